Source: an optimization exercise on an open RTL-to-GDS flow (aim: small area). Production flows keep margins and buffers that such runs may drop.
At most, simulation tests tie the RTL to the original design; equivalence was not proved.
Order is by start time. A run may have started before the one above it ended, and the first run may already hold edits.
Not every run is shown, and edits may drop behaviour that the tests do not exercise.
Only the layout flow was run in runs 9 and 10; the RTL was not checked for function there.
No activity file was given, so power comes from the tool's default toggle rates.

### flow/design.v
package sme_pkg;
    typedef logic [7:0] char_t;
    localparam char_t char_any   = 8'h2E;  
    localparam char_t char_head  = 8'h5E;  
    localparam char_t char_tail  = 8'h24;  
    localparam char_t char_space = 8'h20;
    typedef enum logic [1:0] {
        st_idle = 2'd0,
        st_scan = 2'd1,
        st_done = 2'd2
    } engine_state_t;
endpackage
module string_buffer #(
    parameter int max_string_len  = 32,
    parameter int max_pattern_len = 8
) (
    input  logic                                       clk,
    input  logic                                       reset,
    input  sme_pkg::char_t                                      chardata,
    input  logic                                       isstring,
    input  logic [$clog2(max_string_len+1)-1:0]        window_start,
    output sme_pkg::char_t [max_pattern_len:0]                  window_chars,
    output sme_pkg::char_t                                      char_before,
    output logic [$clog2(max_string_len+1)-1:0]        string_len
);
    localparam int idx_w = $clog2(max_string_len);
    localparam int len_w = $clog2(max_string_len + 1);
    localparam int pos_w = $clog2(max_string_len + max_pattern_len + 1);
    typedef logic [idx_w-1:0] index_t;
    typedef logic [len_w-1:0] len_t;
    typedef logic [pos_w-1:0] pos_t;
    sme_pkg::char_t  mem [max_string_len];
    logic   isstring_d;
    logic   first_char;
    logic   wr_en;
    index_t wr_addr;
    pos_t   rd_pos;
    assign first_char = isstring && !isstring_d;  
    assign wr_en      = first_char || (isstring && string_len < max_string_len);
    assign wr_addr    = first_char ? '0 : string_len[idx_w-1:0];
    always_ff @(posedge clk or posedge reset) begin
        if (reset) begin
            isstring_d <= 1'b0;
            string_len <= '0;
        end else begin
            isstring_d <= isstring;
            if (first_char) begin
                string_len <= len_t'(1);
            end else if (wr_en) begin
                string_len <= string_len + 1'b1;
            end
        end
    end
    always_ff @(posedge clk) begin
        if (wr_en) begin
            mem[wr_addr] <= chardata;
        end
    end
    always_comb begin
        for (int i = 0; i <= max_pattern_len; i++) begin
            rd_pos = pos_t'(window_start) + pos_t'(i);
            window_chars[i] = (rd_pos < string_len) ? mem[rd_pos[idx_w-1:0]] : sme_pkg::char_space;
        end
    end
    always_comb begin
        if (window_start == '0 || len_t'(window_start) > string_len) begin
            char_before = sme_pkg::char_space;  
        end else begin
            char_before = mem[index_t'(window_start - 1'b1)];
        end
    end
endmodule
module pattern_decoder #(
    parameter int max_pattern_len = 8
) (
    input  logic                                        clk,
    input  logic                                        reset,
    input  sme_pkg::char_t                                       chardata,
    input  logic                                        ispattern,
    output sme_pkg::char_t [max_pattern_len-1:0]                 lane_chars,
    output logic  [max_pattern_len-1:0]                 lane_any,
    output logic  [$clog2(max_pattern_len+1)-1:0]       core_len,
    output logic                                        anchor_head,
    output logic                                        anchor_tail,
    output logic                                        pattern_ready
);
    localparam int pidx_w = $clog2(max_pattern_len);
    localparam int cnt_w  = $clog2(max_pattern_len + 1);
    typedef logic [pidx_w-1:0] pidx_t;
    typedef logic [cnt_w-1:0]  cnt_t;
    sme_pkg::char_t raw [max_pattern_len];
    cnt_t  raw_len;
    logic  ispattern_d;
    logic  first_char;
    logic  wr_en;
    pidx_t wr_addr;
    logic  run_end;
    pidx_t last_idx;
    sme_pkg::char_t [max_pattern_len-1:0] lane_chars_c;
    logic  [max_pattern_len-1:0] lane_any_c;
    logic                        head_c;
    logic                        tail_c;
    cnt_t                        core_c;
    assign first_char = ispattern && !ispattern_d;
    assign wr_en      = first_char || (ispattern && raw_len < max_pattern_len);
    assign wr_addr    = first_char ? '0 : raw_len[pidx_w-1:0];
    assign run_end    = ispattern_d && !ispattern;
    assign last_idx   = pidx_t'(raw_len - cnt_t'(1));
    always_ff @(posedge clk) begin
        if (wr_en) begin
            raw[wr_addr] <= chardata;
        end
    end
    always_comb begin
        head_c = (raw_len != '0) && (raw[0] == sme_pkg::char_head);
        tail_c = (raw_len != '0) && (raw[last_idx] == sme_pkg::char_tail);
        core_c = raw_len - cnt_t'(head_c) - cnt_t'(tail_c);
        for (int k = 0; k < max_pattern_len; k++) begin
            if (k < core_c) begin
                lane_chars_c[k] = raw[pidx_t'(k + int'(head_c))];  
                lane_any_c[k]   = (lane_chars_c[k] == sme_pkg::char_any);
            end else begin
                lane_chars_c[k] = sme_pkg::char_space;
                lane_any_c[k]   = 1'b0;
            end
        end
    end
    always_ff @(posedge clk or posedge reset) begin
        if (reset) begin
            ispattern_d   <= 1'b0;
            raw_len       <= '0;
            pattern_ready <= 1'b0;
            core_len      <= '0;
            anchor_head   <= 1'b0;
            anchor_tail   <= 1'b0;
        end else begin
            ispattern_d   <= ispattern;
            pattern_ready <= run_end;
            if (first_char) begin
                raw_len <= cnt_t'(1);
            end else if (wr_en) begin
                raw_len <= raw_len + 1'b1;
            end
            if (run_end) begin
                core_len    <= core_c;
                anchor_head <= head_c;
                anchor_tail <= tail_c;
            end
        end
    end
    always_ff @(posedge clk) begin
        if (run_end) begin
            lane_chars <= lane_chars_c;
            lane_any   <= lane_any_c;
        end
    end
endmodule
module match_engine #(
    parameter int max_string_len  = 32,
    parameter int max_pattern_len = 8
) (
    input  logic                                        clk,
    input  logic                                        reset,
    input  logic                                        pattern_ready,
    input  logic                                        ispattern,
    input  logic                                        isstring,
    input  sme_pkg::char_t [max_pattern_len-1:0]                 lane_chars,
    input  logic  [max_pattern_len-1:0]                 lane_any,
    input  logic  [$clog2(max_pattern_len+1)-1:0]       core_len,
    input  logic                                        anchor_head,
    input  logic                                        anchor_tail,
    input  sme_pkg::char_t [max_pattern_len:0]                   window_chars,
    input  sme_pkg::char_t                                       char_before,
    input  logic  [$clog2(max_string_len+1)-1:0]        string_len,
    output logic  [$clog2(max_string_len+1)-1:0]        window_start,
    output logic                                        search_done,
    output logic                                        found,
    output logic  [$clog2(max_string_len)-1:0]          found_index
);
    localparam int len_w = $clog2(max_string_len + 1);
    typedef logic [len_w-1:0] len_t;
    sme_pkg::engine_state_t state;
    sme_pkg::engine_state_t next_state;
    logic [max_pattern_len-1:0] lane_ok;
    logic                       head_ok;
    logic                       tail_ok;
    logic                       fit;
    logic                       too_short;
    logic                       at_last;
    len_t                       last_start;
    always_comb begin
        for (int k = 0; k < max_pattern_len; k++) begin
            lane_ok[k] = (k >= core_len) || lane_any[k] || (lane_chars[k] == window_chars[k]);
        end
    end
    assign head_ok = !anchor_head || (char_before == sme_pkg::char_space);
    assign tail_ok = !anchor_tail || (window_chars[core_len] == sme_pkg::char_space);
    assign fit     = (&lane_ok) && head_ok && tail_ok;
    assign too_short  = string_len < len_t'(core_len);
    assign last_start = string_len - len_t'(core_len);
    assign at_last    = window_start >= last_start;
    always_comb begin
        next_state = state;
        case (state)
            sme_pkg::st_idle: begin
                if (pattern_ready) begin
                    next_state = sme_pkg::st_scan;
                end
            end
            sme_pkg::st_scan: begin
                if (too_short || fit || at_last) begin
                    next_state = sme_pkg::st_done;
                end
            end
            sme_pkg::st_done: next_state = sme_pkg::st_idle;
            default: next_state = sme_pkg::st_idle;
        endcase
    end
    always_ff @(posedge clk or posedge reset) begin
        if (reset) begin
            state <= sme_pkg::st_idle;
        end else begin
            state <= next_state;
        end
    end
    always_ff @(posedge clk or posedge reset) begin
        if (reset) begin
            window_start <= '0;
            found        <= 1'b0;
            found_index  <= '0;
        end else begin
            if (state == sme_pkg::st_idle && pattern_ready) begin
                window_start <= '0;
                found        <= 1'b0;
            end else if (state == sme_pkg::st_scan) begin
                if (too_short) begin
                    found <= 1'b0;
                end else if (fit) begin
                    found       <= 1'b1;  
                    found_index <= window_start[$clog2(max_string_len)-1:0];  
                end else if (at_last) begin
                    found <= 1'b0;
                end else begin
                    window_start <= window_start + 1'b1;
                end
            end
        end
    end
    assign search_done = (state == sme_pkg::st_done);
endmodule
module result_reporter #(
    parameter int max_string_len = 32
) (
    input  logic                                 clk,
    input  logic                                 reset,
    input  logic                                 search_done,
    input  logic                                 found,
    input  logic [$clog2(max_string_len)-1:0]    found_index,
    output logic                                 valid,
    output logic                                 match,
    output logic [$clog2(max_string_len)-1:0]    match_index
);
    always_ff @(posedge clk or posedge reset) begin
        if (reset) begin
            valid       <= 1'b0;
            match       <= 1'b0;
            match_index <= '0;
        end else begin
            valid <= search_done;  
            if (search_done) begin
                match       <= found;
                match_index <= found ? found_index : '0;
            end
        end
    end
endmodule
module sme #(
    parameter int max_string_len  = 32,
    parameter int max_pattern_len = 8
) (
    input  logic                                 clk,
    input  logic                                 reset,
    input  sme_pkg::char_t                                chardata,
    input  logic                                 isstring,
    input  logic                                 ispattern,
    output logic                                 valid,
    output logic                                 match,
    output logic [$clog2(max_string_len)-1:0]    match_index
);
    localparam int idx_w = $clog2(max_string_len);
    localparam int len_w = $clog2(max_string_len + 1);
    localparam int cnt_w = $clog2(max_pattern_len + 1);
    logic [len_w-1:0]            window_start;
    sme_pkg::char_t [max_pattern_len:0]   window_chars;
    sme_pkg::char_t                       char_before;
    logic [len_w-1:0]            string_len;
    sme_pkg::char_t [max_pattern_len-1:0] lane_chars;
    logic [max_pattern_len-1:0]  lane_any;
    logic [cnt_w-1:0]            core_len;
    logic                        anchor_head;
    logic                        anchor_tail;
    logic                        pattern_ready;
    logic                        search_done;
    logic                        found;
    logic [idx_w-1:0]            found_index;
    string_buffer #(
        .max_string_len  (max_string_len),
        .max_pattern_len (max_pattern_len)
    ) u_string_buffer (
        .clk          (clk),
        .reset        (reset),
        .chardata     (chardata),
        .isstring     (isstring),
        .window_start (window_start),
        .window_chars (window_chars),
        .char_before  (char_before),
        .string_len   (string_len)
    );
    pattern_decoder #(
        .max_pattern_len (max_pattern_len)
    ) u_pattern_decoder (
        .clk           (clk),
        .reset         (reset),
        .chardata      (chardata),
        .ispattern     (ispattern),
        .lane_chars    (lane_chars),
        .lane_any      (lane_any),
        .core_len      (core_len),
        .anchor_head   (anchor_head),
        .anchor_tail   (anchor_tail),
        .pattern_ready (pattern_ready)
    );
    match_engine #(
        .max_string_len  (max_string_len),
        .max_pattern_len (max_pattern_len)
    ) u_match_engine (
        .clk           (clk),
        .reset         (reset),
        .pattern_ready (pattern_ready),
        .ispattern     (ispattern),
        .isstring      (isstring),
        .lane_chars    (lane_chars),
        .lane_any      (lane_any),
        .core_len      (core_len),
        .anchor_head   (anchor_head),
        .anchor_tail   (anchor_tail),
        .window_chars  (window_chars),
        .char_before   (char_before),
        .string_len    (string_len),
        .window_start  (window_start),
        .search_done   (search_done),
        .found         (found),
        .found_index   (found_index)
    );
    result_reporter #(
        .max_string_len (max_string_len)
    ) u_result_reporter (
        .clk         (clk),
        .reset       (reset),
        .search_done (search_done),
        .found       (found),
        .found_index (found_index),
        .valid       (valid),
        .match       (match),
        .match_index (match_index)
    );
endmodule
### flow/run.sh
#!/bin/bash
# synth_recipe.tcl (not shown) runs the flow's synth.tcl, then flattens the netlist and writes it again
# the make line also repeats each setting of config.mk as NAME=value (left out here)
make -C /OpenROAD-flow-scripts/flow DESIGN_CONFIG=/design/flow/config.mk WORK_HOME=/design/flow/orfs CLKGATE_MAP_FILE= SYNTH_SCRIPT=/design/flow/synth_recipe.tcl finish
### flow/config.mk
export PLATFORM = sky130hd
export DESIGN_NAME = sme
export DESIGN_NICKNAME = sme
export VERILOG_FILES = /design/flow/design.v
export SDC_FILE = /design/flow/constraint.sdc
export NUM_CORES = 4
export LEC_CHECK = 0
export CAP_MARGIN = 20
export CORE_MARGIN = 2
export CORE_UTILIZATION = 40
export SLEW_MARGIN = 20
### flow/constraint.sdc
create_clock -name core_clock -period 10.0 [get_ports {clk}]
set_input_delay 2.0000 -clock core_clock [delete_from_list [all_inputs] [get_ports {clk}]]
set_output_delay 2.0000 -clock core_clock [all_outputs]
set_load 0.01 [all_outputs]
==> results.txt, run 1 <==
- The detail route stage leaves a number of antenna-violating nets equal to 0.
- Of all nets on the critical path, the largest fanout is 47.
- After synthesis, the netlist uses 81 different library cells.
- The number of buffers created by CTS is 49.
- The number of core rows is 102.
- STA classifies the critical path endpoint as a register.
- The final layout contains 2542 nets.
- The clock slew at the register clock pins of the worst setup and hold paths is 0.07 ns.
- The primary flip-flop cell chosen by synthesis mapping is edfxtp_1.
- The HPWL reported at the end of detailed placement is 108100 microns.
- The first detailed-routing pass ran for 5 iterations.
- Among all stages on the critical path, the largest delay is contributed by xnor2_2.
- The first-pass GRT wire length is 194300 microns.
- The data required time at the worst endpoint is 10.50 ns.
- The final-report hold violation count is 0.
- The tool flagged a number of max-cap violations equal to 0.
- The biggest area consumer among synthesized cells is edfxtp_1.
- The top achievable clock speed is 117.5 MHz.
- The average wire per standard cell is 39.71 microns.
- The core region is 77720 sq um.
- The gate count after technology mapping is 2518.
- The final critical path time including I/O delays and setup is 8.509 ns.
- The average footprint of a synthesized cell is 12.51 sq um.
- The post-CTS setup-driven buffer insertion count is 0.
- Port buffering added 18 buffers.
- The dominant cell type by count on the critical path is a21oi_1.
- The maximum number of pins on one net before global-route repair is 137.
- The critical path goes through buf_4 > ha_1 > a21oi_1 > xnor2_2 > inv_1 > ha_1 > o21ai_0 > a21oi_1 > a21oi_1 > or4_1 > o311a_1 > nor4_1 > nor3_1 > nor4b_4 > nor3b_4 > mux2_1.
- For the final database, setup skew stands at 0.02861 ns.
- Gates resized during post-CTS repair numbered 0.
- The commonest cells after synthesis are edfxtp_1, mux4_2, nand2_1.
- The number of antenna violations at the first check in global routing is 4.
- The total congestion overflow is 0.
- For this design, the CTS-stage hold fixing added 0 buffers.
- Summing over every cut layer, the via total after detailed routing is 25240.
- For this design the top-level I/O count stands at 19.
- The run finished with no timing, DRC or antenna violations.
- STA classifies the critical path startpoint as a register.
- The number of clock sinks seen by CTS is 432.
- The post-synthesis to final-layout area growth is 9.191%.
- The number of failing setup endpoints in the final timing report is 0.
- The placer congestion estimate is 1.054.
- In this design, the stage delay of the slowest critical-path cell is 0.90 ns.
- For the worst setup path, the data arrival time is 9.01 ns.
- The die width is 284.6 microns.
- The number of remaining DRC errors is 0.
- Overall power consumption after layout is estimated at 0.009290 W.
- The power density normalized to cell area is 270.1 nW/um^2.
- The critical hold path startpoint is u_result_reporter.match_index[2].
- The ratio of cells with drive above 1 in the final layout is 22.36%.
- The height of the die is 284.6 microns.
- The count of final max-slew check failures is 0.
- The number of enable flip-flop cells after synthesis is 392.
- The share of synthesized area occupied by flip-flops and latches is 40.54%.
- In the routed layout, each cell is associated on average with a via count of 7.139.
- Ranked by total cell area, the synthesized netlist is headed by edfxtp_1, mux4_2, mux2i_1, dfrtp_1, nand2_1.
- The kind of critical path is register to register.
- For this block, the initial DRC count from the detailed router was 3938.
- The TritonCTS clock tree is built.
- The fraction of synthesis flops using an asynchronous set or reset pin is 9.259%.
- Wires add up to 140400 microns.
- The register bit total from synthesis is 432.
- The start point of the critical path is u_match_engine.window_start[1].
- The via count of the first global-routing pass is 23640.
- The starting density of the core is 40.53%.
- The transition time at the pin with the least slew margin is 1.135 ns.
- The path class of the tightest hold or removal check is register to register.
- The clock root buffer master is clkbuf_16.
- The net count after synthesis is 2601.
- The overall die area is 81010 sq um.
- The worst-case IR drop observed on VDD is 0.0001430 V.
- In this run the deepest clock path goes through 3 buffers.
- The worst flop-to-flop path startpoint is u_match_engine.window_start[1].
- The headroom to the max-slew limit is 24.30%.
- The accumulated negative setup slack is 0 ns.
- The library cell with the highest instance count after synthesis is edfxtp_1.
- The yosys synthesis warning count is 4.
- The repair_antennas step left the layout with diodes totalling 0.
- Summed over all cells, the static leakage comes to 11.16 nW.
- The later pin in the worst-skew pair is clocked with a latency of 0.62 ns.
- The netlist area before placement is 31500 sq um.
- Setup repair after global routing left no endpoint under its margin.
- The global routing usage summed across all routing layers is 34.20%.
- The number of levels the H-tree was split into is 2.
- In the finished design, the share of the clock period the worst path needs comes to 85.09%.
- The portion of synthesized cell area occupied by the leading cell type is 37.37%.
==> layer usage <==
layer  part of all wire [%]  GRT usage (%)
met1                     40          46.61
met2                     45          52.46
met3                    9.6          7.287
met4                    5.5          15.53
met5                  0.019              0
==> registers in the layout, summed over array words and instances, names as in the netlist <==
signal                           count
u_string_buffer.mem                256
u_pattern_decoder.lane_chars        64
u_pattern_decoder.raw               64
u_pattern_decoder.lane_any           8
u_match_engine.window_start          6
u_string_buffer.string_len           6
u_match_engine.found_index           5
u_result_reporter.match_index        5
u_pattern_decoder.core_len           4
u_pattern_decoder.raw_len            4
u_match_engine.state                 2
u_match_engine.found                 1
u_pattern_decoder.anchor_head        1
u_pattern_decoder.anchor_tail        1
u_pattern_decoder.ispattern_d        1
u_pattern_decoder.pattern_ready      1
u_result_reporter.match              1
u_result_reporter.valid              1
u_string_buffer.isstring_d           1
==> worst max-delay path: cells and delay by family, from the launching register on <==
| family | cells | cell delay (ns) |
|---|---|---|
| DFF | 1 | 0.89 |
| adders and majority gates | 2 | 0.71 |
| AOI/OAI and AO/OA | 5 | 1.62 |
| and+or+nand+nor | 5 | 2.46 |
| buffers and inverters | 2 | 1.33 |
| muxes | 1 | 0.37 |
| xor gates and xnor gates | 1 | 0.90 |
==> area by class of cell <==
cell class,instances,area [sq um]
Sequential cell,432,12780
Clock buffer,53,1262
Timing Repair Buffer,71,580.6
Clock inverter,34,460.4
Multi-Input combinational cell,1860,17840
Inverter,45,168.9
Fill cell,6995,43330
Tap cell,1040,1301
==> path summary, 6_finish.rpt <==
kind | to | slack, ns | depth (start not counted)
max in group asynchronous | u_match_engine.window_start[0] | 7.38 | 2
min in group asynchronous | u_pattern_decoder.core_len[1] | 1.90 | 2
worst min-delay path | u_result_reporter.match_index[2] | 0.48 | 2
worst max register to register | u_match_engine.found_index[0] | 1.49 | 16
worst min register to register | u_result_reporter.match_index[2] | 0.48 | 2
worst max-delay path | u_match_engine.found_index[0] | 1.49 | 16
==> power by group <==
part           internal (W)  switching, W
Combinational       0.00184       0.00320
Sequential          0.00211      0.000174
Clock               0.00119      0.000777
==> stage by stage <==
stage,hold slack [ns],instances,setup slack [ns],utilization (%),cell area (sq um)
finish,0.4785,3535,1.492,44.26,34400
global route,0.5123,3535,1.186,44.26,34400
CTS,0.4864,3533,1.657,44.21,34360
detailed placement,0.4704,3446,1.699,41.99,32640
global placement,0.4729,3442,1.805,41.92,32580
floorplan,0.4441,2518,3.141,-,31500
==> cell usage in the layout, fill, tap and decap left out, types with 17 or more instances in the layout <==
cell	instances
a21oi_1	87
a22oi_1	45
and2_1	21
and3_1	17
buf_4	47
clkbuf_16	50
dfrtp_1	37
edfxtp_1	392
ha_1	67
inv_1	34
mux2_2	38
mux2i_1	136
mux4_2	342
nand2_1	263
nand2b_1	17
nand3_1	103
nand4_1	34
nor2_1	142
nor2b_1	18
nor3_1	73
nor4_1	32
o21a_1	21
o21ai_0	46
o22ai_1	23
or3_1	17
xnor2_1	45
xor2_1	28
==> logic make-up after synthesis <==
kind of cell / count (synthesis) / synth area share, %
adders and majority gates: 71 / 2.868
DFF: 432 / 40.54
AOI/OAI and AO/OA: 389 / 8.536
and+or+nand+nor: 800 / 12.34
muxes: 521 / 30.31
buffers and inverters: 226 / 3.181
xor gates and xnor gates: 79 / 2.220
==> run 2, diff against run 1 <==
==> flow/design.v (replaced) <==
package sme_pkg;
    typedef logic [7:0] char_t;
    localparam char_t char_any   = 8'h2E;  
    localparam char_t char_head  = 8'h5E;  
    localparam char_t char_tail  = 8'h24;  
    localparam char_t char_space = 8'h20;
    typedef enum logic [1:0] {
        st_idle = 2'd0,
        st_scan = 2'd1,
        st_done = 2'd2
    } engine_state_t;
endpackage
module sme #(
    parameter int max_string_len  = 32,
    parameter int max_pattern_len = 8
) (
    input  logic                                 clk,
    input  logic                                 reset,
    input  sme_pkg::char_t                       chardata,
    input  logic                                 isstring,
    input  logic                                 ispattern,
    output logic                                 valid,
    output logic                                 match,
    output logic [$clog2(max_string_len)-1:0]    match_index
);
    logic [8*32-1:0] ring;         
    logic            isstring_d;
    logic [5:0]      tlen;         
    logic [4:0]      pos;          
    wire       t_first = isstring & ~isstring_d;
    wire       t_wr    = isstring & (t_first | ~tlen[5]);
    wire [7:0] c       = ring[255:248];
    always_ff @(posedge clk) begin
        isstring_d <= isstring;
        ring       <= {ring[247:0], t_wr ? chardata : c};
    end
    always_ff @(posedge clk or posedge reset) begin
        if (reset) begin
            tlen <= '0;
            pos  <= '0;
        end else begin
            if (t_first)   tlen <= 6'd1;
            else if (t_wr) tlen <= tlen + 6'd1;
            pos <= t_first ? 5'd1 : pos + 5'd1;
        end
    end
    logic [7:0] pat [8];
    logic       ispattern_d;
    logic [3:0] rcnt;              
    logic       head;
    wire p_first = ispattern & ~ispattern_d;
    wire p_caret = (chardata == sme_pkg::char_head);
    wire p_take  = ispattern & (p_first | ~rcnt[3]);
    wire p_store = p_take & ~(p_first & p_caret);
    always_ff @(posedge clk) begin
        ispattern_d <= ispattern;
        if (p_first) begin
            rcnt <= 4'd1;
            head <= p_caret;
        end else if (p_take) begin
            rcnt <= rcnt + 4'd1;
        end
        if (p_store) begin
            pat[0] <= chardata;
            for (int k = 1; k < 8; k++) pat[k] <= pat[k-1];
        end
    end
    wire [3:0] nst = rcnt - {3'd0, head};
    logic [8:0] used;              
    always_comb begin
        for (int k = 0; k < 8; k++) used[k] = (nst > k);
        used[8] = 1'b0;
    end
    logic       srch;              
    logic       started;           
    logic       xw;                
    logic       prev_sp;           
    logic [7:0] d;                 
    wire run_end = ispattern_d & ~ispattern;
    wire active  = srch | run_end;
    wire step    = active & (started | (pos == 5'd0));
    wire bnd     = ({xw, pos} == tlen);       
    wire sp      = (c == sme_pkg::char_space);
    wire start   = ~head | prev_sp;
    wire tail    = used[0] & (pat[0] == sme_pkg::char_tail);
    logic [7:0] lm;
    logic [7:0] dn;
    always_comb begin
        for (int k = 0; k < 8; k++) begin
            lm[k] = ~bnd & ((pat[k] == sme_pkg::char_any) | (pat[k] == c));
            if (k == 0 && tail) lm[k] = bnd | sp;
            dn[k] = lm[k] & (used[k+1] ? ((k < 7) ? d[(k+1)%8] : 1'b0) : start);
        end
    end
    wire       hit    = used[0] ? dn[0] : start;
    wire       finish = step & (hit | bnd);
    wire [2:0] off    = nst[2:0] - 3'd1;
    always_ff @(posedge clk) begin
        d           <= step ? dn : 8'd0;
        prev_sp     <= step ? sp : 1'b1;
        xw          <= step & (xw | (pos == 5'd31));
        match       <= hit;
        match_index <= (hit & used[0]) ? (pos - {2'd0, off}) : 5'd0;
    end
    always_ff @(posedge clk or posedge reset) begin
        if (reset) begin
            srch    <= 1'b0;
            started <= 1'b0;
            valid   <= 1'b0;
        end else begin
            srch    <= active & ~finish;
            started <= step & ~finish;
            valid   <= finish;
        end
    end
endmodule
==> run 2 against run 1 <==
Effect of this change:
- clock power down 36%
- cell count is 71% lower
- hold slack got worse by 0.16 ns
- die area is 68% lower
- fmax increased by 120%
- largest cell class is now flip-flops and latches
- synthesized cell count is 74% lower
- critical endpoint is now pat[6][4]
==> results.txt, run 2 <==
- The global routing usage on met2 came to 17.60% (was 52.46%).
- The number of max-cap violations was 0 (unchanged).
- The headroom to the max-slew limit is 25.35% (was 24.30%).
- The TritonCTS clock tree is built (unchanged).
- The routed via count is 4659 (was 25240).
- The clock root buffer master is clkbuf_16 (unchanged).
- The capture instance of the worst register-to-register path is valid (was u_match_engine.found_index[0]).
- The accumulated negative setup slack is 0 ns (unchanged).
- The average via count per standard cell is 4.493 (was 7.139).
- The post-synthesis to final-layout area growth is 16.95% (was 9.191%).
- The fraction of synthesis flops using an asynchronous set or reset pin is 3.933% (was 9.259%).
- The most common cell after layout, fill and taps aside is dfxtp_1 (was edfxtp_1).
- The flop-to-flop setup slack is 6.94 ns (was 1.49 ns).
- Most area-consuming cells after synthesis: dfxtp_1, edfxtp_1, xor2_1, dfrtp_1, ha_1 (was edfxtp_1, mux4_2, mux2i_1, dfrtp_1, nand2_1).
- The boundary pin count is 19 (unchanged).
- Most frequent cells after synthesis: dfxtp_1, xor2_1, edfxtp_1 (was edfxtp_1, mux4_2, nand2_1).
- The top achievable clock speed was 261.4 MHz (was 117.5 MHz).
- The final-report hold violation count is 0 (unchanged).
- The layer carrying the most global-route usage is met2 (unchanged).
- The final cell utilization of the core was 47.74% (was 44.26%).
- The register bit total from synthesis came to 356 (was 432).
- The overall die area is 26090 sq um (was 81010 sq um).
- The portion of synthesized cell area occupied by the leading cell type is 55.86% (was 37.37%).
- The met1 usage in global routing was 14.06% (was 46.61%).
- The global routing usage summed across all routing layers is 11.14% (was 34.20%).
- The number of buffers created by CTS came to 35 (was 49).
- The HPWL reported at the end of detailed placement is 8795 microns (was 108100 microns).
- The transition time at the pin with the least slew margin is 1.110 ns (was 1.135 ns).
- The worst-path maximum fanout is 64 (was 47).
- The total detailed-routing wirelength is 13870 microns (was 140400 microns).
- The first-pass GRT wire length was 23390 microns (was 194300 microns).
- The power density normalized to cell area is 272.5 nW/um^2 (was 270.1 nW/um^2).
- The total congestion overflow is 0 (unchanged).
- The start point of the critical path is chardata[1] (was u_match_engine.window_start[1]).
- The height of the die came to 161.5 microns (was 284.6 microns).
- The gate count after technology mapping is 643 (was 2518).
- The detailed-router iteration count before antenna repair is 4 (was 5).
- The initial DRC count was 209 (was 3938).
- The maximum resistive drop on vdd is 0.0001427 V (was 0.0001430 V).
- The area inside the core boundary came to 24320 sq um (was 77720 sq um).
- The diode insertion count for antenna repair is 0 (unchanged).
- The launching element type of the critical path was an input port (was register).
- Top Registers: ring (256), pat (64), d (7) (was u_string_buffer.mem (256), u_pattern_decoder.lane_chars (64), u_pattern_decoder.raw (64)).
- The ratio of cells with drive above 1 in the final layout is 9.958% (was 22.36%).
- The starting density of the core was 40.82% (was 40.53%).
- The placer congestion estimate is 0.7953 (was 1.054).
- The die width came to 161.5 microns (was 284.6 microns).
- The via count of the first global-routing pass is 4870 (was 23640).
- The biggest area consumer among synthesized cells is dfxtp_1 (was edfxtp_1).
- The net count after synthesis was 669 (was 2601).
- The maximum number of pins on one net before global-route repair came to 65 (was 137).
- The number of antenna-violating nets in the routed design is 0 (unchanged).
- The slack of the critical path was 6.174 ns (was 1.492 ns).
- The number of clock sinks seen by CTS came to 356 (was 432).
- The average wire per standard cell is 13.37 microns (was 39.71 microns).
- The sort of element at the end of the critical path is a register (unchanged).
- The capture point of the critical path is pat[6][4] (was u_match_engine.found_index[0]).
- The flip-flop count of the largest register, all copies and words added is 256 (unchanged).
- The number of antenna violations at the first check in global routing is 0 (was 4).
- The arrival time of data at the critical path endpoint is 4.00 ns (was 9.01 ns).
- The class of the most critical hold timing path is register to register (unchanged).
- The final net count is 713 (was 2542).
- The setup clock skew after layout was 0.01724 ns (was 0.02861 ns).
- The number of hold buffers added after CTS is 0 (unchanged).
- The yosys synthesis warning count is 2 (was 4).
- The average footprint of a synthesized cell was 15.44 sq um (was 12.51 sq um).
- The number of levels the H-tree was split into is 2 (unchanged).
- The minimum setup slack after placement is 5.660 ns (was 1.699 ns).
- The clock slew at the register clock pins of the worst setup and hold paths is 0.06 ns (was 0.07 ns).
- The depth of the worst register-to-register path is 8 (was 16).
- The number of enable flip-flop cells after synthesis was 65 (was 392).
- The final critical path time including I/O delays and setup came to 3.826 ns (was 8.509 ns).
- The largest register by flop count is ring (was u_string_buffer.mem).
- The portion of the clock cycle consumed by the worst path in the final layout was 38.26% (was 85.09%).
- The count of different cell masters after synthesis is 45 (was 81).
- The count of final max-slew check failures came to 0 (unchanged).
- The global-route track usage on met3 is 3.261% (was 7.287%).
- The data required time at the worst endpoint came to 10.17 ns (was 10.50 ns).
- The number of buffers added on ports is 18 (unchanged).
- The primary flip-flop cell chosen by synthesis mapping is dfxtp_1 (was edfxtp_1).
- The kind of critical path is input port to register (was register to register).
- The number of core rows is 57 (was 102).
- The clock latency at the later pin of the worst-skew pair was 0.51 ns (was 0.62 ns).
- The share of synthesized area occupied by flip-flops and latches is 79.05% (was 40.54%).
- The standby leakage power is 4.652 nW (was 11.16 nW).
- The library cell with the highest instance count after synthesis was dfxtp_1 (was edfxtp_1).
- Run status: no timing/DRC/antenna violations (unchanged).
- The worst flop-to-flop path startpoint is rcnt[0] (was u_match_engine.window_start[1]).
- The worst hold-check slack came to 0.3207 ns (was 0.4785 ns).
- The number of buffers on the longest clock path is 3 (unchanged).
- The number of gates given a new drive strength after cts is 0 (unchanged).
- The number of failing setup endpoints in the final timing report is 0 (unchanged).
- The post-CTS setup-driven buffer insertion count is 0 (unchanged).
- The number of remaining DRC errors was 0 (unchanged).
- The netlist area before placement is 9927 sq um (was 31500 sq um).
- Unrepaired setup endpoints after global routing: no (unchanged).
- Most used cells in the layout excluding fill and tap cells: dfxtp_1, xor2_1, edfxtp_1 (was edfxtp_1, mux4_2, nand2_1).
-- run 2: cell types whose count changed in the layout (fill, tap and decap cells not counted), moves of 43 or more --
cell	delta
mux4_2	-342
edfxtp_1	-327
dfxtp_1	+277
nand2_1	-247
mux2i_1	-132
nor2_1	-121
nand3_1	-98
a21oi_1	-75
nor3_1	-68
ha_1	-54
a22oi_1	-45
buf_4	-43
-- run 2: critical path, stage by stage --
cell and delay [ns]:
clkdlybuf4s50_1 0.50, nand2_1 0.08, nor4_1 0.90, a21boi_4 0.09, buf_4 0.40
-- run 2: logic make-up after synthesis --
group | share of synthesized area [%]
xor gates and xnor gates | 7.146
muxes | 1.311
DFF | 79.05
and+or+nand+nor | 6.882
AOI/OAI and AO/OA | 2.420
adders and majority gates | 1.840
buffers and inverters | 1.349
-- run 2: metrics by stage --
stage / cells / instance area (sq um) / power [W]
final: 1037 / 11610 / 0.003163
after global routing: 1037 / 11610 / 0.003311
after CTS: 1037 / 11610 / 0.003204
after detailed placement: 974 / 10470 / 0.001938
after global placement: 974 / 10470 / 0.001921
after floorplan: 643 / 9927 / 0.001863
-- run 2: how the worst min path moves through the flow --
stage	start	end	depth (start not counted)
after CTS	ring[235]	ring[243]	0
after global routing	ring[33]	ring[41]	0
after floorplan	ring[92]	ring[100]	0
after global placement	ring[49]	ring[57]	0
after detailed placement	ring[92]	ring[100]	0
final	ring[226]	ring[234]	0
-- run 2: final cells by class --
class	count	area, sq um
multi-input combinational	260	1957
clock inverter	13	140.1
inverter	12	45.04
timing repair buffer	22	210.2
clock buffer	50	1005
fill	2061	12710
tap	324	405.4
sequential	356	7848
-- run 2: routing by layer --
layer	wire length, microns	vias to the layer above
met3	735	36
met5	0	-
li1	-	2274
met1	6291	2249
met2	6451	100
met4	390	0
-- run 2: report_power, final --
part | total (W) | switching [W] | internal (W)
clock | 0.00126 | 0.000519 | 0.000738
combinational | 0.000269 | 0.000145 | 0.000124
sequential | 0.00164 | 0.0000620 | 0.00158
==> run 3, diff against run 2 <==
--- a/flow/config.mk
+++ b/flow/config.mk
@@ -5,7 +5,9 @@
 export SDC_FILE = /design/flow/constraint.sdc
 export NUM_CORES = 4
 export LEC_CHECK = 0
+export ABC_AREA = 1
 export CAP_MARGIN = 20
 export CORE_MARGIN = 2
 export CORE_UTILIZATION = 40
+export CTS_BUF_LIST = sky130_fd_sc_hd__clkbuf_4
 export SLEW_MARGIN = 20
==> run 3 against run 2 <==
Effect of this change:
- still clean on timing, DRC and antenna
- non-clock buffer count is 3 lower
- cell area rose by 1.1%
- combinational power grew 13%
==> results.txt, run 3 <==
- The HPWL reported at the end of detailed placement is 9228 microns (was 8795 microns).
- The portion of synthesized cell area occupied by the leading cell type is 54.76% (was 55.86%).
- The number of failing setup endpoints in the final timing report is 0 (unchanged).
- The number of clock sinks seen by CTS is 356 (unchanged).
- The clock latency at the later pin of the worst-skew pair is 0.72 ns (was 0.51 ns).
- The clock slew at the register clock pins of the worst setup and hold paths is 0.07 ns (was 0.06 ns).
- The routed via count is 5330 (was 4659).
- The primary flip-flop cell chosen by synthesis mapping is dfxtp_1 (unchanged).
- The TritonCTS clock tree is built (unchanged).
- The final critical path time including I/O delays and setup is 3.719 ns (was 3.826 ns).
- The global routing usage summed across all routing layers is 11.50% (was 11.14%).
- The total buffers and inverters traversed by the critical path is 6 (was 2).
- The portion of the clock cycle consumed by the worst path in the final layout is 37.19% (was 38.26%).
- The detailed-router iteration count before antenna repair is 5 (was 4).
- The boundary pin count is 19 (unchanged).
- The number of gates given a new drive strength after cts is 0 (unchanged).
- The flip-flop count of the largest register, all copies and words added was 256 (unchanged).
- The number of buffers on the longest clock path is 3 (unchanged).
- The simple logic cell fraction of the synthesized area is 10.34% (was 6.882%).
- The number of core rows is 58 (was 57).
- The post-synthesis to final-layout area growth is 15.85% (was 16.95%).
- The maximum resistive drop on vdd is 0.0001778 V (was 0.0001427 V).
- The total placed cells including tap cells was 1103 (was 974).
- The number of antenna-violating nets in the routed design is 0 (unchanged).
- The biggest area consumer among synthesized cells was dfxtp_1 (unchanged).
- The standby leakage power is 4.908 nW (was 4.652 nW).
- Most frequent cells after synthesis: dfxtp_1, nand2_1, edfxtp_1 (was dfxtp_1, xor2_1, edfxtp_1).
- The number of remaining DRC errors is 0 (unchanged).
- The yosys synthesis warning count is 2 (unchanged).
- The number of buffers created by CTS is 85 (was 35).
- The share of synthesized area occupied by flip-flops and latches is 77.49% (was 79.05%).
- The total detailed-routing wirelength is 14330 microns (was 13870 microns).
- The maximum number of pins on one net before global-route repair is 65 (unchanged).
- The mux contribution to synthesized area was 0% (was 1.311%).
- The minimum setup slack after placement is 5.650 ns (was 5.660 ns).
- The launching element type of the critical path is an input port (unchanged).
- The complex-gate fraction of the synthesized area is 3.225% (was 2.420%).
- The initial DRC count is 170 (was 209).
- The accumulated negative setup slack is 0 ns (unchanged).
- The area share of xor/xnor cells in the synthesized design is 3.719% (was 7.146%).
- The fraction of synthesis flops using an asynchronous set or reset pin came to 3.933% (unchanged).
- The library cell with the highest instance count after synthesis is dfxtp_1 (unchanged).
- The slack of the critical path is 6.281 ns (was 6.174 ns).
- The first-pass GRT wire length is 23940 microns (was 23390 microns).
- The global-route track usage on met3 is 4.038% (was 3.261%).
- The overall die area came to 26610 sq um (was 26090 sq um).
- The number of non-filler instances in the completed layout is 1251 (was 1037).
- Worst path cell trace: clkdlybuf4s50_1 > inv_1 > nor2_1 > inv_1 > nand2_1 > nand2_1 > inv_1 > nand2_1 > inv_2 > buf_4 (was clkdlybuf4s50_1 > nand2_1 > nor4_1 > a21boi_4 > buf_4).
- The netlist area before placement came to 10130 sq um (was 9927 sq um).
- The count of different cell masters after synthesis is 45 (unchanged).
- The delay contributed by the slowest stage of the critical path came to 0.61 ns (was 0.90 ns).
- The average via count per standard cell is 4.261 (was 4.493).
- The height of the die came to 163.1 microns (was 161.5 microns).
- The largest register by flop count is ring (unchanged).
- The number of antenna violations at the first check in global routing was 1 (was 0).
- The area inside the core boundary was 25040 sq um (was 24320 sq um).
- The clock root buffer master is clkbuf_4 (was clkbuf_16).
- The total congestion overflow came to 0 (unchanged).
- The starting density of the core is 40.45% (was 40.82%).
- The arrival time of data at the critical path endpoint is 3.98 ns (was 4.00 ns).
- The via count of the first global-routing pass is 5220 (was 4870).
- The adder and majority gate portion of the synthesized area is 1.804% (was 1.840%).
- The power density normalized to cell area came to 267.8 nW/um^2 (was 272.5 nW/um^2).
- The setup clock skew after layout is 0.09128 ns (was 0.01724 ns).
- The met1 usage in global routing is 14.33% (was 14.06%).
- Top Registers: ring (256), pat (64), d (7) (unchanged).
- The number of enable flip-flop cells after synthesis is 65 (unchanged).
- The most common cell after layout, fill and taps aside is dfxtp_1 (unchanged).
- The main combinational cell family by area after synthesis is simple AND/OR/NAND/NOR gates (was XOR/XNOR gates).
- The number of max-cap violations is 0 (unchanged).
- The kind of critical path was input port to register (unchanged).
- The layer carrying the most global-route usage is met2 (unchanged).
- The number of buffers added on ports is 18 (unchanged).
- The net count after synthesis is 790 (was 669).
- The count of final max-slew check failures was 0 (unchanged).
- Unrepaired setup endpoints after global routing: no (unchanged).
- The data required time at the worst endpoint is 10.26 ns (was 10.17 ns).
- The sort of element at the end of the critical path is a register (unchanged).
- The class of the most critical hold timing path is register to register (unchanged).
- The final net count is 886 (was 713).
- The gate count after technology mapping is 764 (was 643).
- The placer congestion estimate is 0.7921 (was 0.7953).
- Most used cells in the layout excluding fill and tap cells: dfxtp_1, clkbuf_4, nand2_1 (was dfxtp_1, xor2_1, edfxtp_1).
- The average footprint of a synthesized cell is 13.26 sq um (was 15.44 sq um).
- The placed instance area is 10630 sq um (was 10470 sq um).
- The transition time at the pin with the least slew margin came to 0.7931 ns (was 1.110 ns).
- Run status: no timing/DRC/antenna violations (unchanged).
- The number of hold buffers added after CTS is 0 (unchanged).
- The number of levels the H-tree was split into was 3 (was 2).
- The global routing usage on met2 is 17.37% (was 17.60%).
- The headroom to the max-slew limit came to 47.12% (was 25.35%).
- The final-report hold violation count is 0 (unchanged).
- The die width is 163.1 microns (was 161.5 microns).
- The worst-path maximum fanout was 64 (unchanged).
- The ratio of cells with drive above 1 in the final layout was 20.00% (was 9.958%).
- The register bit total from synthesis is 356 (unchanged).
- The post-CTS setup-driven buffer insertion count is 0 (unchanged).
- The critical path's top delay family was buffers and inverters (was simple AND/OR/NAND/NOR gates).
- The top achievable clock speed is 268.9 MHz (was 261.4 MHz).
- The cell with the biggest individual delay on the critical path is buf_4 (was nor4_1).
- The area of all placed cells without fillers is 11730 sq um (was 11610 sq um).
- The average wire per standard cell came to 11.46 microns (was 13.37 microns).
- Most area-consuming cells after synthesis: dfxtp_1, edfxtp_1, dfrtp_1, nand2_1, xnor2_1 (was dfxtp_1, edfxtp_1, xor2_1, dfrtp_1, ha_1).
[run 3: changes by cell type in the layout (fill, tap and decap cells not counted), sizes merged, moves of 18 or more]
cell    previous run  this run
clkbuf            50       131
inv               15        66
nand2             16        95
nor2              21        50
nor4              25         7
o21ai              9        28
xor2              66        13
[run 3: power breakdown]
| part | internal, W | switching (W) | total (W) |
|---|---|---|---|
| clock | 0.000604 | 0.000526 | 0.00113 |
| sequential | 0.00163 | 0.0000813 | 0.00171 |
| combinational | 0.000122 | 0.000181 | 0.000303 |
| total | 0.00235 | 0.000788 | 0.00314 |
[run 3: final cells by class]
cell class | count | area, sq um
diodes | 1 | 2.502
clock buffers | 131 | 983.4
clock inverters | 16 | 117.6
fillers | 2269 | 13300
inverters | 65 | 247.7
multi-input cells | 333 | 1933
flip-flops and latches | 356 | 7848
well taps | 330 | 412.9
repair buffers | 19 | 187.7
[run 3: path summary, 6_finish.rpt]
check,from,to,slack (ns),cells after the start
max,ispattern,pat[6][0],6.28,10
min,ring[17],ring[25],0.29,0
max reg2reg,rcnt[0],match_index[3],7.38,10
min reg2reg,ring[17],ring[25],0.29,0
max in group asynchronous,reset,started,7.94,2
min in group asynchronous,reset,tlen[1],1.63,2
[run 3: kinds of logic after synthesis]
group | Yosys count
AO/OA/AOI/OAI | 57
XOR/XNOR | 43
adder cells (fa/ha/maj) | 14
buffers and inverters | 75
flip-flops | 356
AND/OR/NAND/NOR | 219
[run 3: routing by layer]
layer | vias up | part of all wire, % | wire length (microns)
met5 | - | 0 | 0
met4 | 0 | 2.6 | 371
met3 | 29 | 5.0 | 721
met2 | 107 | 45 | 6448
met1 | 2435 | 47 | 6793
li1 | 2759 | - | -
[run 3: stage by stage]
stage / utilization (%) / power (W) / hold WS (ns)
3_5_place_dp: 42.45 / 0.002047 / 0.3121
4_1_cts: 46.85 / 0.003200 / 0.3079
3_3_place_gp: 42.45 / 0.002042 / 0.3096
2_1_floorplan: - / 0.001959 / 0.3096
5_1_grt: 46.86 / 0.003330 / 0.3096
6_report: 46.86 / 0.003142 / 0.2859
==> run 4, diff against run 3 <==
--- a/flow/config.mk
+++ b/flow/config.mk
@@ -5,9 +5,10 @@
 export SDC_FILE = /design/flow/constraint.sdc
 export NUM_CORES = 4
 export LEC_CHECK = 0
-export ABC_AREA = 1
 export CAP_MARGIN = 20
 export CORE_MARGIN = 2
-export CORE_UTILIZATION = 40
+export CORE_UTILIZATION = 70
 export CTS_BUF_LIST = sky130_fd_sc_hd__clkbuf_4
+export CTS_CLUSTER_DIAMETER = 35
+export CTS_CLUSTER_SIZE = 12
 export SLEW_MARGIN = 20
==> run 4 against run 3 <==
Effect of this change:
- cell area is 8.3% lower
- fmax is 2.0% higher
- sequential share of layout area is 6.1 points higher
- hold slack better by 0.031 ns
- clock-buffer cell count is 78 lower
- sequential cell count stayed put
- setup slack better by 0.072 ns
- via count is 14% lower
==> results.txt, run 4 <==
- The number of buffers on the longest clock path came to 3 (unchanged).
- The post-CTS setup-driven buffer insertion count was 0 (unchanged).
- The average via count per standard cell is 5.152 (was 4.261).
- The critical path's top delay family is simple AND/OR/NAND/NOR gates (was buffers and inverters).
- The critical hold path startpoint is ring[42] (was ring[17]).
- The number of hold buffers added after CTS was 0 (unchanged).
- The gate count after technology mapping is 643 (was 764).
- Most used cells in the layout excluding fill and tap cells: dfxtp_1, xor2_1, edfxtp_1 (was dfxtp_1, clkbuf_4, nand2_1).
- The cell with the biggest individual delay on the critical path is nor4_1 (was buf_4).
- The worst flop-to-flop path startpoint is rcnt[0] (unchanged).
- The number of core rows is 43 (was 58).
- The headroom to the max-slew limit is 36.01% (was 47.12%).
- The total buffers and inverters traversed by the critical path is 2 (was 6).
- The share of synthesized area occupied by flip-flops and latches came to 79.05% (was 77.49%).
- The number of antenna violations at the first check in global routing was 1 (unchanged).
- The routed via count is 4601 (was 5330).
- The delay contributed by the slowest stage of the critical path came to 0.73 ns (was 0.61 ns).
- The die width is 123.1 microns (was 163.1 microns).
- The HPWL reported at the end of detailed placement came to 8944 microns (was 9228 microns).
- Worst path cell trace: clkdlybuf4s50_1 > nand4b_1 > nor4_1 > a21boi_4 > buf_4 (was clkdlybuf4s50_1 > inv_1 > nor2_1 > inv_1 > nand2_1 > nand2_1 > inv_1 > nand2_1 > inv_2 > buf_4).
- The detailed-router iteration count before antenna repair came to 4 (was 5).
- The arrival time of data at the critical path endpoint is 3.93 ns (was 3.98 ns).
- The share of total power in the clock network was 27.0% (was 36.0%).
- The accumulated negative setup slack was 0 ns (unchanged).
- The clock latency at the later pin of the worst-skew pair is 0.65 ns (was 0.72 ns).
- The biggest area consumer among synthesized cells is dfxtp_1 (unchanged).
- The total congestion overflow was 0 (unchanged).
- The endpoint of the worst hold-timing path was ring[50] (was ring[25]).
- The count of different cell masters after synthesis came to 45 (unchanged).
- The post-synthesis to final-layout area growth came to 8.382% (was 15.85%).
- The placer congestion estimate came to 0.8131 (was 0.7921).
- The global routing usage summed across all routing layers came to 18.92% (was 11.50%).
- The power density normalized to cell area is 241.9 nW/um^2 (was 267.8 nW/um^2).
- The worst-path maximum fanout was 64 (unchanged).
- The maximum resistive drop on vdd is 0.0001719 V (was 0.0001778 V).
- The fraction of synthesis flops using an asynchronous set or reset pin came to 3.933% (unchanged).
- The number of max-cap violations was 0 (unchanged).
- The portion of the clock cycle consumed by the worst path in the final layout was 36.47% (was 37.19%).
- The capture instance of the worst register-to-register path is match_index[2] (was match_index[3]).
- The top achievable clock speed came to 274.2 MHz (was 268.9 MHz).
- The kind of critical path is input port to register (unchanged).
- The primary flip-flop cell chosen by synthesis mapping is dfxtp_1 (unchanged).
- The worst hold-check slack came to 0.3172 ns (was 0.2859 ns).
- The area inside the core boundary is 13880 sq um (was 25040 sq um).
- The number of enable flip-flop cells after synthesis is 65 (unchanged).
- The standby leakage power is 4.377 nW (was 4.908 nW).
- The via count of the first global-routing pass is 4718 (was 5220).
- Most frequent cells after synthesis: dfxtp_1, xor2_1, edfxtp_1 (was dfxtp_1, nand2_1, edfxtp_1).
- The final critical path time including I/O delays and setup is 3.647 ns (was 3.719 ns).
- The power dissipated by switching net loads is 0.0006264 W (was 0.0007880 W).
- The yosys synthesis warning count came to 2 (unchanged).
- The flip-flop count of the largest register, all copies and words added is 256 (unchanged).
- The number of failing setup endpoints in the final timing report is 0 (unchanged).
- The boundary pin count came to 19 (unchanged).
- The final-report hold violation count came to 0 (unchanged).
- The largest register by flop count is ring (unchanged).
- The portion of synthesized cell area occupied by the leading cell type is 55.86% (was 54.76%).
- The overall die area was 15150 sq um (was 26610 sq um).
- The number of remaining DRC errors is 0 (unchanged).
- The transition time at the pin with the least slew margin was 0.9511 ns (was 0.7931 ns).
- The maximum number of pins on one net before global-route repair came to 65 (unchanged).
- The TritonCTS clock tree was built (unchanged).
- The height of the die is 123.1 microns (was 163.1 microns).
- The clock slew at the register clock pins of the worst setup and hold paths came to 0.12 ns (was 0.07 ns).
- The setup clock skew after layout is 0.02988 ns (was 0.09128 ns).
- The part of the total power dissipated in sequential elements came to 63.0% (was 54.4%).
- The net count after synthesis is 669 (was 790).
- The starting density of the core is 71.52% (was 40.45%).
- The register bit total from synthesis is 356 (unchanged).
- The most common cell after layout, fill and taps aside is dfxtp_1 (unchanged).
- The number of buffers added on ports is 18 (unchanged).
- The flop-to-flop setup slack is 7.00 ns (was 7.38 ns).
- Unrepaired setup endpoints after global routing: no (unchanged).
- Most area-consuming cells after synthesis: dfxtp_1, edfxtp_1, xor2_1, dfrtp_1, ha_1 (was dfxtp_1, edfxtp_1, dfrtp_1, nand2_1, xnor2_1).
- The clock root buffer master is clkbuf_4 (unchanged).
- The average footprint of a synthesized cell is 15.44 sq um (was 13.26 sq um).
- The initial DRC count is 208 (was 170).
- The data required time at the worst endpoint is 10.28 ns (was 10.26 ns).
- The combinational power share came to 10.1% (was 9.6%).
- The sort of element at the end of the critical path is a register (unchanged).
- The number of levels the H-tree was split into is 2 (was 3).
- The count of final max-slew check failures is 0 (unchanged).
- Run status: no timing/DRC/antenna violations (unchanged).
- The internal portion of total power is 0.001976 W (was 0.002354 W).
- The launching element type of the critical path is an input port (unchanged).
- The library cell with the highest instance count after synthesis is dfxtp_1 (unchanged).
- The total detailed-routing wirelength is 13490 microns (was 14330 microns).
- The netlist area before placement is 9927 sq um (was 10130 sq um).
- The number of inserted filler cells in the final layout is 847 (was 2269).
- The number of buffers created by CTS is 39 (was 85).
- The ratio of cells with drive above 1 in the final layout came to 10.81% (was 20.00%).
- The final net count is 715 (was 886).
- The number of antenna-violating nets in the routed design is 0 (unchanged).
- The number of clock sinks seen by CTS is 356 (unchanged).
- The average wire per standard cell is 15.11 microns (was 11.46 microns).
- The class of the most critical hold timing path is register to register (unchanged).
- The depth of the worst register-to-register path is 8 (was 10).
- The net switching fraction of the power was 24.07% (was 25.08%).
- The first-pass GRT wire length is 21820 microns (was 23940 microns).
- The number of cells on the worst hold path is 0 (unchanged).
- The number of gates given a new drive strength after cts is 0 (unchanged).
- Top Registers: ring (256), pat (64), d (7) (unchanged).
==> run 4: cell count changes in the layout (fill, tap and decap cells not counted), moves of 12 or more <==
cell	change
clkbuf_4	-78
inv_1	-42
nand2_1	-75
nand4_1	-16
nor2_1	-19
nor4_1	+18
o21ai_0	-18
or2_2	-12
xnor2_1	-15
xor2_1	+53
==> run 4: final cells by class <==
type	instances	area [sq um]	share of cell area, %
clock inverter	11	88.84	0.8257
multi-input combinational	260	1957	18.19
tap	180	225.2	2.093
timing repair buffer	20	195.2	1.814
antenna	1	2.502	0.02326
sequential	356	7848	72.94
inverter	12	45.04	0.4187
clock buffer	53	397.9	3.698
==> run 4: power groups by stage <==
| stage | Combinational, W | Clock (W) | Sequential (W) |
|---|---|---|---|
| 2_1_floorplan | 0.000219 | 0 | 0.00164 |
| 3_3_place_gp | 0.000254 | 0 | 0.00167 |
| 3_5_place_dp | 0.000262 | 0 | 0.00167 |
| 4_1_cts | 0.000263 | 0.000725 | 0.00164 |
| 5_1_grt | 0.000294 | 0.000782 | 0.00165 |
| 6_report | 0.000262 | 0.000702 | 0.00164 |
==> run 4: worst max path at each step <==
stage / cells past startpoint / to / slack (ns) / startpoint
2_1_floorplan: 3 / pat[0][0] / 2.52 / ispattern
3_3_place_gp: 5 / pat[7][4] / 5.86 / chardata[5]
3_5_place_dp: 5 / pat[7][4] / 5.81 / chardata[5]
4_1_cts: 1 / valid / 6.45 / valid
5_1_grt: 5 / pat[6][6] / 6.34 / ispattern
6_report: 5 / pat[7][3] / 6.35 / chardata[5]
==> run 4: logic make-up (layout without fill, tap and decap cells) <==
group / count (synthesis) / count (layout) / share of synthesized area [%]
fa+ha+maj: 14 / 14 / 1.840
other cells: 0 / 1 / 0
simple gates: 117 / 117 / 6.882
xor+xnor: 81 / 81 / 7.146
mux: 12 / 12 / 1.311
compound gates: 36 / 36 / 2.420
flops: 356 / 356 / 79.05
buf+inv: 27 / 96 / 1.349
==> run 4: stage by stage <==
| stage | instance area (sq um) | util (%) | cells | total power [W] | setup slack, ns |
|---|---|---|---|---|---|
| after floorplan | 9927 | - | 643 | 0.001863 | 2.519 |
| after global placement | 10270 | 73.99 | 828 | 0.001920 | 5.859 |
| after detailed placement | 10270 | 73.99 | 828 | 0.001936 | 5.808 |
| after CTS | 10760 | 77.49 | 892 | 0.002630 | 6.446 |
| after global routing | 10760 | 77.51 | 893 | 0.002731 | 6.342 |
| final | 10760 | 77.51 | 893 | 0.002602 | 6.353 |
==> run 4: routing by layer <==
layer	GRT usage, %	up-vias	routed length, microns
met4	9.517	0	369
met3	3.736	28	507
met2	33.05	85	6735
met5	0	-	0
met1	22.29	2202	5878
li1	-	2286	-
==> run 5, diff against run 4 <==
--- a/flow/config.mk
+++ b/flow/config.mk
@@ -8,7 +8,7 @@
 export CAP_MARGIN = 20
 export CORE_MARGIN = 2
 export CORE_UTILIZATION = 70
-export CTS_BUF_LIST = sky130_fd_sc_hd__clkbuf_4
-export CTS_CLUSTER_DIAMETER = 35
-export CTS_CLUSTER_SIZE = 12
+export CTS_BUF_LIST = sky130_fd_sc_hd__clkbuf_8
+export CTS_CLUSTER_DIAMETER = 50
+export CTS_CLUSTER_SIZE = 18
 export SLEW_MARGIN = 20
==> run 5 against run 4 <==
Effect of this change:
- via count down 2.2%
- still clean on timing, DRC and antenna
- area after synthesis unchanged
- clock-buffer cell count down 27
- routed wire length down 0.60%
- synthesized cell count unchanged
- combinational power about the same
- sequential power about the same
- sequential cell count unchanged
- setup slack worse by 0.010 ns
- critical path type unchanged
==> results.txt, run 5 <==
- Run status: no timing/DRC/antenna violations (unchanged).
- The headroom to the max-slew limit was 40.07% (was 36.01%).
- The kind of critical path is input port to register (unchanged).
- The maximum number of pins on one net before global-route repair is 65 (unchanged).
- The primary flip-flop cell chosen by synthesis mapping is dfxtp_1 (unchanged).
- The overall die area is 15150 sq um (unchanged).
- The delay contributed by the slowest stage of the critical path is 0.69 ns (was 0.73 ns).
- The library cell with the highest instance count after synthesis is dfxtp_1 (unchanged).
- The number of remaining DRC errors was 0 (unchanged).
- The starting density of the core came to 71.52% (unchanged).
- The total detailed-routing wirelength is 13410 microns (was 13490 microns).
- The number of core rows came to 43 (unchanged).
- The via count of the first global-routing pass is 4606 (was 4718).
- The average via count per standard cell is 5.191 (was 5.152).
- The routed via count is 4501 (was 4601).
- The internal portion of total power is 0.001945 W (was 0.001976 W).
- The sum of internal, switching and leakage power is 0.002563 W (was 0.002602 W).
- The biggest area consumer among synthesized cells is dfxtp_1 (unchanged).
- The worst-path maximum fanout was 64 (unchanged).
- The yosys synthesis warning count is 2 (unchanged).
- The number of failing setup endpoints in the final timing report is 0 (unchanged).
- The power dissipated by switching net loads is 0.0006178 W (was 0.0006264 W).
- The number of gates given a new drive strength after cts is 0 (unchanged).
- The number of buffers created by CTS was 25 (was 39).
- The boundary pin count is 19 (unchanged).
- The gate count after technology mapping was 643 (unchanged).
- Most frequent cells after synthesis: dfxtp_1, xor2_1, edfxtp_1 (unchanged).
- The final-report hold violation count is 0 (unchanged).
- The standby leakage power is 4.334 nW (was 4.377 nW).
- The register bit total from synthesis came to 356 (unchanged).
- The average footprint of a synthesized cell is 15.44 sq um (unchanged).
- Top Registers: ring (256), pat (64), d (7) (unchanged).
- The fraction of synthesis flops using an asynchronous set or reset pin came to 3.933% (unchanged).
- The global routing usage summed across all routing layers is 18.33% (was 18.92%).
- The initial DRC count was 196 (was 208).
- The area inside the core boundary is 13880 sq um (unchanged).
- The TritonCTS clock tree is built (unchanged).
- The largest register by flop count is ring (unchanged).
- The number of cells on the worst hold path is 0 (unchanged).
- The clock slew at the register clock pins of the worst setup and hold paths is 0.10 ns (was 0.12 ns).
- The endpoint of the worst hold-timing path is ring[34] (was ring[50]).
- The most common cell after layout, fill and taps aside is dfxtp_1 (unchanged).
- The share of synthesized area occupied by flip-flops and latches came to 79.05% (unchanged).
- The depth of the worst register-to-register path is 8 (unchanged).
- Unrepaired setup endpoints after global routing: no (unchanged).
- The capture instance of the worst register-to-register path is match_index[2] (unchanged).
- The class of the most critical hold timing path is register to register (unchanged).
- The number of hold buffers added after CTS is 0 (unchanged).
- The HPWL reported at the end of detailed placement is 8944 microns (unchanged).
- The launching element type of the critical path is an input port (unchanged).
- The post-CTS setup-driven buffer insertion count is 0 (unchanged).
- The worst hold-check slack came to 0.3250 ns (was 0.3172 ns).
- The number of max-cap violations came to 0 (unchanged).
- The count of final max-slew check failures is 0 (unchanged).
- The accumulated negative setup slack is 0 ns (unchanged).
- The worst flop-to-flop path startpoint is rcnt[0] (unchanged).
- The number of buffers added on ports came to 18 (unchanged).
- The number of antenna violations at the first check in global routing was 0 (was 1).
- The post-synthesis to final-layout area growth is 7.852% (was 8.382%).
- The count of different cell masters after synthesis came to 45 (unchanged).
- The number of clock sinks seen by CTS is 356 (unchanged).
- The netlist area before placement came to 9927 sq um (unchanged).
- The arrival time of data at the critical path endpoint is 3.86 ns (was 3.93 ns).
- The average wire per standard cell is 15.47 microns (was 15.11 microns).
- The number of enable flip-flop cells after synthesis is 65 (unchanged).
- The clock root buffer master is clkbuf_8 (was clkbuf_4).
- The data required time at the worst endpoint is 10.20 ns (was 10.28 ns).
- The transition time at the pin with the least slew margin came to 0.8908 ns (was 0.9511 ns).
- The number of levels the H-tree was split into is 1 (was 2).
- The portion of synthesized cell area occupied by the leading cell type came to 55.86% (unchanged).
- The top achievable clock speed came to 273.5 MHz (was 274.2 MHz).
- The first-pass GRT wire length came to 21590 microns (was 21820 microns).
- Most used cells in the layout excluding fill and tap cells: dfxtp_1, xor2_1, edfxtp_1 (unchanged).
- The net count after synthesis was 669 (unchanged).
- The portion of the clock cycle consumed by the worst path in the final layout was 36.57% (was 36.47%).
- The critical hold path startpoint is ring[26] (was ring[42]).
- The part of the total power dissipated in sequential elements is 64.0% (was 63.0%).
- The final cell utilization of the core is 77.13% (was 77.51%).
- The share of total power in the clock network is 25.8% (was 27.0%).
- The net switching fraction of the power is 24.10% (was 24.07%).
- The ratio of cells with drive above 1 in the final layout is 7.132% (was 10.81%).
- The detailed-router iteration count before antenna repair came to 4 (unchanged).
- The maximum resistive drop on vdd came to 0.0001751 V (was 0.0001719 V).
- The number of antenna-violating nets in the routed design is 0 (unchanged).
- The critical path's top delay family is simple AND/OR/NAND/NOR gates (unchanged).
- The total congestion overflow is 0 (unchanged).
- The sort of element at the end of the critical path is a register (unchanged).
- The final net count is 701 (was 715).
- The setup clock skew after layout is 0.01387 ns (was 0.02988 ns).
- The die width is 123.1 microns (unchanged).
- The combinational power share came to 10.2% (was 10.1%).
- Worst path cell trace: clkdlybuf4s50_1 > nand4b_1 > nor4_1 > a21boi_4 > buf_4 (unchanged).
- The number of buffers on the longest clock path was 3 (unchanged).
- The cell with the biggest individual delay on the critical path is nor4_1 (unchanged).
- The flop-to-flop setup slack is 7.03 ns (was 7.00 ns).
- The placer congestion estimate was 0.8131 (unchanged).
- The power density normalized to cell area is 239.4 nW/um^2 (was 241.9 nW/um^2).
- Most area-consuming cells after synthesis: dfxtp_1, edfxtp_1, xor2_1, dfrtp_1, ha_1 (unchanged).
- The diode insertion count for antenna repair is 0 (was 1).
- The final critical path time including I/O delays and setup is 3.657 ns (was 3.647 ns).
- The flip-flop count of the largest register, all copies and words added is 256 (unchanged).
- The height of the die was 123.1 microns (unchanged).
- The clock latency at the later pin of the worst-skew pair is 0.55 ns (was 0.65 ns).
- The total buffers and inverters traversed by the critical path is 2 (unchanged).
[run 5: cell count changes in the layout (fill, tap and decap cells not counted)]
cell | before | now
clkbuf_4 | 53 | 0
clkbuf_8 | 0 | 26
inv_1 | 12 | 19
clkinv_1 | 4 | 0
bufinv_16 | 1 | 0
clkinv_4 | 0 | 1
clkinvlp_4 | 0 | 1
diode_2 | 1 | 0
inv_2 | 1 | 0
inv_4 | 1 | 0
inv_6 | 2 | 1
inv_8 | 1 | 2
[run 5: cell type report]
class                           instances  area (sq um)
Sequential cell                       356          7848
Fill cell                             833          3174
Clock buffer                           26         357.8
Tap cell                              180         225.2
Timing Repair Buffer                   20         195.2
Inverter                               12         45.04
Multi-Input combinational cell        260          1957
Clock inverter                         13         78.83
[run 5: cell families (layout without fill, tap and decap cells)]
group,count (synthesis),in the layout,synth area share (%)
buffers and inverters,27,71,1.349
DFF,356,356,79.05
and+or+nand+nor,117,117,6.882
muxes,12,12,1.311
AOI/OAI and AO/OA,36,36,2.420
adders and majority gates,14,14,1.840
xor gates and xnor gates,81,81,7.146
[run 5: worst max path at each step]
stage	start	end	slack, ns	cells past startpoint
finish	chardata[5]	pat[6][6]	6.34	5
global route	ispattern	pat[3][7]	6.28	5
floorplan	ispattern	pat[0][0]	2.52	3
CTS	chardata[5]	pat[3][7]	6.39	5
detailed placement	chardata[5]	pat[7][4]	5.81	5
global placement	chardata[5]	pat[7][4]	5.86	5
[run 5: power groups by stage]
stage                     clock (W)  combinational (W)  sequential [W]
final                      0.000661           0.000262         0.00164
after floorplan                   0           0.000219         0.00164
after global routing       0.000728           0.000295         0.00165
after detailed placement          0           0.000262         0.00167
after global placement            0           0.000254         0.00167
after CTS                  0.000682           0.000264         0.00164
[run 5: through the flow]
stage	setup slack, ns	instances	instance area (sq um)
after floorplan	2.519	643	9927
after global placement	5.859	828	10270
after detailed placement	5.808	828	10270
after CTS	6.394	867	10710
after global routing	6.281	867	10710
final	6.343	867	10710
[run 5: routing by layer]
layer | track usage (%) | share of wire, % | vias to the layer above
met1 | 22.62 | 45 | 2189
met3 | 3.183 | 2.8 | 29
met5 | 0 | 0 | -
met4 | 6.037 | 2.3 | 0
li1 | - | - | 2226
met2 | 32.80 | 50 | 57
==> run 6, diff against run 5 <==
--- a/flow/design.v
+++ b/flow/design.v
@@ -37,44 +37,46 @@
     always_ff @(posedge clk or posedge reset) begin
         if (reset) begin
             tlen <= '0;
-            pos  <= '0;
         end else begin
             if (t_first)   tlen <= 6'd1;
             else if (t_wr) tlen <= tlen + 6'd1;
-            pos <= t_first ? 5'd1 : pos + 5'd1;
         end
     end
-    logic [7:0] pat [8];
-    logic       ispattern_d;
-    logic [3:0] rcnt;              
-    logic       head;
+    always_ff @(posedge clk) begin
+        pos <= t_first ? 5'd1 : pos + 5'd1;
+    end
+    logic [63:0] pq;
+    logic        ispattern_d;
+    logic [3:0]  ns;               
+    logic        head;             
+    logic        tail;             
+    logic [2:0]  a;
     wire p_first = ispattern & ~ispattern_d;
     wire p_caret = (chardata == sme_pkg::char_head);
-    wire p_take  = ispattern & (p_first | ~rcnt[3]);
+    wire p_more  = ~(ns[3] | (ns[2:0] == 3'd7 & head));    
+    wire p_take  = ispattern & (p_first | p_more);
     wire p_store = p_take & ~(p_first & p_caret);
+    wire p_fst   = p_store & (p_first | (ns == 4'd0));
     always_ff @(posedge clk) begin
         ispattern_d <= ispattern;
+        pq <= {p_store ? chardata : pq[7:0], pq[63:8]};
+        a  <= p_fst ? 3'd7 : a - 3'd1;
         if (p_first) begin
-            rcnt <= 4'd1;
+            ns   <= {3'd0, ~p_caret};
             head <= p_caret;
-        end else if (p_take) begin
-            rcnt <= rcnt + 4'd1;
+        end else if (p_store) begin
+            ns   <= ns + 4'd1;
         end
-        if (p_store) begin
-            pat[0] <= chardata;
-            for (int k = 1; k < 8; k++) pat[k] <= pat[k-1];
-        end
+        if (p_take) tail <= (chardata == sme_pkg::char_tail);
     end
-    wire [3:0] nst = rcnt - {3'd0, head};
-    logic [8:0] used;              
-    always_comb begin
-        for (int k = 0; k < 8; k++) used[k] = (nst > k);
-        used[8] = 1'b0;
-    end
+    wire [3:0] m    = ns - {3'd0, tail};            
+    wire       m0   = (m == 4'd0);
+    wire [2:0] b    = a + m[2:0] - 3'd1;            
     logic       srch;              
     logic       started;           
     logic       xw;                
     logic       prev_sp;           
+    logic       pend;              
     logic [7:0] d;                 
     wire run_end = ispattern_d & ~ispattern;
     wire active  = srch | run_end;
@@ -82,25 +84,25 @@
     wire bnd     = ({xw, pos} == tlen);       
     wire sp      = (c == sme_pkg::char_space);
     wire start   = ~head | prev_sp;
-    wire tail    = used[0] & (pat[0] == sme_pkg::char_tail);
-    logic [7:0] lm;
     logic [7:0] dn;
+    logic       cc;
     always_comb begin
-        for (int k = 0; k < 8; k++) begin
-            lm[k] = ~bnd & ((pat[k] == sme_pkg::char_any) | (pat[k] == c));
-            if (k == 0 && tail) lm[k] = bnd | sp;
-            dn[k] = lm[k] & (used[k+1] ? ((k < 7) ? d[(k+1)%8] : 1'b0) : start);
+        cc = 1'b0;
+        for (int j = 0; j < 8; j++) begin
+            dn[j] = ((pq[8*j +: 8] == sme_pkg::char_any) | (pq[8*j +: 8] == c)) &
+                    ((a == 3'(j)) ? start : d[j]);
+            cc = cc | (dn[j] & (b == 3'(j)));
         end
     end
-    wire       hit    = used[0] ? dn[0] : start;
+    wire       pend_e = m0 ? start : pend;
+    wire       hit    = tail ? (pend_e & (bnd | sp)) : (m0 ? start : (cc & ~bnd));
     wire       finish = step & (hit | bnd);
-    wire [2:0] off    = nst[2:0] - 3'd1;
     always_ff @(posedge clk) begin
         d           <= step ? dn : 8'd0;
+        pend        <= step & cc;
         prev_sp     <= step ? sp : 1'b1;
         xw          <= step & (xw | (pos == 5'd31));
         match       <= hit;
-        match_index <= (hit & used[0]) ? (pos - {2'd0, off}) : 5'd0;
     end
     always_ff @(posedge clk or posedge reset) begin
         if (reset) begin
@@ -113,4 +115,5 @@
             valid   <= finish;
         end
     end
+    assign match_index = (match & (ns != 4'd0)) ? (pos - {1'b0, ns}) : 5'd0;
 endmodule
==> run 6 against run 5 <==
Effect of this change:
- cell count up 3.9%
- die area down 2.3%
- still clean
- register-to-register slack worse by 0.18 ns
- hold slack worse by 0.0020 ns
- clock skew up 0.0021 ns
==> results.txt, run 6 <==
- The start point of the critical path is ns[0] (was chardata[5]).
- The cell with the biggest individual delay on the critical path is clkdlybuf4s50_1 (was nor4_1).
- The number of levels the H-tree was split into was 1 (unchanged).
- The die width is 121.7 microns (was 123.1 microns).
- The share of synthesized area occupied by flip-flops and latches was 74.54% (was 79.05%).
- The biggest area consumer among synthesized cells is dfxtp_1 (unchanged).
- The main combinational cell family by area after synthesis is simple AND/OR/NAND/NOR gates (was XOR/XNOR gates).
- The boundary pin count came to 19 (unchanged).
- The diode insertion count for antenna repair is 0 (unchanged).
- The netlist area before placement came to 9689 sq um (was 9927 sq um).
- The number of buffers on the longest clock path is 3 (unchanged).
- The number of hold buffers added after CTS is 0 (unchanged).
- The most common cell after layout, fill and taps aside is dfxtp_1 (unchanged).
- The global routing usage summed across all routing layers is 22.23% (was 18.33%).
- The library cell with the highest instance count after synthesis is dfxtp_1 (unchanged).
- The post-CTS setup-driven buffer insertion count is 0 (unchanged).
- The flop-to-flop setup slack is 6.85 ns (was 7.03 ns).
- The total detailed-routing wirelength is 15750 microns (was 13410 microns).
- The TritonCTS clock tree is built (unchanged).
- The total placed cells including tap cells came to 870 (was 828).
- The top achievable clock speed came to 211.5 MHz (was 273.5 MHz).
- The setup clock skew after layout is 0.01597 ns (was 0.01387 ns).
- The kind of critical path is register to output pin (was input port to register).
- The area of all sequential standard cells is 7222 sq um (was 7848 sq um).
- The HPWL reported at the end of detailed placement is 10410 microns (was 8944 microns).
- The transition time at the pin with the least slew margin is 0.7440 ns (was 0.8908 ns).
- The number of buffers created by CTS is 25 (unchanged).
- The number of inserted filler cells in the final layout is 788 (was 833).
- The number of remaining DRC errors is 0 (unchanged).
- The clock latency at the later pin of the worst-skew pair is 0.55 ns (about the same).
- Unrepaired setup endpoints after global routing: no (unchanged).
- The number of buffers added on ports is 18 (unchanged).
- The register bit total from synthesis was 357 (was 356).
- Top Registers: ring (256), pq (64), d (8) (was ring (256), pat (64), d (7)).
- The height of the die came to 121.7 microns (was 123.1 microns).
- Most frequent cells after synthesis: dfxtp_1, xor2_1, nand2_1 (was dfxtp_1, xor2_1, edfxtp_1).
- The number of antenna violations at the first check in global routing was 0 (unchanged).
- The total buffers and inverters traversed by the critical path is 2 (unchanged).
- The worst flop-to-flop path startpoint is ns[0] (was rcnt[0]).
- The average footprint of a synthesized cell is 14.08 sq um (was 15.44 sq um).
- The gate count after technology mapping is 688 (was 643).
- The flip-flop count of the largest register, all copies and words added is 256 (unchanged).
- The class of the most critical hold timing path was register to register (unchanged).
- The portion of the clock cycle consumed by the worst path in the final layout is 47.29% (was 36.57%).
- The launching element type of the critical path is a register (was input port).
- The depth of the worst register-to-register path was 12 (was 8).
- The net count after synthesis was 722 (was 669).
- The standby leakage power is 4.341 nW (was 4.334 nW).
- The critical path's top delay family is buffers and inverters (was simple AND/OR/NAND/NOR gates).
- The worst-path maximum fanout was 4 (was 64).
- The count of final max-slew check failures is 0 (unchanged).
- The final critical path time including I/O delays and setup came to 4.729 ns (was 3.657 ns).
- The delay contributed by the slowest stage of the critical path is 0.55 ns (was 0.69 ns).
- The ratio of cells with drive above 1 in the final layout is 7.586% (was 7.132%).
- The number of enable flip-flop cells after synthesis is 3 (was 65).
- The clock root buffer master is clkbuf_8 (unchanged).
- The area share of xor/xnor cells in the synthesized design is 7.683% (was 7.146%).
- The average via count per standard cell was 5.295 (was 5.191).
- The final-report hold violation count is 0 (unchanged).
- The logic depth of the worst path, buffers included is 8 (was 5).
- The largest register by flop count is ring (unchanged).
- The clock slew at the register clock pins of the worst setup and hold paths is 0.11 ns (was 0.10 ns).
- The yosys synthesis warning count is 1 (was 2).
- The routed via count is 4771 (was 4501).
- The number of non-filler instances in the completed layout is 901 (was 867).
- The placer congestion estimate came to 0.8674 (was 0.8131).
- The portion of synthesized cell area occupied by the leading cell type was 71.28% (was 55.86%).
- The average wire per standard cell is 17.48 microns (was 15.47 microns).
- The fraction of synthesis flops using an asynchronous set or reset pin came to 2.521% (was 3.933%).
- Worst path cell trace: ha_1 > inv_1 > fa_1 > a21o_1 > a21oi_1 > xnor2_1 > nor2_1 > clkdlybuf4s50_1 (was clkdlybuf4s50_1 > nand4b_1 > nor4_1 > a21boi_4 > buf_4).
- The mux contribution to synthesized area is 2.157% (was 1.311%).
- The maximum resistive drop on vdd was 0.0002069 V (was 0.0001751 V).
- The number of failing setup endpoints in the final timing report came to 0 (unchanged).
- The total congestion overflow is 0 (unchanged).
- The count of different cell masters after synthesis was 52 (was 45).
- The first-pass GRT wire length is 25470 microns (was 21590 microns).
- The number of core rows was 42 (was 43).
- The sort of element at the end of the critical path is an output pin (was register).
- The via count of the first global-routing pass was 5009 (was 4606).
- The initial DRC count came to 307 (was 196).
- The final net count is 755 (was 701).
- Most area-consuming cells after synthesis: dfxtp_1, xor2_1, ha_1, dfrtp_1, xnor2_1 (was dfxtp_1, edfxtp_1, xor2_1, dfrtp_1, ha_1).
- The adder and majority gate portion of the synthesized area came to 2.918% (was 1.840%).
- The detailed-router iteration count before antenna repair is 4 (unchanged).
- The number of antenna-violating nets in the routed design came to 0 (unchanged).
- The simple logic cell fraction of the synthesized area is 7.903% (was 6.882%).
- The starting density of the core is 72.31% (was 71.52%).
- The sum of internal, switching and leakage power is 0.002818 W (was 0.002563 W).
- The multi-input combinational cell area is 2301 sq um (was 1957 sq um).
- Run status: no timing/DRC/antenna violations (unchanged).
- The capture instance of the worst register-to-register path is srch (was match_index[2]).
- The worst hold-check slack was 0.3230 ns (was 0.3250 ns).
- The complex-gate fraction of the synthesized area is 3.048% (was 2.420%).
- The primary flip-flop cell chosen by synthesis mapping is dfxtp_1 (unchanged).
- The headroom to the max-slew limit was 50.33% (was 40.07%).
- The overall die area is 14800 sq um (was 15150 sq um).
- The final cell utilization of the core came to 77.57% (was 77.13%).
- The arrival time of data at the critical path endpoint came to 2.73 ns (was 3.86 ns).
- The maximum number of pins on one net before global-route repair is 20 (was 65).
- The number of clock sinks seen by CTS is 357 (was 356).
- The data required time at the worst endpoint is 8.00 ns (was 10.20 ns).
- The number of gates given a new drive strength after cts was 0 (unchanged).
- The accumulated negative setup slack is 0 ns (unchanged).
- The area inside the core boundary is 13400 sq um (was 13880 sq um).
- The number of cells on the worst hold path is 0 (unchanged).
- The number of max-cap violations was 0 (unchanged).
- Most used cells in the layout excluding fill and tap cells: dfxtp_1, xor2_1, nand2_1, clkbuf_8, nor4_1 (was dfxtp_1, xor2_1, edfxtp_1).
- The post-synthesis to final-layout area growth is 7.283% (was 7.852%).
- The capture point of the critical path is match_index[4] (was pat[6][6]).
- The power density normalized to cell area came to 271.1 nW/um^2 (was 239.4 nW/um^2).
-- run 6: report_power, final --
| part | internal (W) | switching, W | leakage, nW |
|---|---|---|---|
| combinational | 0.000221 | 0.000238 | 1.09 |
| clock | 0.000238 | 0.000417 | 0.210 |
| sequential | 0.00158 | 0.000125 | 3.04 |
| total | 0.00204 | 0.000780 | 4.34 |
-- run 6: cell type report --
type,instances,area share (%)
sequential,357,69.48
clock buffer,25,3.310
tap,176,2.118
multi-input combinational,302,22.14
clock inverter,6,0.6139
timing repair buffer,18,1.733
inverter,17,0.6139
-- run 6: metrics by stage --
stage | setup WS [ns] | instance area, sq um
2_1_floorplan | 6.467 | 9689
3_3_place_gp | 5.960 | 9983
3_5_place_dp | 5.758 | 9983
4_1_cts | 5.254 | 10390
5_1_grt | 5.129 | 10400
6_report | 5.271 | 10400
-- run 6: kinds of logic after synthesis --
logic type	after synthesis
AO/OA/AOI/OAI	44
XOR/XNOR	85
adder cells (fa/ha/maj)	22
buffers and inverters	29
flip-flops	357
multiplexers	19
AND/OR/NAND/NOR	132
-- run 6: how the worst min path moves through the flow --
| stage | startpoint | endpoint |
|---|---|---|
| after floorplan | ring[92] | ring[100] |
| after global placement | ring[74] | ring[82] |
| after detailed placement | ring[36] | ring[44] |
| after CTS | ring[150] | ring[158] |
| after global routing | ring[33] | ring[41] |
| final | ring[150] | ring[158] |
-- run 6: worst register-to-register path, cell delays in order, from the launching register on --
cell and delay [ns]:
edfxtp_1 0.45, inv_1 0.12, ha_1 0.26, xnor2_1 0.15
ha_1 0.28, inv_1 0.04, ha_1 0.37, nand2_1 0.10
a2111oi_0 0.42, nor4_1 0.10, a31oi_1 0.40, nand4_1 0.18
and3_1 0.20
-- run 6: routing by layer --
metal	vias up	track usage (%)	part of all wire, %
li1	2326	-	-
met1	2314	29.16	45
met2	98	37.43	48
met3	33	4.120	4.3
met4	0	7.759	2.4
met5	-	0	0
==> run 7, diff against run 6 <==
==> flow/design.v: back to that of run 2 <==
--- a/flow/config.mk
+++ b/flow/config.mk
@@ -8,7 +8,7 @@
 export CAP_MARGIN = 20
 export CORE_MARGIN = 2
 export CORE_UTILIZATION = 70
-export CTS_BUF_LIST = sky130_fd_sc_hd__clkbuf_8
-export CTS_CLUSTER_DIAMETER = 50
-export CTS_CLUSTER_SIZE = 18
+export CTS_BUF_LIST = sky130_fd_sc_hd__clkbuf_16
+export CTS_CLUSTER_DIAMETER = 45
+export CTS_CLUSTER_SIZE = 30
 export SLEW_MARGIN = 20
==> run 7 against run 6 <==
Effect of this change:
- setup slack better by 1.0 ns
- highest routed layer unchanged
- critical path depth down 3
- cell area increased by 7.9%
- routed wire length fell by 3.1%
- clock skew increased by 0.016 ns
- largest cell class unchanged
==> results.txt, run 7 <==
- Run status: no timing/DRC/antenna violations (unchanged).
- The die width came to 123.1 microns (was 121.7 microns).
- The length of routed wiring on met1 is 6155 microns (was 7079 microns).
- The complex-gate fraction of the synthesized area is 2.420% (was 3.048%).
- The data required time at the worst endpoint is 10.17 ns (was 8.00 ns).
- The count of final max-slew check failures is 0 (unchanged).
- The transition time at the pin with the least slew margin is 0.9246 ns (was 0.7440 ns).
- The portion of synthesized cell area occupied by the leading cell type is 55.86% (was 71.28%).
- The ratio of cells with drive above 1 in the final layout is 8.908% (was 7.586%).
- The biggest area consumer among synthesized cells was dfxtp_1 (unchanged).
- The clock slew at the register clock pins of the worst setup and hold paths is 0.10 ns (was 0.11 ns).
- The number of core rows is 43 (was 42).
- The number of max-cap violations came to 0 (unchanged).
- The number of buffers on the longest clock path is 3 (unchanged).
- The gate count after technology mapping was 643 (was 688).
- The area share of xor/xnor cells in the synthesized design is 7.146% (was 7.683%).
- The part of the total power dissipated in sequential elements is 54.4% (was 60.5%).
- The average wire per standard cell came to 17.43 microns (was 17.48 microns).
- The final critical path time including I/O delays and setup came to 3.734 ns (was 4.729 ns).
- The number of remaining DRC errors is 0 (unchanged).
- The library cell with the highest instance count after synthesis was dfxtp_1 (unchanged).
- The average via count per standard cell is 5.314 (was 5.295).
- The maximum number of pins on one net before global-route repair was 65 (was 20).
- The maximum resistive drop on vdd was 0.0001921 V (was 0.0002069 V).
- The yosys synthesis warning count is 2 (was 1).
- The adder and majority gate portion of the synthesized area is 1.840% (was 2.918%).
- The combinational power share is 8.9% (was 16.3%).
- The number of gates given a new drive strength after cts is 0 (unchanged).
- The standby leakage power was 4.550 nW (was 4.341 nW).
- The headroom to the max-slew limit is 37.79% (was 50.33%).
- The number of hold buffers added after CTS came to 0 (unchanged).
- The share of total power in the clock network is 36.8% (was 23.2%).
- The largest register by flop count is ring (unchanged).
- The setup clock skew after layout came to 0.03219 ns (was 0.01597 ns).
- The total detailed-routing wirelength came to 15270 microns (was 15750 microns).
- The internal portion of total power is 0.002269 W (was 0.002038 W).
- The average footprint of a synthesized cell is 15.44 sq um (was 14.08 sq um).
- The post-synthesis to final-layout area growth is 12.98% (was 7.283%).
- The net count after synthesis is 669 (was 722).
- The slack of the critical path was 6.266 ns (was 5.271 ns).
- The overall die area is 15150 sq um (was 14800 sq um).
- The register bit total from synthesis is 356 (was 357).
- The number of inserted filler cells in the final layout is 734 (was 788).
- The number of failing setup endpoints in the final timing report is 0 (unchanged).
- The HPWL reported at the end of detailed placement is 8944 microns (was 10410 microns).
- The height of the die is 123.1 microns (was 121.7 microns).
- Most frequent cells after synthesis: dfxtp_1, xor2_1, edfxtp_1 (was dfxtp_1, xor2_1, nand2_1).
- The simple logic cell fraction of the synthesized area is 6.882% (was 7.903%).
- The area inside the core boundary came to 13880 sq um (was 13400 sq um).
- The accumulated negative setup slack is 0 ns (unchanged).
- The via count of the first global-routing pass came to 4936 (was 5009).
- The class of the most critical hold timing path is register to register (unchanged).
- The diode insertion count for antenna repair is 0 (unchanged).
- The launching element type of the critical path is an input port (was register).
- The number of levels the H-tree was split into is 1 (unchanged).
- The number of clock sinks seen by CTS is 356 (was 357).
- The main combinational cell family by area after synthesis was XOR/XNOR gates (was simple AND/OR/NAND/NOR gates).
- The placer congestion estimate is 0.8131 (was 0.8674).
- The first-pass GRT wire length is 24410 microns (was 25470 microns).
- The share of synthesized area occupied by flip-flops and latches was 79.05% (was 74.54%).
- The arrival time of data at the critical path endpoint came to 3.90 ns (was 2.73 ns).
- The mux contribution to synthesized area is 1.311% (was 2.157%).
- The worst-path maximum fanout is 64 (was 4).
- The detailed-router iteration count before antenna repair was 4 (unchanged).
- The most common cell after layout, fill and taps aside is dfxtp_1 (unchanged).
- Top Registers: ring (256), pat (64), d (7) (was ring (256), pq (64), d (8)).
- The total congestion overflow is 0 (unchanged).
- The number of enable flip-flop cells after synthesis came to 65 (was 3).
- The power dissipated by switching net loads is 0.0007529 W (was 0.0007798 W).
- The clock latency at the later pin of the worst-skew pair is 0.54 ns (was 0.55 ns).
- The global routing usage summed across all routing layers was 21.04% (was 22.23%).
- Most used cells in the layout excluding fill and tap cells: dfxtp_1, xor2_1, edfxtp_1 (was dfxtp_1, xor2_1, nand2_1, clkbuf_8, nor4_1).
- The starting density of the core is 71.52% (was 72.31%).
- The TritonCTS clock tree is built (unchanged).
- The number of buffers created by CTS is 26 (was 25).
- The final-report hold violation count is 0 (unchanged).
- The netlist area before placement is 9927 sq um (was 9689 sq um).
- The count of different cell masters after synthesis is 45 (was 52).
- The kind of critical path was input port to register (was register to output pin).
- The number of antenna violations at the first check in global routing came to 0 (unchanged).
- The flip-flop count of the largest register, all copies and words added was 256 (unchanged).
- The initial DRC count is 271 (was 307).
- The net switching fraction of the power is 24.92% (was 27.67%).
- The routed via count is 4655 (was 4771).
- The clock root buffer master is clkbuf_16 (was clkbuf_8).
- The number of antenna-violating nets in the routed design came to 0 (unchanged).
- Unrepaired setup endpoints after global routing: no (unchanged).
- The total length of routed met3 wires is 633 microns (was 670 microns).
- The top achievable clock speed came to 267.8 MHz (was 211.5 MHz).
- The highest layer used for signal routing is met4 (unchanged).
- Most area-consuming cells after synthesis: dfxtp_1, edfxtp_1, xor2_1, dfrtp_1, ha_1 (was dfxtp_1, xor2_1, ha_1, dfrtp_1, xnor2_1).
- The final net count came to 702 (was 755).
- The final cell utilization of the core came to 80.80% (was 77.57%).
- The sort of element at the end of the critical path is a register (was output pin).
- The post-CTS setup-driven buffer insertion count is 0 (unchanged).
- The portion of the clock cycle consumed by the worst path in the final layout came to 37.34% (was 47.29%).
- The fraction of synthesis flops using an asynchronous set or reset pin was 3.933% (was 2.521%).
- The number of buffers added on ports was 18 (unchanged).
- The length of routed met2 wiring is 7996 microns (was 7624 microns).
- The power density normalized to cell area was 269.4 nW/um^2 (was 271.1 nW/um^2).
- The boundary pin count was 19 (unchanged).
- The primary flip-flop cell chosen by synthesis mapping is dfxtp_1 (unchanged).
- The minimum setup slack after placement was 5.808 ns (was 5.758 ns).
==> run 7: changes by cell type after synthesis, sizes merged, moves of 6 or more <==
cell    delta
dfxtp     -68
edfxtp    +62
nand2      -9
ha         -8
mux2       -7
xnor2      -7
and3       -6
==> run 7: cell type report <==
class | count | area (sq um) | area share [%]
Sequential cell | 356 | 7848 | 69.97
Multi-Input combinational cell | 260 | 1957 | 17.45
Clock buffer | 28 | 700.7 | 6.247
Clock inverter | 20 | 245.2 | 2.187
Tap cell | 180 | 225.2 | 2.008
Timing Repair Buffer | 20 | 195.2 | 1.740
Inverter | 12 | 45.04 | 0.4016
==> run 7: per-layer routing <==
layer  track usage (%)  up-vias
li1                  -     2246
met1             24.95     2269
met2             38.36      105
met3             3.552       35
met4             7.884        0
met5                 0        -
==> run 7: worst max-delay path, stage by stage <==
cell and delay (ns):
clkdlybuf4s50_1 0.46, nand4b_1 0.20, nor4_1 0.72, a21boi_4 0.09, buf_4 0.40
==> run 7: worst paths after layout <==
kind / to / from / slack, ns / cells after the start
min reg2reg: ring[92] / ring[84] / 0.30 / 0
min: ring[92] / ring[84] / 0.30 / 0
max in group asynchronous: pos[2] / reset / 7.81 / 2
max: pat[3][7] / chardata[5] / 6.27 / 5
max reg2reg: match_index[2] / rcnt[0] / 7.00 / 8
min in group asynchronous: tlen[3] / reset / 1.82 / 2
==> run 7: cells by family (layout without fill, tap and decap cells) <==
kind of cell	count (synthesis)	after routing
simple gates	117	117
compound gates	36	36
xor+xnor	81	81
mux	12	12
fa+ha+maj	14	14
flops	356	356
buf+inv	27	80
==> run 7: stage by stage <==
step | instance area (sq um) | instances | total power, W | hold slack (ns)
2_1_floorplan | 9927 | 643 | 0.001863 | 0.3096
3_3_place_gp | 10270 | 828 | 0.001920 | 0.3097
3_5_place_dp | 10270 | 828 | 0.001936 | 0.3121
4_1_cts | 11220 | 876 | 0.003044 | 0.3072
5_1_grt | 11220 | 876 | 0.003137 | 0.3161
6_report | 11220 | 876 | 0.003022 | 0.2957
==> run 7: power groups by stage <==
stage	sequential (W)	combinational, W	clock (W)
5_1_grt	0.00166	0.000299	0.00118
3_3_place_gp	0.00167	0.000254	0
2_1_floorplan	0.00164	0.000219	0
4_1_cts	0.00165	0.000268	0.00113
6_report	0.00164	0.000268	0.00111
3_5_place_dp	0.00167	0.000262	0
==> run 8, diff against run 7 <==
==> flow/design.v: back to that of run 6 <==
==> flow/flow/run.sh (new file) <==
#!/bin/bash
# Standard layout, with single-drive buffers on the ports.
cp standard.sh standard_copy.sh.txt
cp synth_recipe.tcl synth_recipe_copy.tcl.txt
export BUFFER_PORTS_ARGS="-buffer_cell sky130_fd_sc_hd__buf_1"
bash standard.sh > standard.log 2>&1
==> flow/standard.sh (new file) <==
#!/bin/bash
# synth_recipe.tcl (not shown) runs the flow's synth.tcl, then flattens the netlist and writes it again
# the make line also repeats each setting of config.mk as NAME=value (left out here)
make -C /OpenROAD-flow-scripts/flow DESIGN_CONFIG=/design/flow/config.mk WORK_HOME=/design/flow/orfs CLKGATE_MAP_FILE= SYNTH_SCRIPT=/design/flow/synth_recipe.tcl "${@:-finish}"
--- a/flow/config.mk
+++ b/flow/config.mk
@@ -8,7 +8,7 @@
 export CAP_MARGIN = 20
 export CORE_MARGIN = 2
 export CORE_UTILIZATION = 70
-export CTS_BUF_LIST = sky130_fd_sc_hd__clkbuf_16
-export CTS_CLUSTER_DIAMETER = 45
-export CTS_CLUSTER_SIZE = 30
+export CTS_BUF_LIST = sky130_fd_sc_hd__clkbuf_8
+export CTS_CLUSTER_DIAMETER = 50
+export CTS_CLUSTER_SIZE = 18
 export SLEW_MARGIN = 20
removed: flow/run.sh
==> run 8 against run 7 <==
Effect of this change:
- still clean on timing, DRC and antenna
- combinational power increased by 65%
- clock-buffer cell count decreased by 2
- routed wire length increased by 1.5%
- die area decreased by 2.3%
- area after synthesis decreased by 2.4%
- sequential power increased by 4%
- non-clock buffer count decreased by 2
- fmax decreased by 14%
- total power decreased by 7.3%
- sequential share of layout area increased by 0.22 points
- via count increased by 1.8%
- largest power group unchanged
==> results.txt, run 8 <==
- Run status: no timing/DRC/antenna violations (unchanged).
- The number of non-filler instances in the completed layout is 904 (was 876).
- The final critical path time including I/O delays and setup is 4.339 ns (was 3.734 ns).
- The global routing usage summed across all routing layers came to 22.25% (was 21.04%).
- The critical hold path startpoint is ring[71] (was ring[84]).
- The setup clock skew after layout is 0.01650 ns (was 0.03219 ns).
- The share of synthesized area occupied by flip-flops and latches was 74.54% (was 79.05%).
- The cell with the biggest individual delay on the critical path is fa_1 (was nor4_1).
- The most common cell after layout, fill and taps aside is dfxtp_1 (unchanged).
- The kind of critical path is register to output pin (was input port to register).
- Most used cells in the layout excluding fill and tap cells: dfxtp_1, xor2_1, clkbuf_8 (was dfxtp_1, xor2_1, edfxtp_1).
- The post-synthesis to final-layout area growth is 6.199% (was 12.98%).
- The first-pass GRT wire length is 25330 microns (was 24410 microns).
- The number of buffers on the longest clock path is 3 (unchanged).
- The TritonCTS clock tree was built (unchanged).
- The clock slew at the register clock pins of the worst setup and hold paths is 0.10 ns (about the same).
- The die width is 121.7 microns (was 123.1 microns).
- The sum of internal, switching and leakage power was 0.002801 W (was 0.003022 W).
- The endpoint of the worst hold-timing path is ring[79] (was ring[92]).
- The data required time at the worst endpoint is 8.00 ns (was 10.17 ns).
- The total length of routed met3 wires is 661 microns (was 633 microns).
- The power density normalized to cell area is 272.2 nW/um^2 (was 269.4 nW/um^2).
- The top achievable clock speed is 230.5 MHz (was 267.8 MHz).
- The length of routed wiring on met1 is 7065 microns (was 6155 microns).
- The number of failing setup endpoints in the final timing report is 0 (unchanged).
- The number of hold buffers added after CTS was 0 (unchanged).
- The class of the most critical hold timing path is register to register (unchanged).
- The final cell utilization of the core was 76.79% (was 80.80%).
- The number of buffers created by CTS is 25 (was 26).
- The maximum number of pins on one net before global-route repair is 19 (was 65).
- The final net count came to 755 (was 702).
- The starting density of the core is 72.31% (was 71.52%).
- The net count after synthesis came to 722 (was 669).
- The biggest area consumer among synthesized cells is dfxtp_1 (unchanged).
- The number of gates given a new drive strength after cts was 0 (unchanged).
- The diode insertion count for antenna repair is 0 (unchanged).
- The number of remaining DRC errors is 0 (unchanged).
- The area share of xor/xnor cells in the synthesized design is 7.683% (was 7.146%).
- The adder and majority gate portion of the synthesized area is 2.918% (was 1.840%).
- The initial DRC count is 296 (was 271).
- The number of cells on the worst hold path is 0 (unchanged).
- The fraction of synthesis flops using an asynchronous set or reset pin came to 2.521% (was 3.933%).
- The total placed cells including tap cells is 870 (was 828).
- The highest layer used for signal routing is met4 (unchanged).
- The number of antenna-violating nets in the routed design is 0 (unchanged).
- The via count of the first global-routing pass came to 4948 (was 4936).
- The gate count after technology mapping came to 688 (was 643).
- Top Registers: ring (256), pq (64), d (8) (was ring (256), pat (64), d (7)).
- The portion of the clock cycle consumed by the worst path in the final layout is 43.39% (was 37.34%).
- The number of core rows was 42 (was 43).
- The final-report hold violation count is 0 (unchanged).
- The height of the die is 121.7 microns (was 123.1 microns).
- The launching element type of the critical path was a register (was input port).
- The standby leakage power is 4.305 nW (was 4.550 nW).
- The post-CTS setup-driven buffer insertion count is 0 (unchanged).
- The average footprint of a synthesized cell is 14.08 sq um (was 15.44 sq um).
- The worst-path maximum fanout is 6 (was 64).
- Most frequent cells after synthesis: dfxtp_1, xor2_1, nand2_1 (was dfxtp_1, xor2_1, edfxtp_1).
- The HPWL reported at the end of detailed placement is 10580 microns (was 8944 microns).
- The number of enable flip-flop cells after synthesis is 3 (was 65).
- The total congestion overflow is 0 (unchanged).
- The headroom to the max-slew limit is 49.72% (was 37.79%).
- The average via count per standard cell is 5.241 (was 5.314).
- The delay contributed by the slowest stage of the critical path is 0.46 ns (was 0.72 ns).
- The placer congestion estimate is 0.8392 (was 0.8131).
- The overall die area is 14800 sq um (was 15150 sq um).
- The largest register by flop count is ring (unchanged).
- Most area-consuming cells after synthesis: dfxtp_1, xor2_1, ha_1, dfrtp_1, xnor2_1 (was dfxtp_1, edfxtp_1, xor2_1, dfrtp_1, ha_1).
- The ratio of cells with drive above 1 in the final layout was 7.967% (was 8.908%).
- The detailed-router iteration count before antenna repair is 4 (unchanged).
- The worst flop-to-flop path startpoint is ns[0] (was rcnt[0]).
- The register bit total from synthesis came to 357 (was 356).
- The simple logic cell fraction of the synthesized area was 7.903% (was 6.882%).
- The area inside the core boundary came to 13400 sq um (was 13880 sq um).
- The library cell with the highest instance count after synthesis was dfxtp_1 (unchanged).
- The netlist area before placement is 9689 sq um (was 9927 sq um).
- The transition time at the pin with the least slew margin is 0.7492 ns (was 0.9246 ns).
- The accumulated negative setup slack is 0 ns (unchanged).
- The number of buffers added on ports is 18 (unchanged).
- The count of final max-slew check failures came to 0 (unchanged).
- The clock root buffer master is clkbuf_8 (was clkbuf_16).
- The depth of the worst register-to-register path is 12 (was 8).
- The sort of element at the end of the critical path is an output pin (was register).
- The capture instance of the worst register-to-register path is srch (was match_index[2]).
- The average wire per standard cell is 17.13 microns (was 17.43 microns).
- The number of antenna violations at the first check in global routing is 0 (unchanged).
- The primary flip-flop cell chosen by synthesis mapping is dfxtp_1 (unchanged).
- Worst path cell trace: inv_1 > fa_1 > a21o_1 > a21oi_1 > xnor2_1 > nor2_1 > buf_1 (was clkdlybuf4s50_1 > nand4b_1 > nor4_1 > a21boi_4 > buf_4).
- The number of max-cap violations is 0 (unchanged).
- The arrival time of data at the critical path endpoint is 2.34 ns (was 3.90 ns).
- The boundary pin count is 19 (unchanged).
- The length of routed met2 wiring is 7404 microns (was 7996 microns).
- The number of clock sinks seen by CTS is 357 (was 356).
- The mux contribution to synthesized area is 2.157% (was 1.311%).
- The routed via count was 4738 (was 4655).
- The number of levels the H-tree was split into came to 1 (unchanged).
- The flip-flop count of the largest register, all copies and words added was 256 (unchanged).
- The complex-gate fraction of the synthesized area is 3.048% (was 2.420%).
- The count of different cell masters after synthesis is 52 (was 45).
- The portion of synthesized cell area occupied by the leading cell type is 71.28% (was 55.86%).
- The main combinational cell family by area after synthesis was simple AND/OR/NAND/NOR gates (was XOR/XNOR gates).
- The yosys synthesis warning count came to 1 (was 2).
- The total detailed-routing wirelength is 15490 microns (was 15270 microns).
- The flop-to-flop setup slack was 6.78 ns (was 7.00 ns).
- The clock latency at the later pin of the worst-skew pair was 0.55 ns (was 0.54 ns).
- Unrepaired setup endpoints after global routing: no (unchanged).
- The maximum resistive drop on vdd is 0.0002020 V (was 0.0001921 V).
-- run 8: where the power goes --
part           internal, W  switching, W
logic             0.000201      0.000242
registers          0.00158      0.000122
clock network     0.000246      0.000412
total              0.00203      0.000776
-- run 8: area by class of cell --
class / count / area (sq um)
inverter: 17 / 63.81
multi-input combinational: 302 / 2301
clock inverter: 8 / 57.56
sequential: 357 / 7222
fill: 815 / 3110
clock buffer: 26 / 357.8
tap: 176 / 220.2
timing repair buffer: 18 / 67.56
-- run 8: worst max path at each step --
stage	from	end	slack, ns	depth (start not counted)
2_1_floorplan	pos[0]	match_index[4]	6.47	8
3_3_place_gp	pos[0]	match_index[4]	6.35	9
3_5_place_dp	isstring	tlen[3]	6.25	5
4_1_cts	ns[1]	match_index[4]	5.62	7
5_1_grt	ns[1]	match_index[4]	5.49	7
6_report	ns[1]	match_index[4]	5.66	7
-- run 8: critical path, delay by kind of cell, from the launching register on --
family          cells  cell delay (ns)
simple gates        1             0.09
buf+inv             2             0.33
xor+xnor            1             0.10
compound gates      2             0.35
fa+ha+maj           1             0.46
flops               1             0.45
-- run 8: per-layer routing --
layer,global-route usage [%],up-vias
met4,7.040,0
li1,-,2330
met2,37.43,86
met3,3.933,24
met5,0,-
met1,29.65,2298
-- run 8: kinds of logic (layout without fill, tap and decap cells) --
group	count (synthesis)	count (layout)
buffers and inverters	29	69
AOI/OAI and AO/OA	44	44
muxes	19	19
and+or+nand+nor	132	132
DFF	357	357
xor gates and xnor gates	85	85
adders and majority gates	22	22
-- run 8: stage by stage --
step	instance area, sq um	hold WS (ns)	setup WS [ns]
2_1_floorplan	9689	0.3096	6.467
3_3_place_gp	9871	0.3096	6.349
3_5_place_dp	9871	0.3121	6.245
4_1_cts	10290	0.3309	5.623
5_1_grt	10290	0.3389	5.491
6_report	10290	0.3285	5.661
==> run 9, diff against run 8 <==
--- a/flow/design.v
+++ b/flow/design.v
@@ -34,16 +34,16 @@
         isstring_d <= isstring;
         ring       <= {ring[247:0], t_wr ? chardata : c};
     end
+    wire [4:0] pos_n = t_first ? 5'd1 : pos + 5'd1;
+    always_ff @(posedge clk) begin
+        pos <= pos_n;
+    end
     always_ff @(posedge clk or posedge reset) begin
         if (reset) begin
             tlen <= '0;
-        end else begin
-            if (t_first)   tlen <= 6'd1;
-            else if (t_wr) tlen <= tlen + 6'd1;
+        end else if (t_wr) begin
+            tlen <= {~t_first & (pos == 5'd31), pos_n};
         end
-    end
-    always_ff @(posedge clk) begin
-        pos <= t_first ? 5'd1 : pos + 5'd1;
     end
     logic [63:0] pq;
     logic        ispattern_d;
==> flow/run.sh (new file) <==
#!/bin/bash
# synth_recipe.tcl (not shown) runs the flow's synth.tcl, then flattens the netlist and writes it again
# the make line also repeats each setting of config.mk as NAME=value (left out here)
make -C /OpenROAD-flow-scripts/flow DESIGN_CONFIG=/design/flow/config.mk WORK_HOME=/design/flow/orfs CLKGATE_MAP_FILE= SYNTH_SCRIPT=/design/flow/synth_recipe.tcl finish
--- a/flow/config.mk
+++ b/flow/config.mk
@@ -8,7 +8,7 @@
 export CAP_MARGIN = 20
 export CORE_MARGIN = 2
 export CORE_UTILIZATION = 70
-export CTS_BUF_LIST = sky130_fd_sc_hd__clkbuf_8
-export CTS_CLUSTER_DIAMETER = 50
-export CTS_CLUSTER_SIZE = 18
+export CTS_BUF_LIST = sky130_fd_sc_hd__clkbuf_16
+export CTS_CLUSTER_DIAMETER = 100
+export CTS_CLUSTER_SIZE = 30
 export SLEW_MARGIN = 20
removed: flow/flow/run.sh
removed: flow/standard.sh
==> run 9 against run 8 <==
Effect of this change:
- total power rose by 1.3%
- sequential power barely moved
- sequential share of layout area fell by 0.20 points
- fmax fell by 6.9%
- sequential cell count did not move
- synthesized cell count fell by 1.9%
- routed wire length rose by 3.0%
- setup slack got worse by 0.32 ns
- area after synthesis fell by 0.74%
- cell area rose by 0.28%
- clock skew rose by 0.0044 ns
- first-iteration DRC count rose by 0.34%
- critical path type unchanged
- critical endpoint unchanged
- largest cell class unchanged
==> results.txt, run 9 <==
- The main combinational cell family by area after synthesis was XOR/XNOR gates (was simple AND/OR/NAND/NOR gates).
- The placer congestion estimate is 0.8930 (was 0.8392).
- The clock slew at the register clock pins of the worst setup and hold paths is 0.11 ns (was 0.10 ns).
- The arrival time of data at the critical path endpoint is 2.66 ns (was 2.34 ns).
- The height of the die is 121.2 microns (was 121.7 microns).
- The data required time at the worst endpoint was 8.00 ns (about the same).
- The total buffers and inverters traversed by the critical path came to 2 (unchanged).
- The average footprint of a synthesized cell is 14.25 sq um (was 14.08 sq um).
- The number of clock sinks seen by CTS was 357 (unchanged).
- The final net count came to 732 (was 755).
- The standby leakage power came to 4.253 nW (was 4.305 nW).
- The minimum setup slack after placement was 5.798 ns (was 6.245 ns).
- The first-pass GRT wire length was 25530 microns (was 25330 microns).
- The average wire per standard cell is 18.21 microns (was 17.13 microns).
- Unrepaired setup endpoints after global routing: no (unchanged).
- The boundary pin count is 19 (unchanged).
- Worst path cell trace: inv_1 > fa_1 > a21o_1 > a21oi_1 > xnor2_1 > nor2_1 > clkdlybuf4s50_1 (was inv_1 > fa_1 > a21o_1 > a21oi_1 > xnor2_1 > nor2_1 > buf_1).
- The number of non-filler instances in the completed layout is 876 (was 904).
- The post-synthesis to final-layout area growth is 7.285% (was 6.199%).
- The logic depth of the worst path, buffers included is 7 (unchanged).
- The clock root buffer master was clkbuf_16 (was clkbuf_8).
- The portion of synthesized cell area occupied by the leading cell type came to 71.81% (was 71.28%).
- The die width is 121.2 microns (was 121.7 microns).
- The count of final max-slew check failures is 0 (unchanged).
- The number of buffers added on ports is 18 (unchanged).
- The top achievable clock speed is 214.5 MHz (was 230.5 MHz).
- The area of all placed cells without fillers is 10320 sq um (was 10290 sq um).
- The capture instance of the worst register-to-register path is srch (unchanged).
- Top Registers: ring (256), pq (64), d (8) (unchanged).
- The count of different cell masters after synthesis is 51 (was 52).
- The global routing usage summed across all routing layers was 22.54% (was 22.25%).
- The routed via count was 4665 (was 4738).
- The number of levels the H-tree was split into is 1 (unchanged).
- The simple logic cell fraction of the synthesized area is 7.272% (was 7.903%).
- The worst-path maximum fanout is 7 (was 6).
- The post-CTS setup-driven buffer insertion count is 0 (unchanged).
- The diode insertion count for antenna repair is 0 (unchanged).
- The library cell with the highest instance count after synthesis is dfxtp_1 (unchanged).
- Run status: no timing/DRC/antenna violations (unchanged).
- The most common cell after layout, fill and taps aside is dfxtp_1 (unchanged).
- The number of enable flip-flop cells after synthesis is 3 (unchanged).
- The kind of critical path is register to output pin (unchanged).
- The complex-gate fraction of the synthesized area is 3.031% (was 3.048%).
- The area inside the core boundary is 13350 sq um (was 13400 sq um).
- The yosys synthesis warning count was 1 (unchanged).
- The number of failing setup endpoints in the final timing report is 0 (unchanged).
- The number of gates given a new drive strength after cts is 0 (unchanged).
- The number of buffers created by CTS was 15 (was 25).
- The number of antenna violations at the first check in global routing was 0 (unchanged).
- The biggest area consumer among synthesized cells was dfxtp_1 (unchanged).
- The fraction of synthesis flops using an asynchronous set or reset pin came to 2.521% (unchanged).
- The transition time at the pin with the least slew margin is 0.9500 ns (was 0.7492 ns).
- The overall die area is 14690 sq um (was 14800 sq um).
- The netlist area before placement was 9618 sq um (was 9689 sq um).
- The net count after synthesis is 708 (was 722).
- The detailed-router iteration count before antenna repair is 4 (unchanged).
- The maximum resistive drop on vdd came to 0.0001849 V (was 0.0002020 V).
- The power density normalized to cell area is 274.9 nW/um^2 (was 272.2 nW/um^2).
- The total congestion overflow was 0 (unchanged).
- The average via count per standard cell is 5.325 (was 5.241).
- The portion of the clock cycle consumed by the worst path in the final layout came to 46.63% (was 43.39%).
- The adder and majority gate portion of the synthesized area is 2.810% (was 2.918%).
- The setup clock skew after layout came to 0.02090 ns (was 0.01650 ns).
- The number of hold buffers added after CTS was 0 (unchanged).
- The number of antenna-violating nets in the routed design is 0 (unchanged).
- The flip-flop count of the largest register, all copies and words added was 256 (unchanged).
- The cell with the biggest individual delay on the critical path is clkdlybuf4s50_1 (was fa_1).
- The number of core rows is 42 (unchanged).
- The area share of xor/xnor cells in the synthesized design is 7.467% (was 7.683%).
- The capture point of the critical path is match_index[4] (unchanged).
- The mux contribution to synthesized area was 2.758% (was 2.157%).
- The critical path's top delay family is buffers and inverters (was adder cells).
- The register bit total from synthesis is 357 (unchanged).
- The sort of element at the end of the critical path is an output pin (unchanged).
- Most area-consuming cells after synthesis: dfxtp_1, xor2_1, xnor2_1, ha_1, dfrtp_1 (was dfxtp_1, xor2_1, ha_1, dfrtp_1, xnor2_1).
- The delay contributed by the slowest stage of the critical path is 0.54 ns (was 0.46 ns).
- The maximum number of pins on one net before global-route repair is 32 (was 19).
- The number of max-cap violations is 0 (unchanged).
- The accumulated negative setup slack came to 0 ns (unchanged).
- Most used cells in the layout excluding fill and tap cells: dfxtp_1, xor2_1, xnor2_1 (was dfxtp_1, xor2_1, clkbuf_8).
- The TritonCTS clock tree is built (unchanged).
- The depth of the worst register-to-register path is 13 (was 12).
- The headroom to the max-slew limit is 36.54% (was 49.72%).
- The worst flop-to-flop path startpoint is ns[0] (unchanged).
- The via count of the first global-routing pass is 4880 (was 4948).
- The initial DRC count is 297 (was 296).
- The slack of the critical path is 5.337 ns (was 5.661 ns).
- The total detailed-routing wirelength is 15950 microns (was 15490 microns).
- The gate count after technology mapping is 675 (was 688).
- The share of synthesized area occupied by flip-flops and latches is 75.09% (was 74.54%).
- The ratio of cells with drive above 1 in the final layout is 6.714% (was 7.967%).
- The starting density of the core was 72.06% (was 72.31%).
- The start point of the critical path is ns[1] (unchanged).
- The total placed cells including tap cells is 858 (was 870).
- The class of the most critical hold timing path is register to register (unchanged).
- The worst hold-check slack came to 0.3252 ns (was 0.3285 ns).
- The placed instance area came to 9927 sq um (was 9871 sq um).
- Most frequent cells after synthesis: dfxtp_1, xor2_1, xnor2_1 (was dfxtp_1, xor2_1, nand2_1).
- The HPWL reported at the end of detailed placement is 10250 microns (was 10580 microns).
- The number of inserted filler cells in the final layout is 802 (was 815).
- The primary flip-flop cell chosen by synthesis mapping was dfxtp_1 (unchanged).
- The number of buffers on the longest clock path is 3 (unchanged).
- The number of remaining DRC errors was 0 (unchanged).
- The final-report hold violation count is 0 (unchanged).
- The clock latency at the later pin of the worst-skew pair came to 0.49 ns (was 0.55 ns).
- The final critical path time including I/O delays and setup is 4.663 ns (was 4.339 ns).
- The launching element type of the critical path is a register (unchanged).
- The largest register by flop count is ring (unchanged).
- The flop-to-flop setup slack is 6.81 ns (was 6.78 ns).
==> run 9: cell count changes in the layout (fill, tap and decap cells not counted), moves of 4 or more <==
| cell | change |
|---|---|
| clkbuf_16 | +15 |
| nand2_1 | -5 |
| nor4_1 | -6 |
| buf_1 | -18 |
| xnor2_1 | +15 |
| nand2b_1 | -4 |
| mux2_2 | +5 |
| clkdlybuf4s50_1 | +18 |
| clkbuf_8 | -26 |
| xor2_1 | -18 |
==> run 9: worst min-delay path by stage <==
stage / startpoint / endpoint / depth (start not counted)
global route: ring[132] / ring[140] / 0
finish: ring[235] / ring[243] / 0
global placement: ring[30] / ring[38] / 0
CTS: ring[6] / ring[14] / 0
detailed placement: ring[195] / ring[203] / 0
floorplan: ring[92] / ring[100] / 0
==> run 9: report_power, final <==
| group | internal, W | switching (W) | leakage, nW |
|---|---|---|---|
| registers | 0.00158 | 0.000121 | 3.04 |
| logic | 0.000230 | 0.000242 | 1.02 |
| clock network | 0.000274 | 0.000390 | 0.199 |
==> run 9: final cells by class <==
type	instances	area [sq um]	area share (%)
clock buffer	15	375.4	3.638
clock inverter	3	12.51	0.1213
inverter	16	60.06	0.5820
multi-input combinational	291	2248	21.79
sequential	357	7222	69.99
tap	176	220.2	2.134
timing repair buffer	18	180.2	1.746
==> run 9: cell families after synthesis <==
kind of cell    after synthesis
compound gates               45
xor+xnor                     82
fa+ha+maj                    21
buf+inv                      27
flops                       357
mux                          24
simple gates                119
==> run 9: layer usage <==
layer  routed length (microns)  global-route usage, %  vias up  part of all wire (%)
met2                      7654                  38.31      101                    48
met5                         0                      0        -                     0
met4                       457                  7.399        0                   2.9
met1                      7231                  29.77     2254                    45
met3                       606                  3.477       35                   3.8
li1                          -                      -     2275                     -
==> run 9: through the flow <==
stage | util [%] | power, W
after floorplan | - | 0.002045
after global placement | 74.37 | 0.002161
after detailed placement | 74.37 | 0.002194
after CTS | 77.28 | 0.002848
after global routing | 77.31 | 0.002966
final | 77.31 | 0.002837
==> run 10, diff against run 9 <==
--- a/flow/design.v
+++ b/flow/design.v
@@ -50,7 +50,8 @@
     logic [3:0]  ns;               
     logic        head;             
     logic        tail;             
-    logic [2:0]  a;
+    logic [2:0]  a;                
+    logic [2:0]  e;                
     wire p_first = ispattern & ~ispattern_d;
     wire p_caret = (chardata == sme_pkg::char_head);
     wire p_more  = ~(ns[3] | (ns[2:0] == 3'd7 & head));    
@@ -61,6 +62,7 @@
         ispattern_d <= ispattern;
         pq <= {p_store ? chardata : pq[7:0], pq[63:8]};
         a  <= p_fst ? 3'd7 : a - 3'd1;
+        e  <= p_store ? 3'd7 : e - 3'd1;
         if (p_first) begin
             ns   <= {3'd0, ~p_caret};
             head <= p_caret;
@@ -69,9 +71,8 @@
         end
         if (p_take) tail <= (chardata == sme_pkg::char_tail);
     end
-    wire [3:0] m    = ns - {3'd0, tail};            
-    wire       m0   = (m == 4'd0);
-    wire [2:0] b    = a + m[2:0] - 3'd1;            
+    wire       m0   = (ns == {3'd0, tail});         
+    wire [2:0] b    = e - {2'd0, tail};             
     logic       srch;              
     logic       started;           
     logic       xw;                
@@ -101,19 +102,18 @@
         d           <= step ? dn : 8'd0;
         pend        <= step & cc;
         prev_sp     <= step ? sp : 1'b1;
-        xw          <= step & (xw | (pos == 5'd31));
-        match       <= hit;
+        xw          <= finish ? hit : (step & (xw | (pos == 5'd31)));
     end
     always_ff @(posedge clk or posedge reset) begin
         if (reset) begin
             srch    <= 1'b0;
             started <= 1'b0;
-            valid   <= 1'b0;
         end else begin
             srch    <= active & ~finish;
-            started <= step & ~finish;
-            valid   <= finish;
+            started <= step;
         end
     end
+    assign valid = started & ~srch;
+    assign match = xw;
     assign match_index = (match & (ns != 4'd0)) ? (pos - {1'b0, ns}) : 5'd0;
 endmodule
--- a/flow/config.mk
+++ b/flow/config.mk
@@ -8,7 +8,7 @@
 export CAP_MARGIN = 20
 export CORE_MARGIN = 2
 export CORE_UTILIZATION = 70
-export CTS_BUF_LIST = sky130_fd_sc_hd__clkbuf_16
-export CTS_CLUSTER_DIAMETER = 100
-export CTS_CLUSTER_SIZE = 30
+export CTS_BUF_LIST = sky130_fd_sc_hd__clkbuf_8
+export CTS_CLUSTER_DIAMETER = 60
+export CTS_CLUSTER_SIZE = 20
 export SLEW_MARGIN = 20
==> run 10 against run 9 <==
Effect of this change:
- clock skew grew 0.00066 ns
- sequential cell count grew 1
- routed wire length shrank 7.5%
- register-to-register slack gained 0.44 ns
- non-clock buffer count grew 2
- still clean
- sequential power is essentially flat
- hold slack gained 0.0019 ns
- critical path type unchanged
- largest power group unchanged
- clock-buffer cell count grew 8
- via count shrank 3.4%
- global-route usage shrank 1.2 points
- first-iteration DRC count shrank 11%
- cell area shrank 0.84%
==> results.txt, run 10 <==
- Run status: no timing/DRC/antenna violations (unchanged).
- The number of remaining DRC errors is 0 (unchanged).
- The final net count is 733 (was 732).
- The top achievable clock speed was 216.3 MHz (was 214.5 MHz).
- The launching element type of the critical path was a register (unchanged).
- The worst flop-to-flop path startpoint is ring[251] (was ns[0]).
- The HPWL reported at the end of detailed placement came to 9832 microns (was 10250 microns).
- The starting density of the core is 71.82% (was 72.06%).
- The via count of the first global-routing pass was 4714 (was 4880).
- The overall die area is 14590 sq um (was 14690 sq um).
- The count of different cell masters after synthesis is 49 (was 51).
- The post-synthesis to final-layout area growth is 7.154% (was 7.285%).
- The number of buffers created by CTS is 22 (was 15).
- The height of the die is 120.8 microns (was 121.2 microns).
- The total buffers and inverters traversed by the critical path is 2 (unchanged).
- The area of all placed cells without fillers was 10230 sq um (was 10320 sq um).
- The total detailed-routing wirelength was 14750 microns (was 15950 microns).
- The register bit total from synthesis was 358 (was 357).
- The number of clock sinks seen by CTS is 358 (was 357).
- The number of inserted filler cells in the final layout was 788 (was 802).
- The library cell with the highest instance count after synthesis is dfxtp_1 (unchanged).
- The arrival time of data at the critical path endpoint was 2.62 ns (was 2.66 ns).
- Most used cells in the layout excluding fill and tap cells: dfxtp_1, xnor2_1, xor2_1 (was dfxtp_1, xor2_1, xnor2_1).
- The area of all sequential standard cells is 7237 sq um (was 7222 sq um).
- The post-CTS setup-driven buffer insertion count is 0 (unchanged).
- The first-pass GRT wire length came to 24410 microns (was 25530 microns).
- The biggest area consumer among synthesized cells was dfxtp_1 (unchanged).
- The final-report hold violation count came to 0 (unchanged).
- The start point of the critical path is ns[0] (was ns[1]).
- The sort of element at the end of the critical path was an output pin (unchanged).
- The placer congestion estimate is 0.8270 (was 0.8930).
- The transition time at the pin with the least slew margin came to 0.8225 ns (was 0.9500 ns).
- The number of buffers on the longest clock path is 3 (unchanged).
- The kind of critical path is register to output pin (unchanged).
- The accumulated negative setup slack was 0 ns (unchanged).
- The critical path's top delay family is buffers and inverters (unchanged).
- The total congestion overflow was 0 (unchanged).
- Most frequent cells after synthesis: dfxtp_1, xnor2_1, xor2_1 (was dfxtp_1, xor2_1, xnor2_1).
- The routed via count came to 4508 (was 4665).
- The class of the most critical hold timing path is register to register (unchanged).
- The diode insertion count for antenna repair is 0 (unchanged).
- The number of antenna violations at the first check in global routing is 0 (unchanged).
- The capture instance of the worst register-to-register path is xw (was srch).
- The power density normalized to cell area was 259.0 nW/um^2 (was 274.9 nW/um^2).
- The endpoint of the worst hold-timing path was ring[234] (was ring[243]).
- The number of max-cap violations was 0 (unchanged).
- The final cell utilization of the core is 76.96% (was 77.31%).
- The number of core rows came to 42 (unchanged).
- The number of levels the H-tree was split into is 1 (unchanged).
- The worst hold-check slack is 0.3271 ns (was 0.3252 ns).
- The placed instance area is 9881 sq um (was 9927 sq um).
- The number of gates given a new drive strength after cts is 0 (unchanged).
- The fraction of synthesis flops using an asynchronous set or reset pin came to 2.235% (was 2.521%).
- The global routing usage summed across all routing layers is 21.37% (was 22.54%).
- The data required time at the worst endpoint is 8.00 ns (about the same).
- The boundary pin count is 19 (unchanged).
- The net count after synthesis was 702 (was 708).
- The final critical path time including I/O delays and setup is 4.623 ns (was 4.663 ns).
- The number of failing setup endpoints in the final timing report came to 0 (unchanged).
- The largest register by flop count is ring (unchanged).
- The ratio of cells with drive above 1 in the final layout is 7.943% (was 6.714%).
- Unrepaired setup endpoints after global routing: no (unchanged).
- The portion of synthesized cell area occupied by the leading cell type is 72.75% (was 71.81%).
- The yosys synthesis warning count is 1 (unchanged).
- The maximum number of pins on one net before global-route repair is 22 (was 32).
- Most area-consuming cells after synthesis: dfxtp_1, xnor2_1, xor2_1, ha_1, mux2_2 (was dfxtp_1, xor2_1, xnor2_1, ha_1, dfrtp_1).
- The worst-path maximum fanout came to 4 (was 7).
- The multi-input combinational cell area is 2176 sq um (was 2248 sq um).
- The flip-flop count of the largest register, all copies and words added was 256 (unchanged).
- The setup clock skew after layout is 0.02156 ns (was 0.02090 ns).
- The count of final max-slew check failures is 0 (unchanged).
- The clock latency at the later pin of the worst-skew pair is 0.54 ns (was 0.49 ns).
- The flop-to-flop setup slack is 7.25 ns (was 6.81 ns).
- The gate count after technology mapping is 671 (was 675).
- The clock slew at the register clock pins of the worst setup and hold paths is 0.11 ns (about the same).
- The TritonCTS clock tree is built (unchanged).
- The netlist area before placement is 9549 sq um (was 9618 sq um).
- The clock root buffer master is clkbuf_8 (was clkbuf_16).
- The primary flip-flop cell chosen by synthesis mapping is dfxtp_1 (unchanged).
- The average via count per standard cell came to 5.117 (was 5.325).
- The average footprint of a synthesized cell is 14.23 sq um (was 14.25 sq um).
- The average wire per standard cell is 16.74 microns (was 18.21 microns).
- The initial DRC count is 264 (was 297).
- The critical hold path startpoint is ring[226] (was ring[235]).
- The die width is 120.8 microns (was 121.2 microns).
- Worst path cell trace: ha_1 > inv_1 > fa_1 > a21o_1 > a21oi_1 > xnor2_1 > nor2_1 > clkdlybuf4s50_1 (was inv_1 > fa_1 > a21o_1 > a21oi_1 > xnor2_1 > nor2_1 > clkdlybuf4s50_1).
- The delay contributed by the slowest stage of the critical path is 0.53 ns (was 0.54 ns).
- The number of hold buffers added after CTS is 0 (unchanged).
- The area inside the core boundary is 13300 sq um (was 13350 sq um).
- The number of enable flip-flop cells after synthesis is 3 (unchanged).
- The share of synthesized area occupied by flip-flops and latches is 75.79% (was 75.09%).
- The number of antenna-violating nets in the routed design was 0 (unchanged).
- The headroom to the max-slew limit came to 44.45% (was 36.54%).
- The portion of the clock cycle consumed by the worst path in the final layout is 46.23% (was 46.63%).
- The depth of the worst register-to-register path was 7 (was 13).
- The number of buffers added on ports came to 18 (unchanged).
- The most common cell after layout, fill and taps aside is dfxtp_1 (unchanged).
- The cell with the biggest individual delay on the critical path was clkdlybuf4s50_1 (unchanged).
- The maximum resistive drop on vdd came to 0.0002042 V (was 0.0001849 V).
- The detailed-router iteration count before antenna repair is 4 (unchanged).
- Top Registers: ring (256), pq (64), d (8) (unchanged).
- The standby leakage power was 4.190 nW (was 4.253 nW).
- The number of cells on the worst hold path came to 0 (unchanged).
## run 10: worst max path at each step
stage                      to  slack [ns]  cells after the start
3_3_place_gp            ns[3]        5.94                      7
4_1_cts        match_index[4]        5.35                      8
2_1_floorplan  match_index[4]        6.45                      8
6_report       match_index[4]        5.38                      8
3_5_place_dp            ns[3]        5.76                      7
5_1_grt        match_index[4]        5.21                      8
## run 10: layer usage
metal | share of wire, % | routed length [microns] | track usage [%] | vias to the layer above
met5 | 0 | 0 | 0 | -
met4 | 2.4 | 361 | 5.596 | 0
met1 | 45 | 6687 | 29.69 | 2140
met2 | 47 | 7004 | 35.42 | 88
li1 | - | - | - | 2257
met3 | 4.7 | 699 | 3.255 | 23
## run 10: final cells by class
| type | instances | area share [%] |
|---|---|---|
| timing repair buffer | 20 | 1.908 |
| multi-input combinational | 286 | 21.26 |
| clock inverter | 4 | 0.3424 |
| tap | 176 | 2.152 |
| clock buffer | 23 | 3.094 |
| sequential | 358 | 70.73 |
| inverter | 14 | 0.5136 |
## run 10: report_power, final
part,internal (W),switching (W),total [W]
combinational,0.000169,0.000166,0.000335
sequential,0.00158,0.000114,0.00170
clock,0.000216,0.000401,0.000617
## run 10: logic make-up (layout without fill, tap and decap cells)
kind of cell / count (synthesis) / after routing / share of synthesized area [%]
AOI/OAI and AO/OA: 39 / 39 / 2.791
adders and majority gates: 19 / 19 / 2.568
muxes: 23 / 23 / 2.660
buffers and inverters: 27 / 61 / 1.428
DFF: 358 / 358 / 75.79
and+or+nand+nor: 126 / 126 / 7.521
xor gates and xnor gates: 79 / 79 / 7.246
## run 10: worst reg2reg max path, stage by stage (launching register included)
cell,delay [ns]
dfxtp_1,0.78
xor2_1,0.18
nor4_2,0.35
a21oi_1,0.14
or4b_1,0.52
o41ai_1,0.09
o41ai_1,0.22
o41ai_2,0.38
## run 10: stage by stage
step | total power [W] | setup WS, ns | instances
2_1_floorplan | 0.001945 | 6.454 | 671
3_3_place_gp | 0.002033 | 5.941 | 854
3_5_place_dp | 0.002061 | 5.763 | 854
4_1_cts | 0.002665 | 5.350 | 881
5_1_grt | 0.002778 | 5.209 | 881
6_report | 0.002650 | 5.377 | 881
==> run 11, diff against run 10 <==
--- a/flow/design.v
+++ b/flow/design.v
@@ -35,8 +35,9 @@
         ring       <= {ring[247:0], t_wr ? chardata : c};
     end
     wire [4:0] pos_n = t_first ? 5'd1 : pos + 5'd1;
-    always_ff @(posedge clk) begin
-        pos <= pos_n;
+    always_ff @(posedge clk or posedge reset) begin
+        if (reset) pos <= '0;
+        else       pos <= pos_n;
     end
     always_ff @(posedge clk or posedge reset) begin
         if (reset) begin
==> flow/flow/run.sh (new file) <==
#!/bin/bash
# The standard layout (standard.sh, synthesis unchanged), with the
# smallest buffer on the ports instead of the default port buffer.
set -euo pipefail
export BUFFER_PORTS_ARGS="-buffer_cell sky130_fd_sc_hd__buf_1"
bash standard.sh > standard.log 2>&1
==> flow/standard.sh (new file) <==
#!/bin/bash
# synth_recipe.tcl (not shown) runs the flow's synth.tcl, then flattens the netlist and writes it again
# the make line also repeats each setting of config.mk as NAME=value (left out here)
make -C /OpenROAD-flow-scripts/flow DESIGN_CONFIG=/design/flow/config.mk WORK_HOME=/design/flow/orfs CLKGATE_MAP_FILE= SYNTH_SCRIPT=/design/flow/synth_recipe.tcl "${@:-finish}"
removed: flow/run.sh
==> run 11 against run 10 <==
Effect of this change:
- still clean on timing, DRC and antenna
- global-route usage down 0.13 points
- clock power is 3.9% higher
- cell count stayed put
- critical path depth increased by 1
- cell area decreased by 0.62%
- clock skew decreased by 0.0042 ns
- non-clock buffer count did not move
- setup slack better by 0.26 ns
==> results.txt, run 11 <==
- The data required time at the worst endpoint is 8.00 ns (about the same).
- The global routing usage summed across all routing layers is 21.23% (was 21.37%).
- The number of antenna-violating nets in the routed design is 0 (unchanged).
- Most area-consuming cells after synthesis: dfxtp_1, xnor2_1, dfrtp_1, xor2_1, ha_1 (was dfxtp_1, xnor2_1, xor2_1, ha_1, mux2_2).
- The largest register by flop count is ring (unchanged).
- The clock latency at the later pin of the worst-skew pair came to 0.55 ns (was 0.54 ns).
- The first-pass GRT wire length is 24090 microns (was 24410 microns).
- The detailed-router iteration count before antenna repair is 5 (was 4).
- The final-report hold violation count was 0 (unchanged).
- The total congestion overflow is 0 (unchanged).
- The number of max-cap violations is 0 (unchanged).
- The initial DRC count is 326 (was 264).
- The average footprint of a synthesized cell came to 14.27 sq um (was 14.23 sq um).
- The yosys synthesis warning count is 1 (unchanged).
- The post-CTS setup-driven buffer insertion count was 0 (unchanged).
- The post-synthesis to final-layout area growth is 6.208% (was 7.154%).
- The area of all placed cells without fillers is 10170 sq um (was 10230 sq um).
- The standby leakage power is 4.176 nW (was 4.190 nW).
- The total placed cells including tap cells came to 854 (unchanged).
- The transition time at the pin with the least slew margin was 0.8344 ns (was 0.8225 ns).
- The setup clock skew after layout is 0.01740 ns (was 0.02156 ns).
- The boundary pin count was 19 (unchanged).
- The net count after synthesis is 702 (unchanged).
- The number of buffers created by CTS came to 22 (unchanged).
- The cell with the biggest individual delay on the critical path is dfrtp_1 (was clkdlybuf4s50_1).
- The number of enable flip-flop cells after synthesis is 3 (unchanged).
- The height of the die is 121.0 microns (was 120.8 microns).
- The worst-path maximum fanout is 6 (was 4).
- The sort of element at the end of the critical path is an output pin (unchanged).
- The number of buffers on the longest clock path is 3 (unchanged).
- Top Registers: ring (256), pq (64), d (8) (unchanged).
- The total detailed-routing wirelength came to 15030 microns (was 14750 microns).
- The routed via count came to 4604 (was 4508).
- The biggest area consumer among synthesized cells is dfxtp_1 (unchanged).
- The flip-flop count of the largest register, all copies and words added was 256 (unchanged).
- The power density normalized to cell area is 262.4 nW/um^2 (was 259.0 nW/um^2).
- The launching element type of the critical path is a register (unchanged).
- The number of hold buffers added after CTS is 0 (unchanged).
- The gate count after technology mapping is 671 (unchanged).
- The area inside the core boundary is 13300 sq um (unchanged).
- The worst flop-to-flop path startpoint was ring[252] (was ring[251]).
- The number of buffers added on ports is 18 (unchanged).
- The headroom to the max-slew limit came to 43.64% (was 44.45%).
- The maximum number of pins on one net before global-route repair came to 22 (unchanged).
- The final net count is 733 (unchanged).
- The portion of the clock cycle consumed by the worst path in the final layout was 43.63% (was 46.23%).
- The overall die area was 14630 sq um (was 14590 sq um).
- The clock slew at the register clock pins of the worst setup and hold paths came to 0.11 ns (about the same).
- Unrepaired setup endpoints after global routing: no (unchanged).
- The number of gates given a new drive strength after cts is 0 (unchanged).
- The most common cell after layout, fill and taps aside was dfxtp_1 (unchanged).
- The number of non-filler instances in the completed layout is 881 (unchanged).
- The TritonCTS clock tree is built (unchanged).
- The area of all sequential standard cells is 7262 sq um (was 7237 sq um).
- The number of cells on the worst hold path is 0 (unchanged).
- Worst path cell trace: inv_1 > ha_1 > inv_1 > fa_1 > a21o_1 > a21oi_1 > xnor2_1 > nor2_1 > buf_1 (was ha_1 > inv_1 > fa_1 > a21o_1 > a21oi_1 > xnor2_1 > nor2_1 > clkdlybuf4s50_1).
- The arrival time of data at the critical path endpoint is 2.36 ns (was 2.62 ns).
- The accumulated negative setup slack was 0 ns (unchanged).
- The top achievable clock speed is 229.2 MHz (was 216.3 MHz).
- Most used cells in the layout excluding fill and tap cells: dfxtp_1, xnor2_1, xor2_1 (unchanged).
- The kind of critical path is register to output pin (unchanged).
- The multi-input combinational cell area is 2176 sq um (unchanged).
- The diode insertion count for antenna repair is 0 (unchanged).
- The endpoint of the worst hold-timing path is ring[18] (was ring[234]).
- The depth of the worst register-to-register path came to 7 (unchanged).
- The register bit total from synthesis is 358 (unchanged).
- The final critical path time including I/O delays and setup is 4.363 ns (was 4.623 ns).
- The primary flip-flop cell chosen by synthesis mapping is dfxtp_1 (unchanged).
- The critical hold path startpoint is ring[10] (was ring[226]).
- The class of the most critical hold timing path is register to register (unchanged).
- Most frequent cells after synthesis: dfxtp_1, xnor2_1, xor2_1 (unchanged).
- The number of antenna violations at the first check in global routing is 0 (unchanged).
- The number of clock sinks seen by CTS is 358 (unchanged).
- The starting density of the core is 72.01% (was 71.82%).
- The fraction of synthesis flops using an asynchronous set or reset pin is 3.631% (was 2.235%).
- The number of remaining DRC errors came to 0 (unchanged).
- The share of synthesized area occupied by flip-flops and latches is 75.85% (was 75.79%).
- The portion of synthesized cell area occupied by the leading cell type is 71.51% (was 72.75%).
- The clock root buffer master is clkbuf_8 (unchanged).
- The flop-to-flop setup slack is 7.24 ns (was 7.25 ns).
- Among the stages of the critical path, the cell type that occurs most often is inv_1.
- The average wire per standard cell is 17.06 microns (was 16.74 microns).
- The die width is 121.0 microns (was 120.8 microns).
- The via count of the first global-routing pass came to 4740 (was 4714).
- Run status: no timing/DRC/antenna violations (unchanged).
- The capture instance of the worst register-to-register path is xw (unchanged).
- The count of final max-slew check failures is 0 (unchanged).
- The delay contributed by the slowest stage of the critical path came to 0.46 ns (was 0.53 ns).
- The average via count per standard cell came to 5.226 (was 5.117).
- The HPWL reported at the end of detailed placement was 9927 microns (was 9832 microns).
- The number of inserted filler cells in the final layout is 831 (was 788).
- The count of different cell masters after synthesis is 49 (unchanged).
- The number of failing setup endpoints in the final timing report was 0 (unchanged).
- The ratio of cells with drive above 1 in the final layout is 8.085% (was 7.943%).
- The number of levels the H-tree was split into came to 1 (unchanged).
- The placed instance area came to 9793 sq um (was 9881 sq um).
- The maximum resistive drop on vdd is 0.0001826 V (was 0.0002042 V).
- The number of core rows is 42 (unchanged).
- The final cell utilization of the core was 76.48% (was 76.96%).
- The netlist area before placement is 9574 sq um (was 9549 sq um).
- The library cell with the highest instance count after synthesis is dfxtp_1 (unchanged).
- The placer congestion estimate is 0.8505 (was 0.8270).
run 11: cell count changes after synthesis, sizes merged:
cell | previous run | this run
dfxtp | 347 | 342
dfrtp | 8 | 13
run 11: worst max-delay path: cells and delay by family (launching register included):
| kind | cells | cell delay [ns] |
|---|---|---|
| adder cells (fa/ha/maj) | 2 | 0.54 |
| flip-flops | 1 | 0.46 |
| AO/OA/AOI/OAI | 2 | 0.33 |
| buffers and inverters | 3 | 0.31 |
| XOR/XNOR | 1 | 0.09 |
| AND/OR/NAND/NOR | 1 | 0.08 |
run 11: worst max path at each step:
stage	to	from	cells after the start	slack, ns
floorplan	match_index[4]	pos[0]	8	6.37
global placement	match_index[4]	pos[0]	9	6.26
detailed placement	ns[3]	ispattern	7	6.16
CTS	match_index[4]	pos[0]	9	5.62
global route	match_index[4]	pos[0]	9	5.54
finish	match_index[4]	pos[0]	9	5.64
run 11: where the power goes:
part / internal [W] / switching [W]
Clock: 0.000240 / 0.000402
Sequential: 0.00158 / 0.000118
Combinational: 0.000157 / 0.000168
Total: 0.00198 / 0.000688
run 11: cells by family after synthesis:
kind of cell / share of synthesized area (%)
buffers and inverters: 1.424
AND/OR/NAND/NOR: 7.501
XOR/XNOR: 7.227
adder cells (fa/ha/maj): 2.561
AO/OA/AOI/OAI: 2.784
multiplexers: 2.653
flip-flops: 75.85
run 11: per-layer routing:
| layer | global-route usage (%) | vias to the layer above | routed length [microns] |
|---|---|---|---|
| met5 | 0 | - | 0 |
| met4 | 6.323 | 0 | 341 |
| met3 | 3.759 | 29 | 571 |
| met2 | 35.04 | 91 | 7138 |
| li1 | - | 2255 | - |
| met1 | 28.93 | 2229 | 6979 |
run 11: per-stage QoR:
step                hold slack [ns]  total power (W)  setup slack, ns
finish                       0.3240         0.002668            5.637
global route                 0.3293         0.002789            5.536
CTS                          0.3252         0.002682            5.618
detailed placement           0.3121         0.002049            6.161
global placement             0.3100         0.002021            6.256
floorplan                    0.3096         0.001945            6.372
run 11: cell type report:
cell class                      instances  share of cell area, %
Tap cell                              176                  2.166
Timing Repair Buffer                   20                 0.8121
Multi-Input combinational cell        286                  21.40
Inverter                               14                 0.5168
Clock buffer                           23                  3.113
Sequential cell                       358                  71.42
Clock inverter                          4                 0.5783
==> run 12, diff against run 11 <==
==> flow/run.sh (new file) <==
#!/bin/bash
# synth_recipe.tcl (not shown) runs the flow's synth.tcl, then flattens the netlist and writes it again
# the make line also repeats each setting of config.mk as NAME=value (left out here)
make -C /OpenROAD-flow-scripts/flow DESIGN_CONFIG=/design/flow/config.mk WORK_HOME=/design/flow/orfs CLKGATE_MAP_FILE= SYNTH_SCRIPT=/design/flow/synth_recipe.tcl finish
removed: flow/flow/run.sh
removed: flow/standard.sh
==> run 12 against run 11 <==
Effect of this change:
- still clean
- sequential share of layout area shrank 0.65 points
- sequential power about the same
- utilization is 0.71 points higher
- sequential cell count is the same
- routed wire length fell by 2.2%
- cell area rose by 0.92%
- hold slack improved by 0.0079 ns
- area after synthesis unchanged
- synthesized cell count unchanged
- clock-buffer cell count unchanged
- clock power is 4.8% lower
- critical path type unchanged
- largest power group unchanged
==> results.txt, run 12 <==
- The portion of the clock cycle consumed by the worst path in the final layout is 47.65% (was 43.63%).
- The number of inserted filler cells in the final layout is 837 (was 831).
- The clock root buffer master was clkbuf_8 (unchanged).
- The number of core rows was 42 (unchanged).
- The number of antenna-violating nets in the routed design is 0 (unchanged).
- The average footprint of a synthesized cell came to 14.27 sq um (unchanged).
- The starting density of the core is 72.01% (unchanged).
- The power density normalized to cell area is 257.5 nW/um^2 (was 262.4 nW/um^2).
- The maximum number of pins on one net before global-route repair is 22 (unchanged).
- The global routing usage on met2 was 35.08% (was 35.04%).
- The accumulated negative setup slack is 0 ns (unchanged).
- The worst-path maximum fanout came to 6 (unchanged).
- The placer congestion estimate came to 0.8806 (was 0.8505).
- The initial DRC count came to 189 (was 326).
- The gate count after technology mapping is 671 (unchanged).
- The library cell with the highest instance count after synthesis is dfxtp_1 (unchanged).
- The yosys synthesis warning count is 1 (unchanged).
- The maximum resistive drop on vdd came to 0.0002365 V (was 0.0001826 V).
- The number of gates given a new drive strength after cts was 0 (unchanged).
- The register bit total from synthesis was 358 (unchanged).
- The ratio of cells with drive above 1 in the final layout is 7.943% (was 8.085%).
- Most frequent cells after synthesis: dfxtp_1, xnor2_1, xor2_1 (unchanged).
- The count of final max-slew check failures is 0 (unchanged).
- The average wire per standard cell is 16.68 microns (was 17.06 microns).
- The arrival time of data at the critical path endpoint is 2.77 ns (was 2.36 ns).
- The post-synthesis to final-layout area growth came to 7.187% (was 6.208%).
- The detailed-router iteration count before antenna repair is 4 (was 5).
- The boundary pin count is 19 (unchanged).
- The total congestion overflow is 0 (unchanged).
- The number of enable flip-flop cells after synthesis is 3 (unchanged).
- The sum of internal, switching and leakage power is 0.002643 W (was 0.002668 W).
- The class of the most critical hold timing path was register to register (unchanged).
- The post-CTS setup-driven buffer insertion count was 0 (unchanged).
- The launching element type of the critical path is a register (unchanged).
- Top Registers: ring (256), pq (64), d (8) (unchanged).
- The number of levels the H-tree was split into is 1 (unchanged).
- Most area-consuming cells after synthesis: dfxtp_1, xnor2_1, dfrtp_1, xor2_1, ha_1 (unchanged).
- The sort of element at the end of the critical path was an output pin (unchanged).
- The kind of critical path is register to output pin (unchanged).
- The fraction of synthesis flops using an asynchronous set or reset pin came to 3.631% (unchanged).
- The portion of synthesized cell area occupied by the leading cell type is 71.51% (unchanged).
- The standby leakage power is 4.216 nW (was 4.176 nW).
- The number of antenna violations at the first check in global routing came to 0 (unchanged).
- The number of buffers added on ports is 18 (unchanged).
- The global-route track usage on met3 is 4.088% (was 3.759%).
- The final net count came to 733 (unchanged).
- The HPWL reported at the end of detailed placement came to 10050 microns (was 9927 microns).
- The setup clock skew after layout was 0.02175 ns (was 0.01740 ns).
- The total detailed-routing wirelength came to 14700 microns (was 15030 microns).
- The primary flip-flop cell chosen by synthesis mapping is dfxtp_1 (unchanged).
- The average via count per standard cell is 5.276 (was 5.226).
- The share of synthesized area occupied by flip-flops and latches is 75.85% (unchanged).
- The number of clock sinks seen by CTS is 358 (unchanged).
- The overall die area is 14630 sq um (unchanged).
- The diode insertion count for antenna repair is 0 (unchanged).
- The routed via count is 4648 (was 4604).
- The top achievable clock speed is 209.8 MHz (was 229.2 MHz).
- The headroom to the max-slew limit came to 47.05% (was 43.64%).
- The final-report hold violation count was 0 (unchanged).
- The number of hold buffers added after CTS is 0 (unchanged).
- The netlist area before placement came to 9574 sq um (unchanged).
- The data required time at the worst endpoint was 8.00 ns (about the same).
- The net count after synthesis is 702 (unchanged).
- The number of buffers created by CTS was 22 (unchanged).
- The clock latency at the later pin of the worst-skew pair is 0.55 ns (about the same).
- Run status: no timing/DRC/antenna violations (unchanged).
- Most used cells in the layout excluding fill and tap cells: dfxtp_1, xnor2_1, xor2_1 (unchanged).
- The number of failing setup endpoints in the final timing report is 0 (unchanged).
- The layer carrying the most global-route usage is met2 (unchanged).
- The clock slew at the register clock pins of the worst setup and hold paths is 0.11 ns (about the same).
- The TritonCTS clock tree is built (unchanged).
- The flip-flop count of the largest register, all copies and words added is 256 (unchanged).
- The final critical path time including I/O delays and setup came to 4.765 ns (was 4.363 ns).
- The transition time at the pin with the least slew margin was 0.7840 ns (was 0.8344 ns).
- The global routing usage summed across all routing layers is 20.99% (was 21.23%).
- The largest register by flop count was ring (unchanged).
- The most common cell after layout, fill and taps aside is dfxtp_1 (unchanged).
- The met1 usage in global routing is 27.91% (was 28.93%).
- The number of buffers on the longest clock path is 3 (unchanged).
- The die width is 121.0 microns (unchanged).
- The area inside the core boundary is 13300 sq um (unchanged).
- Unrepaired setup endpoints after global routing: no (unchanged).
- The number of remaining DRC errors was 0 (unchanged).
- The height of the die is 121.0 microns (unchanged).
- The biggest area consumer among synthesized cells is dfxtp_1 (unchanged).
- The via count of the first global-routing pass is 4707 (was 4740).
- The first-pass GRT wire length is 23760 microns (was 24090 microns).
- The number of max-cap violations is 0 (unchanged).
- The count of different cell masters after synthesis is 49 (unchanged).
## run 12: through the flow
stage / hold slack, ns / util [%] / setup slack (ns) / std cells / area (sq um)
after floorplan: 0.3096 / - / 6.372 / 671 / 9574
after global placement: 0.3096 / 74.51 / 5.870 / 854 / 9906
after detailed placement: 0.3121 / 74.51 / 5.801 / 854 / 9906
after CTS: 0.3344 / 77.19 / 5.201 / 881 / 10260
after global routing: 0.3353 / 77.19 / 5.083 / 881 / 10260
final: 0.3319 / 77.19 / 5.235 / 881 / 10260
## run 12: cell type report
class	instances	area (sq um)	share of cell area [%]
clock inverter	4	40.04	0.3902
sequential	358	7262	70.76
multi-input combinational	286	2176	21.20
inverter	14	52.55	0.5121
clock buffer	23	316.6	3.085
timing repair buffer	20	195.2	1.902
tap	176	220.2	2.146
## run 12: kinds of logic (layout without fill, tap and decap cells)
kind of cell               count (synthesis)  after routing  synth area share [%]
adders and majority gates                 19             19                 2.561
buffers and inverters                     27             61                 1.424
muxes                                     23             23                 2.653
xor gates and xnor gates                  79             79                 7.227
DFF                                      358            358                 75.85
and+or+nand+nor                          126            126                 7.501
AOI/OAI and AO/OA                         39             39                 2.784
## run 12: where the power goes
part,internal (W),switching (W),leakage (nW),total [W]
Combinational,0.000169,0.000164,0.966,0.000332
Clock,0.000215,0.000395,0.190,0.000610
Sequential,0.00158,0.000117,3.06,0.00170
Total,0.00197,0.000675,4.22,0.00264
## run 12: routing by layer
layer	vias up	routed length, microns
li1	2259	-
met1	2274	6752
met2	84	7018
met3	31	576
met4	0	349
met5	-	0
## run 12: worst paths after layout
| kind | start | end | slack (ns) | depth (start not counted) |
|---|---|---|---|---|
| min in group asynchronous | reset | started | 1.78 | 2 |
| worst min register to register | ring[46] | ring[54] | 0.33 | 0 |
| worst min-delay path | ring[46] | ring[54] | 0.33 | 0 |
| worst max-delay path | pos[0] | match_index[4] | 5.23 | 9 |
| worst max register to register | ring[254] | xw | 7.31 | 7 |
| max in group asynchronous | reset | tlen[3] | 7.85 | 2 |
## run 12: worst max-delay path, stage by stage, from the launching register on
cell	delay (ns)
dfrtp_1	0.46
inv_1	0.11
ha_1	0.14
inv_1	0.06
fa_1	0.40
a21o_1	0.17
a21oi_1	0.18
xnor2_1	0.08
nor2_1	0.09
clkdlybuf4s50_1	0.54
==> run 13, diff against run 12 <==
==> flow/flow/run.sh (new file) <==
#!/bin/bash
# The standard layout (standard.sh, synthesis unchanged), with the
# smallest buffer on the ports and a clock tree without dummy balancing loads.
set -euo pipefail
export BUFFER_PORTS_ARGS="-buffer_cell sky130_fd_sc_hd__buf_1"
export CTS_ARGS="-sink_clustering_enable -repair_clock_nets -sink_clustering_size 20 -sink_clustering_max_diameter 50 -buf_list sky130_fd_sc_hd__clkbuf_8 -dont_use_dummy_load"
bash standard.sh > standard.log 2>&1
==> flow/standard.sh (new file) <==
#!/bin/bash
# synth_recipe.tcl (not shown) runs the flow's synth.tcl, then flattens the netlist and writes it again
# the make line also repeats each setting of config.mk as NAME=value (left out here)
make -C /OpenROAD-flow-scripts/flow DESIGN_CONFIG=/design/flow/config.mk WORK_HOME=/design/flow/orfs CLKGATE_MAP_FILE= SYNTH_SCRIPT=/design/flow/synth_recipe.tcl "${@:-finish}"
--- a/flow/config.mk
+++ b/flow/config.mk
@@ -7,8 +7,8 @@
 export LEC_CHECK = 0
 export CAP_MARGIN = 20
 export CORE_MARGIN = 2
-export CORE_UTILIZATION = 70
+export CORE_UTILIZATION = 75
 export CTS_BUF_LIST = sky130_fd_sc_hd__clkbuf_8
-export CTS_CLUSTER_DIAMETER = 60
+export CTS_CLUSTER_DIAMETER = 50
 export CTS_CLUSTER_SIZE = 20
 export SLEW_MARGIN = 20
removed: flow/run.sh
==> run 13 against run 12 <==
Effect of this change:
- still clean on timing, DRC and antenna
- combinational power shrank 4%
- via count shrank 0.62%
- fmax grew 10%
- cell count shrank 1.0%
- sequential power is essentially flat
- area after synthesis is the same
- critical endpoint unchanged
- largest cell class unchanged
- largest power group unchanged
==> results.txt, run 13 <==
- The number of buffers created by CTS is 23 (was 22).
- The starting density of the core is 76.49% (was 72.01%).
- The total placed cells including tap cells is 849 (was 854).
- The transition time at the pin with the least slew margin is 0.8422 ns (was 0.7840 ns).
- The delay contributed by the slowest stage of the critical path is 0.45 ns (was 0.54 ns).
- The area of all placed cells without fillers is 10100 sq um (was 10260 sq um).
- The headroom to the max-slew limit was 43.12% (was 47.05%).
- The biggest area consumer among synthesized cells is dfxtp_1 (unchanged).
- The final net count is 733 (unchanged).
- The die width is 117.0 microns (was 121.0 microns).
- The register bit total from synthesis came to 358 (unchanged).
- The overall die area came to 13690 sq um (was 14630 sq um).
- The arrival time of data at the critical path endpoint is 2.33 ns (was 2.77 ns).
- The class of the most critical hold timing path is register to register (unchanged).
- The power density normalized to cell area came to 258.4 nW/um^2 (was 257.5 nW/um^2).
- The primary flip-flop cell chosen by synthesis mapping was dfxtp_1 (unchanged).
- The fraction of synthesis flops using an asynchronous set or reset pin is 3.631% (unchanged).
- Most used cells in the layout excluding fill and tap cells: dfxtp_1, xnor2_1, xor2_1 (unchanged).
- The cell with the biggest individual delay on the critical path is dfrtp_1 (was clkdlybuf4s50_1).
- The share of synthesized area occupied by flip-flops and latches was 75.85% (unchanged).
- The portion of synthesized cell area occupied by the leading cell type is 71.51% (unchanged).
- The global routing usage summed across all routing layers is 22.08% (was 20.99%).
- The dominant cell type by count on the critical path is inv_1 (unchanged).
- The diode insertion count for antenna repair was 0 (unchanged).
- The worst hold-check slack is 0.2896 ns (was 0.3319 ns).
- The launching element type of the critical path was a register (unchanged).
- The number of failing setup endpoints in the final timing report is 0 (unchanged).
- The yosys synthesis warning count was 1 (unchanged).
- The worst-path maximum fanout is 6 (unchanged).
- The number of buffers added on ports is 18 (unchanged).
- The final critical path time including I/O delays and setup is 4.332 ns (was 4.765 ns).
- The clock latency at the later pin of the worst-skew pair is 0.54 ns (was 0.55 ns).
- The number of non-filler instances in the completed layout was 872 (was 881).
- The count of different cell masters after synthesis is 49 (unchanged).
- The number of max-cap violations is 0 (unchanged).
- The setup clock skew after layout is 0.03943 ns (was 0.02175 ns).
- The clock slew at the register clock pins of the worst setup and hold paths is 0.10 ns (was 0.11 ns).
- The maximum number of pins on one net before global-route repair came to 21 (was 22).
- The total detailed-routing wirelength is 14670 microns (was 14700 microns).
- The kind of critical path is register to output pin (unchanged).
- The largest register by flop count is ring (unchanged).
- The maximum resistive drop on vdd is 0.0001797 V (was 0.0002365 V).
- Run status: no timing/DRC/antenna violations (unchanged).
- The number of hold buffers added after CTS is 0 (unchanged).
- The number of enable flip-flop cells after synthesis is 3 (unchanged).
- The portion of the clock cycle consumed by the worst path in the final layout came to 43.32% (was 47.65%).
- The standby leakage power is 4.141 nW (was 4.216 nW).
- The total buffers and inverters traversed by the critical path is 3 (unchanged).
- The post-synthesis to final-layout area growth is 5.501% (was 7.187%).
- Unrepaired setup endpoints after global routing: no (unchanged).
- The number of inserted filler cells in the final layout came to 719 (was 837).
- The post-CTS setup-driven buffer insertion count was 0 (unchanged).
- The net count after synthesis is 702 (unchanged).
- The data required time at the worst endpoint is 8.00 ns (about the same).
- The gate count after technology mapping is 671 (unchanged).
- The count of final max-slew check failures was 0 (unchanged).
- The number of antenna violations at the first check in global routing is 0 (unchanged).
- The average via count per standard cell came to 5.297 (was 5.276).
- The final-report hold violation count came to 0 (unchanged).
- The sort of element at the end of the critical path is an output pin (unchanged).
- The flip-flop count of the largest register, all copies and words added is 256 (unchanged).
- Worst path cell trace: inv_1 > ha_1 > inv_1 > fa_1 > a21o_1 > a21oi_1 > xnor2_1 > nor2_1 > buf_1 (was inv_1 > ha_1 > inv_1 > fa_1 > a21o_1 > a21oi_1 > xnor2_1 > nor2_1 > clkdlybuf4s50_1).
- The number of clock sinks seen by CTS is 358 (unchanged).
- The via count of the first global-routing pass is 4590 (was 4707).
- The placer congestion estimate is 0.8329 (was 0.8806).
- The number of antenna-violating nets in the routed design was 0 (unchanged).
- The placed instance area is 9784 sq um (was 9906 sq um).
- The routed via count is 4619 (was 4648).
- The number of gates given a new drive strength after cts was 0 (unchanged).
- The critical path's top delay family is adder cells (was buffers and inverters).
- The sum of internal, switching and leakage power is 0.002610 W (was 0.002643 W).
- Most frequent cells after synthesis: dfxtp_1, xnor2_1, xor2_1 (unchanged).
- The area inside the core boundary is 12520 sq um (was 13300 sq um).
- The total congestion overflow is 0 (unchanged).
- The number of core rows is 41 (was 42).
- The initial DRC count is 283 (was 189).
- The TritonCTS clock tree is built (unchanged).
- The HPWL reported at the end of detailed placement is 9644 microns (was 10050 microns).
- The netlist area before placement was 9574 sq um (unchanged).
- The first-pass GRT wire length is 23010 microns (was 23760 microns).
- Most area-consuming cells after synthesis: dfxtp_1, xnor2_1, dfrtp_1, xor2_1, ha_1 (unchanged).
- The most common cell after layout, fill and taps aside is dfxtp_1 (unchanged).
- The number of remaining DRC errors came to 0 (unchanged).
- The average wire per standard cell is 16.82 microns (was 16.68 microns).
- The number of buffers on the longest clock path is 3 (unchanged).
- Top Registers: ring (256), pq (64), d (8) (unchanged).
- The top achievable clock speed is 230.8 MHz (was 209.8 MHz).
- The accumulated negative setup slack is 0 ns (unchanged).
- The clock root buffer master is clkbuf_8 (unchanged).
- The library cell with the highest instance count after synthesis was dfxtp_1 (unchanged).
- The height of the die was 117.0 microns (was 121.0 microns).
- The ratio of cells with drive above 1 in the final layout is 7.714% (was 7.943%).
- The average footprint of a synthesized cell came to 14.27 sq um (unchanged).
- The detailed-router iteration count before antenna repair is 5 (was 4).
- The boundary pin count is 19 (unchanged).
- The number of levels the H-tree was split into is 1 (unchanged).
[run 13: layer usage]
layer  vias to the layer above  wire length [microns]  global-route usage [%]
met1                      2246                   6687                   29.76
met4                         0                    374                   6.510
met5                         -                      0                       0
met2                        86                   7066                   36.99
li1                       2257                      -                       -
met3                        30                    539                   4.119
[run 13: area by class of cell]
class	instances	area (sq um)	share of cell area (%)
inverters	14	52.55	0.5203
well taps	172	215.2	2.131
flip-flops and latches	358	7262	71.89
clock buffers	23	316.6	3.134
multi-input cells	286	2180	21.58
repair buffers	19	75.07	0.7432
[run 13: path summary, 6_finish.rpt]
check | cells after the start | slack, ns | end | startpoint
min in group asynchronous | 2 | 1.45 | pos[3] | reset
min | 0 | 0.29 | ring[239] | ring[231]
max | 9 | 5.67 | match_index[4] | pos[0]
min reg2reg | 0 | 0.29 | ring[239] | ring[231]
max in group asynchronous | 2 | 8.18 | tlen[3] | reset
max reg2reg | 7 | 7.30 | xw | ring[251]
[run 13: stage by stage]
step                      utilization, %  setup slack, ns
final                              80.70            5.668
after global routing               80.70            5.494
after CTS                          80.70            5.645
after detailed placement           78.17            6.173
after global placement             78.14            6.258
after floorplan                        -            6.372
[run 13: kinds of logic (layout without fill, tap and decap cells)]
logic type      after synthesis  after routing  synth area share [%]
flops                       358            358                 75.85
simple gates                126            126                 7.501
xor+xnor                     79             79                 7.227
compound gates               39             39                 2.784
buf+inv                      27             56                 1.424
mux                          23             23                 2.653
fa+ha+maj                    19             19                 2.561
[run 13: worst reg2reg max path, delay by kind of cell (launching register included)]
kind                      cells  cell delay, ns
and+or+nand+nor               2            0.83
AOI/OAI and AO/OA             4            0.81
DFF                           1            0.76
xor gates and xnor gates      1            0.18
[run 13: power breakdown]
group | leakage (nW) | switching [W] | internal, W
registers | 3.06 | 0.000116 | 0.00158
clock network | 0.165 | 0.000384 | 0.000208
logic | 0.916 | 0.000163 | 0.000156
==> run 14, diff against run 13 <==
==> flow/flow/run.sh (replaced) <==
#!/bin/bash
# The standard layout (standard.sh, synthesis unchanged), with the
# smallest buffer on the ports and a clock tree without dummy balancing loads.
set -euo pipefail
export BUFFER_PORTS_ARGS="-buffer_cell sky130_fd_sc_hd__buf_1"
export CTS_ARGS="-sink_clustering_enable -repair_clock_nets -sink_clustering_size 18 -sink_clustering_max_diameter 50 -buf_list sky130_fd_sc_hd__clkbuf_8 -dont_use_dummy_load"
bash standard.sh > standard.log 2>&1
--- a/flow/config.mk
+++ b/flow/config.mk
@@ -7,8 +7,8 @@
 export LEC_CHECK = 0
 export CAP_MARGIN = 20
 export CORE_MARGIN = 2
-export CORE_UTILIZATION = 75
+export CORE_UTILIZATION = 70
 export CTS_BUF_LIST = sky130_fd_sc_hd__clkbuf_8
 export CTS_CLUSTER_DIAMETER = 50
-export CTS_CLUSTER_SIZE = 20
+export CTS_CLUSTER_SIZE = 18
 export SLEW_MARGIN = 20
==> run 14 against run 13 <==
Effect of this change:
- fmax rose by 0.61%
- clock skew increased by 0.022 ns
- area after synthesis unchanged
- critical path type unchanged
- highest routed layer unchanged
==> results.txt, run 14 <==
- Run status: no timing/DRC/antenna violations (unchanged).
- Most frequent cells after synthesis: dfxtp_1, xnor2_1, xor2_1 (unchanged).
- The capture point of the critical path is match_index[4] (unchanged).
- Unrepaired setup endpoints after global routing: no (unchanged).
- The average via count per standard cell is 5.227 (was 5.297).
- The area inside the core boundary is 13300 sq um (was 12520 sq um).
- The flip-flop count of the largest register, all copies and words added is 256 (unchanged).
- The depth of the worst register-to-register path came to 7 (unchanged).
- The library cell with the highest instance count after synthesis is dfxtp_1 (unchanged).
- The kind of critical path is register to output pin (unchanged).
- The dominant cell type by count on the critical path is inv_1 (unchanged).
- The flop-to-flop setup slack is 7.18 ns (was 7.30 ns).
- The sort of element at the end of the critical path is an output pin (unchanged).
- Worst path cell trace: inv_1 > ha_1 > inv_1 > fa_1 > a21o_1 > a21oi_1 > xnor2_1 > nor2_1 > buf_1 (unchanged).
- The portion of synthesized cell area occupied by the leading cell type was 71.51% (unchanged).
- The average footprint of a synthesized cell came to 14.27 sq um (unchanged).
- The class of the most critical hold timing path is register to register (unchanged).
- The critical path's top delay family was adder cells (unchanged).
- The headroom to the max-slew limit is 43.42% (was 43.12%).
- The HPWL reported at the end of detailed placement is 9927 microns (was 9644 microns).
- The ratio of cells with drive above 1 in the final layout is 8.097% (was 7.714%).
- The number of gates given a new drive strength after cts came to 0 (unchanged).
- The most common cell after layout, fill and taps aside was dfxtp_1 (unchanged).
- The maximum resistive drop on vdd is 0.0001695 V (was 0.0001797 V).
- The number of max-cap violations came to 0 (unchanged).
- The number of antenna violations at the first check in global routing came to 0 (unchanged).
- Most used cells in the layout excluding fill and tap cells: dfxtp_1, xnor2_1, xor2_1 (unchanged).
- The gate count after technology mapping is 671 (unchanged).
- The placer congestion estimate is 0.8505 (was 0.8329).
- The number of buffers on the longest clock path is 3 (unchanged).
- The routed via count is 4600 (was 4619).
- The net switching fraction of the power came to 25.28% (was 25.40%).
- The starting density of the core is 72.01% (was 76.49%).
- The boundary pin count came to 19 (unchanged).
- The detailed-router iteration count before antenna repair is 4 (was 5).
- The largest register by flop count is ring (unchanged).
- The combinational power share is 12.2% (about the same).
- The final-report hold violation count is 0 (unchanged).
- The launching element type of the critical path is a register (unchanged).
- The number of remaining DRC errors came to 0 (unchanged).
- The portion of the clock cycle consumed by the worst path in the final layout is 43.06% (was 43.32%).
- The data required time at the worst endpoint is 8.00 ns (about the same).
- The sum of internal, switching and leakage power is 0.002641 W (was 0.002610 W).
- The overall die area was 14630 sq um (was 13690 sq um).
- The yosys synthesis warning count is 1 (unchanged).
- The capture instance of the worst register-to-register path is xw (unchanged).
- The number of levels the H-tree was split into came to 1 (unchanged).
- The fraction of synthesis flops using an asynchronous set or reset pin is 3.631% (unchanged).
- The count of different cell masters after synthesis is 49 (unchanged).
- The initial DRC count is 260 (was 283).
- The final net count is 737 (was 733).
- The cell with the biggest individual delay on the critical path is dfrtp_1 (unchanged).
- The final critical path time including I/O delays and setup is 4.306 ns (was 4.332 ns).
- The count of final max-slew check failures was 0 (unchanged).
- The total detailed-routing wirelength is 14800 microns (was 14670 microns).
- The via count of the first global-routing pass is 4782 (was 4590).
- The post-CTS setup-driven buffer insertion count is 0 (unchanged).
- The net count after synthesis is 702 (unchanged).
- The height of the die was 121.0 microns (was 117.0 microns).
- The clock root buffer master is clkbuf_8 (unchanged).
- The die width came to 121.0 microns (was 117.0 microns).
- The number of clock sinks seen by CTS is 358 (unchanged).
- The clock latency at the later pin of the worst-skew pair came to 0.55 ns (was 0.54 ns).
- The worst-path maximum fanout came to 6 (unchanged).
- The standby leakage power is 4.167 nW (was 4.141 nW).
- The logic depth of the worst path, buffers included is 9 (unchanged).
- Most area-consuming cells after synthesis: dfxtp_1, xnor2_1, dfrtp_1, xor2_1, ha_1 (unchanged).
- The diode insertion count for antenna repair is 0 (unchanged).
- The power dissipated by switching net loads is 0.0006678 W (was 0.0006629 W).
- The delay contributed by the slowest stage of the critical path was 0.44 ns (was 0.45 ns).
- The number of enable flip-flop cells after synthesis came to 3 (unchanged).
- The share of synthesized area occupied by flip-flops and latches came to 75.85% (unchanged).
- The post-synthesis to final-layout area growth is 6.025% (was 5.501%).
- The first-pass GRT wire length is 23890 microns (was 23010 microns).
- The clock slew at the register clock pins of the worst setup and hold paths is 0.08 ns (was 0.10 ns).
- The total congestion overflow is 0 (unchanged).
- The register bit total from synthesis is 358 (unchanged).
- The arrival time of data at the critical path endpoint is 2.31 ns (was 2.33 ns).
- The number of core rows was 42 (was 41).
- The biggest area consumer among synthesized cells is dfxtp_1 (unchanged).
- The average wire per standard cell is 16.82 microns (about the same).
- The accumulated negative setup slack is 0 ns (unchanged).
- The part of the total power dissipated in sequential elements is 64.4% (was 65.1%).
- The power density normalized to cell area is 260.2 nW/um^2 (was 258.4 nW/um^2).
- The number of buffers created by CTS is 26 (was 23).
- The worst flop-to-flop path startpoint is ring[254] (was ring[251]).
- The top achievable clock speed is 232.2 MHz (was 230.8 MHz).
- The primary flip-flop cell chosen by synthesis mapping was dfxtp_1 (unchanged).
- The maximum number of pins on one net before global-route repair is 19 (was 21).
- The TritonCTS clock tree was built (unchanged).
- The number of failing setup endpoints in the final timing report is 0 (unchanged).
- The netlist area before placement came to 9574 sq um (unchanged).
- The share of total power in the clock network is 23.4% (was 22.7%).
- The setup clock skew after layout was 0.06169 ns (was 0.03943 ns).
- The global routing usage summed across all routing layers is 21.08% (was 22.08%).
- The start point of the critical path is pos[0] (unchanged).
- The number of hold buffers added after CTS is 0 (unchanged).
- The total buffers and inverters traversed by the critical path is 3 (unchanged).
- The transition time at the pin with the least slew margin was 0.8377 ns (was 0.8422 ns).
- Top Registers: ring (256), pq (64), d (8) (unchanged).
- The number of antenna-violating nets in the routed design is 0 (unchanged).
- The internal portion of total power is 0.001974 W (was 0.001947 W).
- The number of buffers added on ports is 18 (unchanged).
run 14: cell counts after synthesis:
No cell type changed its count.
run 14: power by group through the flow:
stage | Combinational, W | Sequential (W) | Clock (W)
6_report | 0.000323 | 0.00170 | 0.000619
5_1_grt | 0.000360 | 0.00172 | 0.000691
4_1_cts | 0.000323 | 0.00170 | 0.000638
3_5_place_dp | 0.000320 | 0.00173 | 0
3_3_place_gp | 0.000300 | 0.00172 | 0
2_1_floorplan | 0.000264 | 0.00168 | 0
run 14: metrics by stage:
| stage | instance area [sq um] | hold WS [ns] | setup WS, ns | utilization, % | cells |
|---|---|---|---|---|---|
| 2_1_floorplan | 9574 | 0.3096 | 6.372 | - | 671 |
| 3_3_place_gp | 9793 | 0.3100 | 6.256 | 73.66 | 854 |
| 3_5_place_dp | 9793 | 0.3121 | 6.161 | 73.66 | 854 |
| 4_1_cts | 10150 | 0.2939 | 5.654 | 76.35 | 880 |
| 5_1_grt | 10150 | 0.3017 | 5.583 | 76.35 | 880 |
| 6_report | 10150 | 0.2915 | 5.694 | 76.35 | 880 |
run 14: layout make-up:
class	instances	area, sq um
Clock buffer	26	357.8
Multi-Input combinational cell	286	2176
Fill cell	827	3144
Sequential cell	358	7262
Inverter	14	52.55
Timing Repair Buffer	20	82.58
Tap cell	176	220.2
run 14: worst min path at each step:
stage          cells after the start         to  startpoint
6_report                           0   ring[26]    ring[18]
5_1_grt                            0   ring[26]    ring[18]
4_1_cts                            0   ring[26]    ring[18]
3_5_place_dp                       0   ring[51]    ring[43]
3_3_place_gp                       0   ring[26]    ring[18]
2_1_floorplan                      0  ring[100]    ring[92]
run 14: logic make-up (layout without fill, tap and decap cells):
logic type                 after synthesis  after routing  share of synthesized area, %
AOI/OAI and AO/OA                       39             39                         2.784
xor gates and xnor gates                79             79                         7.227
adders and majority gates               19             19                         2.561
buffers and inverters                   27             60                         1.424
DFF                                    358            358                         75.85
muxes                                   23             23                         2.653
and+or+nand+nor                        126            126                         7.501
run 14: worst reg2reg max path: cells and delay by family, from the launching register on:
kind	cells	cell delay, ns
DFF	1	0.83
and+or+nand+nor	2	0.81
AOI/OAI and AO/OA	4	0.83
xor gates and xnor gates	1	0.17
run 14: metal layers:
layer / vias to the layer above / share of wire, % / track usage, %
met4: 0 / 2.8 / 7.485
met5: - / 0 / 0
met2: 87 / 47 / 34.20
met1: 2216 / 47 / 28.60
met3: 36 / 4.1 / 3.900
li1: 2261 / - / -
==> run 15, diff against run 14 <==
--- a/flow/design.v
+++ b/flow/design.v
@@ -61,7 +61,7 @@
     wire p_fst   = p_store & (p_first | (ns == 4'd0));
     always_ff @(posedge clk) begin
         ispattern_d <= ispattern;
-        pq <= {p_store ? chardata : pq[7:0], pq[63:8]};
+        pq <= {p_store ? (chardata ^ sme_pkg::char_any) : pq[7:0], pq[63:8]};
         a  <= p_fst ? 3'd7 : a - 3'd1;
         e  <= p_store ? 3'd7 : e - 3'd1;
         if (p_first) begin
@@ -91,7 +91,7 @@
     always_comb begin
         cc = 1'b0;
         for (int j = 0; j < 8; j++) begin
-            dn[j] = ((pq[8*j +: 8] == sme_pkg::char_any) | (pq[8*j +: 8] == c)) &
+            dn[j] = ((pq[8*j +: 8] == 8'd0) | (pq[8*j +: 8] == (c ^ sme_pkg::char_any))) &
                     ((a == 3'(j)) ? start : d[j]);
             cc = cc | (dn[j] & (b == 3'(j)));
         end
==> flow/flow/run.sh (replaced) <==
#!/bin/bash
# The standard layout (standard.sh, synthesis unchanged), with the
# smallest buffer on the ports and a clock tree without dummy balancing loads.
set -euo pipefail
export BUFFER_PORTS_ARGS="-buffer_cell sky130_fd_sc_hd__buf_1"
export CTS_ARGS="-sink_clustering_enable -repair_clock_nets -sink_clustering_size 20 -sink_clustering_max_diameter 50 -buf_list sky130_fd_sc_hd__clkbuf_8 -dont_use_dummy_load"
bash standard.sh > standard.log 2>&1
--- a/flow/config.mk
+++ b/flow/config.mk
@@ -7,8 +7,8 @@
 export LEC_CHECK = 0
 export CAP_MARGIN = 20
 export CORE_MARGIN = 2
-export CORE_UTILIZATION = 70
+export CORE_UTILIZATION = 75
 export CTS_BUF_LIST = sky130_fd_sc_hd__clkbuf_8
 export CTS_CLUSTER_DIAMETER = 50
-export CTS_CLUSTER_SIZE = 18
+export CTS_CLUSTER_SIZE = 20
 export SLEW_MARGIN = 20
==> run 15 against run 14 <==
Effect of this change:
- die area shrank 7.0%
- sequential share of layout area grew 0.87 points
- sequential power is essentially flat
- still clean on timing, DRC and antenna
- critical endpoint unchanged
- routed wire length shrank 1.7%
- combinational power shrank 6%
- utilization grew 3.8 points
- cell count shrank 0.68%
- critical path type unchanged
- clock skew shrank 0.019 ns
- hold slack gained 0.013 ns
- cell area shrank 1.2%
- first-iteration DRC count grew 10%
- non-clock buffer count shrank 1
==> results.txt, run 15 <==
- Most frequent cells after synthesis: dfxtp_1, xnor2_1, xor2_1 (unchanged).
- The routed via count was 4597 (was 4600).
- The depth of the worst register-to-register path is 7 (unchanged).
- The height of the die is 116.6 microns (was 121.0 microns).
- The die width is 116.6 microns (was 121.0 microns).
- The number of core rows is 41 (was 42).
- The register bit total from synthesis was 358 (unchanged).
- The sort of element at the end of the critical path is an output pin (unchanged).
- The launching element type of the critical path is a register (unchanged).
- The average wire per standard cell is 16.64 microns (was 16.82 microns).
- The gate count after technology mapping is 672 (was 671).
- The headroom to the max-slew limit came to 48.38% (was 43.42%).
- The final-report hold violation count is 0 (unchanged).
- The number of enable flip-flop cells after synthesis is 3 (unchanged).
- The post-CTS setup-driven buffer insertion count was 0 (unchanged).
- The ratio of cells with drive above 1 in the final layout is 6.268% (was 8.097%).
- The number of max-cap violations is 0 (unchanged).
- The area inside the core boundary is 12520 sq um (was 13300 sq um).
- The diode insertion count for antenna repair is 0 (unchanged).
- The biggest area consumer among synthesized cells is dfxtp_1 (unchanged).
- The clock slew at the register clock pins of the worst setup and hold paths is 0.11 ns (was 0.08 ns).
- The yosys synthesis warning count came to 1 (unchanged).
- The placer congestion estimate is 0.8250 (was 0.8505).
- The final cell utilization of the core is 80.13% (was 76.35%).
- The worst-path maximum fanout is 6 (unchanged).
- The most common cell after layout, fill and taps aside is dfxtp_1 (unchanged).
- The count of different cell masters after synthesis is 51 (was 49).
- The number of buffers created by CTS is 22 (was 26).
- The number of buffers added on ports is 18 (unchanged).
- The overall die area is 13610 sq um (was 14630 sq um).
- The initial DRC count is 287 (was 260).
- The total detailed-routing wirelength is 14540 microns (was 14800 microns).
- The flip-flop count of the largest register, all copies and words added is 256 (unchanged).
- The worst flop-to-flop path startpoint is ring[252] (was ring[254]).
- The post-synthesis to final-layout area growth is 5.390% (was 6.025%).
- The primary flip-flop cell chosen by synthesis mapping was dfxtp_1 (unchanged).
- The HPWL reported at the end of detailed placement is 9802 microns (was 9927 microns).
- The setup clock skew after layout came to 0.04311 ns (was 0.06169 ns).
- Most area-consuming cells after synthesis: dfxtp_1, xnor2_1, dfrtp_1, xor2_1, ha_1 (unchanged).
- The standby leakage power is 4.113 nW (was 4.167 nW).
- The number of cells on the worst hold path was 0 (unchanged).
- The clock latency at the later pin of the worst-skew pair is 0.54 ns (was 0.55 ns).
- The number of gates given a new drive strength after cts is 0 (unchanged).
- The share of synthesized area occupied by flip-flops and latches is 76.31% (was 75.85%).
- The capture instance of the worst register-to-register path was srch (was xw).
- The flop-to-flop setup slack is 7.52 ns (was 7.18 ns).
- The kind of critical path was register to output pin (unchanged).
- The number of hold buffers added after CTS is 0 (unchanged).
- The sum of internal, switching and leakage power was 0.002585 W (was 0.002641 W).
- The via count of the first global-routing pass is 4637 (was 4782).
- Run status: no timing/DRC/antenna violations (unchanged).
- The number of antenna violations at the first check in global routing came to 0 (unchanged).
- The class of the most critical hold timing path is register to register (unchanged).
- The number of buffers on the longest clock path is 3 (unchanged).
- The transition time at the pin with the least slew margin is 0.7691 ns (was 0.8377 ns).
- The final critical path time including I/O delays and setup is 4.373 ns (was 4.306 ns).
- The count of final max-slew check failures is 0 (unchanged).
- The number of failing setup endpoints in the final timing report came to 0 (unchanged).
- The net count after synthesis is 703 (was 702).
- The total congestion overflow is 0 (unchanged).
- The maximum number of pins on one net before global-route repair is 21 (was 19).
- The arrival time of data at the critical path endpoint came to 2.37 ns (was 2.31 ns).
- The fraction of synthesis flops using an asynchronous set or reset pin is 3.631% (unchanged).
- Top Registers: ring (256), pq (64), d (8) (unchanged).
- The clock root buffer master is clkbuf_8 (unchanged).
- The critical hold path startpoint is ring[5] (was ring[18]).
- The data required time at the worst endpoint is 8.00 ns (about the same).
- The number of antenna-violating nets in the routed design is 0 (unchanged).
- The number of inserted filler cells in the final layout is 723 (was 827).
- The detailed-router iteration count before antenna repair is 4 (unchanged).
- The netlist area before placement is 9517 sq um (was 9574 sq um).
- The final net count is 735 (was 737).
- The boundary pin count came to 19 (unchanged).
- The library cell with the highest instance count after synthesis is dfxtp_1 (unchanged).
- The endpoint of the worst hold-timing path is ring[13] (was ring[26]).
- The average footprint of a synthesized cell is 14.16 sq um (was 14.27 sq um).
- The top achievable clock speed is 228.7 MHz (was 232.2 MHz).
- The area of all placed cells without fillers is 10030 sq um (was 10150 sq um).
- The number of clock sinks seen by CTS is 358 (unchanged).
- The average via count per standard cell was 5.260 (was 5.227).
- The portion of synthesized cell area occupied by the leading cell type came to 71.94% (was 71.51%).
- The portion of the clock cycle consumed by the worst path in the final layout is 43.73% (was 43.06%).
- The placed instance area is 9727 sq um (was 9793 sq um).
- Unrepaired setup endpoints after global routing: no (unchanged).
- The global routing usage summed across all routing layers is 22.53% (was 21.08%).
- The number of levels the H-tree was split into came to 1 (unchanged).
- The starting density of the core is 76.03% (was 72.01%).
- The worst hold-check slack is 0.3049 ns (was 0.2915 ns).
- The accumulated negative setup slack is 0 ns (unchanged).
- The maximum resistive drop on vdd is 0.0001952 V (was 0.0001695 V).
- The power density normalized to cell area is 257.7 nW/um^2 (was 260.2 nW/um^2).
- The number of remaining DRC errors came to 0 (unchanged).
- The largest register by flop count was ring (unchanged).
- The first-pass GRT wire length came to 23330 microns (was 23890 microns).
- Most used cells in the layout excluding fill and tap cells: dfxtp_1, xnor2_1, xor2_1 (unchanged).
- The TritonCTS clock tree is built (unchanged).
[run 15: area by class of cell]
class                   count  area, sq um  share of cell area, %
clock buffers              22        302.8                  3.019
inverters                  14        52.55                 0.5240
multi-input cells         289         2122                  21.16
flip-flops and latches    358         7262                  72.41
well taps                 172        215.2                  2.146
repair buffers             19        75.07                 0.7485
[run 15: per-stage QoR]
stage	cells	setup WS, ns
2_1_floorplan	672	6.372
5_1_grt	874	5.483
3_3_place_gp	852	6.252
4_1_cts	874	5.611
3_5_place_dp	852	6.179
6_report	874	5.627
[run 15: worst max path at each step]
stage | startpoint | to | slack [ns] | cells after the start
finish | pos[0] | match_index[4] | 5.63 | 9
global route | pos[0] | match_index[4] | 5.48 | 9
CTS | pos[0] | match_index[4] | 5.61 | 9
detailed placement | pos[0] | match_index[4] | 6.18 | 9
global placement | pos[0] | match_index[4] | 6.25 | 9
floorplan | pos[0] | match_index[4] | 6.37 | 8
[run 15: cells by family after synthesis]
kind of cell,Yosys count,synth area share (%)
AO/OA/AOI/OAI,44,3.169
flip-flops,358,76.31
XOR/XNOR,79,7.271
adder cells (fa/ha/maj),19,2.577
multiplexers,19,2.196
AND/OR/NAND/NOR,128,7.087
buffers and inverters,25,1.394
[run 15: power breakdown]
group	switching [W]	internal, W	leakage, nW
Clock	0.000376	0.000199	0.158
Sequential	0.000121	0.00159	3.06
Combinational	0.000158	0.000146	0.895
[run 15: per-layer routing]
layer,vias up,GRT usage (%),share of wire (%)
li1,2271,-,-
met1,2188,30.42,45
met2,115,37.75,47
met3,23,4.100,5.4
met4,0,6.667,2.2
met5,-,0,0
[run 15: critical path, cell delays in order (launching register included)]
cell and delay [ns]:
dfrtp_1 0.46, inv_1 0.12, ha_1 0.15, inv_1 0.06, fa_1 0.41, a21o_1 0.17
a21oi_1 0.17, xnor2_1 0.08, nor2_1 0.09, buf_1 0.16
==> run 16, diff against run 15 <==
--- a/flow/config.mk
+++ b/flow/config.mk
@@ -7,7 +7,7 @@
 export LEC_CHECK = 0
 export CAP_MARGIN = 20
 export CORE_MARGIN = 2
-export CORE_UTILIZATION = 75
+export CORE_UTILIZATION = 80
 export CTS_BUF_LIST = sky130_fd_sc_hd__clkbuf_8
 export CTS_CLUSTER_DIAMETER = 50
 export CTS_CLUSTER_SIZE = 20
==> run 16 against run 15 <==
Effect of this change:
- sequential share of layout area up 0.26 points
- hold slack worse by 0.013 ns
- area after synthesis unchanged
- critical endpoint unchanged
- highest routed layer unchanged
==> results.txt, run 16 <==
- The accumulated negative setup slack is 0 ns (unchanged).
- The HPWL reported at the end of detailed placement was 11870 microns (was 9802 microns).
- The share of total power in the clock network is 22.2% (about the same).
- The number of hold buffers added after CTS was 0 (unchanged).
- The register bit total from synthesis is 358 (unchanged).
- The number of levels the H-tree was split into is 1 (unchanged).
- The number of clock sinks seen by CTS is 358 (unchanged).
- The die width is 113.1 microns (was 116.6 microns).
- The starting density of the core was 82.64% (was 76.03%).
- The largest register by flop count is ring (unchanged).
- Top Registers: ring (256), pq (64), d (8) (unchanged).
- The yosys synthesis warning count was 1 (unchanged).
- The overall die area is 12780 sq um (was 13610 sq um).
- The number of non-filler instances in the completed layout came to 845 (was 874).
- The transition time at the pin with the least slew margin is 0.7429 ns (was 0.7691 ns).
- The arrival time of data at the critical path endpoint is 2.33 ns (was 2.37 ns).
- The total placed cells including tap cells is 823 (was 852).
- The launching element type of the critical path is a register (unchanged).
- The placer congestion estimate came to 0.8732 (was 0.8250).
- The total detailed-routing wirelength is 17770 microns (was 14540 microns).
- The number of core rows is 39 (was 41).
- The height of the die is 113.1 microns (was 116.6 microns).
- The total congestion overflow is 0 (unchanged).
- The clock root buffer master is clkbuf_8 (unchanged).
- The number of inserted filler cells in the final layout is 496 (was 723).
- Most frequent cells after synthesis: dfxtp_1, xnor2_1, xor2_1 (unchanged).
- The part of the total power dissipated in sequential elements came to 65.4% (was 66.0%).
- Most area-consuming cells after synthesis: dfxtp_1, xnor2_1, dfrtp_1, xor2_1, ha_1 (unchanged).
- The most common cell after layout, fill and taps aside is dfxtp_1 (unchanged).
- The fraction of synthesis flops using an asynchronous set or reset pin is 3.631% (unchanged).
- The power density normalized to cell area is 263.2 nW/um^2 (was 257.7 nW/um^2).
- The number of max-cap violations is 0 (unchanged).
- The average footprint of a synthesized cell is 14.16 sq um (unchanged).
- Most used cells in the layout excluding fill and tap cells: dfxtp_1, xnor2_1, xor2_1 (unchanged).
- The depth of the worst register-to-register path is 7 (unchanged).
- The boundary pin count is 19 (unchanged).
- The netlist area before placement came to 9517 sq um (unchanged).
- The number of buffers on the longest clock path is 3 (unchanged).
- The final critical path time including I/O delays and setup was 4.329 ns (was 4.373 ns).
- The net count after synthesis is 703 (unchanged).
- The portion of synthesized cell area occupied by the leading cell type is 71.94% (unchanged).
- The number of failing setup endpoints in the final timing report is 0 (unchanged).
- The global routing usage summed across all routing layers is 28.55% (was 22.53%).
- The number of antenna-violating nets in the routed design came to 0 (unchanged).
- The combinational power share came to 12.4% (was 11.8%).
- The post-CTS setup-driven buffer insertion count was 0 (unchanged).
- The top achievable clock speed is 231.0 MHz (was 228.7 MHz).
- The average via count per standard cell came to 5.733 (was 5.260).
- The count of final max-slew check failures is 0 (unchanged).
- The standby leakage power is 4.113 nW (unchanged).
- The final net count is 735 (unchanged).
- The flip-flop count of the largest register, all copies and words added is 256 (unchanged).
- The count of different cell masters after synthesis is 51 (unchanged).
- The sort of element at the end of the critical path is an output pin (unchanged).
- The worst-path maximum fanout is 6 (unchanged).
- The primary flip-flop cell chosen by synthesis mapping is dfxtp_1 (unchanged).
- The setup clock skew after layout was 0.05838 ns (was 0.04311 ns).
- The net switching fraction of the power is 26.53% (was 25.33%).
- The number of cells on the worst hold path was 0 (unchanged).
- The gate count after technology mapping is 672 (unchanged).
- The share of synthesized area occupied by flip-flops and latches is 76.31% (unchanged).
- The initial DRC count came to 344 (was 287).
- The headroom to the max-slew limit was 50.37% (was 48.38%).
- The number of remaining DRC errors came to 0 (unchanged).
- The via count of the first global-routing pass is 5316 (was 4637).
- The library cell with the highest instance count after synthesis is dfxtp_1 (unchanged).
- The portion of the clock cycle consumed by the worst path in the final layout came to 43.29% (was 43.73%).
- The detailed-router iteration count before antenna repair is 5 (was 4).
- The internal portion of total power is 0.001932 W (was 0.001930 W).
- The area inside the core boundary is 11520 sq um (was 12520 sq um).
- The power dissipated by switching net loads is 0.0006976 W (was 0.0006548 W).
- The TritonCTS clock tree is built (unchanged).
- The class of the most critical hold timing path is register to register (unchanged).
- The number of gates given a new drive strength after cts is 0 (unchanged).
- The number of antenna violations at the first check in global routing came to 0 (unchanged).
- The number of buffers created by CTS is 22 (unchanged).
- The clock latency at the later pin of the worst-skew pair is 0.54 ns (about the same).
- The final-report hold violation count is 0 (unchanged).
- The number of enable flip-flop cells after synthesis came to 3 (unchanged).
- The routed via count is 4844 (was 4597).
- The number of buffers added on ports is 18 (unchanged).
- The first-pass GRT wire length is 27790 microns (was 23330 microns).
- The data required time at the worst endpoint came to 8.00 ns (about the same).
- The maximum resistive drop on vdd came to 0.0002172 V (was 0.0001952 V).
- The post-synthesis to final-layout area growth is 5.009% (was 5.390%).
- The diode insertion count for antenna repair came to 0 (unchanged).
- The clock slew at the register clock pins of the worst setup and hold paths is 0.11 ns (about the same).
- Unrepaired setup endpoints after global routing: no (unchanged).
- The biggest area consumer among synthesized cells is dfxtp_1 (unchanged).
- The average wire per standard cell is 21.03 microns (was 16.64 microns).
- The final cell utilization of the core is 86.78% (was 80.13%).
- The maximum number of pins on one net before global-route repair came to 21 (unchanged).
- The ratio of cells with drive above 1 in the final layout is 6.268% (unchanged).
- Run status: no timing/DRC/antenna violations (unchanged).
- The kind of critical path is register to output pin (unchanged).
[run 16: per-stage QoR]
step                hold slack (ns)  total power, W  area [sq um]  worst slack [ns]
floorplan                    0.3096        0.001939          9517             6.372
global placement             0.3097        0.002008          9683             6.258
detailed placement           0.3121        0.002057          9691             6.169
CTS                          0.2934        0.002631          9993             5.645
global route                 0.2916        0.002734          9993             5.523
finish                       0.2918        0.002630          9993             5.671
[run 16: power by group through the flow]
stage                     Sequential, W  Clock, W  Combinational, W
after CTS                       0.00172  0.000591          0.000324
after detailed placement        0.00174         0          0.000315
after global placement          0.00172         0          0.000283
after floorplan                 0.00169         0          0.000253
after global routing            0.00173  0.000642          0.000360
final                           0.00172  0.000585          0.000326
[run 16: routing by layer]
metal / part of all wire (%) / vias up / wire length, microns / global-route usage [%]
met1: 39 / 2332 / 6910 / 34.06
li1: - / 2258 / - / -
met5: 0 / - / 0 / 0
met2: 53 / 194 / 9353 / 52.34
met3: 5.2 / 60 / 922 / 3.803
met4: 3.3 / 0 / 582 / 11.46
[run 16: area by class of cell]
cell class	instances	area [sq um]	area share, %
flip-flops and latches	358	7262	72.67
multi-input cells	289	2122	21.23
clock buffers	22	302.8	3.030
well taps	143	178.9	1.790
repair buffers	19	75.07	0.7512
inverters	14	52.55	0.5259
[run 16: logic make-up after synthesis]
logic type | share of synthesized area, %
flip-flops | 76.31
AND/OR/NAND/NOR | 7.087
XOR/XNOR | 7.271
AO/OA/AOI/OAI | 3.169
buffers and inverters | 1.394
multiplexers | 2.196
adder cells (fa/ha/maj) | 2.577
[run 16: worst max-delay path, stage by stage, from the launching register on]
cell	delay [ns]
dfrtp_1	0.45
inv_1	0.11
ha_1	0.15
inv_1	0.06
fa_1	0.41
a21o_1	0.18
a21oi_1	0.17
xnor2_1	0.08
nor2_1	0.08
buf_1	0.15
[run 16: worst paths after layout]
check	start	end	slack [ns]
worst min-delay path	ring[26]	ring[34]	0.29
worst min register to register	ring[26]	ring[34]	0.29
worst max register to register	ns[0]	ns[3]	7.43
max in group asynchronous	reset	tlen[2]	8.11
min in group asynchronous	reset	pos[2]	1.47
worst max-delay path	pos[0]	match_index[4]	5.67
==> run 17, diff against run 16 <==
==> flow/flow/run.sh (replaced) <==
#!/bin/bash
# The standard layout (standard.sh), with three changes:
#  - after the standard synthesis, its combinational logic is mapped again by
#    ABC for area (reopt.log); every register instance is kept as it is, with
#    its name and cell type;
#  - the smallest buffer on the ports;
#  - a clock tree without dummy balancing loads.
set -euo pipefail
export BUFFER_PORTS_ARGS="-buffer_cell sky130_fd_sc_hd__buf_1"
export CTS_ARGS="-sink_clustering_enable -repair_clock_nets -sink_clustering_size 20 -sink_clustering_max_diameter 50 -buf_list sky130_fd_sc_hd__clkbuf_8 -dont_use_dummy_load"

bash standard.sh synth > standard_synth.log 2>&1

RES=$PWD/orfs/results/$FLOW_PLATFORM/sme/base
LIB=$FLOW_HOME/platforms/$FLOW_PLATFORM/lib/sky130_fd_sc_hd__tt_025C_1v80.lib
YOSYS=$FLOW_HOME/../tools/install/yosys/bin/yosys
[ -x "$YOSYS" ] || YOSYS=yosys

cp "$RES/1_2_yosys.v" "$RES/1_2_yosys_standard.v"
python3 flow/genmodels.py "$LIB" "$RES/1_2_yosys_standard.v" > cell_models.v 2> genmodels.log
cat > reopt.ys <<YS
read_verilog cell_models.v
read_verilog $RES/1_2_yosys_standard.v
hierarchy -top $FLOW_TOP
flatten
opt -purge
techmap
opt -fast -purge
abc -liberty $LIB -dont_use *lpflow* -dont_use *probe* -dont_use sky130_fd_sc_hd__conb_1 -script $PWD/flow/area.abc
opt_clean -purge
setundef -zero
splitnets
opt_clean -purge
hilomap -singleton -hicell sky130_fd_sc_hd__conb_1 HI -locell sky130_fd_sc_hd__conb_1 LO
opt_clean -purge
rename -hide w:*.*
stat -liberty $LIB
write_verilog -noattr -nohex -nodec $RES/1_2_yosys.v
YS
"$YOSYS" -s reopt.ys > reopt.log 2>&1

rm -f "$RES/1_synth.odb" "$RES/1_synth.sdc"
bash standard.sh > standard.log 2>&1
==> flow/flow/area.abc (new file) <==
strash
ifraig
dc2
dch -f
amap
strash
dch -f
amap
topo
==> flow/flow/genmodels.py (new file) <==
# Writes Verilog models of the liberty's combinational cells (from their
# function attributes) and blackbox stubs of its sequential cells, for the
# cells that a netlist uses. Usage: genmodels.py LIB NETLIST > models.v
import re,sys
lib=open(sys.argv[1]).read()
net=open(sys.argv[2]).read()
# split cells
cells={}
for m in re.finditer(r'\n\s*cell\s*\(\s*"?(\w+)"?\s*\)\s*\{',lib):
    cells[m.group(1)]=m.end()
names=list(cells)
used=set(re.findall(r'^\s*(\w+)\s+\S+\s*\(',net,re.M))
out=[]
def body(start):
    depth=1;i=start
    while depth:
        c=lib[i]
        if c=='{':depth+=1
        elif c=='}':depth-=1
        i+=1
    return lib[start:i]
for n in names:
    if used is not None and n not in used: continue
    b=body(cells[n])
    pins=[]
    for pm in re.finditer(r'\n\s*pin\s*\(\s*"?(\w+)"?\s*\)\s*\{',b):
        pb=b[pm.end():pm.end()+4000]
        d=re.search(r'direction\s*:\s*"?(\w+)"?',pb).group(1)
        f=re.search(r'\bfunction\s*:\s*"([^"]*)"',pb[:pb.find('\n        }') if '\n        }' in pb else 4000])
        pins.append((pm.group(1),d,f.group(1) if f else None))
    seq=('ff (' in b) or ('ff(' in b) or ('latch' in b) or ('statetable' in b)
    ports=[p for p,d,f in pins]
    decl=[]
    for p,d,f in pins:
        decl.append(('input ' if d=='input' else 'output ')+p+';')
    if seq or any(d=='output' and f is None for p,d,f in pins):
        out.append('(* blackbox *)\nmodule %s(%s);\n%s\nendmodule\n'%(n,', '.join(ports),'\n'.join(decl)))
        continue
    assigns=[]
    for p,d,f in pins:
        if d=='output':
            e=f.replace('!','~').replace('+','|').replace('*','&').replace('^','^')
            e=re.sub(r'\)\s*\(',')&(',e)
            e=re.sub(r'(\w)\s+(\w)',r'\1&\2',e)
            assigns.append('assign %s = %s;'%(p,e))
    out.append('module %s(%s);\n%s\n%s\nendmodule\n'%(n,', '.join(ports),'\n'.join(decl),'\n'.join(assigns)))
print('\n'.join(out))
--- a/flow/config.mk
+++ b/flow/config.mk
@@ -7,7 +7,7 @@
 export LEC_CHECK = 0
 export CAP_MARGIN = 20
 export CORE_MARGIN = 2
-export CORE_UTILIZATION = 80
+export CORE_UTILIZATION = 75
 export CTS_BUF_LIST = sky130_fd_sc_hd__clkbuf_8
 export CTS_CLUSTER_DIAMETER = 50
 export CTS_CLUSTER_SIZE = 20
==> run 17 against run 16 <==
Effect of this change:
- critical path type unchanged
- largest cell class unchanged
- sequential cell count stayed put
- first-iteration DRC count is 110% higher
- still clean on timing, DRC and antenna
- routed wire length is 2.9% higher
==> results.txt, run 17 <==
- The number of failing setup endpoints in the final timing report is 0 (unchanged).
- The arrival time of data at the critical path endpoint came to 2.56 ns (was 2.33 ns).
- The HPWL reported at the end of detailed placement came to 11840 microns (was 11870 microns).
- The number of clock sinks seen by CTS is 358 (unchanged).
- The power dissipated by switching net loads is 0.0006985 W (was 0.0006976 W).
- Unrepaired setup endpoints after global routing: no (unchanged).
- The kind of critical path is register to output pin (unchanged).
- The height of the die is 114.7 microns (was 113.1 microns).
- The number of remaining DRC errors is 0 (unchanged).
- The number of antenna violations at the first check in global routing was 0 (unchanged).
- The worst-path maximum fanout is 5 (was 6).
- The average wire per standard cell is 19.84 microns (was 21.03 microns).
- The most common cell after layout, fill and taps aside is dfxtp_1 (unchanged).
- The net count after synthesis came to 746 (was 703).
- The combinational power share is 10.5% (was 12.4%).
- The number of hold buffers added after CTS is 0 (unchanged).
- The top achievable clock speed is 219.5 MHz (was 231.0 MHz).
- The clock slew at the register clock pins of the worst setup and hold paths was 0.11 ns (about the same).
- The TritonCTS clock tree is built (unchanged).
- The post-CTS setup-driven buffer insertion count is 0 (unchanged).
- The clock latency at the later pin of the worst-skew pair was 0.53 ns (was 0.54 ns).
- The sort of element at the end of the critical path is an output pin (unchanged).
- The flip-flop count of the largest register, all copies and words added is 256 (unchanged).
- The power density normalized to cell area was 267.6 nW/um^2 (was 263.2 nW/um^2).
- The share of total power in the clock network is 22.3% (was 22.2%).
- The part of the total power dissipated in sequential elements came to 67.2% (was 65.4%).
- The boundary pin count is 19 (unchanged).
- The number of buffers on the longest clock path is 3 (unchanged).
- The transition time at the pin with the least slew margin is 0.8033 ns (was 0.7429 ns).
- The via count of the first global-routing pass is 5535 (was 5316).
- The number of max-cap violations is 0 (unchanged).
- The clock root buffer master is clkbuf_8 (unchanged).
- The die width is 114.7 microns (was 113.1 microns).
- The number of buffers added on ports was 18 (unchanged).
- The sum of internal, switching and leakage power is 0.002608 W (was 0.002630 W).
- The average footprint of a synthesized cell is 12.51 sq um (was 14.16 sq um).
- The ratio of cells with drive above 1 in the final layout was 2.968% (was 6.268%).
- The net switching fraction of the power is 26.78% (was 26.53%).
- The gate count after technology mapping was 734 (was 672).
- The accumulated negative setup slack is 0 ns (unchanged).
- The number of core rows is 40 (was 39).
- The data required time at the worst endpoint came to 8.00 ns (about the same).
- The final critical path time including I/O delays and setup is 4.557 ns (was 4.329 ns).
- The number of levels the H-tree was split into came to 1 (unchanged).
- The total detailed-routing wirelength is 18290 microns (was 17770 microns).
- The maximum number of pins on one net before global-route repair is 21 (unchanged).
- The internal portion of total power came to 0.001910 W (was 0.001932 W).
- The count of final max-slew check failures is 0 (unchanged).
- The routed via count was 5527 (was 4844).
- The diode insertion count for antenna repair came to 0 (unchanged).
- The number of gates given a new drive strength after cts is 0 (unchanged).
- The first-pass GRT wire length is 28660 microns (was 27790 microns).
- The number of buffers created by CTS is 22 (unchanged).
- The number of antenna-violating nets in the routed design is 0 (unchanged).
- The final net count is 789 (was 735).
- Run status: no timing/DRC/antenna violations (unchanged).
- The placer congestion estimate is 0.8747 (was 0.8732).
- The initial DRC count is 722 (was 344).
- The portion of the clock cycle consumed by the worst path in the final layout is 45.57% (was 43.29%).
- The detailed-router iteration count before antenna repair is 5 (unchanged).
- The standby leakage power came to 3.790 nW (was 4.113 nW).
- The final-report hold violation count is 0 (unchanged).
- The post-synthesis to final-layout area growth is 6.116% (was 5.009%).
- The global routing usage summed across all routing layers is 28.38% (was 28.55%).
- Most used cells in the layout excluding fill and tap cells: dfxtp_1, nor2_1, clkinv_1 (was dfxtp_1, xnor2_1, xor2_1).
- The largest register by flop count is ring (unchanged).
- The class of the most critical hold timing path is register to register (unchanged).
- The yosys synthesis warning count came to 1 (unchanged).
- The starting density of the core is 76.79% (was 82.64%).
- The netlist area before placement is 9185 sq um (was 9517 sq um).
- The area inside the core boundary is 11960 sq um (was 11520 sq um).
- Top Registers: ring (256), pq (64), d (8) (unchanged).
- The headroom to the max-slew limit is 46.37% (was 50.37%).
- The overall die area is 13150 sq um (was 12780 sq um).
- The setup clock skew after layout is 0.02932 ns (was 0.05838 ns).
- The total congestion overflow was 0 (unchanged).
- The maximum resistive drop on vdd is 0.0001796 V (was 0.0002172 V).
- The average via count per standard cell came to 5.995 (was 5.733).
- The launching element type of the critical path is a register (unchanged).
## run 17: final timing paths
kind	startpoint	to	slack [ns]	depth (start not counted)
max in group asynchronous	reset	tlen[1]	8.32	2
worst max-delay path	ns[0]	match_index[4]	5.44	11
worst max register to register	ring[254]	xw	6.08	14
worst min register to register	ring[19]	ring[27]	0.33	0
min in group asynchronous	reset	tlen[2]	1.39	2
worst min-delay path	ring[19]	ring[27]	0.33	0
## run 17: critical path, cell delays in order, from the launching register on
cell	delay [ns]
edfxtp_1	0.44
clkinv_1	0.18
nor2_1	0.16
clkinv_1	0.12
o22ai_1	0.20
nor2_1	0.08
a21oi_1	0.17
nor2_1	0.09
a21oi_1	0.17
nor2_1	0.06
a211oi_1	0.19
buf_1	0.18
## run 17: power by group through the flow
stage	registers (W)	logic [W]	clock network, W
2_1_floorplan	0.00172	0.000193	0
3_3_place_gp	0.00176	0.000243	0
3_5_place_dp	0.00177	0.000259	0
4_1_cts	0.00175	0.000266	0.000587
5_1_grt	0.00177	0.000301	0.000643
6_report	0.00175	0.000273	0.000583
## run 17: per-layer routing
metal  part of all wire [%]  track usage (%)  vias up
met5                      0                0        -
met1                     40            36.29     2584
met2                     48            48.52      294
met4                    4.2            11.06        0
met3                    7.6            4.817       66
li1                       -                -     2583
## run 17: per-stage QoR
stage,worst slack [ns],hold slack (ns),instance area [sq um],cells,util (%)
2_1_floorplan,6.285,0.3096,9185,734,-
3_3_place_gp,5.920,0.3095,9444,900,78.95
3_5_place_dp,5.695,0.3121,9444,900,78.95
4_1_cts,5.449,0.3292,9747,922,81.49
5_1_grt,5.219,0.3308,9747,922,81.49
6_report,5.443,0.3275,9747,922,81.49
## run 17: layout make-up
class	instances	area [sq um]
clock buffer	22	302.8
fill	627	2215
inverter	64	240.2
multi-input combinational	312	1683
sequential	358	7262
tap	147	183.9
timing repair buffer	19	75.07
==> run 18, diff against run 17 <==
--- a/flow/design.v
+++ b/flow/design.v
@@ -52,7 +52,6 @@
     logic        head;             
     logic        tail;             
     logic [2:0]  a;                
-    logic [2:0]  e;                
     wire p_first = ispattern & ~ispattern_d;
     wire p_caret = (chardata == sme_pkg::char_head);
     wire p_more  = ~(ns[3] | (ns[2:0] == 3'd7 & head));    
@@ -63,7 +62,6 @@
         ispattern_d <= ispattern;
         pq <= {p_store ? (chardata ^ sme_pkg::char_any) : pq[7:0], pq[63:8]};
         a  <= p_fst ? 3'd7 : a - 3'd1;
-        e  <= p_store ? 3'd7 : e - 3'd1;
         if (p_first) begin
             ns   <= {3'd0, ~p_caret};
             head <= p_caret;
@@ -73,7 +71,8 @@
         if (p_take) tail <= (chardata == sme_pkg::char_tail);
     end
     wire       m0   = (ns == {3'd0, tail});         
-    wire [2:0] b    = e - {2'd0, tail};             
+    wire [3:0] m    = ns - {3'd0, tail};            
+    wire [2:0] b    = a + m[2:0] - 3'd1;            
     logic       srch;              
     logic       started;           
     logic       xw;                
--- a/flow/flow/run.sh
+++ b/flow/flow/run.sh
@@ -1,7 +1,7 @@
 #!/bin/bash
 # The standard layout (standard.sh), with three changes:
 #  - after the standard synthesis, its combinational logic is mapped again by
-#    ABC for area (reopt.log); every register instance is kept as it is, with
+#    ABC for area (reopt*.log, reopt_choice.log); every register instance is kept as it is, with
 #    its name and cell type;
 #  - the smallest buffer on the ports;
 #  - a clock tree without dummy balancing loads.
@@ -18,7 +18,10 @@
 
 cp "$RES/1_2_yosys.v" "$RES/1_2_yosys_standard.v"
 python3 flow/genmodels.py "$LIB" "$RES/1_2_yosys_standard.v" > cell_models.v 2> genmodels.log
-cat > reopt.ys <<YS
+# Map with a few ABC scripts and keep the smallest result.
+best=""; best_area=""
+for k in 1 2 3; do
+cat > reopt$k.ys <<YS
 read_verilog cell_models.v
 read_verilog $RES/1_2_yosys_standard.v
 hierarchy -top $FLOW_TOP
@@ -26,7 +29,7 @@
 opt -purge
 techmap
 opt -fast -purge
-abc -liberty $LIB -dont_use *lpflow* -dont_use *probe* -dont_use sky130_fd_sc_hd__conb_1 -script $PWD/flow/area.abc
+abc -liberty $LIB -dont_use *lpflow* -dont_use *probe* -dont_use sky130_fd_sc_hd__conb_1 -script $PWD/flow/area$k.abc
 opt_clean -purge
 setundef -zero
 splitnets
@@ -34,10 +37,18 @@
 hilomap -singleton -hicell sky130_fd_sc_hd__conb_1 HI -locell sky130_fd_sc_hd__conb_1 LO
 opt_clean -purge
 rename -hide w:*.*
-stat -liberty $LIB
-write_verilog -noattr -nohex -nodec $RES/1_2_yosys.v
+tee -o reopt$k.stat stat -liberty $LIB
+write_verilog -noattr -nohex -nodec $PWD/reopt$k.v
 YS
-"$YOSYS" -s reopt.ys > reopt.log 2>&1
+"$YOSYS" -s reopt$k.ys > reopt$k.log 2>&1
+area=$(grep "Chip area" reopt$k.stat | awk '{print $NF}')
+echo "script $k: $area" >> reopt_choice.log
+if [ -z "$best" ] || python3 -c "import sys; sys.exit(0 if float('$area') < float('$best_area') else 1)"; then
+  best=$k; best_area=$area
+fi
+done
+echo "using script $best" >> reopt_choice.log
+cp reopt$best.v "$RES/1_2_yosys.v"
 
 rm -f "$RES/1_synth.odb" "$RES/1_synth.sdc"
 bash standard.sh > standard.log 2>&1
==> flow/flow/area1.abc (new file) <==
strash; dc2; dch -f; amap; topo
==> flow/flow/area2.abc (new file) <==
strash; ifraig; dc2; dch -f; amap; strash; dch -f; amap; topo
==> flow/flow/area3.abc (new file) <==
strash
ifraig
dc2
dch -f
amap -F 20 -A 40
topo
removed: flow/flow/area.abc
==> run 18 against run 17 <==
Effect of this change:
- hold slack worse by 0.016 ns
- highest routed layer unchanged
- largest cell class unchanged
- clock skew is 0.020 ns higher
- critical path type unchanged
- synthesized cell count decreased by 0.68%
- area after synthesis decreased by 0.63%
- routed wire length shrank 10%
- total power decreased by 2.6%
==> results.txt, run 18 <==
- The number of buffers on the longest clock path is 3 (unchanged).
- The number of levels the H-tree was split into is 1 (unchanged).
- The number of hold buffers added after CTS is 0 (unchanged).
- The number of antenna violations at the first check in global routing is 0 (unchanged).
- The yosys synthesis warning count was 1 (unchanged).
- The starting density of the core was 76.31% (was 76.79%).
- The post-CTS setup-driven buffer insertion count is 0 (unchanged).
- The number of core rows is 40 (unchanged).
- The critical path's top delay family is compound AO/OA/AOI/OAI gates (unchanged).
- Most used cells in the layout excluding fill and tap cells: dfxtp_1, clkinv_1, nor2_1 (was dfxtp_1, nor2_1, clkinv_1).
- The clock latency at the later pin of the worst-skew pair is 0.53 ns (about the same).
- The largest register by flop count is ring (unchanged).
- The slack of the critical path is 5.480 ns (was 5.443 ns).
- The number of antenna-violating nets in the routed design is 0 (unchanged).
- The number of max-cap violations is 0 (unchanged).
- The arrival time of data at the critical path endpoint is 2.52 ns (was 2.56 ns).
- The number of buffers added on ports is 18 (unchanged).
- The final critical path time including I/O delays and setup was 4.520 ns (was 4.557 ns).
- The standby leakage power is 3.756 nW (was 3.790 nW).
- The ratio of cells with drive above 1 in the final layout is 2.861% (was 2.968%).
- The total congestion overflow is 0 (unchanged).
- The average via count per standard cell is 6.049 (was 5.995).
- The final-report hold violation count came to 0 (unchanged).
- The area inside the core boundary is 11960 sq um (unchanged).
- The cell with the biggest individual delay on the critical path is dfxtp_1 (was edfxtp_1).
- The TritonCTS clock tree was built (unchanged).
- The diode insertion count for antenna repair is 0 (unchanged).
- The clock slew at the register clock pins of the worst setup and hold paths is 0.11 ns (about the same).
- The net count after synthesis is 741 (was 746).
- The area of all sequential standard cells is 7202 sq um (was 7262 sq um).
- The boundary pin count was 19 (unchanged).
- The routed via count was 5541 (was 5527).
- The total buffers and inverters traversed by the critical path is 2 (was 3).
- Run status: no timing/DRC/antenna violations (unchanged).
- The kind of critical path is register to output pin (unchanged).
- The accumulated negative setup slack is 0 ns (unchanged).
- The class of the most critical hold timing path is register to register (unchanged).
- The die width is 114.3 microns (was 114.7 microns).
- The number of failing setup endpoints in the final timing report is 0 (unchanged).
- The initial DRC count is 645 (was 722).
- The number of gates given a new drive strength after cts is 0 (unchanged).
- The transition time at the pin with the least slew margin is 0.9057 ns (was 0.8033 ns).
- The power density normalized to cell area is 262.4 nW/um^2 (was 267.6 nW/um^2).
- The overall die area came to 13070 sq um (was 13150 sq um).
- The setup clock skew after layout is 0.04936 ns (was 0.02932 ns).
- Worst path cell trace: clkinv_1 > o21ai_0 > o21ai_0 > a22oi_1 > nor2_1 > a21oi_1 > nor2_1 > a211oi_1 > buf_1 (was clkinv_1 > nor2_1 > clkinv_1 > o22ai_1 > nor2_1 > a21oi_1 > nor2_1 > a21oi_1 > nor2_1 > a211oi_1 > buf_1).
- The netlist area before placement is 9128 sq um (was 9185 sq um).
- The most common cell after layout, fill and taps aside is dfxtp_1 (unchanged).
- The data required time at the worst endpoint is 8.00 ns (about the same).
- The global routing usage summed across all routing layers is 25.68% (was 28.38%).
- The final net count was 783 (was 789).
- The average wire per standard cell is 17.93 microns (was 19.84 microns).
- The maximum resistive drop on vdd was 0.0001673 V (was 0.0001796 V).
- The average footprint of a synthesized cell is 12.52 sq um (was 12.51 sq um).
- The height of the die was 114.3 microns (was 114.7 microns).
- The gate count after technology mapping is 729 (was 734).
- The first-pass GRT wire length is 26410 microns (was 28660 microns).
- The number of inserted filler cells in the final layout is 676 (was 627).
- The clock root buffer master is clkbuf_8 (unchanged).
- Unrepaired setup endpoints after global routing: no (unchanged).
- The portion of the clock cycle consumed by the worst path in the final layout is 45.20% (was 45.57%).
- The via count of the first global-routing pass is 5369 (was 5535).
- The count of final max-slew check failures is 0 (unchanged).
- The sort of element at the end of the critical path was an output pin (unchanged).
- The detailed-router iteration count before antenna repair is 7 (was 5).
- The top achievable clock speed was 221.2 MHz (was 219.5 MHz).
- The headroom to the max-slew limit is 38.06% (was 46.37%).
- The delay contributed by the slowest stage of the critical path came to 0.45 ns (was 0.44 ns).
- The minimum setup slack after placement was 5.736 ns (was 5.695 ns).
- The number of remaining DRC errors is 0 (unchanged).
- The number of buffers created by CTS is 22 (unchanged).
- The maximum number of pins on one net before global-route repair is 21 (unchanged).
- The worst-path maximum fanout was 7 (was 5).
- The HPWL reported at the end of detailed placement came to 10990 microns (was 11840 microns).
- Top Registers: ring (256), pq (64), d (8) (unchanged).
- The flip-flop count of the largest register, all copies and words added came to 256 (unchanged).
- The post-synthesis to final-layout area growth is 6.073% (was 6.116%).
- The launching element type of the critical path is a register (unchanged).
- The multi-input combinational cell area came to 1685 sq um (was 1683 sq um).
- The final cell utilization of the core is 80.94% (was 81.49%).
- The number of clock sinks seen by CTS is 355 (was 358).
- The total detailed-routing wirelength is 16420 microns (was 18290 microns).
- The placer congestion estimate is 0.9493 (was 0.8747).
[run 18: layer usage]
metal	wire [microns]	up-vias	track usage (%)
met4	487	0	8.211
met1	6827	2565	35.18
li1	-	2590	-
met3	1385	58	3.494
met5	0	-	0
met2	7724	328	42.94
[run 18: cell type report]
class                   count  share of cell area [%]
clock buffers              22                   3.127
inverters                  64                   2.481
multi-input cells         310                   17.41
flip-flops and latches    355                   74.39
well taps                 147                   1.900
repair buffers             18                  0.6979
[run 18: report_power, final]
group          internal [W]  total (W)  switching [W]
logic             0.0000925   0.000270       0.000178
registers           0.00159    0.00170       0.000113
clock network      0.000199   0.000570       0.000371
total               0.00188    0.00254       0.000661
[run 18: path summary, 6_finish.rpt]
path | startpoint | endpoint | slack (ns) | cells after the start
max | ns[1] | match_index[4] | 5.48 | 9
min reg2reg | ring[242] | ring[250] | 0.31 | 0
min in group asynchronous | reset | pos[3] | 1.42 | 2
min | ring[242] | ring[250] | 0.31 | 0
max in group asynchronous | reset | pos[2] | 8.31 | 2
max reg2reg | ring[252] | xw | 5.96 | 14
[run 18: through the flow]
step                cell area [sq um]  total power [W]  std cells  hold slack (ns)
finish                           9682         0.002541        916           0.3113
floorplan                        9128         0.001884        729           0.3096
detailed placement               9379         0.001988        894           0.3121
global route                     9682         0.002659        916           0.3164
CTS                              9682         0.002545        916           0.3151
global placement                 9379         0.001964        894           0.3096
==> run 19, diff against run 18 <==
--- a/flow/flow/run.sh
+++ b/flow/flow/run.sh
@@ -20,7 +20,7 @@
 python3 flow/genmodels.py "$LIB" "$RES/1_2_yosys_standard.v" > cell_models.v 2> genmodels.log
 # Map with a few ABC scripts and keep the smallest result.
 best=""; best_area=""
-for k in 1 2 3; do
+for k in 1 2 3 4 5 6; do
 cat > reopt$k.ys <<YS
 read_verilog cell_models.v
 read_verilog $RES/1_2_yosys_standard.v
==> flow/flow/area4.abc (new file) <==
strash
ifraig
dc2
rewrite -z
refactor -z
resub -z
dch -f
amap -F 20 -A 40
topo
==> flow/flow/area5.abc (new file) <==
strash
ifraig
dc2
dch -f
amap -F 20 -A 40
strash
dch -f
amap -F 20 -A 40
topo
==> flow/flow/area6.abc (new file) <==
strash
ifraig
dc2
rewrite -z
refactor -z
resub -z
dch -f
amap -F 20 -A 40
strash
rewrite -z
refactor -z
resub -z
dch -f
amap -F 20 -A 40
topo
==> run 19 against run 18 <==
Effect of this change:
- critical endpoint unchanged
- global-route usage increased by 2.1 points
- utilization up 0.12 points
- combinational power about the same
- cell count shrank 2.3%
- clock skew is 0.0088 ns lower
- hold slack worse by 0.017 ns
- clock power increased by 3%
- highest routed layer unchanged
- sequential share of layout area up 0.20 points
- die area decreased by 0.42%
- synthesized cell count shrank 3.0%
- routed wire length grew 8.2%
==> results.txt, run 19 <==
- The total placed cells including tap cells is 872 (was 894).
- The yosys synthesis warning count is 1 (unchanged).
- The headroom to the max-slew limit is 47.30% (was 38.06%).
- The minimum setup slack after placement came to 5.695 ns (was 5.736 ns).
- The post-synthesis to final-layout area growth is 6.251% (was 6.073%).
- The number of buffers added on ports is 18 (unchanged).
- The number of buffers created by CTS is 23 (was 22).
- The depth of the worst register-to-register path was 11 (was 14).
- The number of max-cap violations came to 0 (unchanged).
- The slack of the critical path was 5.327 ns (was 5.480 ns).
- The final-report hold violation count is 0 (unchanged).
- The sort of element at the end of the critical path is an output pin (unchanged).
- The post-CTS setup-driven buffer insertion count is 0 (unchanged).
- The flop-to-flop setup slack is 6.50 ns (was 5.96 ns).
- The maximum number of pins on one net before global-route repair was 21 (unchanged).
- The class of the most critical hold timing path is register to register (unchanged).
- The maximum resistive drop on vdd was 0.0001925 V (was 0.0001673 V).
- The initial DRC count came to 739 (was 645).
- The clock root buffer master is clkbuf_8 (unchanged).
- The top achievable clock speed is 214.0 MHz (was 221.2 MHz).
- The number of clock sinks seen by CTS came to 355 (unchanged).
- The boundary pin count is 19 (unchanged).
- The netlist area before placement is 9087 sq um (was 9128 sq um).
- The number of hold buffers added after CTS is 0 (unchanged).
- Worst path cell trace: clkinv_1 > nor2_1 > o21ai_0 > o21ai_0 > nor2_1 > a21oi_1 > nor2_1 > a21oi_1 > nor2_1 > a211oi_1 > buf_1 (was clkinv_1 > o21ai_0 > o21ai_0 > a22oi_1 > nor2_1 > a21oi_1 > nor2_1 > a211oi_1 > buf_1).
- The worst-path maximum fanout is 8 (was 7).
- The transition time at the pin with the least slew margin came to 0.7895 ns (was 0.9057 ns).
- The number of buffers on the longest clock path came to 3 (unchanged).
- Among the stages of the critical path, the cell type that occurs most often is nor2_1.
- The data required time at the worst endpoint is 8.00 ns (about the same).
- The starting density of the core was 76.29% (was 76.31%).
- The number of antenna-violating nets in the routed design is 0 (unchanged).
- The endpoint of the worst hold-timing path is ring[219] (was ring[250]).
- The average wire per standard cell was 19.85 microns (was 17.93 microns).
- The area of all sequential standard cells was 7202 sq um (unchanged).
- The final critical path time including I/O delays and setup is 4.673 ns (was 4.520 ns).
- The overall die area was 13010 sq um (was 13070 sq um).
- The multi-input combinational cell area is 1660 sq um (was 1685 sq um).
- The clock slew at the register clock pins of the worst setup and hold paths was 0.11 ns (about the same).
- The worst hold-check slack is 0.2942 ns (was 0.3113 ns).
- The detailed-router iteration count before antenna repair came to 8 (was 7).
- The diode insertion count for antenna repair is 0 (unchanged).
- The routed via count is 5566 (was 5541).
- The most common cell after layout, fill and taps aside is dfxtp_1 (unchanged).
- The global routing usage summed across all routing layers came to 27.79% (was 25.68%).
- The TritonCTS clock tree is built (unchanged).
- The kind of critical path is register to output pin (unchanged).
- The accumulated negative setup slack came to 0 ns (unchanged).
- The power density normalized to cell area was 267.3 nW/um^2 (was 262.4 nW/um^2).
- The number of remaining DRC errors came to 0 (unchanged).
- The ratio of cells with drive above 1 in the final layout was 3.075% (was 2.861%).
- The largest register by flop count is ring (unchanged).
- The average footprint of a synthesized cell is 12.85 sq um (was 12.52 sq um).
- The height of the die was 114.1 microns (was 114.3 microns).
- The capture instance of the worst register-to-register path is srch (was xw).
- The flip-flop count of the largest register, all copies and words added is 256 (unchanged).
- The standby leakage power is 3.759 nW (was 3.756 nW).
- The placer congestion estimate is 0.8641 (was 0.9493).
- The first-pass GRT wire length was 28080 microns (was 26410 microns).
- The delay contributed by the slowest stage of the critical path is 0.51 ns (was 0.45 ns).
- The total buffers and inverters traversed by the critical path was 2 (unchanged).
- Most used cells in the layout excluding fill and tap cells: dfxtp_1, clkinv_1, nor2_1 (unchanged).
- The HPWL reported at the end of detailed placement came to 11700 microns (was 10990 microns).
- The setup clock skew after layout is 0.04059 ns (was 0.04936 ns).
- The critical path's top delay family was compound AO/OA/AOI/OAI gates (unchanged).
- The number of antenna violations at the first check in global routing is 0 (unchanged).
- The worst flop-to-flop path startpoint is ring[249] (was ring[252]).
- The number of failing setup endpoints in the final timing report came to 0 (unchanged).
- Unrepaired setup endpoints after global routing: no (unchanged).
- Run status: no timing/DRC/antenna violations (unchanged).
- The via count of the first global-routing pass is 5519 (was 5369).
- The number of core rows is 40 (unchanged).
- The number of levels the H-tree was split into is 1 (unchanged).
- The final net count is 762 (was 783).
- The total congestion overflow is 0 (unchanged).
- Top Registers: ring (256), pq (64), d (8) (unchanged).
- The gate count after technology mapping was 707 (was 729).
- The number of inserted filler cells in the final layout is 624 (was 676).
- The clock latency at the later pin of the worst-skew pair is 0.54 ns (was 0.53 ns).
- The area inside the core boundary is 11910 sq um (was 11960 sq um).
- The number of non-filler instances in the completed layout is 895 (was 916).
- The number of gates given a new drive strength after cts is 0 (unchanged).
- The number of cells on the worst hold path is 0 (unchanged).
- The arrival time of data at the critical path endpoint came to 2.67 ns (was 2.52 ns).
- The portion of the clock cycle consumed by the worst path in the final layout is 46.73% (was 45.20%).
- The critical hold path startpoint is ring[211] (was ring[242]).
- The average via count per standard cell was 6.219 (was 6.049).
- The net count after synthesis came to 719 (was 741).
- The count of final max-slew check failures was 0 (unchanged).
- The total detailed-routing wirelength is 17770 microns (was 16420 microns).
- The launching element type of the critical path is a register (unchanged).
- The cell with the biggest individual delay on the critical path is edfxtp_1 (was dfxtp_1).
- The die width is 114.1 microns (was 114.3 microns).
run 19: cell count changes in the layout (fill, tap and decap cells not counted), moves of 3 or more:
cell	change
a211oi_1	-3
a221oi_1	+10
a222oi_1	+4
a32oi_1	-4
clkinv_1	-4
nand2_1	-14
nand4_1	+5
nor2_1	-6
o21ai_0	-5
o221ai_1	+3
o22ai_1	-6
o31a_1	+3
or4_1	-4
run 19: area by class of cell:
class	count	area share (%)
Inverter	60	2.333
Clock buffer	23	3.278
Tap cell	147	1.905
Multi-Input combinational cell	292	17.20
Sequential cell	355	74.59
Timing Repair Buffer	18	0.6998
run 19: worst max path at each step:
stage | startpoint | slack, ns | end | cells after the start
finish | ns[0] | 5.33 | match_index[4] | 11
global route | ns[0] | 5.12 | match_index[4] | 11
detailed placement | isstring | 5.69 | tlen[4] | 8
CTS | ns[0] | 5.36 | match_index[4] | 11
floorplan | ns[0] | 6.20 | match_index[4] | 10
global placement | chardata[1] | 5.91 | a[2] | 9
run 19: where the power goes:
group | switching [W] | total (W) | internal, W
Sequential | 0.000131 | 0.00172 | 0.00159
Combinational | 0.000178 | 0.000273 | 0.0000955
Clock | 0.000381 | 0.000589 | 0.000208
Total | 0.000690 | 0.00258 | 0.00189
run 19: per-layer routing:
layer	wire, microns	up-vias	GRT usage (%)
li1	-	2542	-
met1	7197	2623	36.74
met2	8402	331	45.79
met3	1428	70	4.976
met4	737	0	11.63
met5	0	-	0
run 19: per-stage QoR:
stage	utilization [%]	instance area, sq um	total power, W
after global placement	78.40	9339	0.001970
after floorplan	-	9087	0.001891
after CTS	81.06	9656	0.002577
final	81.06	9656	0.002581
after detailed placement	78.40	9339	0.002004
after global routing	81.06	9656	0.002686
run 19: worst register-to-register path, cell delays in order, from the launching register on:
cell and delay, ns:
dfxtp_1 0.77, clkinv_1 0.32, a222oi_1 0.44, nor4b_1 0.41
o2111a_1 0.26, o21ai_0 0.13, a221oi_1 0.36, o32ai_1 0.18
nor2_1 0.20, nor2_1 0.07, a21oi_1 0.15, nor2_1 0.06

## what the ideal ports hide
The results above use ideal ports. As a check the final layouts listed here were re-extracted and re-timed, cells and wires unchanged. Step 1, drivers: a clkbuf_16 drives clk and a buf_2 each remaining input, both assumed. Step 2 moves the port delays by t, midway between the first and last clock arrival at a register: inputs arrive t later, outputs are due t later. That takes back most of the time a late clock gives input paths. a / b / c = ideal / step 1 / step 2; a / b = the first two.
| run | shift t [ns] | setup slack, ns | worst hold slack (ns) | worst setup path at the end | slew at the worst register clock pin (ns) |
|---|---|---|---|---|---|
| run 1 | 0.677 | 1.491 / 1.491 / 1.491 | 0.479 / 0.479 / 0.479 | register to register | 0.07 / 0.07 |
| run 2 | 0.548 | 6.174 / 6.195 / 5.646 | 0.321 / 0.321 / 0.321 | input to register | 0.06 / 0.06 |
| run 3 | 0.720 | 6.281 / 6.300 / 5.580 | 0.286 / 0.286 / 0.286 | input to register | 0.07 / 0.07 |
| run 4 | 0.667 | 6.353 / 6.365 / 5.698 | 0.317 / 0.317 / 0.317 | input to register | 0.12 / 0.12 |
| run 5 | 0.577 | 6.343 / 6.353 / 5.776 | 0.325 / 0.325 / 0.325 | input to register | 0.11 / 0.11 |
| run 6 | 0.580 | 5.271 / 5.235 / 5.815 | 0.323 / 0.323 / 0.323 | register to output | 0.11 / 0.11 |
| run 7 | 0.570 | 6.266 / 6.283 / 5.714 | 0.296 / 0.296 / 0.296 | input to register | 0.10 / 0.10 |
| run 8 | 0.583 | 5.661 / 5.624 / 6.207 | 0.328 / 0.328 / 0.328 | register to output | 0.10 / 0.10 |
| run 9 | 0.522 | 5.337 / 5.296 / 5.818 | 0.325 / 0.325 / 0.325 | register to output | 0.11 / 0.11 |
| run 10 | 0.562 | 5.377 / 5.342 / 5.729 | 0.327 / 0.327 / 0.327 | input to register | 0.12 / 0.12 |
| run 11 | 0.579 | 5.637 / 5.600 / 6.124 | 0.324 / 0.324 / 0.324 | input to register | 0.12 / 0.12 |
| run 12 | 0.577 | 5.235 / 5.195 / 5.772 | 0.332 / 0.332 / 0.332 | register to output | 0.12 / 0.12 |
| run 13 | 0.557 | 5.668 / 5.632 / 6.091 | 0.290 / 0.290 / 0.290 | input to register | 0.11 / 0.11 |
| run 14 | 0.556 | 5.694 / 5.658 / 6.127 | 0.291 / 0.291 / 0.291 | input to register | 0.10 / 0.10 |
| run 15 | 0.556 | 5.627 / 5.589 / 6.146 | 0.305 / 0.305 / 0.305 | register to output | 0.12 / 0.12 |
| run 16 | 0.539 | 5.671 / 5.638 / 6.137 | 0.292 / 0.292 / 0.292 | input to register | 0.12 / 0.12 |
| run 17 | 0.546 | 5.443 / 5.408 / 5.619 | 0.327 / 0.327 / 0.327 | input to register | 0.12 / 0.12 |
| run 18 | 0.545 | 5.480 / 5.440 / 5.708 | 0.311 / 0.311 / 0.311 | input to register | 0.11 / 0.11 |
| run 19 | 0.554 | 5.327 / 5.289 / 5.714 | 0.294 / 0.294 / 0.294 | input to register | 0.11 / 0.11 |
After both steps every run listed still meets setup and hold. For run 3, which loses most, drivers alone change the setup slack by +0.019 ns; drivers and shift together by -0.701 ns.
